This is an optimization exercise on Yosys and OpenROAD, whose aim is small area, a short achievable clock period and few clock cycles per item, not a production implementation.
RTL that was checked went through simulation tests only; none was proved equivalent to the original.
Order is by start time. A run may have started before the one above it ended, and the first run may already hold edits.
Some runs may be left out. An edit can pass the tests and still lose a function that they never use.
No functional check of the RTL was part of runs 2 and 4.

==> flow/design.v <==
package sbh_pkg;
	typedef enum logic [3:0] {
		ST_IDLE  = 4'b0001,
		ST_PAD   = 4'b0010,
		ST_ROUND = 4'b0100,
		ST_FOLD  = 4'b1000
	} state_t;
	typedef enum logic [1:0] {
		SEL_DATA = 2'd0,
		SEL_PAD  = 2'd1,
		SEL_ZERO = 2'd2,
		SEL_LEN  = 2'd3
	} byte_sel_t;
	typedef struct packed {
		logic      shift_en;
		byte_sel_t byte_sel;
		logic      count_en;
		logic      work_load;
		logic      round_en;
		logic [5:0] rnd;
		logic      fold_en;
		logic      digest_load;
		logic      out_shift;
	} cmd_t;
	typedef struct packed {
		logic [5:0] fill;
	} status_t;
	localparam logic [7:0] PAD_BYTE   = 8'h80;
	localparam logic [5:0] LEN_OFFSET = 6'd56;
	localparam logic [5:0] LAST_POS   = 6'd63;
	localparam logic [5:0] LAST_ROUND = 6'd63;
	function automatic logic [31:0] init_h(input logic [2:0] i);
		case (i)
			3'd0: init_h = 32'h6a09e667;
			3'd1: init_h = 32'hbb67ae85;
			3'd2: init_h = 32'h3c6ef372;
			3'd3: init_h = 32'ha54ff53a;
			3'd4: init_h = 32'h510e527f;
			3'd5: init_h = 32'h9b05688c;
			3'd6: init_h = 32'h1f83d9ab;
			default: init_h = 32'h5be0cd19;
		endcase
	endfunction
	function automatic logic [31:0] round_k(input logic [5:0] i);
		case (i)
			6'd0: round_k = 32'h428a2f98;
			6'd1: round_k = 32'h71374491;
			6'd2: round_k = 32'hb5c0fbcf;
			6'd3: round_k = 32'he9b5dba5;
			6'd4: round_k = 32'h3956c25b;
			6'd5: round_k = 32'h59f111f1;
			6'd6: round_k = 32'h923f82a4;
			6'd7: round_k = 32'hab1c5ed5;
			6'd8: round_k = 32'hd807aa98;
			6'd9: round_k = 32'h12835b01;
			6'd10: round_k = 32'h243185be;
			6'd11: round_k = 32'h550c7dc3;
			6'd12: round_k = 32'h72be5d74;
			6'd13: round_k = 32'h80deb1fe;
			6'd14: round_k = 32'h9bdc06a7;
			6'd15: round_k = 32'hc19bf174;
			6'd16: round_k = 32'he49b69c1;
			6'd17: round_k = 32'hefbe4786;
			6'd18: round_k = 32'h0fc19dc6;
			6'd19: round_k = 32'h240ca1cc;
			6'd20: round_k = 32'h2de92c6f;
			6'd21: round_k = 32'h4a7484aa;
			6'd22: round_k = 32'h5cb0a9dc;
			6'd23: round_k = 32'h76f988da;
			6'd24: round_k = 32'h983e5152;
			6'd25: round_k = 32'ha831c66d;
			6'd26: round_k = 32'hb00327c8;
			6'd27: round_k = 32'hbf597fc7;
			6'd28: round_k = 32'hc6e00bf3;
			6'd29: round_k = 32'hd5a79147;
			6'd30: round_k = 32'h06ca6351;
			6'd31: round_k = 32'h14292967;
			6'd32: round_k = 32'h27b70a85;
			6'd33: round_k = 32'h2e1b2138;
			6'd34: round_k = 32'h4d2c6dfc;
			6'd35: round_k = 32'h53380d13;
			6'd36: round_k = 32'h650a7354;
			6'd37: round_k = 32'h766a0abb;
			6'd38: round_k = 32'h81c2c92e;
			6'd39: round_k = 32'h92722c85;
			6'd40: round_k = 32'ha2bfe8a1;
			6'd41: round_k = 32'ha81a664b;
			6'd42: round_k = 32'hc24b8b70;
			6'd43: round_k = 32'hc76c51a3;
			6'd44: round_k = 32'hd192e819;
			6'd45: round_k = 32'hd6990624;
			6'd46: round_k = 32'hf40e3585;
			6'd47: round_k = 32'h106aa070;
			6'd48: round_k = 32'h19a4c116;
			6'd49: round_k = 32'h1e376c08;
			6'd50: round_k = 32'h2748774c;
			6'd51: round_k = 32'h34b0bcb5;
			6'd52: round_k = 32'h391c0cb3;
			6'd53: round_k = 32'h4ed8aa4a;
			6'd54: round_k = 32'h5b9cca4f;
			6'd55: round_k = 32'h682e6ff3;
			6'd56: round_k = 32'h748f82ee;
			6'd57: round_k = 32'h78a5636f;
			6'd58: round_k = 32'h84c87814;
			6'd59: round_k = 32'h8cc70208;
			6'd60: round_k = 32'h90befffa;
			6'd61: round_k = 32'ha4506ceb;
			6'd62: round_k = 32'hbef9a3f7;
			default: round_k = 32'hc67178f2;
		endcase
	endfunction
	function automatic logic [31:0] ror32(input logic [31:0] x, input int unsigned n);
		ror32 = (x >> n) | (x << (32 - n));
	endfunction
	function automatic logic [31:0] sig0(input logic [31:0] x);
		sig0 = ror32(x, 7) ^ ror32(x, 18) ^ (x >> 3);
	endfunction
	function automatic logic [31:0] sig1(input logic [31:0] x);
		sig1 = ror32(x, 17) ^ ror32(x, 19) ^ (x >> 10);
	endfunction
	function automatic logic [31:0] big0(input logic [31:0] x);
		big0 = ror32(x, 2) ^ ror32(x, 13) ^ ror32(x, 22);
	endfunction
	function automatic logic [31:0] big1(input logic [31:0] x);
		big1 = ror32(x, 6) ^ ror32(x, 11) ^ ror32(x, 25);
	endfunction
endpackage
import sbh_pkg::*;
module sbh_ctrl (
	input  logic     clk,
	input  logic     arst_n,
	input  logic     in_valid,
	output logic     in_ready,
	input  logic     byte_valid,
	input  logic     last_byte,
	output logic     out_valid,
	input  logic     out_ready,
	output logic [2:0] word_index,
	output logic     last_word,
	input  sbh_pkg::status_t  status,
	output sbh_pkg::cmd_t     cmd
);
	sbh_pkg::state_t state_q, state_d;
	logic [5:0] rnd_q;
	logic       first_q, first_d;      
	logic       final_q, final_d;      
	logic       padding_q, padding_d;  
	logic       finish_q, finish_d;    
	logic       out_valid_q;
	logic [2:0] out_idx_q;
	logic       in_fire;
	assign in_ready   = (state_q == ST_IDLE);
	assign in_fire    = in_valid & in_ready;
	assign out_valid  = out_valid_q;
	assign word_index = out_idx_q;
	assign last_word  = (out_idx_q == 3'd7);
	always_comb begin
		state_d   = state_q;
		first_d   = first_q;
		final_d   = final_q;
		padding_d = padding_q;
		finish_d  = finish_q;
		cmd             = '0;
		cmd.byte_sel    = SEL_DATA;
		cmd.rnd         = rnd_q;
		cmd.out_shift   = out_valid_q & out_ready;
		case (state_q)
			ST_IDLE: begin
				if (in_fire) begin
					if (byte_valid) begin
						cmd.shift_en = 1'b1;
						cmd.count_en = 1'b1;
					end
					if (byte_valid && status.fill == LAST_POS) begin
						cmd.work_load = 1'b1;
						finish_d      = last_byte;
						state_d       = ST_ROUND;
					end else if (last_byte) begin
						first_d   = 1'b1;
						padding_d = 1'b1;
						state_d   = ST_PAD;
					end
				end
			end
			ST_PAD: begin
				cmd.shift_en = 1'b1;
				if (first_q) begin
					cmd.byte_sel = SEL_PAD;
					final_d      = (status.fill < LEN_OFFSET);
				end else if (final_q && status.fill >= LEN_OFFSET) begin
					cmd.byte_sel = SEL_LEN;
				end else begin
					cmd.byte_sel = SEL_ZERO;
				end
				first_d = 1'b0;
				if (status.fill == LAST_POS) begin
					cmd.work_load = 1'b1;
					state_d       = ST_ROUND;
				end
			end
			ST_ROUND: begin
				cmd.round_en = 1'b1;
				if (rnd_q == LAST_ROUND) begin
					state_d = ST_FOLD;
				end
			end
			ST_FOLD: begin
				if (padding_q && final_q) begin
					if (!out_valid_q) begin
						cmd.digest_load = 1'b1;
						padding_d       = 1'b0;
						final_d         = 1'b0;
						state_d         = ST_IDLE;
					end
				end else if (padding_q) begin
					cmd.fold_en = 1'b1;
					final_d     = 1'b1;
					state_d     = ST_PAD;
				end else if (finish_q) begin
					cmd.fold_en = 1'b1;
					finish_d    = 1'b0;
					padding_d   = 1'b1;
					first_d     = 1'b1;
					state_d     = ST_PAD;
				end else begin
					cmd.fold_en = 1'b1;
					state_d     = ST_IDLE;
				end
			end
			default: begin
				state_d = ST_IDLE;
			end
		endcase
	end
	always_ff @(posedge clk or negedge arst_n) begin
		if (!arst_n) begin
			state_q   <= ST_IDLE;
			rnd_q     <= '0;
			first_q   <= 1'b0;
			final_q   <= 1'b0;
			padding_q <= 1'b0;
			finish_q  <= 1'b0;
		end else begin
			state_q   <= state_d;
			first_q   <= first_d;
			final_q   <= final_d;
			padding_q <= padding_d;
			finish_q  <= finish_d;
			if (cmd.round_en) begin
				rnd_q <= rnd_q + 6'd1;
			end
		end
	end
	always_ff @(posedge clk or negedge arst_n) begin
		if (!arst_n) begin
			out_valid_q <= 1'b0;
			out_idx_q   <= '0;
		end else if (cmd.digest_load) begin
			out_valid_q <= 1'b1;
			out_idx_q   <= '0;
		end else if (cmd.out_shift) begin
			out_idx_q <= out_idx_q + 3'd1;
			if (out_idx_q == 3'd7) begin
				out_valid_q <= 1'b0;
			end
		end
	end
endmodule
import sbh_pkg::*;
module sbh_dp (
	input  logic        clk,
	input  logic        arst_n,
	input  logic [7:0]  data_byte,
	input  sbh_pkg::cmd_t        cmd,
	output sbh_pkg::status_t     status,
	output logic [31:0] digest_word
);
	logic [511:0] blk_q;           
	logic [5:0]   fill_q;
	logic [60:0]  msg_q;
	logic [31:0]  chain_q [8];
	logic [31:0]  work_q [8];
	logic [31:0]  dg_q [8];
	logic [7:0]   byte_in;
	logic [63:0]  bit_len;
	logic [2:0]   len_idx;
	logic [31:0]  w0, w1, w9, w14, w_new;
	logic [31:0]  t1, t2;
	logic [31:0]  ch, maj;
	assign status.fill = fill_q;
	assign digest_word = dg_q[0];
	assign bit_len = {msg_q, 3'b000};
	assign len_idx = 3'd7 - fill_q[2:0];
	always_comb begin
		case (cmd.byte_sel)
			SEL_DATA: byte_in = data_byte;
			SEL_PAD:  byte_in = PAD_BYTE;
			SEL_LEN:  byte_in = bit_len[{len_idx, 3'b000} +: 8];
			default:  byte_in = 8'h00;
		endcase
	end
	assign w0    = blk_q[511:480];
	assign w1    = blk_q[479:448];
	assign w9    = blk_q[223:192];
	assign w14   = blk_q[63:32];
	assign w_new = w0 + sbh_pkg::sig0(w1) + w9 + sbh_pkg::sig1(w14);
	assign ch  = (work_q[4] & work_q[5]) ^ (~work_q[4] & work_q[6]);
	assign maj = (work_q[0] & work_q[1]) ^ (work_q[0] & work_q[2]) ^ (work_q[1] & work_q[2]);
	assign t1  = work_q[7] + sbh_pkg::big1(work_q[4]) + ch + sbh_pkg::round_k(cmd.rnd) + w0;
	assign t2  = sbh_pkg::big0(work_q[0]) + maj;
	always_ff @(posedge clk) begin
		if (cmd.shift_en) begin
			blk_q <= {blk_q[503:0], byte_in};
		end else if (cmd.round_en) begin
			blk_q <= {blk_q[479:0], w_new};
		end
	end
	always_ff @(posedge clk or negedge arst_n) begin
		if (!arst_n) begin
			fill_q <= '0;
			msg_q  <= '0;
		end else begin
			if (cmd.shift_en) begin
				fill_q <= fill_q + 6'd1;
			end
			if (cmd.digest_load) begin
				msg_q <= '0;
			end else if (cmd.count_en) begin
				msg_q <= msg_q + 61'd1;
			end
		end
	end
	always_ff @(posedge clk) begin
		if (cmd.work_load) begin
			for (int i = 0; i < 8; i++) begin
				work_q[i] <= chain_q[i];
			end
		end else if (cmd.round_en) begin
			work_q[0] <= t1 + t2;
			work_q[1] <= work_q[0];
			work_q[2] <= work_q[1];
			work_q[3] <= work_q[2];
			work_q[4] <= work_q[3] + t1;
			work_q[5] <= work_q[4];
			work_q[6] <= work_q[5];
			work_q[7] <= work_q[6];
		end
	end
	always_ff @(posedge clk or negedge arst_n) begin
		if (!arst_n) begin
			for (int i = 0; i < 8; i++) begin
				chain_q[i] <= sbh_pkg::init_h(3'(i));
			end
		end else if (cmd.digest_load) begin
			for (int i = 0; i < 8; i++) begin
				chain_q[i] <= sbh_pkg::init_h(3'(i));
			end
		end else if (cmd.fold_en) begin
			for (int i = 0; i < 8; i++) begin
				chain_q[i] <= chain_q[i] + work_q[i];
			end
		end
	end
	always_ff @(posedge clk) begin
		if (cmd.digest_load) begin
			for (int i = 0; i < 8; i++) begin
				dg_q[i] <= chain_q[i] + work_q[i];
			end
		end else if (cmd.out_shift) begin
			for (int i = 0; i < 7; i++) begin
				dg_q[i] <= dg_q[i + 1];
			end
			dg_q[7] <= dg_q[7];
		end
	end
endmodule
import sbh_pkg::*;
module sha256_byte_stream_hasher_unit (
	input  logic        clk,
	input  logic        arst_n,
	input  logic        in_valid,
	output logic        in_ready,
	input  logic [7:0]  data_byte,
	input  logic        byte_valid,
	input  logic        last_byte,
	output logic        out_valid,
	input  logic        out_ready,
	output logic [31:0] digest_word,
	output logic [2:0]  word_index,
	output logic        last_word
);
	sbh_pkg::cmd_t    cmd;
	sbh_pkg::status_t status;
	sbh_ctrl u_ctrl (
		.clk        (clk),
		.arst_n     (arst_n),
		.in_valid   (in_valid),
		.in_ready   (in_ready),
		.byte_valid (byte_valid),
		.last_byte  (last_byte),
		.out_valid  (out_valid),
		.out_ready  (out_ready),
		.word_index (word_index),
		.last_word  (last_word),
		.status     (status),
		.cmd        (cmd)
	);
	sbh_dp u_dp (
		.clk         (clk),
		.arst_n      (arst_n),
		.data_byte   (data_byte),
		.cmd         (cmd),
		.status      (status),
		.digest_word (digest_word)
	);
endmodule
==> flow/run.sh <==
#!/bin/bash
# synth_recipe.tcl (not shown) runs the flow's synth.tcl, then flattens the netlist and writes it again
# the make line also repeats each setting of config.mk as NAME=value (left out here)
make -C /OpenROAD-flow-scripts/flow DESIGN_CONFIG=/design/flow/config.mk WORK_HOME=/design/flow/orfs CLKGATE_MAP_FILE= SYNTH_SCRIPT=/design/flow/synth_recipe.tcl finish
==> flow/config.mk <==
export PLATFORM = sky130hd
export DESIGN_NAME = sha256_byte_stream_hasher_unit
export DESIGN_NICKNAME = sha256_byte_stream_hasher_unit
export VERILOG_FILES = /design/flow/design.v
export SDC_FILE = /design/flow/constraint.sdc
export NUM_CORES = 4
export LEC_CHECK = 0
export CAP_MARGIN = 20
export CORE_MARGIN = 2
export CORE_UTILIZATION = 40
export SLEW_MARGIN = 20
==> flow/constraint.sdc <==
create_clock -name core_clock -period 11.0 [get_ports {clk}]
set_input_delay 2.2000 -clock core_clock [delete_from_list [all_inputs] [get_ports {clk}]]
set_output_delay 2.2000 -clock core_clock [all_outputs]
set_load 0.01 [all_outputs]
==> summary.txt, run 1 <==
Final Hold Viols=0; number of buffers added on ports=51; layout-stage area growth over the synthesis result=10.3%; antenna-violating nets left=0; Period minus WS final=10.45 ns; launch instance of the worst register-to-register path=u_ctrl.rnd_q[0]; net count after synthesis=9575; number of global-route vias before repair=64800; slew at the pin with the worst max-slew slack=1.14 ns; CTS max path bufs=3; maximum number of pins on one net before global-route repair=253; max incr delay on CP=0.79 ns; root buffer cell=sky130_fd_sc_hd__clkbuf_16; Post-synth ARST share=0.250; worst hold slack across all endpoints=0.479 ns; final design area excluding fillers=0.0936 mm2; max-slew headroom at the worst pin=0.242; count of buffers added by post-CTS timing repair for setup=0; Max FO, Critical Path=14; count of routing violations after the opening detailed-route iteration=5625; Final Cycle Share=0.950; H-tree level count=4; count of hold buffers inserted by post-cts repair=0; insertion delay to the later sink of the worst-skew pair=0.82 ns; area of the mapped netlist=0.0849 mm2; number of resized instances in the post-cts repair step=0; vias after detailed routing=65700; final WL=269 mm; CTS tree=done; die width=465 um; clock transition time at the flip-flop clock pins of the worst setup and hold paths=0.07 ns; area of the core=0.211 mm2; kind of start point of the critical path=register; flop-to-flop setup slack=0.55 ns; Worst R2R Path Depth=35; initial cell density of the core=0.402; number of placement rows=169; Syn Area/Cell=9.47 um2; Final Worst Setup Slack=0.551 ns; sum of negative setup slack=0 ns; endpoint class of the critical path=register; register area share after synthesis=0.465; count of flip-flops with a built-in enable after synthesis=1024; fill cell count=20300; FF-to-FF End=u_dp.work_q[0][31]; CP max stage cell=sky130_fd_sc_hd__o311ai_0; clock buffer count from CTS=159; number of nets in the layout=9400; kind of critical path=reg2reg; global-route congestion overflow total=0; global-route usage over all layers=0.245; Crit path required time=11.52 ns; 1st-pass router iterations=6; arrival time reported for the critical path endpoint=10.97 ns; average wire per cell in the routed design=22.9 um; path class of the lowest-slack min-delay path=reg2reg; post-detailed-route DRC marker count=0; Hold Path Sink=u_dp.fill_q[5]; most common library cell in the layout ignoring fill and taps=sky130_fd_sc_hd__nand2_1; Seq cells post-synth=1365; Hold Crit Start=u_dp.fill_q[5]; height of the die=465 um; most frequent cells in the layout=sky130_fd_sc_hd__nand2_1 (2732), sky130_fd_sc_hd__edfxtp_1 (1024), sky130_fd_sc_hd__o21ai_0 (563), sky130_fd_sc_hd__xnor2_1 (428), sky130_fd_sc_hd__ha_1 (397); global-route wire length before repair=405 mm; Mapped Cells=8969; synth unique cells=100; number of max-slew violations in the final report=0; gp weighted congestion=0.938; Post-Place Setup Slack=0.849 ns; Top Ports=52; setup repair after global routing missed its margin=false; fmax=95.7 MHz; instance area at placement=0.0882 mm2; number of cells on the worst hold path=1; total of max-cap violations=0; setup violation total in the final timing report=0; via count normalized by instance count=5.59; post-detail-place hpwl=189 mm; fraction of final layout cells with drive strength greater than 1=0.0719; Yosys Warn Count=5; Total Die Area=0.216 mm2; initial antenna violation count=4; worst clock skew=0.0362 ns; most instantiated flip-flop cell in the synthesis netlist=sky130_fd_sc_hd__edfxtp_1; number of clock sinks seen by CTS=1365; result of the run=no timing/DRC/antenna violations
[per-stage QoR]
stage | util | cells
final | 0.443 | 11800
after global routing | 0.443 | 11800
after CTS | 0.442 | 11700
after detailed placement | 0.417 | 11500
after global placement | 0.417 | 11500
after floorplan | - | 8969
[state kept, by name, summed over array words and instances, names as in the netlist]
| register | flops |
|---|---|
| u_ctrl.final_q | 1 |
| u_dp.fill_q | 6 |
| u_ctrl.finish_q | 1 |
| u_ctrl.padding_q | 1 |
| u_ctrl.out_idx_q | 3 |
| u_ctrl.state_q | 4 |
| u_dp.dg_q | 256 |
| u_dp.msg_q | 61 |
| u_ctrl.first_q | 1 |
| u_dp.work_q | 256 |
| u_ctrl.out_valid_q | 1 |
| u_ctrl.rnd_q | 6 |
| u_dp.chain_q | 256 |
| u_dp.blk_q | 512 |
[final cells by class]
class,count,area [um2],area share
multi-input cells,6813,42600,0.455
diodes,4,10.0,0.000107
clock inverters,63,877,0.00937
repair buffers,162,1600,0.0171
flip-flops and latches,1365,39500,0.421
well taps,2821,3530,0.0377
inverters,293,1110,0.0118
clock buffers,232,4480,0.0478
[critical path: cells and delay by family, from the launching register on]
kind,cells,cell delay (ns)
fa+ha+maj,7,2.81
compound gates,15,4.24
buf+inv,5,0.81
flops,1,0.64
simple gates,6,1.14
xor+xnor,2,0.50
[per-layer routing]
| layer | up-vias | GRT usage | share of wire |
|---|---|---|---|
| met4 | 2 | 0.0970 | 0.043 |
| met1 | 32400 | 0.318 | 0.42 |
| met2 | 2078 | 0.409 | 0.48 |
| met5 | - | 0 | 0.000048 |
| met3 | 515 | 0.0367 | 0.056 |
| li1 | 30700 | - | - |
[cell families after synthesis]
group / Yosys count / share of synthesized area
and+or+nand+nor: 3715 / 0.180
DFF: 1365 / 0.465
xor gates and xnor gates: 638 / 0.0661
adders and majority gates: 614 / 0.107
AOI/OAI and AO/OA: 1748 / 0.131
buffers and inverters: 791 / 0.0354
muxes: 98 / 0.0148
[synth_stat cells (12+ instances only)]
master | instances | share of area
sky130_fd_sc_hd__a31o_2 | 13 | 0.0013
sky130_fd_sc_hd__nor4_1 | 21 | 0.0015
sky130_fd_sc_hd__dfstp_2 | 137 | 0.042
sky130_fd_sc_hd__ha_1 | 397 | 0.059
sky130_fd_sc_hd__mux4_2 | 16 | 0.0042
sky130_fd_sc_hd__o21a_1 | 54 | 0.0048
sky130_fd_sc_hd__a21oi_1 | 388 | 0.023
sky130_fd_sc_hd__buf_1 | 32 | 0.0014
sky130_fd_sc_hd__maj3_1 | 22 | 0.0026
sky130_fd_sc_hd__a21o_1 | 167 | 0.015
sky130_fd_sc_hd__o31ai_1 | 30 | 0.0027
sky130_fd_sc_hd__a31oi_1 | 62 | 0.0046
sky130_fd_sc_hd__a311oi_1 | 18 | 0.0019
sky130_fd_sc_hd__o311ai_0 | 16 | 0.0017
sky130_fd_sc_hd__clkbuf_1 | 458 | 0.020
sky130_fd_sc_hd__or2_2 | 14 | 0.0010
sky130_fd_sc_hd__fa_1 | 195 | 0.046
sky130_fd_sc_hd__a21boi_0 | 12 | 0.0011
sky130_fd_sc_hd__nor2_1 | 362 | 0.016
sky130_fd_sc_hd__and3_1 | 42 | 0.0031
sky130_fd_sc_hd__nor2b_1 | 46 | 0.0034
sky130_fd_sc_hd__xor2_1 | 208 | 0.021
sky130_fd_sc_hd__inv_1 | 289 | 0.013
sky130_fd_sc_hd__mux2_2 | 63 | 0.0084
sky130_fd_sc_hd__o21ai_0 | 564 | 0.033
sky130_fd_sc_hd__o22a_1 | 60 | 0.0062
sky130_fd_sc_hd__nand4_1 | 41 | 0.0030
sky130_fd_sc_hd__or3_1 | 38 | 0.0028
sky130_fd_sc_hd__nand2b_1 | 56 | 0.0041
sky130_fd_sc_hd__nor3_1 | 89 | 0.0052
sky130_fd_sc_hd__and4_1 | 16 | 0.0017
sky130_fd_sc_hd__a211oi_1 | 64 | 0.0057
sky130_fd_sc_hd__edfxtp_1 | 1024 | 0.36
sky130_fd_sc_hd__o21bai_1 | 44 | 0.0039
sky130_fd_sc_hd__nand2_1 | 2738 | 0.12
sky130_fd_sc_hd__dfrtp_1 | 204 | 0.060
sky130_fd_sc_hd__mux2i_1 | 19 | 0.0022
sky130_fd_sc_hd__o22ai_1 | 13 | 0.00096
sky130_fd_sc_hd__xnor2_1 | 428 | 0.044
sky130_fd_sc_hd__nand3_1 | 172 | 0.010
sky130_fd_sc_hd__and2_1 | 23 | 0.0017
sky130_fd_sc_hd__a22oi_1 | 13 | 0.0011
sky130_fd_sc_hd__o211ai_1 | 40 | 0.0035
sky130_fd_sc_hd__a22o_1 | 55 | 0.0057
[worst max path at each step]
stage                     from            endpoint  cells past startpoint
3_3_place_gp   u_ctrl.rnd_q[0]  u_dp.work_q[0][31]                     35
4_1_cts        u_ctrl.rnd_q[0]  u_dp.work_q[0][31]                     35
5_1_grt        u_ctrl.rnd_q[0]  u_dp.work_q[0][31]                     35
3_5_place_dp   u_ctrl.rnd_q[0]  u_dp.work_q[0][31]                     35
2_1_floorplan       byte_valid       u_dp.blk_q[0]                      6
6_report       u_ctrl.rnd_q[0]  u_dp.work_q[0][31]                     35
Testbench counts, summed over its fixed seeds: cycles 76,690, bytes 30,063.
Power of run 1 is left out: the tool's default activity adds up to more than one toggle a clock period on the data nets, which glitch-free logic cannot reach.
==> run 2, diff against run 1 <==
==> flow/design.v (replaced) <==
package sbh_pkg;
	typedef enum logic [1:0] {
		E_IDLE = 2'd0,
		E_RUN  = 2'd1,
		E_FOLD = 2'd2
	} est_t;
	localparam logic [7:0] PAD_BYTE = 8'h80;
	function automatic logic [31:0] init_h(input logic [2:0] i);
		case (i)
			3'd0: init_h = 32'h6a09e667;
			3'd1: init_h = 32'hbb67ae85;
			3'd2: init_h = 32'h3c6ef372;
			3'd3: init_h = 32'ha54ff53a;
			3'd4: init_h = 32'h510e527f;
			3'd5: init_h = 32'h9b05688c;
			3'd6: init_h = 32'h1f83d9ab;
			default: init_h = 32'h5be0cd19;
		endcase
	endfunction
	function automatic logic [31:0] round_k(input logic [5:0] i);
		case (i)
			6'd0: round_k = 32'h428a2f98;
			6'd1: round_k = 32'h71374491;
			6'd2: round_k = 32'hb5c0fbcf;
			6'd3: round_k = 32'he9b5dba5;
			6'd4: round_k = 32'h3956c25b;
			6'd5: round_k = 32'h59f111f1;
			6'd6: round_k = 32'h923f82a4;
			6'd7: round_k = 32'hab1c5ed5;
			6'd8: round_k = 32'hd807aa98;
			6'd9: round_k = 32'h12835b01;
			6'd10: round_k = 32'h243185be;
			6'd11: round_k = 32'h550c7dc3;
			6'd12: round_k = 32'h72be5d74;
			6'd13: round_k = 32'h80deb1fe;
			6'd14: round_k = 32'h9bdc06a7;
			6'd15: round_k = 32'hc19bf174;
			6'd16: round_k = 32'he49b69c1;
			6'd17: round_k = 32'hefbe4786;
			6'd18: round_k = 32'h0fc19dc6;
			6'd19: round_k = 32'h240ca1cc;
			6'd20: round_k = 32'h2de92c6f;
			6'd21: round_k = 32'h4a7484aa;
			6'd22: round_k = 32'h5cb0a9dc;
			6'd23: round_k = 32'h76f988da;
			6'd24: round_k = 32'h983e5152;
			6'd25: round_k = 32'ha831c66d;
			6'd26: round_k = 32'hb00327c8;
			6'd27: round_k = 32'hbf597fc7;
			6'd28: round_k = 32'hc6e00bf3;
			6'd29: round_k = 32'hd5a79147;
			6'd30: round_k = 32'h06ca6351;
			6'd31: round_k = 32'h14292967;
			6'd32: round_k = 32'h27b70a85;
			6'd33: round_k = 32'h2e1b2138;
			6'd34: round_k = 32'h4d2c6dfc;
			6'd35: round_k = 32'h53380d13;
			6'd36: round_k = 32'h650a7354;
			6'd37: round_k = 32'h766a0abb;
			6'd38: round_k = 32'h81c2c92e;
			6'd39: round_k = 32'h92722c85;
			6'd40: round_k = 32'ha2bfe8a1;
			6'd41: round_k = 32'ha81a664b;
			6'd42: round_k = 32'hc24b8b70;
			6'd43: round_k = 32'hc76c51a3;
			6'd44: round_k = 32'hd192e819;
			6'd45: round_k = 32'hd6990624;
			6'd46: round_k = 32'hf40e3585;
			6'd47: round_k = 32'h106aa070;
			6'd48: round_k = 32'h19a4c116;
			6'd49: round_k = 32'h1e376c08;
			6'd50: round_k = 32'h2748774c;
			6'd51: round_k = 32'h34b0bcb5;
			6'd52: round_k = 32'h391c0cb3;
			6'd53: round_k = 32'h4ed8aa4a;
			6'd54: round_k = 32'h5b9cca4f;
			6'd55: round_k = 32'h682e6ff3;
			6'd56: round_k = 32'h748f82ee;
			6'd57: round_k = 32'h78a5636f;
			6'd58: round_k = 32'h84c87814;
			6'd59: round_k = 32'h8cc70208;
			6'd60: round_k = 32'h90befffa;
			6'd61: round_k = 32'ha4506ceb;
			6'd62: round_k = 32'hbef9a3f7;
			default: round_k = 32'hc67178f2;
		endcase
	endfunction
	function automatic logic [31:0] ror32(input logic [31:0] x, input int unsigned n);
		ror32 = (x >> n) | (x << (32 - n));
	endfunction
	function automatic logic [31:0] sig0(input logic [31:0] x);
		sig0 = ror32(x, 7) ^ ror32(x, 18) ^ (x >> 3);
	endfunction
	function automatic logic [31:0] sig1(input logic [31:0] x);
		sig1 = ror32(x, 17) ^ ror32(x, 19) ^ (x >> 10);
	endfunction
	function automatic logic [31:0] big0(input logic [31:0] x);
		big0 = ror32(x, 2) ^ ror32(x, 13) ^ ror32(x, 22);
	endfunction
	function automatic logic [31:0] big1(input logic [31:0] x);
		big1 = ror32(x, 6) ^ ror32(x, 11) ^ ror32(x, 25);
	endfunction
endpackage
import sbh_pkg::*;
module sbh_ctrl (
	input  logic       clk,
	input  logic       arst_n,
	input  logic       in_valid,
	output logic       in_ready,
	input  logic       byte_valid,
	input  logic       last_byte,
	output logic       out_valid,
	input  logic       out_ready,
	output logic [2:0] word_index,
	output logic       last_word,
	output logic       ir_load,      
	output logic       stg_shift,    
	output logic [1:0] byte_sel,     
	output logic [2:0] len_byte,     
	output logic       len_inc,
	output logic       len_clr,
	output logic       load,         
	output logic       load_iv,      
	output logic       round,        
	output logic       stall,        
	output logic       ring_en,      
	output logic       fold_act,     
	output logic       fold_iv,      
	output logic [1:0] fold_k,       
	output logic [5:0] kidx          
);
	logic ir_v, ir_bv, ir_last;
	logic in_ready_q;
	logic acc;                        
	logic [5:0] sfill;
	logic       sfull, spad, spad_first, sfinal, stg_first, stg_last;
	sbh_pkg::est_t est;
	logic [5:0] cnt;                  
	logic       cur_first, cur_last, ring_rot;
	logic [1:0] p2;
	logic [3:0] scnt;
	logic       ov_q;
	logic [2:0] idx_q;
	assign in_ready   = in_ready_q;
	assign out_valid  = ov_q;
	assign word_index = idx_q;
	assign last_word  = (idx_q == 3'd7);
	logic stg_can, pad_shift, pad_final, blk_done, can_load, stall_c, fold_c;
	assign stg_can   = !sfull && !spad;
	assign acc       = ir_v && stg_can;
	assign pad_shift = spad && !sfull;
	assign stg_shift = (acc && ir_bv) || pad_shift;
	assign ir_load   = in_valid && in_ready_q;
	always_comb begin
		if (!spad)
			byte_sel = 2'd0;
		else if (spad_first)
			byte_sel = 2'd1;
		else if (sfinal && sfill[5:3] == 3'd7)
			byte_sel = 2'd3;
		else
			byte_sel = 2'd2;
	end
	assign len_byte  = sfill[2:0];
	assign len_inc   = acc && ir_bv;
	assign pad_final = pad_shift && !spad_first && sfinal && (sfill == 6'd63);
	assign len_clr   = pad_final;
	assign blk_done  = stg_shift && (sfill == 6'd63);
	assign stall_c  = (est == E_RUN) && (cnt == 6'd62) && cur_first && (ov_q || scnt != 4'd0);
	assign round    = (est == E_RUN) && !stall_c;
	assign stall    = stall_c;
	assign fold_c   = (round && (cnt == 6'd62 || cnt == 6'd63 || cnt == 6'd0)) || (est == E_FOLD);
	assign fold_act = fold_c;
	assign fold_iv  = fold_c && cur_first;
	always_comb begin
		case (cnt)
			6'd62:   fold_k = 2'd3;
			6'd63:   fold_k = 2'd2;
			default: fold_k = (est == E_FOLD) ? 2'd0 : 2'd1;
		endcase
	end
	assign ring_en  = fold_c || (est == E_IDLE && ring_rot);
	assign can_load = sfull && ((est == E_FOLD) || (est == E_IDLE && (!ring_rot || p2 == 2'd3)));
	assign load     = can_load;
	assign load_iv  = stg_first;
	assign kidx     = cnt;
	logic ir_v_d, stg_can_d, sfull_d, spad_d;
	always_comb begin
		ir_v_d = (ir_v && !acc) || ir_load;
		sfull_d = sfull;
		if (can_load) sfull_d = 1'b0;
		if (blk_done) sfull_d = 1'b1;
		spad_d = spad;
		if (acc && ir_last) spad_d = 1'b1;
		if (pad_final) spad_d = 1'b0;
		stg_can_d = !sfull_d && !spad_d;
	end
	always_ff @(posedge clk or negedge arst_n) begin
		if (!arst_n) begin
			ir_v       <= 1'b0;
			ir_bv      <= 1'b0;
			ir_last    <= 1'b0;
			in_ready_q <= 1'b1;
		end else begin
			ir_v       <= ir_v_d;
			in_ready_q <= !ir_v_d || stg_can_d;
			if (ir_load) begin
				ir_bv   <= byte_valid;
				ir_last <= last_byte;
			end
		end
	end
	always_ff @(posedge clk or negedge arst_n) begin
		if (!arst_n) begin
			sfill      <= '0;
			sfull      <= 1'b0;
			spad       <= 1'b0;
			spad_first <= 1'b0;
			sfinal     <= 1'b0;
			stg_first  <= 1'b1;
			stg_last   <= 1'b0;
		end else begin
			sfull <= sfull_d;
			spad  <= spad_d;
			if (stg_shift) sfill <= sfill + 6'd1;
			if (acc && ir_last) spad_first <= 1'b1;
			if (pad_shift) begin
				spad_first <= 1'b0;
				if (spad_first)
					sfinal <= (sfill < 6'd56) || (sfill == 6'd63);
				else if (sfill == 6'd63)
					sfinal <= !sfinal;
			end
			if (blk_done) stg_last <= pad_final;
			if (can_load) stg_first <= stg_last;
		end
	end
	always_ff @(posedge clk or negedge arst_n) begin
		if (!arst_n) begin
			est       <= E_IDLE;
			cnt       <= '0;
			cur_first <= 1'b0;
			cur_last  <= 1'b0;
			ring_rot  <= 1'b0;
			p2        <= '0;
			scnt      <= '0;
		end else begin
			if (stall_c) scnt <= scnt + 4'd1;
			if (round) begin
				if (cnt == 6'd0) est <= E_FOLD;
				else             cnt <= cnt + 6'd1;
			end
			if (est == E_FOLD) begin
				ring_rot <= !cur_last;
				p2       <= '0;
				est      <= E_IDLE;
			end
			if (est == E_IDLE && ring_rot) p2 <= p2 + 2'd1;
			if (can_load) begin
				est       <= E_RUN;
				cnt       <= 6'd1;
				cur_first <= stg_first;
				cur_last  <= stg_last;
			end
		end
	end
	always_ff @(posedge clk or negedge arst_n) begin
		if (!arst_n) begin
			ov_q  <= 1'b0;
			idx_q <= '0;
		end else if (est == E_FOLD && cur_last) begin
			ov_q  <= 1'b1;
			idx_q <= '0;
		end else if (ov_q && out_ready) begin
			idx_q <= idx_q + 3'd1;
			if (idx_q == 3'd7) ov_q <= 1'b0;
		end
	end
endmodule
import sbh_pkg::*;
module sbh_dp (
	input  logic        clk,
	input  logic        arst_n,
	input  logic [7:0]  data_byte,
	input  logic        ir_load,
	input  logic        stg_shift,
	input  logic [1:0]  byte_sel,
	input  logic [2:0]  len_byte,
	input  logic        len_inc,
	input  logic        len_clr,
	input  logic        load,
	input  logic        load_iv,
	input  logic        round,
	input  logic        stall,
	input  logic        ring_en,
	input  logic        fold_act,
	input  logic        fold_iv,
	input  logic [1:0]  fold_k,
	input  logic [5:0]  kidx,
	input  logic [2:0]  word_index,
	output logic [31:0] digest_word
);
	logic [7:0]   ir_byte;
	logic [511:0] stg;             
	logic [511:0] win;             
	logic [60:0]  len;             
	logic [31:0]  p;               
	logic [31:0]  wa, wb, wc, wd, we, wf, wg, wh;
	logic [31:0]  la [4];          
	logic [31:0]  le [4];          
	logic [7:0]  byte_in;
	logic [63:0] bit_len;
	assign bit_len = {len, 3'b000};
	always_comb begin
		case (byte_sel)
			2'd0:    byte_in = ir_byte;
			2'd1:    byte_in = PAD_BYTE;
			2'd3:    byte_in = bit_len[{3'd7 - len_byte, 3'b000} +: 8];
			default: byte_in = 8'h00;
		endcase
	end
	always_ff @(posedge clk) begin
		if (ir_load) ir_byte <= data_byte;
		if (stg_shift) stg <= {stg[503:0], byte_in};
	end
	always_ff @(posedge clk or negedge arst_n) begin
		if (!arst_n) begin
			len <= '0;
		end else if (len_clr) begin
			len <= '0;
		end else if (len_inc) begin
			len <= len + 61'd1;
		end
	end
	logic [31:0] x0, x1, x9, x14, w_new, w_in;
	assign x0    = win[511:480];
	assign x1    = win[479:448];
	assign x9    = win[223:192];
	assign x14   = win[63:32];
	assign w_new = x0 + sbh_pkg::sig0(x1) + x9 + sbh_pkg::sig1(x14);
	assign w_in  = stall ? x0 : w_new;
	always_ff @(posedge clk) begin
		if (load) win <= stg;
		else      win <= {win[479:0], w_in};
	end
	logic [31:0] add_a, add_e, opa, ope, ba, be;
	assign opa = fold_act ? wa : 32'd0;
	assign ope = fold_act ? we : 32'd0;
	assign ba  = fold_iv ? sbh_pkg::init_h({1'b0, fold_k}) : la[3];
	assign be  = fold_iv ? sbh_pkg::init_h({1'b1, fold_k}) : le[3];
	assign add_a = ba + opa;
	assign add_e = be + ope;
	always_ff @(posedge clk) begin
		if (ring_en) begin
			la[0] <= add_a;
			la[1] <= la[0];
			la[2] <= la[1];
			la[3] <= la[2];
			le[0] <= add_e;
			le[1] <= le[0];
			le[2] <= le[1];
			le[3] <= le[2];
		end
	end
	assign digest_word = word_index[2] ? le[word_index[1:0]] : la[word_index[1:0]];
	logic [31:0] s1, ch, s0, mj, a_new, e_new;
	assign s1    = sbh_pkg::big1(we);
	assign ch    = (we & wf) ^ (~we & wg);
	assign s0    = sbh_pkg::big0(wa);
	assign mj    = (wa & wb) ^ (wa & wc) ^ (wb & wc);
	assign a_new = p + s1 + ch + s0 + mj;
	assign e_new = wd + p + s1 + ch;
	logic [31:0] ld_a, ld_b, ld_c, ld_d, ld_e, ld_f, ld_g, ld_h;
	assign ld_a = load_iv ? sbh_pkg::init_h(3'd0) : add_a;
	assign ld_b = load_iv ? sbh_pkg::init_h(3'd1) : la[0];
	assign ld_c = load_iv ? sbh_pkg::init_h(3'd2) : la[1];
	assign ld_d = load_iv ? sbh_pkg::init_h(3'd3) : la[2];
	assign ld_e = load_iv ? sbh_pkg::init_h(3'd4) : add_e;
	assign ld_f = load_iv ? sbh_pkg::init_h(3'd5) : le[0];
	assign ld_g = load_iv ? sbh_pkg::init_h(3'd6) : le[1];
	assign ld_h = load_iv ? sbh_pkg::init_h(3'd7) : le[2];
	always_ff @(posedge clk) begin
		if (load) begin
			wa <= ld_a; wb <= ld_b; wc <= ld_c; wd <= ld_d;
			we <= ld_e; wf <= ld_f; wg <= ld_g; wh <= ld_h;
		end else begin
			wa <= stall ? wh : a_new;
			wb <= wa; wc <= wb; wd <= wc;
			we <= stall ? wd : e_new;
			wf <= we; wg <= wf; wh <= wg;
		end
	end
	logic [31:0] pa, pc;
	assign pa = load ? ld_h : wg;
	assign pc = load ? stg[511:480] : x1;
	always_ff @(posedge clk) begin
		if (load || round) p <= pa + sbh_pkg::round_k(kidx) + pc;
	end
endmodule
import sbh_pkg::*;
module sha256_byte_stream_hasher_unit (
	input  logic        clk,
	input  logic        arst_n,
	input  logic        in_valid,
	output logic        in_ready,
	input  logic [7:0]  data_byte,
	input  logic        byte_valid,
	input  logic        last_byte,
	output logic        out_valid,
	input  logic        out_ready,
	output logic [31:0] digest_word,
	output logic [2:0]  word_index,
	output logic        last_word
);
	logic       ir_load, stg_shift, len_inc, len_clr, load, load_iv, round, stall;
	logic       ring_en, fold_act, fold_iv;
	logic [1:0] byte_sel, fold_k;
	logic [2:0] len_byte;
	logic [5:0] kidx;
	sbh_ctrl u_ctrl (
		.clk        (clk),
		.arst_n     (arst_n),
		.in_valid   (in_valid),
		.in_ready   (in_ready),
		.byte_valid (byte_valid),
		.last_byte  (last_byte),
		.out_valid  (out_valid),
		.out_ready  (out_ready),
		.word_index (word_index),
		.last_word  (last_word),
		.ir_load    (ir_load),
		.stg_shift  (stg_shift),
		.byte_sel   (byte_sel),
		.len_byte   (len_byte),
		.len_inc    (len_inc),
		.len_clr    (len_clr),
		.load       (load),
		.load_iv    (load_iv),
		.round      (round),
		.stall      (stall),
		.ring_en    (ring_en),
		.fold_act   (fold_act),
		.fold_iv    (fold_iv),
		.fold_k     (fold_k),
		.kidx       (kidx)
	);
	sbh_dp u_dp (
		.clk         (clk),
		.arst_n      (arst_n),
		.data_byte   (data_byte),
		.ir_load     (ir_load),
		.stg_shift   (stg_shift),
		.byte_sel    (byte_sel),
		.len_byte    (len_byte),
		.len_inc     (len_inc),
		.len_clr     (len_clr),
		.load        (load),
		.load_iv     (load_iv),
		.round       (round),
		.stall       (stall),
		.ring_en     (ring_en),
		.fold_act    (fold_act),
		.fold_iv     (fold_iv),
		.fold_k      (fold_k),
		.kidx        (kidx),
		.word_index  (word_index),
		.digest_word (digest_word)
	);
endmodule
==> summary.txt, run 2 <==
result of the run=no timing/DRC/antenna violations; simple-gate area share of the yosys netlist=0.148; slew at the pin with the worst max-slew slack=1.20 ns; net count after synthesis=8254; Post-synth ARST share=0.0585; number of max-slew violations in the final report=0; count of buffers added by post-CTS timing repair for setup=0; count of flip-flops with a built-in enable after synthesis=808; global-route usage over all layers=0.247; top cells by area, synth=sky130_fd_sc_hd__edfxtp_1 (31%), sky130_fd_sc_hd__dfxtp_1 (19%), sky130_fd_sc_hd__nand2_1 (9.9%); Max FO, Critical Path=56; arrival time reported for the critical path endpoint=8.82 ns; vias after detailed routing=56500; proportion of netlist area held by the largest area contributor=0.307; endpoint class of the critical path=register; most frequent cells in the layout=sky130_fd_sc_hd__nand2_1 (2071), sky130_fd_sc_hd__edfxtp_1 (808), sky130_fd_sc_hd__dfxtp_1 (768), sky130_fd_sc_hd__inv_1 (534), sky130_fd_sc_hd__o21ai_0 (443); area of the mapped netlist=0.0790 mm2; layout-stage area growth over the synthesis result=11.6%; adder and majority gate portion of the synthesized area=0.102; initial cell density of the core=0.401; register area share after synthesis=0.533; die width=448 um; largest area contributor in the synthesized netlist=sky130_fd_sc_hd__edfxtp_1; Final Cycle Share=0.739; Period minus WS final=8.13 ns; insertion delay to the later sink of the worst-skew pair=0.85 ns; most common library cell in the layout ignoring fill and taps=sky130_fd_sc_hd__nand2_1; fraction of final layout cells with drive strength greater than 1=0.0648; Crit path required time=11.70 ns; via count normalized by instance count=5.38; number of global-route vias before repair=54900; sum of negative setup slack=0 ns; Seq cells post-synth=1674; Post-Place Setup Slack=3.05 ns; height of the die=448 um; most repeated cell in the gate-level netlist after synthesis=sky130_fd_sc_hd__nand2_1; max-slew headroom at the worst pin=0.198; count of hold buffers inserted by post-cts repair=0; main combinational cell family by area after synthesis=simple AND/OR/NAND/NOR gates; synth unique cells=101; most instantiated flip-flop cell in the synthesis netlist=sky130_fd_sc_hd__edfxtp_1; path class of the lowest-slack min-delay path=reg2reg; clock transition time at the flip-flop clock pins of the worst setup and hold paths=0.07 ns; 1st-pass router iterations=8; number of nets in the layout=8186; Mapped Cells=7772; clock buffer count from CTS=173; antenna-violating nets left=0; kind of critical path=reg2reg; setup violation total in the final timing report=0; Total Die Area=0.201 mm2; area of the core=0.197 mm2; number of buffers added on ports=51; post-synthesis xor/xnor area fraction=0.0513; Final Hold Viols=0; count of routing violations after the opening detailed-route iteration=6255; fmax=123 MHz; total of max-cap violations=0; H-tree level count=4; post-detail-place hpwl=185 mm; fill cell count=18500; top cells by instance count after synthesis=sky130_fd_sc_hd__nand2_1 (2074), sky130_fd_sc_hd__edfxtp_1 (808), sky130_fd_sc_hd__dfxtp_1 (768), sky130_fd_sc_hd__inv_1 (535), sky130_fd_sc_hd__o21ai_0 (445); Regs by FF count=u_dp.stg (512), u_dp.win (512); final WL=251 mm; multiplexer fraction of the synthesized cell area=0.0243; CTS max path bufs=3; root buffer cell=sky130_fd_sc_hd__clkbuf_16; kind of start point of the critical path=register; number of resized instances in the post-cts repair step=0; global-route wire length before repair=366 mm; number of clock sinks seen by CTS=1674; number of placement rows=163; global-route congestion overflow total=0; average wire per cell in the routed design=23.9 um; maximum number of pins on one net before global-route repair=185; worst clock skew=0.0521 ns; Final Worst Setup Slack=2.87 ns; initial antenna violation count=11; Syn Area/Cell=10.2 um2; CTS tree=done; gp weighted congestion=0.988; post-detailed-route DRC marker count=0; setup repair after global routing missed its margin=false; Top Ports=52; fraction of the mapped netlist area in compound gates=0.0968; Yosys Warn Count=4
-- run 2: changes by cell type after synthesis, sizes merged, moves of 114 or more --
cell	before	now
dfxtp	0	768
nand2	2738	2074
inv	289	537
edfxtp	1024	808
ha	397	218
dfstp	137	2
xnor2	428	298
o21ai	566	452
-- run 2: area by class of cell --
cell class / count / area, um2 / area share
diodes: 7 / 17.5 / 0.000199
multi-input cells: 5157 / 33400 / 0.379
well taps: 2640 / 3300 / 0.0375
clock buffers: 245 / 4940 / 0.0561
repair buffers: 159 / 1370 / 0.0155
inverters: 539 / 2020 / 0.0230
flip-flops and latches: 1674 / 42100 / 0.478
clock inverters: 82 / 966 / 0.0110
-- run 2: logic make-up after synthesis --
kind of cell | count (synthesis)
AO/OA/AOI/OAI | 1218
AND/OR/NAND/NOR | 2852
buffers and inverters | 941
multiplexers | 127
adder cells (fa/ha/maj) | 499
XOR/XNOR | 461
flip-flops | 1674
-- run 2: final timing paths --
kind / from / end / slack, ns / depth (start not counted)
setup reg to reg: u_ctrl.cnt[0] / u_dp.wa[31] / 2.87 / 22
hold / removal: u_dp.win[433] / u_dp.win[465] / 0.41 / 2
setup / recovery: u_ctrl.cnt[0] / u_dp.wa[31] / 2.87 / 22
max in group asynchronous: arst_n / u_dp.len[60] / 8.28 / 2
hold reg to reg: u_dp.win[433] / u_dp.win[465] / 0.41 / 2
min in group asynchronous: arst_n / u_ctrl.idx_q[1] / 1.34 / 1
-- run 2: routing by layer --
layer  share of wire  GRT usage  up-vias  wire length (um)
li1                -          -    25900                 -
met1            0.43      0.336    28000            108000
met2            0.45      0.390     2124            114000
met3           0.066     0.0382      456             16600
met4           0.051      0.114        0             12800
met5               0          0        -                 0
-- run 2: per-stage QoR --
stage	instances	hold slack, ns	util	area [um2]
2_1_floorplan	7772	0.399	-	79000
3_3_place_gp	10200	0.404	0.418	82200
3_5_place_dp	10200	0.405	0.418	82200
4_1_cts	10500	0.410	0.448	88100
5_1_grt	10500	0.431	0.448	88100
6_report	10500	0.413	0.448	88100
-- run 2: worst max-delay path, cell delays in order (launching register included) --
cell	delay (ns)
sky130_fd_sc_hd__dfrtp_1	0.68
sky130_fd_sc_hd__inv_1	0.38
sky130_fd_sc_hd__ha_1	0.20
sky130_fd_sc_hd__buf_4	0.23
sky130_fd_sc_hd__nand4_1	0.52
sky130_fd_sc_hd__or3_4	0.85
sky130_fd_sc_hd__a31oi_4	0.26
sky130_fd_sc_hd__buf_4	0.37
sky130_fd_sc_hd__nand2b_2	0.50
sky130_fd_sc_hd__nor2_1	0.36
sky130_fd_sc_hd__a21o_1	0.28
sky130_fd_sc_hd__ha_1	0.35
sky130_fd_sc_hd__o21ai_0	0.13
sky130_fd_sc_hd__o21ai_0	0.32
sky130_fd_sc_hd__a211oi_1	0.17
sky130_fd_sc_hd__o21ai_0	0.48
sky130_fd_sc_hd__a21oi_1	0.35
sky130_fd_sc_hd__o311ai_0	0.76
sky130_fd_sc_hd__a31o_2	0.27
sky130_fd_sc_hd__a21oi_1	0.08
sky130_fd_sc_hd__xnor2_1	0.15
sky130_fd_sc_hd__a22oi_1	0.16
sky130_fd_sc_hd__o21ai_0	0.11
Power of run 2 is left out for the same reason.
==> run 3, diff against run 2 <==
--- a/flow/design.v
+++ b/flow/design.v
@@ -130,7 +130,5 @@
 	output logic [5:0] kidx          
 );
-	logic ir_v, ir_bv, ir_last;
-	logic in_ready_q;
-	logic acc;                        
+	logic       ir_v, ir_bv, ir_last;
 	logic [5:0] sfill;
 	logic       sfull, spad, spad_first, sfinal, stg_first, stg_last;
@@ -142,57 +140,119 @@
 	logic       ov_q;
 	logic [2:0] idx_q;
+	logic       in_ready_q, shift_q, lsel_q, inc_q, clr_q, load_q, ldiv_q;
+	logic       round_q, stall_q, ring_q, fact_q, fiv_q, acc_q, padsh_q;
+	logic [1:0] bsel_q, fk_q;
 	assign in_ready   = in_ready_q;
 	assign out_valid  = ov_q;
 	assign word_index = idx_q;
 	assign last_word  = (idx_q == 3'd7);
-	logic stg_can, pad_shift, pad_final, blk_done, can_load, stall_c, fold_c;
-	assign stg_can   = !sfull && !spad;
-	assign acc       = ir_v && stg_can;
-	assign pad_shift = spad && !sfull;
-	assign stg_shift = (acc && ir_bv) || pad_shift;
-	assign ir_load   = in_valid && in_ready_q;
-	always_comb begin
-		if (!spad)
-			byte_sel = 2'd0;
-		else if (spad_first)
-			byte_sel = 2'd1;
-		else if (sfinal && sfill[5:3] == 3'd7)
-			byte_sel = 2'd3;
-		else
-			byte_sel = 2'd2;
-	end
+	assign ir_load    = in_valid && in_ready_q;
+	assign stg_shift = shift_q;
+	assign byte_sel  = bsel_q;
 	assign len_byte  = sfill[2:0];
-	assign len_inc   = acc && ir_bv;
-	assign pad_final = pad_shift && !spad_first && sfinal && (sfill == 6'd63);
-	assign len_clr   = pad_final;
-	assign blk_done  = stg_shift && (sfill == 6'd63);
-	assign stall_c  = (est == E_RUN) && (cnt == 6'd62) && cur_first && (ov_q || scnt != 4'd0);
-	assign round    = (est == E_RUN) && !stall_c;
-	assign stall    = stall_c;
-	assign fold_c   = (round && (cnt == 6'd62 || cnt == 6'd63 || cnt == 6'd0)) || (est == E_FOLD);
-	assign fold_act = fold_c;
-	assign fold_iv  = fold_c && cur_first;
+	assign len_inc   = inc_q;
+	assign len_clr   = clr_q;
+	assign load      = load_q;
+	assign load_iv   = ldiv_q;
+	assign round     = round_q;
+	assign stall     = stall_q;
+	assign ring_en   = ring_q;
+	assign fold_act  = fact_q;
+	assign fold_iv   = fiv_q;
+	assign fold_k    = fk_q;
+	assign kidx      = cnt_d;
+	logic       ir_v_d, ir_bv_d, ir_last_d;
+	logic [5:0] sfill_d;
+	logic       sfull_d, spad_d, spad_first_d, sfinal_d, stg_first_d, stg_last_d;
+	sbh_pkg::est_t est_d;
+	logic [5:0] cnt_d;
+	logic       cur_first_d, cur_last_d, ring_rot_d;
+	logic [1:0] p2_d;
+	logic [3:0] scnt_d;
+	logic       ov_d;
+	logic [2:0] idx_d;
+	logic       pad_final, blk_done, fold_last;
+	assign pad_final = padsh_q && !spad_first && sfinal && (sfill == 6'd63);
+	assign blk_done  = shift_q && (sfill == 6'd63);
+	assign fold_last = (est == E_FOLD) && cur_last;
 	always_comb begin
-		case (cnt)
-			6'd62:   fold_k = 2'd3;
-			6'd63:   fold_k = 2'd2;
-			default: fold_k = (est == E_FOLD) ? 2'd0 : 2'd1;
-		endcase
-	end
-	assign ring_en  = fold_c || (est == E_IDLE && ring_rot);
-	assign can_load = sfull && ((est == E_FOLD) || (est == E_IDLE && (!ring_rot || p2 == 2'd3)));
-	assign load     = can_load;
-	assign load_iv  = stg_first;
-	assign kidx     = cnt;
-	logic ir_v_d, stg_can_d, sfull_d, spad_d;
-	always_comb begin
-		ir_v_d = (ir_v && !acc) || ir_load;
-		sfull_d = sfull;
-		if (can_load) sfull_d = 1'b0;
+		ir_v_d    = (ir_v && !acc_q) || ir_load;
+		ir_bv_d   = ir_load ? byte_valid : ir_bv;
+		ir_last_d = ir_load ? last_byte  : ir_last;
+		sfill_d      = shift_q ? sfill + 6'd1 : sfill;
+		sfull_d      = sfull;
+		if (load_q)   sfull_d = 1'b0;
 		if (blk_done) sfull_d = 1'b1;
-		spad_d = spad;
-		if (acc && ir_last) spad_d = 1'b1;
+		spad_d       = spad;
+		spad_first_d = spad_first;
+		sfinal_d     = sfinal;
+		if (acc_q && ir_last) begin
+			spad_d       = 1'b1;
+			spad_first_d = 1'b1;
+		end
+		if (padsh_q) begin
+			spad_first_d = 1'b0;
+			if (spad_first)
+				sfinal_d = (sfill < 6'd56) || (sfill == 6'd63);
+			else if (sfill == 6'd63)
+				sfinal_d = !sfinal;
+		end
 		if (pad_final) spad_d = 1'b0;
-		stg_can_d = !sfull_d && !spad_d;
+		stg_last_d  = blk_done ? pad_final : stg_last;
+		stg_first_d = load_q ? stg_last : stg_first;
+		est_d       = est;
+		cnt_d       = cnt;
+		cur_first_d = cur_first;
+		cur_last_d  = cur_last;
+		ring_rot_d  = ring_rot;
+		p2_d        = p2;
+		scnt_d      = stall_q ? scnt + 4'd1 : scnt;
+		if (round_q) begin
+			if (cnt == 6'd0) est_d = E_FOLD;
+			else             cnt_d = cnt + 6'd1;
+		end
+		if (est == E_FOLD) begin
+			ring_rot_d = !cur_last;
+			p2_d       = '0;
+			est_d      = E_IDLE;
+		end
+		if (est == E_IDLE && ring_rot) p2_d = p2 + 2'd1;
+		if (load_q) begin
+			est_d       = E_RUN;
+			cnt_d       = 6'd1;
+			cur_first_d = stg_first;
+			cur_last_d  = stg_last;
+		end
+		ov_d  = ov_q;
+		idx_d = idx_q;
+		if (fold_last) begin
+			ov_d  = 1'b1;
+			idx_d = '0;
+		end else if (ov_q && out_ready) begin
+			idx_d = idx_q + 3'd1;
+			if (idx_q == 3'd7) ov_d = 1'b0;
+		end
+	end
+	logic acc_n, padsh_n, stall_n, round_n, fold_n;
+	logic [1:0] bsel_n, fk_n;
+	always_comb begin
+		acc_n   = ir_v_d && !sfull_d && !spad_d;
+		padsh_n = spad_d && !sfull_d;
+		if (!spad_d)
+			bsel_n = 2'd0;
+		else if (spad_first_d)
+			bsel_n = 2'd1;
+		else if (sfinal_d && sfill_d[5:3] == 3'd7)
+			bsel_n = 2'd3;
+		else
+			bsel_n = 2'd2;
+		stall_n = (est_d == E_RUN) && (cnt_d == 6'd62) && cur_first_d && (ov_d || scnt_d != 4'd0);
+		round_n = (est_d == E_RUN) && !stall_n;
+		fold_n  = (round_n && (cnt_d == 6'd62 || cnt_d == 6'd63 || cnt_d == 6'd0)) || (est_d == E_FOLD);
+		case (cnt_d)
+			6'd62:   fk_n = 2'd3;
+			6'd63:   fk_n = 2'd2;
+			default: fk_n = (est_d == E_FOLD) ? 2'd0 : 2'd1;
+		endcase
 	end
 	always_ff @(posedge clk or negedge arst_n) begin
@@ -201,16 +261,4 @@
 			ir_bv      <= 1'b0;
 			ir_last    <= 1'b0;
-			in_ready_q <= 1'b1;
-		end else begin
-			ir_v       <= ir_v_d;
-			in_ready_q <= !ir_v_d || stg_can_d;
-			if (ir_load) begin
-				ir_bv   <= byte_valid;
-				ir_last <= last_byte;
-			end
-		end
-	end
-	always_ff @(posedge clk or negedge arst_n) begin
-		if (!arst_n) begin
 			sfill      <= '0;
 			sfull      <= 1'b0;
@@ -220,59 +268,63 @@
 			stg_first  <= 1'b1;
 			stg_last   <= 1'b0;
+			est        <= E_IDLE;
+			cnt        <= '0;
+			cur_first  <= 1'b0;
+			cur_last   <= 1'b0;
+			ring_rot   <= 1'b0;
+			p2         <= '0;
+			scnt       <= '0;
+			ov_q       <= 1'b0;
+			idx_q      <= '0;
+			in_ready_q <= 1'b1;
+			acc_q      <= 1'b0;
+			padsh_q    <= 1'b0;
+			shift_q    <= 1'b0;
+			bsel_q     <= '0;
+			inc_q      <= 1'b0;
+			clr_q      <= 1'b0;
+			load_q     <= 1'b0;
+			ldiv_q     <= 1'b0;
+			round_q    <= 1'b0;
+			stall_q    <= 1'b0;
+			ring_q     <= 1'b0;
+			fact_q     <= 1'b0;
+			fiv_q      <= 1'b0;
+			fk_q       <= '0;
 		end else begin
-			sfull <= sfull_d;
-			spad  <= spad_d;
-			if (stg_shift) sfill <= sfill + 6'd1;
-			if (acc && ir_last) spad_first <= 1'b1;
-			if (pad_shift) begin
-				spad_first <= 1'b0;
-				if (spad_first)
-					sfinal <= (sfill < 6'd56) || (sfill == 6'd63);
-				else if (sfill == 6'd63)
-					sfinal <= !sfinal;
-			end
-			if (blk_done) stg_last <= pad_final;
-			if (can_load) stg_first <= stg_last;
-		end
-	end
-	always_ff @(posedge clk or negedge arst_n) begin
-		if (!arst_n) begin
-			est       <= E_IDLE;
-			cnt       <= '0;
-			cur_first <= 1'b0;
-			cur_last  <= 1'b0;
-			ring_rot  <= 1'b0;
-			p2        <= '0;
-			scnt      <= '0;
-		end else begin
-			if (stall_c) scnt <= scnt + 4'd1;
-			if (round) begin
-				if (cnt == 6'd0) est <= E_FOLD;
-				else             cnt <= cnt + 6'd1;
-			end
-			if (est == E_FOLD) begin
-				ring_rot <= !cur_last;
-				p2       <= '0;
-				est      <= E_IDLE;
-			end
-			if (est == E_IDLE && ring_rot) p2 <= p2 + 2'd1;
-			if (can_load) begin
-				est       <= E_RUN;
-				cnt       <= 6'd1;
-				cur_first <= stg_first;
-				cur_last  <= stg_last;
-			end
-		end
-	end
-	always_ff @(posedge clk or negedge arst_n) begin
-		if (!arst_n) begin
-			ov_q  <= 1'b0;
-			idx_q <= '0;
-		end else if (est == E_FOLD && cur_last) begin
-			ov_q  <= 1'b1;
-			idx_q <= '0;
-		end else if (ov_q && out_ready) begin
-			idx_q <= idx_q + 3'd1;
-			if (idx_q == 3'd7) ov_q <= 1'b0;
+			ir_v       <= ir_v_d;
+			ir_bv      <= ir_bv_d;
+			ir_last    <= ir_last_d;
+			sfill      <= sfill_d;
+			sfull      <= sfull_d;
+			spad       <= spad_d;
+			spad_first <= spad_first_d;
+			sfinal     <= sfinal_d;
+			stg_first  <= stg_first_d;
+			stg_last   <= stg_last_d;
+			est        <= est_d;
+			cnt        <= cnt_d;
+			cur_first  <= cur_first_d;
+			cur_last   <= cur_last_d;
+			ring_rot   <= ring_rot_d;
+			p2         <= p2_d;
+			scnt       <= scnt_d;
+			ov_q       <= ov_d;
+			idx_q      <= idx_d;
+			in_ready_q <= !ir_v_d || (!sfull_d && !spad_d);
+			acc_q      <= acc_n;
+			padsh_q    <= padsh_n;
+			shift_q    <= (acc_n && ir_bv_d) || padsh_n;
+			bsel_q     <= bsel_n;
+			inc_q      <= acc_n && ir_bv_d;
+			clr_q      <= padsh_n && !spad_first_d && sfinal_d && (sfill_d == 6'd63);
+			load_q     <= sfull_d && ((est_d == E_FOLD) || (est_d == E_IDLE && (!ring_rot_d || p2_d == 2'd3)));
+			ldiv_q     <= stg_first_d;
+			round_q    <= round_n;
+			stall_q    <= stall_n;
+			ring_q     <= fold_n || (est_d == E_IDLE && ring_rot_d);
+			fact_q     <= fold_n;
+			fiv_q      <= fold_n && cur_first_d;
+			fk_q       <= fk_n;
 		end
 	end
@@ -306,4 +358,5 @@
 	logic [60:0]  len;             
 	logic [31:0]  p;               
+	logic [31:0]  kq;              
 	logic [31:0]  wa, wb, wc, wd, we, wf, wg, wh;
 	logic [31:0]  la [4];          
@@ -395,5 +448,6 @@
 	assign pc = load ? stg[511:480] : x1;
 	always_ff @(posedge clk) begin
-		if (load || round) p <= pa + sbh_pkg::round_k(kidx) + pc;
+		kq <= sbh_pkg::round_k(kidx);
+		if (load || round) p <= pa + kq + pc;
 	end
 endmodule
--- a/flow/config.mk
+++ b/flow/config.mk
@@ -8,4 +8,5 @@
 export CAP_MARGIN = 20
 export CORE_MARGIN = 2
-export CORE_UTILIZATION = 40
+export CORE_UTILIZATION = 55
+export SETUP_SLACK_MARGIN = 5
 export SLEW_MARGIN = 20
==> summary.txt, run 3 <==
top cells by instance count after synthesis=sky130_fd_sc_hd__edfxtp_1 (808), sky130_fd_sc_hd__dfxtp_1 (800), sky130_fd_sc_hd__inv_1 (625), sky130_fd_sc_hd__mux2_2 (469), sky130_fd_sc_hd__nand2_1 (361); fraction of final layout cells with drive strength greater than 1=0.141; most repeated cell in the gate-level netlist after synthesis=sky130_fd_sc_hd__edfxtp_1; largest area contributor in the synthesized netlist=sky130_fd_sc_hd__edfxtp_1; clock transition time at the flip-flop clock pins of the worst setup and hold paths=0.06 ns; net count after synthesis=7083; area of the core=0.144 mm2; most frequent cells in the layout=sky130_fd_sc_hd__edfxtp_1 (808), sky130_fd_sc_hd__dfxtp_1 (799), sky130_fd_sc_hd__inv_1 (624), sky130_fd_sc_hd__mux2_2 (469), sky130_fd_sc_hd__nand2_1 (361); global-route usage over all layers=0.310; register area share after synthesis=0.542; post-synthesis xor/xnor area fraction=0.0538; fraction of the mapped netlist area in compound gates=0.113; fmax=169 MHz; setup repair after global routing missed its margin=false; number of clock sinks seen by CTS=1722; CTS max path bufs=3; initial cell density of the core=0.554; die width=384 um; Total Die Area=0.148 mm2; Crit path required time=8.80 ns; count of hold buffers inserted by post-cts repair=0; initial antenna violation count=11; Post-synth ARST share=0.0662; fill cell count=11600; main combinational cell family by area after synthesis=compound AO/OA/AOI/OAI gates; sum of negative setup slack=0 ns; result of the run=no timing/DRC/antenna violations; number of max-slew violations in the final report=0; Mapped Cells=6600; number of buffers added on ports=51; total of max-cap violations=0; via count normalized by instance count=6.01; top cells by area, synth=sky130_fd_sc_hd__edfxtp_1 (30%), sky130_fd_sc_hd__dfxtp_1 (20%), sky130_fd_sc_hd__mux2_2 (6.6%); post-detail-place hpwl=166 mm; simple-gate area share of the yosys netlist=0.0610; H-tree level count=4; Final Hold Viols=0; synth unique cells=107; most instantiated flip-flop cell in the synthesis netlist=sky130_fd_sc_hd__edfxtp_1; 1st-pass router iterations=18; number of placement rows=139; arrival time reported for the critical path endpoint=3.73 ns; vias after detailed routing=51900; path class of the lowest-slack min-delay path=reg2reg; Max FO, Critical Path=35; layout-stage area growth over the synthesis result=11.2%; CTS tree=done; insertion delay to the later sink of the worst-skew pair=0.84 ns; worst clock skew=0.0649 ns; Yosys Warn Count=4; Top Ports=52; count of flip-flops with a built-in enable after synthesis=808; Period minus WS final=5.93 ns; average wire per cell in the routed design=26.8 um; Syn Area/Cell=12.1 um2; kind of critical path=reg2out; kind of start point of the critical path=register; most common library cell in the layout ignoring fill and taps=sky130_fd_sc_hd__edfxtp_1; root buffer cell=sky130_fd_sc_hd__clkbuf_16; max-slew headroom at the worst pin=0.250; final WL=231 mm; number of nets in the layout=7057; slew at the pin with the worst max-slew slack=1.12 ns; count of routing violations after the opening detailed-route iteration=5961; global-route wire length before repair=337 mm; multiplexer fraction of the synthesized cell area=0.0844; final antenna diode count=0; post-detailed-route DRC marker count=0; antenna-violating nets left=0; height of the die=384 um; clock buffer count from CTS=178; endpoint class of the critical path=primary output; gp weighted congestion=1.00; setup violation total in the final timing report=0; global-route congestion overflow total=0; proportion of netlist area held by the largest area contributor=0.305; area of the mapped netlist=0.0796 mm2; Final Cycle Share=0.540; Seq cells post-synth=1722; number of global-route vias before repair=50600; maximum number of pins on one net before global-route repair=174; Regs by FF count=u_dp.stg (512), u_dp.win (512); adder and majority gate portion of the synthesized area=0.100
[run 3: changes by cell type after synthesis, moves of 90 or more]
cell | before | now
sky130_fd_sc_hd__clkbuf_1 | 364 | 269
sky130_fd_sc_hd__inv_1 | 535 | 625
sky130_fd_sc_hd__mux2_2 | 6 | 469
sky130_fd_sc_hd__nand2_1 | 2074 | 361
sky130_fd_sc_hd__o21ai_0 | 445 | 326
sky130_fd_sc_hd__o22a_1 | 2 | 116
[run 3: cell families after synthesis]
kind of cell    Yosys count
mux                     563
xor+xnor                489
simple gates           1044
fa+ha+maj               493
flops                  1722
buf+inv                 960
compound gates         1329
[run 3: routing by layer]
metal  track usage  wire [um]  vias up
met5             0         25        -
met4         0.128      10600        4
met3        0.0513      17400      467
met2         0.464     102000     2115
met1         0.449     102000    26100
li1              -          -    23200
[run 3: repair_timing]
item / in CTS / in global routing
gates cloned: 0 / 1
setup endpoints to repair: 30 / 10
gates resized for setup: 10 / 14
setup buffers: 1 / 1
pin swaps: 1 / 2
[run 3: worst paths after layout]
check | start | endpoint | slack, ns | cells past startpoint
setup / recovery | u_ctrl.idx_q[1] | digest_word[21] | 5.07 | 6
min in group asynchronous | arst_n | u_dp.len[5] | 1.34 | 1
max in group asynchronous | arst_n | u_ctrl.load_q | 8.14 | 2
hold / removal | u_dp.win[13] | u_dp.win[45] | 0.42 | 1
setup reg to reg | u_dp.wa[14] | u_dp.wa[31] | 5.15 | 20
hold reg to reg | u_dp.win[13] | u_dp.win[45] | 0.42 | 1
[run 3: layout make-up]
| type | instances | area, um2 | share of cell area |
|---|---|---|---|
| inverters | 628 | 2360 | 0.0267 |
| multi-input cells | 3919 | 32900 | 0.372 |
| flip-flops and latches | 1722 | 43200 | 0.488 |
| well taps | 1903 | 2380 | 0.0269 |
| clock inverters | 115 | 1710 | 0.0194 |
| clock buffers | 223 | 4800 | 0.0542 |
| repair buffers | 125 | 1170 | 0.0132 |
[run 3: per-stage QoR]
| stage | hold WS (ns) | cell area [um2] | cells | setup WS, ns | utilization |
|---|---|---|---|---|---|
| after floorplan | 0.420 | 79600 | 6600 | 5.69 | - |
| after global placement | 0.421 | 81800 | 8293 | 4.64 | 0.570 |
| after detailed placement | 0.427 | 81800 | 8294 | 4.62 | 0.570 |
| after CTS | 0.414 | 88400 | 8633 | 5.00 | 0.615 |
| after global routing | 0.422 | 88500 | 8635 | 5.00 | 0.616 |
| final | 0.424 | 88500 | 8635 | 5.07 | 0.616 |
[run 3: worst max-delay path: stages, from the launching register on]
cell and delay, ns:
sky130_fd_sc_hd__dfrtp_1 0.45, sky130_fd_sc_hd__ha_4 0.35, sky130_fd_sc_hd__buf_6 0.30, sky130_fd_sc_hd__a222oi_1 0.67
sky130_fd_sc_hd__inv_1 0.08, sky130_fd_sc_hd__mux4_2 0.46, sky130_fd_sc_hd__clkdlybuf4s50_1 0.50
Testbench counts for the RTL of run 3, summed over its fixed seeds: cycles 39,202, bytes 30,063.
Power of run 3 is left out for the same reason.
==> run 4, diff against run 3 <==
--- a/flow/design.v
+++ b/flow/design.v
@@ -422,6 +422,15 @@
 	assign s0    = sbh_pkg::big0(wa);
 	assign mj    = (wa & wb) ^ (wa & wc) ^ (wb & wc);
-	assign a_new = p + s1 + ch + s0 + mj;
-	assign e_new = wd + p + s1 + ch;
+	logic [31:0] t1s, t1c, es, ec, as1, ac1, as2, ac2;
+	assign t1s   = p ^ s1 ^ ch;
+	assign t1c   = {(p[30:0] & s1[30:0]) | (p[30:0] & ch[30:0]) | (s1[30:0] & ch[30:0]), 1'b0};
+	assign es    = t1s ^ t1c ^ wd;
+	assign ec    = {(t1s[30:0] & t1c[30:0]) | (t1s[30:0] & wd[30:0]) | (t1c[30:0] & wd[30:0]), 1'b0};
+	assign e_new = es + ec;
+	assign as1   = t1s ^ t1c ^ s0;
+	assign ac1   = {(t1s[30:0] & t1c[30:0]) | (t1s[30:0] & s0[30:0]) | (t1c[30:0] & s0[30:0]), 1'b0};
+	assign as2   = as1 ^ ac1 ^ mj;
+	assign ac2   = {(as1[30:0] & ac1[30:0]) | (as1[30:0] & mj[30:0]) | (ac1[30:0] & mj[30:0]), 1'b0};
+	assign a_new = as2 + ac2;
 	logic [31:0] ld_a, ld_b, ld_c, ld_d, ld_e, ld_f, ld_g, ld_h;
 	assign ld_a = load_iv ? sbh_pkg::init_h(3'd0) : add_a;
==> flow/flow/run.sh (new file) <==
#!/bin/bash
# Standard layout (standard.sh, unchanged synthesis), with timing repair aiming
# for extra setup slack beyond the 11 ns constraint.
set -uo pipefail
bash standard.sh SETUP_SLACK_MARGIN=7 finish > standard.log 2>&1
==> flow/standard.sh (new file) <==
#!/bin/bash
# synth_recipe.tcl (not shown) runs the flow's synth.tcl, then flattens the netlist and writes it again
# the make line also repeats each setting of config.mk as NAME=value (left out here)
make -C /OpenROAD-flow-scripts/flow DESIGN_CONFIG=/design/flow/config.mk WORK_HOME=/design/flow/orfs CLKGATE_MAP_FILE= SYNTH_SCRIPT=/design/flow/synth_recipe.tcl "${@:-finish}"
removed: flow/run.sh
==> summary.txt, run 4 <==
count of flip-flops with a built-in enable after synthesis=808; number of placement rows=138; Post-Place Setup Slack=5.40 ns; crit-path cells=buf_6 > ha_4 > buf_12 > a222oi_1 > inv_1 > mux4_2 > buf_6; setup repair after global routing missed its margin=true; number of nets in the layout=7043; largest area contributor in the synthesized netlist=sky130_fd_sc_hd__edfxtp_1; clock transition time at the flip-flop clock pins of the worst setup and hold paths=0.06 ns; initial cell density of the core=0.553; final WL=249 mm; insertion delay to the later sink of the worst-skew pair=0.82 ns; setup violation total in the final timing report=0; via count normalized by instance count=6.19; top cells by instance count after synthesis=sky130_fd_sc_hd__edfxtp_1 (808), sky130_fd_sc_hd__dfxtp_1 (800), sky130_fd_sc_hd__mux2_2 (477), sky130_fd_sc_hd__inv_1 (465), sky130_fd_sc_hd__xnor2_1 (373); post-detail-place hpwl=161 mm; root buffer cell=sky130_fd_sc_hd__clkbuf_16; most common library cell in the layout ignoring fill and taps=sky130_fd_sc_hd__edfxtp_1; sum of buffers and inverters on the critical path=4; Max FO, Critical Path=8; fmax=175 MHz; Seq cells post-synth=1722; H-tree level count=4; maximum number of pins on one net before global-route repair=192; Final Worst Setup Slack=5.30 ns; area of the core=0.141 mm2; Total Die Area=0.145 mm2; Final Cycle Share=0.518; average wire per cell in the routed design=28.7 um; Worst R2R Path Depth=21; Post-synth ARST share=0.0662; kind of start point of the critical path=register; synth unique cells=97; CP max stage cell=sky130_fd_sc_hd__a222oi_1; global-route congestion overflow total=0; global-route wire length before repair=353 mm; Syn Area/Cell=12.3 um2; most repeated cell in the gate-level netlist after synthesis=sky130_fd_sc_hd__edfxtp_1; top cells by area, synth=sky130_fd_sc_hd__edfxtp_1 (31%), sky130_fd_sc_hd__dfxtp_1 (20%), sky130_fd_sc_hd__mux2_2 (6.9%); Yosys Warn Count=4; multiplexer fraction of the synthesized cell area=0.0896; adder and majority gate portion of the synthesized area=0.0905; number of cells on the worst hold path=0; library cell appearing most often on the critical path=sky130_fd_sc_hd__buf_6; number of buffers added on ports=51; Final Hold Viols=0; initial antenna violation count=17; clock buffer count from CTS=176; flop-to-flop setup slack=5.92 ns; fraction of the mapped netlist area in compound gates=0.114; post-detailed-route DRC marker count=0; most instantiated flip-flop cell in the synthesis netlist=sky130_fd_sc_hd__edfxtp_1; number of clock sinks seen by CTS=1722; net count after synthesis=6807; kind of critical path=reg2out; proportion of netlist area held by the largest area contributor=0.310; slew at the pin with the worst max-slew slack=1.24 ns; Regs by FF count=u_dp.stg (512), u_dp.win (512); vias after detailed routing=53700; post-synthesis xor/xnor area fraction=0.0584; Period minus WS final=5.70 ns; sum of negative setup slack=0 ns; path class of the lowest-slack min-delay path=reg2reg; Mapped Cells=6383; number of cells on the critical path=7; die width=381 um; register area share after synthesis=0.551; max-slew headroom at the worst pin=0.176; most frequent cells in the layout=sky130_fd_sc_hd__edfxtp_1 (808), sky130_fd_sc_hd__dfxtp_1 (713), sky130_fd_sc_hd__mux2_2 (468), sky130_fd_sc_hd__inv_1 (440); result of the run=no timing/DRC/antenna violations; number of global-route vias before repair=51500; Crit path required time=8.80 ns; 1st-pass router iterations=10; worst clock skew=0.0414 ns; endpoint class of the critical path=primary output; count of hold buffers inserted by post-cts repair=0; fill cell count=10400; count of routing violations after the opening detailed-route iteration=6472; arrival time reported for the critical path endpoint=3.50 ns; gp weighted congestion=0.969; CTS max path bufs=3; fraction of final layout cells with drive strength greater than 1=0.260; area of the mapped netlist=0.0783 mm2; global-route usage over all layers=0.333; number of max-slew violations in the final report=0; main combinational cell family by area after synthesis=compound AO/OA/AOI/OAI gates; layout-stage area growth over the synthesis result=19.6%; antenna-violating nets left=0; max incr delay on CP=0.96 ns; simple-gate area share of the yosys netlist=0.0577; CTS tree=done; height of the die=381 um; family with the most delay on the worst path=compound AO/OA/AOI/OAI gates; Top Ports=52; total of max-cap violations=0
[run 4: timing repair]
item | CTS | global route
resized for setup | 765 | 306
setup buffers | 134 | 97
setup endpoints to repair | 215 | 163
pin swaps | 201 | 195
cloned | 35 | 5
[run 4: cells by family (layout without fill, tap and decap cells)]
family / count (synthesis) / in the layout
mux: 591 / 591
buf+inv: 800 / 1187
simple gates: 976 / 978
fa+ha+maj: 462 / 462
other cells: 0 / 4
flops: 1722 / 1722
xor+xnor: 520 / 520
compound gates: 1312 / 1312
[run 4: path summary, 6_finish.rpt]
kind                                 start              end
max in group asynchronous           arst_n   u_ctrl.stall_q
min reg2reg                  u_dp.stg[237]    u_dp.stg[245]
min                          u_dp.stg[237]    u_dp.stg[245]
max                        u_ctrl.idx_q[1]  digest_word[14]
max reg2reg                    u_dp.we[26]      u_dp.wa[27]
min in group asynchronous           arst_n     u_dp.len[13]
[run 4: area by class of cell]
cell class	instances	area, um2	share of cell area
inverter	468	1790	0.0191
sequential	1722	43400	0.463
timing repair inverter	1	8.76	0.0000936
multi-input combinational	3863	35300	0.377
tap	1890	2360	0.0253
clock inverter	85	1040	0.0111
timing repair buffer	387	4670	0.0499
antenna	4	10.0	0.000107
clock buffer	246	5020	0.0537
[run 4: worst register-to-register path: stages (launching register included)]
cell	delay, ns
sky130_fd_sc_hd__dfxtp_4	0.36
sky130_fd_sc_hd__clkinvlp_4	0.25
sky130_fd_sc_hd__xnor2_4	0.31
sky130_fd_sc_hd__fa_2	0.52
sky130_fd_sc_hd__xnor2_2	0.23
sky130_fd_sc_hd__xnor2_1	0.16
sky130_fd_sc_hd__fa_1	0.45
sky130_fd_sc_hd__inv_1	0.07
sky130_fd_sc_hd__ha_2	0.19
sky130_fd_sc_hd__inv_2	0.05
sky130_fd_sc_hd__fa_2	0.35
sky130_fd_sc_hd__nand2b_4	0.16
sky130_fd_sc_hd__a21oi_4	0.17
sky130_fd_sc_hd__o31ai_4	0.11
sky130_fd_sc_hd__a2111oi_4	0.44
sky130_fd_sc_hd__o211ai_1	0.20
sky130_fd_sc_hd__a31oi_4	0.28
sky130_fd_sc_hd__buf_4	0.18
sky130_fd_sc_hd__a31oi_4	0.09
sky130_fd_sc_hd__xor2_1	0.16
sky130_fd_sc_hd__o21ai_1	0.15
sky130_fd_sc_hd__o21a_1	0.14
[run 4: per-stage QoR]
step,util,area [um2],hold WS (ns),cells
after floorplan,-,78700,0.420,6383
after global placement,0.571,80700,0.421,8060
after detailed placement,0.571,80700,0.427,8060
after CTS,0.646,91300,0.406,8560
after global routing,0.662,93600,0.418,8663
final,0.662,93600,0.408,8666
[run 4: per-layer routing]
| metal | share of wire | track usage |
|---|---|---|
| met5 | 0.00026 | 0 |
| met2 | 0.42 | 0.476 |
| met3 | 0.094 | 0.0735 |
| met1 | 0.44 | 0.489 |
| met4 | 0.048 | 0.135 |
Power of run 4 is left out for the same reason.
==> run 5, diff against run 4 <==
--- a/flow/design.v
+++ b/flow/design.v
@@ -128,5 +128,9 @@
 	output logic       fold_iv,      
 	output logic [1:0] fold_k,       
-	output logic [5:0] kidx          
+	output logic [5:0] kidx,         
+	output logic       ld_or_st,     
+	output logic       dout_ld,      
+	output logic       dout_nx,      
+	output logic [2:0] dout_idx      
 );
 	logic       ir_v, ir_bv, ir_last;
@@ -138,13 +142,13 @@
 	logic [1:0] p2;
 	logic [3:0] scnt;
-	logic       ov_q;
+	logic       ov_q, lw_q;
 	logic [2:0] idx_q;
 	logic       in_ready_q, shift_q, lsel_q, inc_q, clr_q, load_q, ldiv_q;
-	logic       round_q, stall_q, ring_q, fact_q, fiv_q, acc_q, padsh_q;
+	logic       round_q, stall_q, ring_q, fact_q, fiv_q, acc_q, padsh_q, ls_q;
 	logic [1:0] bsel_q, fk_q;
 	assign in_ready   = in_ready_q;
 	assign out_valid  = ov_q;
 	assign word_index = idx_q;
-	assign last_word  = (idx_q == 3'd7);
+	assign last_word  = lw_q;
 	assign ir_load    = in_valid && in_ready_q;
 	assign stg_shift = shift_q;
@@ -162,4 +166,8 @@
 	assign fold_k    = fk_q;
 	assign kidx      = cnt_d;
+	assign ld_or_st  = ls_q;
+	assign dout_ld   = fold_last;
+	assign dout_nx   = ov_q && out_ready;
+	assign dout_idx  = idx_q + 3'd1;
 	logic       ir_v_d, ir_bv_d, ir_last_d;
 	logic [5:0] sfill_d;
@@ -276,5 +284,7 @@
 			scnt       <= '0;
 			ov_q       <= 1'b0;
+			lw_q       <= 1'b0;
 			idx_q      <= '0;
+			ls_q       <= 1'b0;
 			in_ready_q <= 1'b1;
 			acc_q      <= 1'b0;
@@ -311,5 +321,7 @@
 			scnt       <= scnt_d;
 			ov_q       <= ov_d;
+			lw_q       <= (idx_d == 3'd7);
 			idx_q      <= idx_d;
+			ls_q       <= stall_n || (sfull_d && ((est_d == E_FOLD) || (est_d == E_IDLE && (!ring_rot_d || p2_d == 2'd3))));
 			in_ready_q <= !ir_v_d || (!sfull_d && !spad_d);
 			acc_q      <= acc_n;
@@ -350,5 +362,8 @@
 	input  logic [1:0]  fold_k,
 	input  logic [5:0]  kidx,
-	input  logic [2:0]  word_index,
+	input  logic        ld_or_st,
+	input  logic        dout_ld,
+	input  logic        dout_nx,
+	input  logic [2:0]  dout_idx,
 	output logic [31:0] digest_word
 );
@@ -416,5 +431,12 @@
 		end
 	end
-	assign digest_word = word_index[2] ? le[word_index[1:0]] : la[word_index[1:0]];
+	logic [31:0] dout;
+	always_ff @(posedge clk) begin
+		if (dout_ld)
+			dout <= add_a;
+		else if (dout_nx)
+			dout <= dout_idx[2] ? le[dout_idx[1:0]] : la[dout_idx[1:0]];
+	end
+	assign digest_word = dout;
 	logic [31:0] s1, ch, s0, mj, a_new, e_new;
 	assign s1    = sbh_pkg::big1(we);
@@ -442,14 +464,16 @@
 	assign ld_g = load_iv ? sbh_pkg::init_h(3'd6) : le[1];
 	assign ld_h = load_iv ? sbh_pkg::init_h(3'd7) : le[2];
+	logic [31:0] a_alt, e_alt;
+	assign a_alt = stall ? wh : ld_a;
+	assign e_alt = stall ? wd : ld_e;
 	always_ff @(posedge clk) begin
-		if (load) begin
-			wa <= ld_a; wb <= ld_b; wc <= ld_c; wd <= ld_d;
-			we <= ld_e; wf <= ld_f; wg <= ld_g; wh <= ld_h;
+		if (load) begin wb <= ld_b; wc <= ld_c; wd <= ld_d;
+			wf <= ld_f; wg <= ld_g; wh <= ld_h;
 		end else begin
-			wa <= stall ? wh : a_new;
 			wb <= wa; wc <= wb; wd <= wc;
-			we <= stall ? wd : e_new;
 			wf <= we; wg <= wf; wh <= wg;
 		end
+		wa <= ld_or_st ? a_alt : a_new;
+		we <= ld_or_st ? e_alt : e_new;
 	end
 	logic [31:0] pa, pc;
@@ -477,5 +501,6 @@
 );
 	logic       ir_load, stg_shift, len_inc, len_clr, load, load_iv, round, stall;
-	logic       ring_en, fold_act, fold_iv;
+	logic       ring_en, fold_act, fold_iv, ld_or_st, dout_ld, dout_nx;
+	logic [2:0] dout_idx;
 	logic [1:0] byte_sel, fold_k;
 	logic [2:0] len_byte;
@@ -506,5 +531,9 @@
 		.fold_iv    (fold_iv),
 		.fold_k     (fold_k),
-		.kidx       (kidx)
+		.kidx       (kidx),
+		.ld_or_st   (ld_or_st),
+		.dout_ld    (dout_ld),
+		.dout_nx    (dout_nx),
+		.dout_idx   (dout_idx)
 	);
 	sbh_dp u_dp (
@@ -527,5 +556,8 @@
 		.fold_k      (fold_k),
 		.kidx        (kidx),
-		.word_index  (word_index),
+		.ld_or_st    (ld_or_st),
+		.dout_ld     (dout_ld),
+		.dout_nx     (dout_nx),
+		.dout_idx    (dout_idx),
 		.digest_word (digest_word)
 	);
==> summary.txt, run 5 <==
layout-stage area growth over the synthesis result=17.5%; fill cell count=10900; most instantiated flip-flop cell in the synthesis netlist=sky130_fd_sc_hd__edfxtp_1; count of flip-flops with a built-in enable after synthesis=840; number of nets in the layout=7198; global-route wire length before repair=366 mm; area of the mapped netlist=0.0800 mm2; Regs by FF count=u_dp.stg (512), u_dp.win (512); largest area contributor in the synthesized netlist=sky130_fd_sc_hd__edfxtp_1; 1st-pass router iterations=19; root buffer cell=sky130_fd_sc_hd__clkbuf_16; worst hold slack across all endpoints=0.418 ns; most repeated cell in the gate-level netlist after synthesis=sky130_fd_sc_hd__edfxtp_1; CP max stage cell=sky130_fd_sc_hd__fa_1; count of routing violations after the opening detailed-route iteration=6762; average wire per cell in the routed design=29.0 um; most common library cell in the layout ignoring fill and taps=sky130_fd_sc_hd__edfxtp_1; initial cell density of the core=0.556; post-detail-place hpwl=170 mm; area used by sequential logic in the layout=0.0444 mm2; slew at the pin with the worst max-slew slack=1.19 ns; number of placement rows=139; Crit path required time=11.66 ns; height of the die=385 um; final design area excluding fillers=0.0940 mm2; kind of critical path=reg2reg; top cells by instance count after synthesis=sky130_fd_sc_hd__edfxtp_1 (840), sky130_fd_sc_hd__dfxtp_1 (800), sky130_fd_sc_hd__inv_1 (591), sky130_fd_sc_hd__mux2_2 (501), sky130_fd_sc_hd__xnor2_1 (337); insertion delay to the later sink of the worst-skew pair=0.83 ns; kind of start point of the critical path=register; library cell appearing most often on the critical path=sky130_fd_sc_hd__fa_1; proportion of netlist area held by the largest area contributor=0.315; via count normalized by instance count=6.18; CTS max path bufs=3; number of global-route vias before repair=52900; setup repair after global routing missed its margin=true; max-slew headroom at the worst pin=0.195; antenna-violating nets left=0; gp weighted congestion=1.01; Mapped Cells=6546; clock transition time at the flip-flop clock pins of the worst setup and hold paths=0.07 ns; crit-path cells=xnor2_4 > xnor2_2 > fa_1 > inv_2 > fa_1 > fa_1 > inv_1 > ha_2 > inv_2 > fa_2 > nor2b_1 > o21a_1 > o21ai_4 > a211oi_4 > buf_6 > o31a_1 > a31o_4 > a21oi_2 > o21bai_2 > a221oi_2 > xnor2_1 > a21oi_1; arrival time reported for the critical path endpoint=5.72 ns; total of max-cap violations=0; Max FO, Critical Path=3; vias after detailed routing=54500; post-detailed-route DRC marker count=0; Final Cycle Share=0.459; fmax=198 MHz; CTS tree=done; final WL=256 mm; most frequent cells in the layout=sky130_fd_sc_hd__edfxtp_1 (840), sky130_fd_sc_hd__dfxtp_1 (716), sky130_fd_sc_hd__inv_1 (565), sky130_fd_sc_hd__mux2_2 (489), sky130_fd_sc_hd__nor2_1 (292); number of buffers added on ports=51; clock buffer count from CTS=178; register area share after synthesis=0.552; net count after synthesis=6998; result of the run=no timing/DRC/antenna violations; endpoint class of the critical path=register; path class of the lowest-slack min-delay path=reg2reg; Final Hold Viols=0; number of clock sinks seen by CTS=1756; area of the multi-input gates=0.0350 mm2; instance area at placement=0.0824 mm2; worst clock skew=0.0398 ns; Post-synth ARST share=0.0661; number of cells on the worst hold path=0; setup violation total in the final timing report=0; sum of negative setup slack=0 ns; flop-to-flop setup slack=5.95 ns; family with the most delay on the worst path=adder cells; max incr delay on CP=0.53 ns; fraction of final layout cells with drive strength greater than 1=0.245; Worst R2R Path Depth=22; Top Ports=52; number of cells on the critical path=22; Period minus WS final=5.05 ns; initial antenna violation count=22; Syn Area/Cell=12.2 um2; die width=385 um; global-route congestion overflow total=0; maximum number of pins on one net before global-route repair=175; sum of buffers and inverters on the critical path=4; Total Die Area=0.149 mm2; Yosys Warn Count=4; H-tree level count=4; number of max-slew violations in the final report=0; global-route usage over all layers=0.339; Seq cells post-synth=1756; top cells by area, synth=sky130_fd_sc_hd__edfxtp_1 (32%), sky130_fd_sc_hd__dfxtp_1 (20%), sky130_fd_sc_hd__mux2_2 (7.1%); area of the core=0.144 mm2; synth unique cells=115
run 5: path summary, 6_finish.rpt:
kind / endpoint / start
setup / recovery: u_dp.wa[31] / u_dp.we[12]
hold / removal: u_dp.stg[78] / u_dp.stg[70]
setup reg to reg: u_dp.wa[31] / u_dp.we[12]
hold reg to reg: u_dp.stg[78] / u_dp.stg[70]
max in group asynchronous: u_ctrl.stall_q / arst_n
min in group asynchronous: u_dp.len[22] / arst_n
run 5: per-layer routing:
layer	global-route usage	vias up	share of wire
met2	0.499	2847	0.43
li1	-	23600	-
met5	0	-	0.00059
met1	0.476	27300	0.42
met4	0.158	24	0.057
met3	0.0813	694	0.099
run 5: cells by family (layout without fill, tap and decap cells):
kind of cell | count (synthesis) | count (layout) | share of synthesized area
AOI/OAI and AO/OA | 1332 | 1332 | 0.113
xor gates and xnor gates | 484 | 484 | 0.0531
adders and majority gates | 468 | 468 | 0.0928
buffers and inverters | 945 | 1300 | 0.0448
DFF | 1756 | 1756 | 0.552
muxes | 576 | 576 | 0.0861
other | 0 | 4 | 0
and+or+nand+nor | 985 | 987 | 0.0582
run 5: stage by stage:
step / cells / setup slack [ns] / utilization
detailed placement: 8226 / 4.91 / 0.572
global placement: 8226 / 4.94 / 0.572
floorplan: 6546 / 6.14 / -
global route: 8806 / 5.88 / 0.653
finish: 8810 / 5.95 / 0.653
CTS: 8736 / 5.96 / 0.640
run 5: layout make-up:
| type | instances | area share |
|---|---|---|
| clock buffers | 260 | 0.0537 |
| repair inverters | 1 | 0.0000932 |
| multi-input cells | 3847 | 0.372 |
| repair buffers | 364 | 0.0412 |
| inverters | 598 | 0.0242 |
| well taps | 1903 | 0.0253 |
| clock inverters | 77 | 0.0106 |
| diodes | 4 | 0.000106 |
| flip-flops and latches | 1756 | 0.472 |
run 5: what timing repair did:
action / 4_1_cts / 5_1_grt
gates resized for setup: 514 / 249
setup buffers: 155 / 69
pin swaps: 170 / 165
gates cloned: 18 / 1
hold buffers: 0 / 0
setup endpoints to repair: 213 / 136
Testbench counts for the RTL of run 5, summed over its fixed seeds: cycles 39,202, bytes 30,063.
Power of run 5 is left out for the same reason.
==> run 6, diff against run 5 <==
--- a/flow/design.v
+++ b/flow/design.v
@@ -444,15 +444,17 @@
 	assign s0    = sbh_pkg::big0(wa);
 	assign mj    = (wa & wb) ^ (wa & wc) ^ (wb & wc);
-	logic [31:0] t1s, t1c, es, ec, as1, ac1, as2, ac2;
-	assign t1s   = p ^ s1 ^ ch;
-	assign t1c   = {(p[30:0] & s1[30:0]) | (p[30:0] & ch[30:0]) | (s1[30:0] & ch[30:0]), 1'b0};
-	assign es    = t1s ^ t1c ^ wd;
-	assign ec    = {(t1s[30:0] & t1c[30:0]) | (t1s[30:0] & wd[30:0]) | (t1c[30:0] & wd[30:0]), 1'b0};
-	assign e_new = es + ec;
-	assign as1   = t1s ^ t1c ^ s0;
-	assign ac1   = {(t1s[30:0] & t1c[30:0]) | (t1s[30:0] & s0[30:0]) | (t1c[30:0] & s0[30:0]), 1'b0};
-	assign as2   = as1 ^ ac1 ^ mj;
-	assign ac2   = {(as1[30:0] & ac1[30:0]) | (as1[30:0] & mj[30:0]) | (ac1[30:0] & mj[30:0]), 1'b0};
-	assign a_new = as2 + ac2;
+	logic [31:0] as1, ac1, as2, ac2, as3, ac3, es1, ec1, es2, ec2;
+	assign as1   = p ^ ch ^ mj;
+	assign ac1   = {(p[30:0] & ch[30:0]) | (p[30:0] & mj[30:0]) | (ch[30:0] & mj[30:0]), 1'b0};
+	assign as2   = as1 ^ ac1 ^ s1;
+	assign ac2   = {(as1[30:0] & ac1[30:0]) | (as1[30:0] & s1[30:0]) | (ac1[30:0] & s1[30:0]), 1'b0};
+	assign as3   = as2 ^ ac2 ^ s0;
+	assign ac3   = {(as2[30:0] & ac2[30:0]) | (as2[30:0] & s0[30:0]) | (ac2[30:0] & s0[30:0]), 1'b0};
+	assign a_new = as3 + ac3;
+	assign es1   = p ^ ch ^ wd;
+	assign ec1   = {(p[30:0] & ch[30:0]) | (p[30:0] & wd[30:0]) | (ch[30:0] & wd[30:0]), 1'b0};
+	assign es2   = es1 ^ ec1 ^ s1;
+	assign ec2   = {(es1[30:0] & ec1[30:0]) | (es1[30:0] & s1[30:0]) | (ec1[30:0] & s1[30:0]), 1'b0};
+	assign e_new = es2 + ec2;
 	logic [31:0] ld_a, ld_b, ld_c, ld_d, ld_e, ld_f, ld_g, ld_h;
 	assign ld_a = load_iv ? sbh_pkg::init_h(3'd0) : add_a;
--- a/flow/config.mk
+++ b/flow/config.mk
@@ -9,4 +9,7 @@
 export CORE_MARGIN = 2
 export CORE_UTILIZATION = 55
+export CTS_BUF_LIST = sky130_fd_sc_hd__clkbuf_8
+export CTS_CLUSTER_DIAMETER = 80
+export CTS_CLUSTER_SIZE = 12
 export SETUP_SLACK_MARGIN = 5
 export SLEW_MARGIN = 20
==> summary.txt, run 6 <==
result of the run=no timing/DRC/antenna violations; height of the die=387 um; Mapped Cells=6637; Syn Area/Cell=12.2 um2; Post-Place Setup Slack=5.08 ns; endpoint class of the critical path=register; max incr delay on CP=0.51 ns; H-tree level count=4; Regs by FF count=u_dp.stg (512), u_dp.win (512); largest area contributor in the synthesized netlist=sky130_fd_sc_hd__edfxtp_1; Seq cells post-synth=1756; slew at the pin with the worst max-slew slack=1.07 ns; Final Worst Setup Slack=6.28 ns; post-synthesis xor/xnor area fraction=0.0533; most common library cell in the layout ignoring fill and taps=sky130_fd_sc_hd__edfxtp_1; Final Cycle Share=0.429; fmax=212 MHz; Final Hold Viols=0; number of buffers added on ports=51; count of non-filler cells in the finished layout=8852; Period minus WS final=4.72 ns; most frequent cells in the layout=sky130_fd_sc_hd__edfxtp_1 (840), sky130_fd_sc_hd__dfxtp_1 (701), sky130_fd_sc_hd__inv_1 (697), sky130_fd_sc_hd__mux2_2 (487), sky130_fd_sc_hd__nor2_1 (298); insertion delay to the later sink of the worst-skew pair=0.95 ns; arrival time reported for the critical path endpoint=5.51 ns; CTS max path bufs=3; proportion of netlist area held by the largest area contributor=0.312; library cell appearing most often on the critical path=sky130_fd_sc_hd__fa_1; clock transition time at the flip-flop clock pins of the worst setup and hold paths=0.08 ns; multiplexer fraction of the synthesized cell area=0.0852; total of max-cap violations=0; Yosys Warn Count=4; via count normalized by instance count=6.12; global-route usage over all layers=0.331; worst clock skew=0.0630 ns; number of placement rows=140; sum of negative setup slack=0 ns; average wire per cell in the routed design=28.6 um; Top Ports=52; placed cell count=8325; register area share after synthesis=0.546; area of the core=0.146 mm2; number of clock sinks seen by CTS=1756; post-detail-place hpwl=173 mm; number of max-slew violations in the final report=0; most repeated cell in the gate-level netlist after synthesis=sky130_fd_sc_hd__edfxtp_1; die width=387 um; gp weighted congestion=1.04; top cells by instance count after synthesis=sky130_fd_sc_hd__edfxtp_1 (840), sky130_fd_sc_hd__dfxtp_1 (800), sky130_fd_sc_hd__inv_1 (602), sky130_fd_sc_hd__mux2_2 (500), sky130_fd_sc_hd__xnor2_1 (328); layout-stage area growth over the synthesis result=12.5%; path class of the lowest-slack min-delay path=reg2reg; count of flip-flops with a built-in enable after synthesis=840; adder and majority gate portion of the synthesized area=0.0995; max-slew headroom at the worst pin=0.290; sum of buffers and inverters on the critical path=3; initial cell density of the core=0.555; number of nets in the layout=7273; kind of start point of the critical path=register; final WL=253 mm; root buffer cell=sky130_fd_sc_hd__clkbuf_8; fraction of final layout cells with drive strength greater than 1=0.219; Max FO, Critical Path=3; kind of critical path=reg2reg; CP max stage cell=sky130_fd_sc_hd__fa_1; count of routing violations after the opening detailed-route iteration=6235; antenna-violating nets left=0; vias after detailed routing=54200; initial antenna violation count=13; main combinational cell family by area after synthesis=compound AO/OA/AOI/OAI gates; synth unique cells=97; top cells by area, synth=sky130_fd_sc_hd__edfxtp_1 (31%), sky130_fd_sc_hd__dfxtp_1 (20%), sky130_fd_sc_hd__mux2_2 (7.0%); crit-path cells=maj3_2 > fa_1 > inv_1 > fa_1 > inv_2 > fa_1 > ha_2 > inv_2 > fa_2 > nand2b_4 > a21oi_4 > o311a_4 > a21oi_4 > o31ai_4 > a221oi_4 > o211ai_1 > a31oi_2 > xnor2_1 > a21oi_1; global-route wire length before repair=364 mm; Post-synth ARST share=0.0661; global-route congestion overflow total=0; clock buffer count from CTS=168; number of global-route vias before repair=52700; 1st-pass router iterations=9; fraction of the mapped netlist area in compound gates=0.112; CTS tree=done; area of the mapped netlist=0.0808 mm2; simple-gate area share of the yosys netlist=0.0591; net count after synthesis=7120; family with the most delay on the worst path=adder cells; setup violation total in the final timing report=0; maximum number of pins on one net before global-route repair=144; setup repair after global routing missed its margin=true; most instantiated flip-flop cell in the synthesis netlist=sky130_fd_sc_hd__edfxtp_1; post-detailed-route DRC marker count=0; Total Die Area=0.150 mm2; Crit path required time=11.79 ns
run 6: cell count changes in the layout (fill, tap and decap cells not counted), sizes merged, moves of 29 or more:
cell | before | now
buf | 298 | 266
a21oi | 339 | 300
dlygate4sd2 | 6 | 35
inv | 599 | 733
clkdlybuf4s50 | 44 | 12
clkbuf | 261 | 174
fa | 219 | 250
clkinv | 62 | 6
run 6: final cells by class:
type / instances / area [um2]
repair inverters: 3 / 22.5
repair buffers: 329 / 3280
inverters: 604 / 2290
flip-flops and latches: 1756 / 44400
multi-input cells: 3928 / 35500
clock inverters: 138 / 706
well taps: 1917 / 2400
fillers: 11600 / 54800
diodes: 7 / 17.5
clock buffers: 170 / 2340
run 6: kinds of logic after synthesis:
| group | after synthesis |
|---|---|
| mux | 578 |
| fa+ha+maj | 499 |
| simple gates | 1026 |
| compound gates | 1333 |
| flops | 1756 |
| xor+xnor | 490 |
| buf+inv | 955 |
run 6: metal layers:
layer  routed length, um  up-vias  track usage
li1                    -    23800            -
met1              105000    27100        0.468
met2              111000     2710        0.496
met3               23200      570       0.0621
met4               13500        2        0.154
met5                  13        -            0
run 6: final timing paths:
kind | from | to | slack [ns] | cells past startpoint
max in group asynchronous | arst_n | u_ctrl.shift_q | 8.57 | 2
max reg2reg | u_dp.wa[1] | u_dp.wa[31] | 6.28 | 19
min reg2reg | u_dp.stg[79] | u_dp.stg[87] | 0.42 | 0
min in group asynchronous | arst_n | u_ctrl.lw_q | 1.26 | 1
max | u_dp.wa[1] | u_dp.wa[31] | 6.28 | 19
min | u_dp.stg[79] | u_dp.stg[87] | 0.42 | 0
run 6: what timing repair did:
| item | 4_1_cts | 5_1_grt |
|---|---|---|
| hold buffers | 0 | 0 |
| cloned | 16 | 2 |
| endpoints found under the setup margin | 292 | 118 |
| gates resized for setup | 464 | 230 |
| setup buffers | 129 | 65 |
| pin swaps | 137 | 134 |
run 6: through the flow:
step | util | hold WS [ns] | instance area, um2
CTS | 0.614 | 0.420 | 89400
detailed placement | 0.572 | 0.427 | 83400
global placement | 0.572 | 0.421 | 83400
global route | 0.624 | 0.439 | 91000
finish | 0.624 | 0.418 | 91000
floorplan | - | 0.420 | 81300
Testbench counts for the RTL of run 6, summed over its fixed seeds: cycles 39,202, bytes 30,063.
Power of run 6 is left out for the same reason.
==> run 7, diff against run 6 <==
==> flow/flow/run.sh (replaced) <==
#!/bin/bash
# Standard layout (standard.sh, unchanged synthesis), with timing repair aiming
# for extra setup slack beyond the 11 ns constraint.
set -uo pipefail
bash standard.sh SETUP_SLACK_MARGIN=9 finish > standard.log 2>&1
==> summary.txt, run 7 <==
layout-stage area growth over the synthesis result=24.7%; clock transition time at the flip-flop clock pins of the worst setup and hold paths=0.09 ns; kind of start point of the critical path=register; max-slew headroom at the worst pin=0.231; number of cells on the worst hold path=0; family with the most delay on the worst path=adder cells; number of cells on the critical path=16; root buffer cell=sky130_fd_sc_hd__clkbuf_8; proportion of netlist area held by the largest area contributor=0.312; sum of negative setup slack=0 ns; most frequent cells in the layout=sky130_fd_sc_hd__edfxtp_1 (840), sky130_fd_sc_hd__dfxtp_1 (704), sky130_fd_sc_hd__inv_1 (669), sky130_fd_sc_hd__mux2_2 (476), sky130_fd_sc_hd__buf_4 (393); number of global-route vias before repair=56800; setup repair after global routing missed its margin=true; area of the core=0.146 mm2; most repeated cell in the gate-level netlist after synthesis=sky130_fd_sc_hd__edfxtp_1; Period minus WS final=4.80 ns; number of nets in the layout=7736; Post-synth ARST share=0.0661; setup violation total in the final timing report=0; count of hold buffers inserted by post-cts repair=0; Seq cells post-synth=1756; Syn Area/Cell=12.2 um2; post-detailed-route DRC marker count=0; post-route core utilization=0.692; via count normalized by instance count=6.32; initial antenna violation count=19; net count after synthesis=7120; CP max stage cell=sky130_fd_sc_hd__fa_1; Regs by FF count=u_dp.stg (512), u_dp.win (512); count of routing violations after the opening detailed-route iteration=6854; post-detail-place hpwl=174 mm; H-tree level count=4; gp weighted congestion=0.991; area of the mapped netlist=0.0808 mm2; arrival time reported for the critical path endpoint=5.61 ns; CTS tree=done; Max FO, Critical Path=6; height of the die=387 um; maximum number of pins on one net before global-route repair=167; endpoint class of the critical path=register; global-route usage over all layers=0.368; Worst R2R Path Depth=16; most common library cell in the layout ignoring fill and taps=sky130_fd_sc_hd__edfxtp_1; Final Cycle Share=0.436; library cell appearing most often on the critical path=sky130_fd_sc_hd__fa_1; total of max-cap violations=0; register area share after synthesis=0.546; 1st-pass router iterations=13; most instantiated flip-flop cell in the synthesis netlist=sky130_fd_sc_hd__edfxtp_1; result of the run=no timing/DRC/antenna violations; number of max-slew violations in the final report=0; synth unique cells=97; number of placement rows=140; Crit path required time=11.81 ns; initial cell density of the core=0.555; largest area contributor in the synthesized netlist=sky130_fd_sc_hd__edfxtp_1; count of flip-flops with a built-in enable after synthesis=840; fmax=208 MHz; worst clock skew=0.0516 ns; insertion delay to the later sink of the worst-skew pair=0.95 ns; antenna-violating nets left=0; kind of critical path=reg2reg; top cells by area, synth=sky130_fd_sc_hd__edfxtp_1 (31%), sky130_fd_sc_hd__dfxtp_1 (20%), sky130_fd_sc_hd__mux2_2 (7.0%); worst hold slack across all endpoints=0.431 ns; global-route wire length before repair=400 mm; die width=387 um; top cells by instance count after synthesis=sky130_fd_sc_hd__edfxtp_1 (840), sky130_fd_sc_hd__dfxtp_1 (800), sky130_fd_sc_hd__inv_1 (602), sky130_fd_sc_hd__mux2_2 (500), sky130_fd_sc_hd__xnor2_1 (328); global-route congestion overflow total=0; fraction of final layout cells with drive strength greater than 1=0.346; Yosys Warn Count=4; CTS max path bufs=3; max incr delay on CP=0.53 ns; final WL=288 mm; average wire per cell in the routed design=30.9 um; slew at the pin with the worst max-slew slack=1.15 ns; Mapped Cells=6637; vias after detailed routing=58900; sum of buffers and inverters on the critical path=2; crit-path cells=maj3_2 > fa_1 > inv_1 > fa_1 > inv_1 > fa_1 > ha_4 > a211o_1 > o22ai_4 > a2111o_1 > nand3_4 > a21oi_4 > o21ai_2 > o41ai_2 > xor2_1 > o21ai_1; Final Hold Viols=0; number of clock sinks seen by CTS=1756; Total Die Area=0.150 mm2; number of buffers added on ports=51; Top Ports=52; path class of the lowest-slack min-delay path=reg2reg; clock buffer count from CTS=169
-- run 7: cell counts after synthesis --
No cell type changed its count.
-- run 7: kinds of logic after synthesis --
logic type | Yosys count | synth area share
adders and majority gates | 499 | 0.0995
DFF | 1756 | 0.546
AOI/OAI and AO/OA | 1333 | 0.112
muxes | 578 | 0.0852
xor gates and xnor gates | 490 | 0.0533
buffers and inverters | 955 | 0.0444
and+or+nand+nor | 1026 | 0.0591
-- run 7: repair_timing --
item	4_1_cts	5_1_grt
gates cloned	50	11
pin swaps	436	353
hold endpoints to repair	0	0
resized for setup	1489	507
setup endpoints to repair	1633	536
setup buffers	445	167
-- run 7: metal layers --
metal	vias up	share of wire	GRT usage
met5	-	0.00022	0
met4	10	0.076	0.214
met3	1105	0.11	0.0897
met2	3747	0.43	0.545
met1	29300	0.38	0.495
li1	24700	-	-
-- run 7: area by class of cell --
cell class                      count  area (um2)
Fill cell                       10300       44900
Timing Repair Buffer              790        9090
Clock inverter                    141         836
Sequential cell                  1756       44400
Timing Repair inverter              1        5.00
Multi-Input combinational cell   3931       39400
Clock buffer                      171        2350
Tap cell                         1917        2400
Inverter                          604        2300
Antenna cell                        6        15.0
-- run 7: path summary, 6_finish.rpt --
| path | startpoint | to | slack [ns] |
|---|---|---|---|
| max | u_dp.wa[16] | u_dp.wa[30] | 6.20 |
| min | u_dp.stg[163] | u_dp.stg[171] | 0.43 |
| max reg2reg | u_dp.wa[16] | u_dp.wa[30] | 6.20 |
| min reg2reg | u_dp.stg[163] | u_dp.stg[171] | 0.43 |
| max in group asynchronous | arst_n | u_ctrl.in_ready_q | 9.09 |
| min in group asynchronous | arst_n | u_ctrl.scnt[2] | 1.19 |
-- run 7: per-stage QoR --
stage / setup WS, ns / instance area (um2) / cells
3_5_place_dp: 5.38 / 83600 / 8326
5_1_grt: 6.09 / 101000 / 9312
6_report: 6.20 / 101000 / 9317
4_1_cts: 6.29 / 97100 / 9133
2_1_floorplan: 6.19 / 81400 / 6637
3_3_place_gp: 5.44 / 83600 / 8326
-- run 7: worst register-to-register path: cells and delay by family, from the launching register on --
family / cells / cell delay (ns)
DFF: 1 / 0.42
AOI/OAI and AO/OA: 7 / 1.60
buffers and inverters: 2 / 0.10
adders and majority gates: 5 / 2.17
xor gates and xnor gates: 1 / 0.25
and+or+nand+nor: 1 / 0.15
Power of run 7 is left out for the same reason.
==> run 8, diff against run 7 <==
--- a/flow/design.v
+++ b/flow/design.v
@@ -444,16 +444,14 @@
 	assign s0    = sbh_pkg::big0(wa);
 	assign mj    = (wa & wb) ^ (wa & wc) ^ (wb & wc);
-	logic [31:0] as1, ac1, as2, ac2, as3, ac3, es1, ec1, es2, ec2;
-	assign as1   = p ^ ch ^ mj;
-	assign ac1   = {(p[30:0] & ch[30:0]) | (p[30:0] & mj[30:0]) | (ch[30:0] & mj[30:0]), 1'b0};
-	assign as2   = as1 ^ ac1 ^ s1;
-	assign ac2   = {(as1[30:0] & ac1[30:0]) | (as1[30:0] & s1[30:0]) | (ac1[30:0] & s1[30:0]), 1'b0};
-	assign as3   = as2 ^ ac2 ^ s0;
-	assign ac3   = {(as2[30:0] & ac2[30:0]) | (as2[30:0] & s0[30:0]) | (ac2[30:0] & s0[30:0]), 1'b0};
+	logic [31:0] as1, ac1, as2, ac2, as3, ac3, es2, ec2;
+	assign as1   = p ^ ch ^ s1;
+	assign ac1   = {(p[30:0] & ch[30:0]) | (p[30:0] & s1[30:0]) | (ch[30:0] & s1[30:0]), 1'b0};
+	assign as2   = as1 ^ ac1 ^ s0;
+	assign ac2   = {(as1[30:0] & ac1[30:0]) | (as1[30:0] & s0[30:0]) | (ac1[30:0] & s0[30:0]), 1'b0};
+	assign as3   = as2 ^ ac2 ^ mj;
+	assign ac3   = {(as2[30:0] & ac2[30:0]) | (as2[30:0] & mj[30:0]) | (ac2[30:0] & mj[30:0]), 1'b0};
 	assign a_new = as3 + ac3;
-	assign es1   = p ^ ch ^ wd;
-	assign ec1   = {(p[30:0] & ch[30:0]) | (p[30:0] & wd[30:0]) | (ch[30:0] & wd[30:0]), 1'b0};
-	assign es2   = es1 ^ ec1 ^ s1;
-	assign ec2   = {(es1[30:0] & ec1[30:0]) | (es1[30:0] & s1[30:0]) | (ec1[30:0] & s1[30:0]), 1'b0};
+	assign es2   = as1 ^ ac1 ^ wd;
+	assign ec2   = {(as1[30:0] & ac1[30:0]) | (as1[30:0] & wd[30:0]) | (ac1[30:0] & wd[30:0]), 1'b0};
 	assign e_new = es2 + ec2;
 	logic [31:0] ld_a, ld_b, ld_c, ld_d, ld_e, ld_f, ld_g, ld_h;
==> flow/flow/run.sh (replaced) <==
#!/bin/bash
# Standard layout (standard.sh, unchanged synthesis), with timing repair aiming
# for extra setup slack beyond the 11 ns constraint.
set -uo pipefail
bash standard.sh SETUP_SLACK_MARGIN=7 finish > standard.log 2>&1
==> summary.txt, run 8 <==
most common library cell in the layout ignoring fill and taps=sky130_fd_sc_hd__edfxtp_1; placed cell count=8333; number of global-route vias before repair=53300; max-slew headroom at the worst pin=0.207; top cells by instance count after synthesis=sky130_fd_sc_hd__edfxtp_1 (840), sky130_fd_sc_hd__dfxtp_1 (800), sky130_fd_sc_hd__inv_1 (566), sky130_fd_sc_hd__mux2_2 (494), sky130_fd_sc_hd__a21oi_1 (329); launch instance of the worst register-to-register path=u_dp.we[2]; proportion of netlist area held by the largest area contributor=0.313; arrival time reported for the critical path endpoint=5.89 ns; layout-stage area growth over the synthesis result=13.2%; Yosys Warn Count=4; number of max-slew violations in the final report=0; die width=387 um; endpoint class of the critical path=register; global-route congestion overflow total=0; flop-to-flop setup slack=5.88 ns; Total Die Area=0.150 mm2; Crit path required time=11.77 ns; Worst R2R Path Depth=18; Critical Path Start=u_dp.we[2]; count of hold buffers inserted by post-cts repair=0; height of the die=387 um; count of routing violations after the opening detailed-route iteration=7020; most frequent cells in the layout=sky130_fd_sc_hd__edfxtp_1 (840), sky130_fd_sc_hd__dfxtp_1 (718), sky130_fd_sc_hd__inv_1 (661), sky130_fd_sc_hd__mux2_2 (486), sky130_fd_sc_hd__nor2_1 (304); insertion delay to the later sink of the worst-skew pair=0.96 ns; FF-to-FF End=u_dp.wa[30]; Top Ports=52; path class of the lowest-slack min-delay path=reg2reg; number of placement rows=140; kind of start point of the critical path=register; number of buffers added on ports=51; CTS max path bufs=3; count of non-filler cells in the finished layout=8845; area used by sequential logic in the layout=0.0444 mm2; Post-Place Setup Slack=4.61 ns; post-detailed-route DRC marker count=0; global-route usage over all layers=0.340; Seq cells post-synth=1756; vias after detailed routing=55200; area of the mapped netlist=0.0806 mm2; Hold Crit Start=u_dp.stg[178]; result of the run=no timing/DRC/antenna violations; Max FO, Critical Path=6; number of clock sinks seen by CTS=1756; area of the core=0.146 mm2; Final Worst Setup Slack=5.88 ns; root buffer cell=sky130_fd_sc_hd__clkbuf_8; area of the multi-input gates=0.0358 mm2; slew at the pin with the worst max-slew slack=1.19 ns; Regs by FF count=u_dp.stg (512), u_dp.win (512); maximum number of pins on one net before global-route repair=183; via count normalized by instance count=6.24; top cells by area, synth=sky130_fd_sc_hd__edfxtp_1 (31%), sky130_fd_sc_hd__dfxtp_1 (20%), sky130_fd_sc_hd__mux2_2 (6.9%); initial antenna violation count=17; number of nets in the layout=7228; met3 capacity usage during global routing=0.0743; CTS tree=done; H-tree level count=4; count of flip-flops with a built-in enable after synthesis=840; sum of negative setup slack=0 ns; synth unique cells=105; register area share after synthesis=0.548; setup violation total in the final timing report=0; clock transition time at the flip-flop clock pins of the worst setup and hold paths=0.10 ns; antenna-violating nets left=0; Final Hold Viols=0; Period minus WS final=5.12 ns; net count after synthesis=7108; fmax=195 MHz; busiest grt layer=met2; post-detail-place hpwl=179 mm; total of max-cap violations=0; 1st-pass router iterations=8; Hold Path Sink=u_dp.stg[186]; largest area contributor in the synthesized netlist=sky130_fd_sc_hd__edfxtp_1; setup repair after global routing missed its margin=true; gp weighted congestion=0.986; worst clock skew=0.0758 ns; number of cells on the worst hold path=0; global-route wire length before repair=372 mm; average wire per cell in the routed design=29.4 um; fill cell count=11500; Syn Area/Cell=12.1 um2; Post-synth ARST share=0.0661; initial cell density of the core=0.553; fraction of final layout cells with drive strength greater than 1=0.225; most repeated cell in the gate-level netlist after synthesis=sky130_fd_sc_hd__edfxtp_1; clock buffer count from CTS=171; final WL=260 mm; most instantiated flip-flop cell in the synthesis netlist=sky130_fd_sc_hd__edfxtp_1; met1 layer usage reported by global route=0.490; met2 track demand over resource=0.498; kind of critical path=reg2reg; Final Cycle Share=0.466; Mapped Cells=6656
-- run 8: changes by cell type in the layout (fill, tap and decap cells not counted), sizes merged, moves of 22 or more --
| cell | previous run | this run |
|---|---|---|
| o2bb2ai | 26 | 2 |
| a21oi | 300 | 329 |
| a22o | 48 | 72 |
| inv | 727 | 705 |
| fa | 250 | 219 |
| buf | 740 | 239 |
| dlygate4sd2 | 1 | 37 |
-- run 8: critical path, stage by stage, from the launching register on --
cell	delay, ns
sky130_fd_sc_hd__dfxtp_4	0.42
sky130_fd_sc_hd__buf_4	0.16
sky130_fd_sc_hd__xnor2_2	0.27
sky130_fd_sc_hd__xnor2_1	0.15
sky130_fd_sc_hd__fa_1	0.53
sky130_fd_sc_hd__inv_1	0.07
sky130_fd_sc_hd__fa_1	0.48
sky130_fd_sc_hd__inv_1	0.05
sky130_fd_sc_hd__fa_1	0.43
sky130_fd_sc_hd__ha_1	0.40
sky130_fd_sc_hd__a21o_1	0.23
sky130_fd_sc_hd__a21oi_2	0.27
sky130_fd_sc_hd__nand2_1	0.15
sky130_fd_sc_hd__a2111oi_4	0.30
sky130_fd_sc_hd__buf_6	0.19
sky130_fd_sc_hd__o311ai_4	0.09
sky130_fd_sc_hd__a31oi_1	0.24
sky130_fd_sc_hd__xor2_1	0.38
sky130_fd_sc_hd__o21ai_1	0.11
-- run 8: cell families (layout without fill, tap and decap cells) --
logic type,Yosys count,count (layout),share of synthesized area
AO/OA/AOI/OAI,1404,1404,0.118
XOR/XNOR,467,467,0.0509
adder cells (fa/ha/maj),470,470,0.0924
buffers and inverters,930,1195,0.0441
flip-flops,1756,1756,0.548
multiplexers,580,580,0.0852
other,0,6,0
AND/OR/NAND/NOR,1049,1050,0.0617
-- run 8: per-layer routing --
metal | part of all wire | up-vias
met5 | 0.0010 | -
met4 | 0.054 | 18
met3 | 0.10 | 682
met2 | 0.43 | 3024
met1 | 0.42 | 27500
li1 | - | 24000
-- run 8: worst max path at each step --
stage | to | cells after the start | slack, ns
after floorplan | u_ctrl.clr_q | 6 | 6.09
after global placement | u_dp.p[28] | 14 | 4.63
after detailed placement | u_dp.p[28] | 14 | 4.61
after CTS | u_dp.wa[31] | 20 | 5.98
after global routing | u_dp.wa[30] | 20 | 5.92
final | u_dp.wa[30] | 18 | 5.88
-- run 8: through the flow --
stage / util / cell area, um2 / hold slack [ns]
floorplan: - / 81000 / 0.420
global placement: 0.570 / 82900 / 0.421
detailed placement: 0.570 / 83000 / 0.427
CTS: 0.615 / 89500 / 0.420
global route: 0.627 / 91200 / 0.425
finish: 0.627 / 91200 / 0.425
-- run 8: area by class of cell --
type	count	share of cell area
clock inverter	148	0.00861
timing repair buffer	303	0.0358
inverter	573	0.0240
tap	1917	0.0263
antenna	6	0.000165
multi-input combinational	3971	0.393
sequential	1756	0.487
clock buffer	171	0.0258
-- run 8: repair_timing --
action	in CTS	in global routing
setup buffers	106	65
setup endpoints to repair	294	142
pin swaps	144	150
gates cloned	14	2
resized for setup	559	253
Testbench counts for the RTL of run 8, summed over its fixed seeds: cycles 39,202, bytes 30,063.
Power of run 8 is left out for the same reason.
==> run 9, diff against run 8 <==
==> flow/flow/run.sh (replaced) <==
#!/bin/bash
# Standard layout (standard.sh, unchanged synthesis), with timing repair aiming
# for extra setup slack beyond the 11 ns constraint.
set -uo pipefail
bash standard.sh SETUP_SLACK_MARGIN=6.3 finish > standard.log 2>&1
==> summary.txt, run 9 <==
Critical Path Start=u_dp.we[27]; initial cell density of the core=0.553; largest area contributor in the synthesized netlist=sky130_fd_sc_hd__edfxtp_1; global-route congestion overflow total=0; synth unique cells=105; clock buffer count from CTS=168; average wire per cell in the routed design=28.3 um; insertion delay to the later sink of the worst-skew pair=0.92 ns; antenna-violating nets left=0; kind of start point of the critical path=register; number of nets in the layout=7107; crit-path cells=xnor2_4 > fa_1 > inv_2 > fa_1 > inv_2 > fa_1 > ha_4 > a211oi_4 > o21bai_2 > a211oi_2 > buf_4 > o211ai_1 > buf_4 > a21o_1 > a211o_1 > a31oi_1 > xor2_1 > mux2i_1; number of placement rows=140; most common library cell in the layout ignoring fill and taps=sky130_fd_sc_hd__edfxtp_1; endpoint class of the critical path=register; CP max stage cell=sky130_fd_sc_hd__fa_1; Mapped Cells=6656; flop-to-flop setup slack=6.15 ns; Final Hold Viols=0; final design area excluding fillers=0.0875 mm2; total of max-cap violations=0; kind of critical path=reg2reg; most frequent cells in the layout=sky130_fd_sc_hd__edfxtp_1 (840), sky130_fd_sc_hd__dfxtp_1 (737), sky130_fd_sc_hd__inv_1 (667), sky130_fd_sc_hd__mux2_2 (494), sky130_fd_sc_hd__a21oi_1 (320); instance area at placement=0.0827 mm2; global-route wire length before repair=356 mm; CTS tree=done; 1st-pass router iterations=8; Seq cells post-synth=1756; max-slew headroom at the worst pin=0.179; arrival time reported for the critical path endpoint=5.64 ns; root buffer cell=sky130_fd_sc_hd__clkbuf_8; setup violation total in the final timing report=0; number of global-route vias before repair=51800; Period minus WS final=4.85 ns; FF-to-FF End=u_dp.wa[24]; sum of negative setup slack=0 ns; path class of the lowest-slack min-delay path=reg2reg; H-tree level count=4; family with the most delay on the worst path=adder cells; clock transition time at the flip-flop clock pins of the worst setup and hold paths=0.09 ns; post-detailed-route DRC marker count=0; most instantiated flip-flop cell in the synthesis netlist=sky130_fd_sc_hd__edfxtp_1; number of max-slew violations in the final report=0; most repeated cell in the gate-level netlist after synthesis=sky130_fd_sc_hd__edfxtp_1; fraction of final layout cells with drive strength greater than 1=0.165; post-detail-place hpwl=174 mm; top cells by area, synth=sky130_fd_sc_hd__edfxtp_1 (31%), sky130_fd_sc_hd__dfxtp_1 (20%), sky130_fd_sc_hd__mux2_2 (6.9%); Hold Crit Start=u_dp.stg[237]; count of hold buffers inserted by post-cts repair=0; vias after detailed routing=53500; area of the core=0.146 mm2; Top Ports=52; count of routing violations after the opening detailed-route iteration=6589; global-route usage over all layers=0.324; via count normalized by instance count=6.15; gp weighted congestion=0.991; register area share after synthesis=0.548; top cells by instance count after synthesis=sky130_fd_sc_hd__edfxtp_1 (840), sky130_fd_sc_hd__dfxtp_1 (800), sky130_fd_sc_hd__inv_1 (566), sky130_fd_sc_hd__mux2_2 (494), sky130_fd_sc_hd__a21oi_1 (329); max incr delay on CP=0.56 ns; sum of buffers and inverters on the critical path=4; Syn Area/Cell=12.1 um2; number of buffers added on ports=51; Hold Path Sink=u_dp.stg[245]; net count after synthesis=7108; count of flip-flops with a built-in enable after synthesis=840; Post-synth ARST share=0.0661; library cell appearing most often on the critical path=sky130_fd_sc_hd__fa_1; slew at the pin with the worst max-slew slack=1.23 ns; height of the die=387 um; maximum number of pins on one net before global-route repair=161; Regs by FF count=u_dp.stg (512), u_dp.win (512); Crit path required time=11.79 ns; layout-stage area growth over the synthesis result=8.62%; fmax=206 MHz; area of the mapped netlist=0.0806 mm2; worst hold slack across all endpoints=0.424 ns; number of clock sinks seen by CTS=1756; Yosys Warn Count=4; die width=387 um; final WL=247 mm; Total Die Area=0.150 mm2; Final Cycle Share=0.441; proportion of netlist area held by the largest area contributor=0.313; CTS max path bufs=3; initial antenna violation count=14; Worst R2R Path Depth=18; Max FO, Critical Path=6; setup repair after global routing missed its margin=true; result of the run=no timing/DRC/antenna violations; launch instance of the worst register-to-register path=u_dp.we[27]; number of cells on the worst hold path=0; worst clock skew=0.0563 ns
==> run 9: changes by cell type in the layout (fill, tap and decap cells not counted), sizes merged <==
cell           change
inv               -13
dlygate4sd2       -37
diode              -3
clkdlybuf4s50     +38
bufbuf             -8
buf              -113
clkbuf             +2
clkinvlp           -3
==> run 9: timing repair <==
action | in CTS | in global routing
pin swaps | 38 | 48
setup endpoints to repair | 95 | 54
setup buffers | 36 | 20
gates cloned | 5 | 2
gates resized for setup | 181 | 98
==> run 9: metal layers <==
metal / vias up / part of all wire / global-route usage
met4: 8 / 0.049 / 0.134
met2: 2603 / 0.41 / 0.456
met5: - / 0.00022 / 0
met3: 473 / 0.10 / 0.0800
met1: 26800 / 0.44 / 0.478
li1: 23700 / - / -
==> run 9: per-stage QoR <==
stage	utilization	std cells	setup slack, ns
after floorplan	-	6656	6.13
after global routing	0.601	8708	6.02
after CTS	0.597	8680	6.22
final	0.601	8708	6.15
after global placement	0.568	8336	4.72
after detailed placement	0.568	8336	4.65
==> run 9: worst max-delay path by stage <==
stage               cells past startpoint            to
floorplan                               6  u_ctrl.clr_q
global placement                       14    u_dp.p[31]
detailed placement                     14    u_dp.p[31]
CTS                                    19   u_dp.wa[31]
global route                           19   u_dp.wa[24]
finish                                 18   u_dp.wa[24]
==> run 9: layout make-up <==
class                           count  area, um2
Fill cell                       11900      58100
Sequential cell                  1756      44300
Multi-Input combinational cell   3971      33700
Tap cell                         1917       2400
Clock buffer                      171       2350
Inverter                          573       2160
Timing Repair Buffer              185       1820
Clock inverter                    132        739
Antenna cell                        3       7.51
==> run 9: cells by family (layout without fill, tap and decap cells) <==
family / after synthesis / count (layout) / synth area share
AOI/OAI and AO/OA: 1404 / 1404 / 0.118
xor gates and xnor gates: 467 / 467 / 0.0509
adders and majority gates: 470 / 470 / 0.0924
buffers and inverters: 930 / 1061 / 0.0441
DFF: 1756 / 1756 / 0.548
muxes: 580 / 580 / 0.0852
other: 0 / 3 / 0
and+or+nand+nor: 1049 / 1050 / 0.0617
==> run 9: worst register-to-register path: stages (launching register included) <==
cell,delay [ns]
sky130_fd_sc_hd__dfxtp_2,0.53
sky130_fd_sc_hd__xnor2_4,0.16
sky130_fd_sc_hd__fa_1,0.55
sky130_fd_sc_hd__inv_2,0.06
sky130_fd_sc_hd__fa_1,0.49
sky130_fd_sc_hd__inv_2,0.04
sky130_fd_sc_hd__fa_1,0.56
sky130_fd_sc_hd__ha_4,0.23
sky130_fd_sc_hd__a211oi_4,0.27
sky130_fd_sc_hd__o21bai_2,0.11
sky130_fd_sc_hd__a211oi_2,0.20
sky130_fd_sc_hd__buf_4,0.19
sky130_fd_sc_hd__o211ai_1,0.10
sky130_fd_sc_hd__buf_4,0.17
sky130_fd_sc_hd__a21o_1,0.18
sky130_fd_sc_hd__a211o_1,0.27
sky130_fd_sc_hd__a31oi_1,0.21
sky130_fd_sc_hd__xor2_1,0.30
sky130_fd_sc_hd__mux2i_1,0.12
Power of run 9 is left out for the same reason.
==> run 10, diff against run 9 <==
--- a/flow/design.v
+++ b/flow/design.v
@@ -439,7 +439,7 @@
 	end
 	assign digest_word = dout;
-	logic [31:0] s1, ch, s0, mj, a_new, e_new;
-	assign s1    = sbh_pkg::big1(we);
-	assign ch    = (we & wf) ^ (~we & wg);
+	logic [31:0] s1, ch, s0, mj, a_new, e_new, s1_q, ch_q;
+	assign s1    = s1_q;
+	assign ch    = ch_q;
 	assign s0    = sbh_pkg::big0(wa);
 	assign mj    = (wa & wb) ^ (wa & wc) ^ (wb & wc);
@@ -467,4 +467,8 @@
 	assign a_alt = stall ? wh : ld_a;
 	assign e_alt = stall ? wd : ld_e;
+	logic [31:0] e_d, f_d, g_d;
+	assign e_d = ld_or_st ? e_alt : e_new;
+	assign f_d = load ? ld_f : we;
+	assign g_d = load ? ld_g : wf;
 	always_ff @(posedge clk) begin
 		if (load) begin wb <= ld_b; wc <= ld_c; wd <= ld_d;
@@ -475,5 +479,7 @@
 		end
 		wa <= ld_or_st ? a_alt : a_new;
-		we <= ld_or_st ? e_alt : e_new;
+		we   <= e_d;
+		s1_q <= sbh_pkg::big1(e_d);
+		ch_q <= (e_d & f_d) ^ (~e_d & g_d);
 	end
 	logic [31:0] pa, pc;
==> flow/flow/run.sh (replaced) <==
#!/bin/bash
# Standard layout (standard.sh, unchanged synthesis), with timing repair aiming
# for extra setup slack beyond the 11 ns constraint.
set -uo pipefail
bash standard.sh SETUP_SLACK_MARGIN=6.6 finish > standard.log 2>&1
==> summary.txt, run 10 <==
fmax=220 MHz; maximum number of pins on one net before global-route repair=161; Hold Path Sink=u_dp.stg[96]; sum of negative setup slack=0 ns; fraction of final layout cells with drive strength greater than 1=0.193; CTS tree=done; library cell appearing most often on the critical path=sky130_fd_sc_hd__buf_4; antenna-violating nets left=0; Period minus WS final=4.55 ns; Crit path required time=11.78 ns; Regs by FF count=u_dp.stg (512), u_dp.win (512); post-route core utilization=0.616; crit-path cells=fa_1 > xor2_2 > xnor2_2 > fa_1 > inv_2 > ha_4 > buf_4 > buf_4 > a21o_1 > a21oi_4 > nor2b_4 > o31ai_4 > buf_4 > o31ai_4 > a32o_2 > o211a_1 > a21oi_2 > xor2_1 > mux2i_1; Post-synth ARST share=0.0637; die width=388 um; most repeated cell in the gate-level netlist after synthesis=sky130_fd_sc_hd__dfxtp_1; worst hold slack across all endpoints=0.416 ns; flop-to-flop setup slack=6.45 ns; most frequent cells in the layout=sky130_fd_sc_hd__edfxtp_1 (840), sky130_fd_sc_hd__dfxtp_1 (803), sky130_fd_sc_hd__inv_1 (588), sky130_fd_sc_hd__mux2_2 (504), sky130_fd_sc_hd__xnor2_1 (345); result of the run=no timing/DRC/antenna violations; insertion delay to the later sink of the worst-skew pair=0.96 ns; proportion of netlist area held by the largest area contributor=0.311; arrival time reported for the critical path endpoint=5.33 ns; largest area contributor in the synthesized netlist=sky130_fd_sc_hd__edfxtp_1; root buffer cell=sky130_fd_sc_hd__clkbuf_8; via count normalized by instance count=6.24; Hold Crit Start=u_dp.stg[88]; kind of start point of the critical path=register; number of placement rows=140; area of the mapped netlist=0.0812 mm2; clock transition time at the flip-flop clock pins of the worst setup and hold paths=0.09 ns; Yosys Warn Count=4; number of max-slew violations in the final report=0; Final Hold Viols=0; initial cell density of the core=0.556; global-route congestion overflow total=0; most instantiated flip-flop cell in the synthesis netlist=sky130_fd_sc_hd__dfxtp_1; max incr delay on CP=0.53 ns; number of global-route vias before repair=52600; net count after synthesis=6986; number of nets in the layout=7081; count of flip-flops with a built-in enable after synthesis=840; clock buffer count from CTS=174; Syn Area/Cell=12.4 um2; Total Die Area=0.151 mm2; count of hold buffers inserted by post-cts repair=0; setup violation total in the final timing report=0; initial antenna violation count=22; Seq cells post-synth=1820; count of routing violations after the opening detailed-route iteration=6831; gp weighted congestion=1.02; average wire per cell in the routed design=29.7 um; height of the die=388 um; synth unique cells=97; top cells by area, synth=sky130_fd_sc_hd__edfxtp_1 (31%), sky130_fd_sc_hd__dfxtp_1 (21%), sky130_fd_sc_hd__mux2_2 (7.1%); most common library cell in the layout ignoring fill and taps=sky130_fd_sc_hd__edfxtp_1; launch instance of the worst register-to-register path=u_dp.p[0]; Final Cycle Share=0.413; slew at the pin with the worst max-slew slack=1.26 ns; worst clock skew=0.0641 ns; global-route wire length before repair=368 mm; register area share after synthesis=0.560; number of cells on the worst hold path=0; Mapped Cells=6562; fill cell count=11800; top cells by instance count after synthesis=sky130_fd_sc_hd__dfxtp_1 (864), sky130_fd_sc_hd__edfxtp_1 (840), sky130_fd_sc_hd__mux2_2 (510), sky130_fd_sc_hd__inv_1 (479), sky130_fd_sc_hd__xnor2_1 (384); 1st-pass router iterations=9; H-tree level count=4; post-detail-place hpwl=182 mm; Top Ports=52; number of buffers added on ports=51; Worst R2R Path Depth=19; Max FO, Critical Path=4; setup repair after global routing missed its margin=true; CP max stage cell=sky130_fd_sc_hd__fa_1; post-detailed-route DRC marker count=0; global-route usage over all layers=0.334; total of max-cap violations=0; Critical Path Start=u_dp.p[0]; number of clock sinks seen by CTS=1820; family with the most delay on the worst path=compound AO/OA/AOI/OAI gates; area of the core=0.146 mm2; sum of buffers and inverters on the critical path=4; CTS max path bufs=3; max-slew headroom at the worst pin=0.157; final WL=259 mm; FF-to-FF End=u_dp.wa[28]; kind of critical path=reg2reg; path class of the lowest-slack min-delay path=reg2reg; endpoint class of the critical path=register; vias after detailed routing=54400; layout-stage area growth over the synthesis result=10.8%
## run 10: cells by family after synthesis
kind of cell	synth area share
AND/OR/NAND/NOR	0.0576
XOR/XNOR	0.0557
adder cells (fa/ha/maj)	0.0874
flip-flops	0.560
multiplexers	0.0877
buffers and inverters	0.0369
AO/OA/AOI/OAI	0.115
## run 10: worst max-delay path by stage
stage | cells past startpoint | endpoint | slack (ns)
2_1_floorplan | 6 | u_ctrl.shift_q | 5.69
3_3_place_gp | 14 | u_dp.p[30] | 5.45
3_5_place_dp | 14 | u_dp.p[30] | 5.48
4_1_cts | 19 | u_dp.wa[31] | 6.46
5_1_grt | 19 | u_dp.wa[31] | 6.34
6_report | 19 | u_dp.wa[28] | 6.45
## run 10: area by class of cell
| type | instances | area, um2 | share of cell area |
|---|---|---|---|
| sequential | 1820 | 45600 | 0.507 |
| tap | 1917 | 2400 | 0.0267 |
| inverter | 484 | 1830 | 0.0203 |
| antenna | 4 | 10.0 | 0.000111 |
| timing repair buffer | 229 | 2410 | 0.0267 |
| clock buffer | 175 | 2410 | 0.0268 |
| clock inverter | 148 | 806 | 0.00896 |
| multi-input combinational | 3948 | 34500 | 0.384 |
## run 10: worst reg2reg max path, stage by stage, from the launching register on
cell and delay [ns]:
sky130_fd_sc_hd__edfxtp_1 0.44, sky130_fd_sc_hd__fa_1 0.48, sky130_fd_sc_hd__xor2_2 0.23, sky130_fd_sc_hd__xnor2_2 0.15
sky130_fd_sc_hd__fa_1 0.53, sky130_fd_sc_hd__inv_2 0.05, sky130_fd_sc_hd__ha_4 0.16, sky130_fd_sc_hd__buf_4 0.13
sky130_fd_sc_hd__buf_4 0.12, sky130_fd_sc_hd__a21o_1 0.21, sky130_fd_sc_hd__a21oi_4 0.17, sky130_fd_sc_hd__nor2b_4 0.07
sky130_fd_sc_hd__o31ai_4 0.32, sky130_fd_sc_hd__buf_4 0.18, sky130_fd_sc_hd__o31ai_4 0.10, sky130_fd_sc_hd__a32o_2 0.34
sky130_fd_sc_hd__o211a_1 0.29, sky130_fd_sc_hd__a21oi_2 0.19, sky130_fd_sc_hd__xor2_1 0.15, sky130_fd_sc_hd__mux2i_1 0.08
## run 10: per-stage QoR
step / setup WS (ns) / cell area (um2) / std cells
after floorplan: 5.69 / 81300 / 6562
after global placement: 5.45 / 83600 / 8285
after detailed placement: 5.48 / 83600 / 8286
after CTS: 6.46 / 88100 / 8651
after global routing: 6.34 / 90000 / 8725
final: 6.45 / 90000 / 8725
## run 10: layer usage
layer  vias to the layer above  wire length [um]  global-route usage
met2                      2775            112000               0.494
met1                     27300            110000               0.482
met4                         8             12400               0.131
met3                       575             24400              0.0676
met5                         -                57                   0
li1                      23700                 -                   -
## run 10: what timing repair did
action	4_1_cts	5_1_grt
gates cloned	5	6
gates resized for setup	242	247
pin swaps	48	91
setup endpoints to repair	173	124
setup buffers	37	64
Testbench counts for the RTL of run 10, summed over its fixed seeds: cycles 39,202, bytes 30,063.
Power of run 10 is left out for the same reason.
==> run 11, diff against run 10 <==
==> flow/flow/run.sh (replaced) <==
#!/bin/bash
# Standard layout (standard.sh, unchanged synthesis), with timing repair aiming
# for extra setup slack beyond the 11 ns constraint.
set -uo pipefail
bash standard.sh SETUP_SLACK_MARGIN=6.8 finish > standard.log 2>&1
==> summary.txt, run 11 <==
die width=388 um; CP max stage cell=sky130_fd_sc_hd__fa_2; Final Cycle Share=0.410; max incr delay on CP=0.65 ns; number of buffers added on ports=51; CTS max path bufs=3; clock transition time at the flip-flop clock pins of the worst setup and hold paths=0.09 ns; number of nets in the layout=7160; Max FO, Critical Path=3; layout-stage area growth over the synthesis result=13.3%; most instantiated flip-flop cell in the synthesis netlist=sky130_fd_sc_hd__dfxtp_1; most common library cell in the layout ignoring fill and taps=sky130_fd_sc_hd__edfxtp_1; Top Ports=52; gp weighted congestion=1.03; Crit path required time=11.83 ns; synth unique cells=97; register area share after synthesis=0.560; global-route wire length before repair=373 mm; Period minus WS final=4.51 ns; count of routing violations after the opening detailed-route iteration=6812; number of placement rows=140; via count normalized by instance count=6.25; number of clock sinks seen by CTS=1820; root buffer cell=sky130_fd_sc_hd__clkbuf_8; kind of critical path=reg2reg; Regs by FF count=u_dp.stg (512), u_dp.win (512); post-detailed-route DRC marker count=0; vias after detailed routing=55000; net count after synthesis=6986; area of the core=0.146 mm2; Syn Area/Cell=12.4 um2; Post-synth ARST share=0.0637; initial cell density of the core=0.556; fmax=222 MHz; Seq cells post-synth=1820; number of max-slew violations in the final report=0; clock buffer count from CTS=174; area of the mapped netlist=0.0812 mm2; arrival time reported for the critical path endpoint=5.34 ns; CTS tree=done; kind of start point of the critical path=register; fill cell count=11500; largest area contributor in the synthesized netlist=sky130_fd_sc_hd__edfxtp_1; global-route congestion overflow total=0; most frequent cells in the layout=sky130_fd_sc_hd__edfxtp_1 (840), sky130_fd_sc_hd__dfxtp_1 (794), sky130_fd_sc_hd__inv_1 (560), sky130_fd_sc_hd__mux2_2 (495), sky130_fd_sc_hd__xnor2_1 (314); Final Hold Viols=0; fraction of final layout cells with drive strength greater than 1=0.225; post-detail-place hpwl=183 mm; average wire per cell in the routed design=29.9 um; Mapped Cells=6562; count of flip-flops with a built-in enable after synthesis=840; flop-to-flop setup slack=6.49 ns; top cells by instance count after synthesis=sky130_fd_sc_hd__dfxtp_1 (864), sky130_fd_sc_hd__edfxtp_1 (840), sky130_fd_sc_hd__mux2_2 (510), sky130_fd_sc_hd__inv_1 (479), sky130_fd_sc_hd__xnor2_1 (384); insertion delay to the later sink of the worst-skew pair=0.95 ns; height of the die=388 um; slew at the pin with the worst max-slew slack=1.28 ns; final WL=262 mm; result of the run=no timing/DRC/antenna violations; setup violation total in the final timing report=0; maximum number of pins on one net before global-route repair=194; global-route usage over all layers=0.340; number of global-route vias before repair=53300; sum of negative setup slack=0 ns; crit-path cells=inv_4 > fa_2 > xor2_4 > xnor2_2 > fa_1 > inv_1 > ha_2 > inv_2 > fa_2 > nor2b_2 > o21ai_2 > a211o_1 > a21oi_4 > o21ai_4 > a31o_4 > a31o_4 > o21ai_4 > mux2i_1 > nor3_1; top cells by area, synth=sky130_fd_sc_hd__edfxtp_1 (31%), sky130_fd_sc_hd__dfxtp_1 (21%), sky130_fd_sc_hd__mux2_2 (7.1%); 1st-pass router iterations=9; Yosys Warn Count=4; path class of the lowest-slack min-delay path=reg2reg; antenna-violating nets left=0; Total Die Area=0.151 mm2; area of the multi-input gates=0.0357 mm2; initial antenna violation count=18; total of max-cap violations=0; most repeated cell in the gate-level netlist after synthesis=sky130_fd_sc_hd__dfxtp_1; proportion of netlist area held by the largest area contributor=0.311; max-slew headroom at the worst pin=0.144; area used by sequential logic in the layout=0.0456 mm2; endpoint class of the critical path=register; worst clock skew=0.0484 ns; setup repair after global routing missed its margin=true; H-tree level count=4
-- run 11: cell counts after synthesis --
Identical to the previous run, type by type.
-- run 11: timing repair --
action                     4_1_cts  5_1_grt
hold buffers                     0        0
setup endpoints to repair      246      157
setup buffers                   90       89
resized for setup              393      340
pin swaps                       97      163
gates cloned                    13        2
-- run 11: routing by layer --
metal  GRT usage  vias up  routed length [um]
met5           0        -                  45
met4       0.138        8               13100
met3      0.0715      637               27100
met2       0.506     2969              114000
met1       0.486    27500              109000
li1            -    23900                   -
-- run 11: final timing paths --
path                               start              to  cells after the start
setup / recovery            u_dp.s1_q[1]     u_dp.wa[31]                     19
hold / removal             u_dp.stg[409]   u_dp.stg[417]                      0
setup reg to reg            u_dp.s1_q[1]     u_dp.wa[31]                     19
hold reg to reg            u_dp.stg[409]   u_dp.stg[417]                      0
max in group asynchronous         arst_n  u_ctrl.stall_q                      2
min in group asynchronous         arst_n    u_dp.len[28]                      1
-- run 11: critical path, delay by kind of cell (launching register included) --
kind            cells  cell delay, ns
compound gates      7            1.51
simple gates        2            0.18
buf+inv             3            0.15
xor+xnor            2            0.33
mux                 1            0.20
fa+ha+maj           4            1.65
flops               1            0.39
-- run 11: logic make-up after synthesis --
logic type,share of synthesized area
buffers and inverters,0.0369
AO/OA/AOI/OAI,0.115
flip-flops,0.560
multiplexers,0.0877
XOR/XNOR,0.0557
adder cells (fa/ha/maj),0.0874
AND/OR/NAND/NOR,0.0576
-- run 11: area by class of cell --
class,instances,area share
Sequential cell,1820,0.496
Multi-Input combinational cell,3947,0.388
Timing Repair Buffer,309,0.0352
Clock buffer,177,0.0265
Tap cell,1917,0.0261
Inverter,484,0.0200
Clock inverter,131,0.00812
Antenna cell,5,0.000136
-- run 11: stage by stage --
stage	util	hold WS, ns	instance area (um2)	setup WS [ns]	instances
floorplan	-	0.420	81400	5.69	6562
global placement	0.572	0.421	83600	5.16	8283
detailed placement	0.572	0.427	83600	5.17	8283
CTS	0.612	0.419	89500	6.56	8694
global route	0.629	0.439	91900	6.39	8789
finish	0.629	0.428	92000	6.49	8790
Power of run 11 is left out for the same reason.
==> run 12, diff against run 11 <==
==> flow/flow/run.sh (replaced) <==
#!/bin/bash
# Standard layout (standard.sh, unchanged synthesis), with timing repair aiming
# for extra setup slack beyond the 11 ns constraint.
set -uo pipefail
bash standard.sh SETUP_SLACK_MARGIN=6.6 finish > standard.log 2>&1
--- a/flow/config.mk
+++ b/flow/config.mk
@@ -8,5 +8,5 @@
 export CAP_MARGIN = 20
 export CORE_MARGIN = 2
-export CORE_UTILIZATION = 55
+export CORE_UTILIZATION = 62
 export CTS_BUF_LIST = sky130_fd_sc_hd__clkbuf_8
 export CTS_CLUSTER_DIAMETER = 80
==> summary.txt, run 12 <==
Final Hold Viols=0; post-detail-place hpwl=170 mm; area of the core=0.130 mm2; CP max stage cell=sky130_fd_sc_hd__fa_2; area of the mapped netlist=0.0812 mm2; top cells by area, synth=sky130_fd_sc_hd__edfxtp_1 (31%), sky130_fd_sc_hd__dfxtp_1 (21%), sky130_fd_sc_hd__mux2_2 (7.1%); flop-to-flop setup slack=6.41 ns; max incr delay on CP=0.60 ns; initial antenna violation count=15; post-detailed-route DRC marker count=0; most common library cell in the layout ignoring fill and taps=sky130_fd_sc_hd__edfxtp_1; worst hold slack across all endpoints=0.425 ns; height of the die=366 um; top cells by instance count after synthesis=sky130_fd_sc_hd__dfxtp_1 (864), sky130_fd_sc_hd__edfxtp_1 (840), sky130_fd_sc_hd__mux2_2 (510), sky130_fd_sc_hd__inv_1 (479), sky130_fd_sc_hd__xnor2_1 (384); H-tree level count=4; kind of critical path=reg2reg; 1st-pass router iterations=8; setup violation total in the final timing report=0; die width=366 um; final WL=246 mm; CTS tree=done; Max FO, Critical Path=4; Seq cells post-synth=1820; most instantiated flip-flop cell in the synthesis netlist=sky130_fd_sc_hd__dfxtp_1; number of clock sinks seen by CTS=1820; sum of negative setup slack=0 ns; Post-synth ARST share=0.0637; fmax=218 MHz; Syn Area/Cell=12.4 um2; gp weighted congestion=1.04; Final Cycle Share=0.417; CTS max path bufs=3; Top Ports=52; maximum number of pins on one net before global-route repair=168; path class of the lowest-slack min-delay path=reg2reg; root buffer cell=sky130_fd_sc_hd__clkbuf_8; synth unique cells=97; number of nets in the layout=7070; global-route congestion overflow total=0; average wire per cell in the routed design=28.8 um; kind of start point of the critical path=register; max-slew headroom at the worst pin=0.203; worst clock skew=0.0630 ns; number of max-slew violations in the final report=0; count of flip-flops with a built-in enable after synthesis=840; setup repair after global routing missed its margin=true; register area share after synthesis=0.560; net count after synthesis=6986; endpoint class of the critical path=register; insertion delay to the later sink of the worst-skew pair=0.94 ns; global-route wire length before repair=355 mm; vias after detailed routing=54900; count of hold buffers inserted by post-cts repair=0; number of placement rows=132; Total Die Area=0.134 mm2; Period minus WS final=4.59 ns; largest area contributor in the synthesized netlist=sky130_fd_sc_hd__edfxtp_1; layout-stage area growth over the synthesis result=10.1%; fraction of final layout cells with drive strength greater than 1=0.182; count of non-filler cells in the finished layout=8541; clock buffer count from CTS=171; Yosys Warn Count=4; count of routing violations after the opening detailed-route iteration=7519; crit-path cells=inv_2 > fa_2 > xor2_4 > xnor2_2 > fa_1 > inv_1 > ha_2 > inv_2 > fa_2 > nor2b_1 > o21ai_2 > a211o_1 > a21oi_4 > o21ai_4 > a31o_4 > a31o_4 > o21ai_4 > mux2i_1 > nor3_1; most frequent cells in the layout=sky130_fd_sc_hd__edfxtp_1 (840), sky130_fd_sc_hd__dfxtp_1 (821), sky130_fd_sc_hd__inv_1 (596), sky130_fd_sc_hd__mux2_2 (505), sky130_fd_sc_hd__xnor2_1 (363); placed cell count=8100; clock transition time at the flip-flop clock pins of the worst setup and hold paths=0.10 ns; number of global-route vias before repair=52200; proportion of netlist area held by the largest area contributor=0.311; initial cell density of the core=0.626; Crit path required time=11.82 ns; most repeated cell in the gate-level netlist after synthesis=sky130_fd_sc_hd__dfxtp_1; slew at the pin with the worst max-slew slack=1.19 ns; Mapped Cells=6562; via count normalized by instance count=6.43; total of max-cap violations=0; global-route usage over all layers=0.360; arrival time reported for the critical path endpoint=5.41 ns; number of buffers added on ports=51; antenna-violating nets left=0; Regs by FF count=u_dp.stg (512), u_dp.win (512); result of the run=no timing/DRC/antenna violations
run 12: timing repair:
action | 4_1_cts | 5_1_grt
setup buffers | 45 | 53
pin swaps | 35 | 56
gates resized for setup | 206 | 198
gates cloned | 13 | 2
setup endpoints to repair | 146 | 137
run 12: cells by family after synthesis:
family,Yosys count,synth area share
adder cells (fa/ha/maj),463,0.0874
buffers and inverters,796,0.0369
flip-flops,1820,0.560
AO/OA/AOI/OAI,1369,0.115
XOR/XNOR,516,0.0557
AND/OR/NAND/NOR,1005,0.0576
multiplexers,593,0.0877
run 12: area by class of cell:
cell class                 count  area (um2)
clock buffer                 173        2380
antenna                        7        17.5
inverter                     484        1840
fill                        9562       40300
multi-input combinational   3947       34200
timing repair buffer         220        2460
tap                         1742        2180
sequential                  1820       45600
clock inverter               146         716
timing repair inverter         2        17.5
run 12: layer usage:
metal,up-vias,track usage,part of all wire
met5,-,0,0.00019
met4,8,0.159,0.054
met3,669,0.0812,0.11
met2,3250,0.527,0.43
met1,27300,0.515,0.41
li1,23700,-,-
run 12: worst max-delay path, delay by kind of cell, from the launching register on:
family,cells,cell delay (ns)
AOI/OAI and AO/OA,7,1.47
xor gates and xnor gates,2,0.34
adders and majority gates,4,1.61
buffers and inverters,3,0.15
DFF,1,0.38
muxes,1,0.26
and+or+nand+nor,2,0.25
run 12: stage by stage:
step | util | cell area (um2) | setup WS (ns)
floorplan | - | 81300 | 5.69
global placement | 0.642 | 83300 | 4.92
detailed placement | 0.642 | 83300 | 4.92
CTS | 0.678 | 88000 | 6.43
global route | 0.689 | 89400 | 6.36
finish | 0.689 | 89400 | 6.41
run 12: final timing paths:
| path | start | to | depth (start not counted) |
|---|---|---|---|
| worst max-delay path | u_dp.s1_q[1] | u_dp.wa[31] | 19 |
| min in group asynchronous | arst_n | u_ctrl.est[0] | 1 |
| worst max register to register | u_dp.s1_q[1] | u_dp.wa[31] | 19 |
| worst min-delay path | u_dp.stg[487] | u_dp.stg[495] | 0 |
| worst min register to register | u_dp.stg[487] | u_dp.stg[495] | 0 |
| max in group asynchronous | arst_n | u_ctrl.shift_q | 2 |
Power of run 12 is left out for the same reason.

[port drivers added, routing unchanged]
No port has a modelled driver above. Below, the same layouts with a new extraction and two added sets of constraints.
Step 1: set_driving_cell puts a clkbuf_16 on clk and a buf_2 on each other input, an assumption about the parent block.
Step 2 adds t to the input delays and takes it off the output delays; t is the mean of the earliest and latest rising clock arrival at the registers after step 1. Input paths then give back, and output paths get back, about the clock's delay inside the block.
Three values: no drivers, after step 1, after step 2; two values: the first two.
| run | t, ns | setup slack, ns | worst register clock-pin slew, ns | pins driven straight from the clock port |
|---|---|---|---|---|
| run 1 | 0.894 | 0.551 / 0.551 / 0.551 | 0.07 / 0.07 | 1 |
| run 2 | 0.907 | 2.872 / 2.872 / 2.872 | 0.07 / 0.07 | 1 |
| run 3 | 0.898 | 5.065 / 4.977 / 5.155 | 0.08 / 0.08 | 1 |
| run 4 | 0.882 | 5.298 / 5.218 / 5.920 | 0.07 / 0.07 | 1 |
| run 5 | 0.885 | 5.946 / 5.946 / 5.946 | 0.07 / 0.07 | 1 |
| run 6 | 0.996 | 6.277 / 6.277 / 6.277 | 0.10 / 0.10 | 1 |
| run 7 | 0.996 | 6.203 / 6.203 / 6.203 | 0.11 / 0.11 | 1 |
| run 8 | 0.996 | 5.879 / 5.879 / 5.879 | 0.10 / 0.10 | 1 |
| run 9 | 0.971 | 6.151 / 6.151 / 6.151 | 0.11 / 0.11 | 1 |
| run 10 | 0.999 | 6.452 / 6.452 / 6.452 | 0.11 / 0.11 | 1 |
| run 11 | 1.004 | 6.493 / 6.493 / 6.493 | 0.11 / 0.11 | 1 |
| run 12 | 0.991 | 6.409 / 6.409 / 6.409 | 0.11 / 0.11 | 1 |
After both steps every run listed still meets setup and hold.
